Background: an optimization exercise with open tools, aiming at small area and a short achievable clock period. Do not read the settings as production practice. The RTL was checked by simulation tests, not by an equivalence proof against the original design. Order is by start time. A run may have started before the one above it ended, and the first run may already hold edits. Not every run is shown, and edits may drop behaviour that the tests do not exercise. The flow treats the clock pin as an ideal source, which a real chip does not have.

`design/flow/design.v`:
```
package tnn_pkg;
    localparam int FEAT_CNT   = 16;
    localparam int FEAT_BITS  = 4;
    localparam int HIDDEN_CNT = 40;
    localparam int CLASS_CNT  = 10;
    localparam int CLASS_BITS = 4;
    localparam int ACC_BITS   = 9;                
    localparam int SUM_BITS   = 6;
    localparam int SCORE_BITS = SUM_BITS + 1;
    typedef logic [FEAT_BITS-1:0]  feature_t;
    typedef logic [HIDDEN_CNT-1:0] hidden_t;
    typedef logic [SCORE_BITS-1:0] score_t;
    localparam logic [HIDDEN_CNT*FEAT_CNT-1:0] HIDDEN_POS = {
        16'b0101_0000_0100_1001,                  
        16'b1011_0010_0000_0011,
        16'b0001_0000_0101_1010,
        16'b1110_1111_1000_0101,
        16'b0000_0000_0001_1010,
        16'b1010_0000_0010_0110,
        16'b0001_0110_0000_0001,
        16'b1010_1100_0000_0110,
        16'b0100_1010_1100_0000,
        16'b0001_0000_0101_1000,
        16'b1111_1000_0001_0011,                  
        16'b0100_0000_0000_1110,
        16'b0100_0001_0110_1000,
        16'b1010_0001_1000_0000,
        16'b1110_1000_1111_0100,
        16'b0100_1010_0000_0000,
        16'b1011_0000_0000_1101,
        16'b1100_0010_1011_1100,
        16'b0001_0000_0001_1010,
        16'b1010_0100_0001_1010,
        16'b1010_0000_0000_1010,                  
        16'b0110_1101_1000_0010,
        16'b1000_1011_1101_0000,
        16'b0100_0001_0011_1000,
        16'b0000_0100_0000_0110,
        16'b1010_0000_0001_1010,
        16'b0100_1010_0101_0010,
        16'b1111_1011_0001_0000,
        16'b1010_1001_0000_1010,
        16'b0101_1010_0000_0011,
        16'b1011_0010_1010_0101,                  
        16'b0100_1101_1100_0000,
        16'b1000_1010_1111_0100,
        16'b0100_1001_0010_0101,
        16'b1001_0010_1000_0001,
        16'b0001_0000_0000_0000,
        16'b1001_0010_0001_0001,
        16'b0110_0001_0000_1010,
        16'b0100_1000_0000_1010,
        16'b0100_1000_0010_1010
    };
    localparam logic [HIDDEN_CNT*FEAT_CNT-1:0] HIDDEN_NEG = {
        16'b1010_1101_0010_0100,                  
        16'b0100_0001_0100_0000,
        16'b1110_1010_0010_0101,
        16'b0001_0000_0101_1010,
        16'b1010_0000_1000_0101,
        16'b0100_1110_1100_0000,
        16'b1110_1001_0100_0000,
        16'b0101_0000_1000_1000,
        16'b1011_0000_0011_0001,
        16'b1110_1000_1010_0101,
        16'b0000_0011_1010_0100,                  
        16'b1001_0111_0001_0000,
        16'b1011_1110_0000_0011,
        16'b0100_1000_0000_0000,
        16'b0000_0101_0000_1011,
        16'b1011_0000_1000_0001,
        16'b0100_1111_0101_0000,
        16'b0011_0101_0000_0010,
        16'b0010_1010_1000_0000,
        16'b0101_1010_1010_0001,
        16'b0101_1010_1000_0001,                  
        16'b1001_0000_0001_1100,
        16'b0001_0000_0000_1011,
        16'b1011_1110_0000_0011,
        16'b1110_1010_0001_0000,
        16'b0101_1111_1000_0000,
        16'b0001_0101_1010_1101,
        16'b0000_0100_0000_1111,
        16'b0001_0010_0011_0101,
        16'b1010_0001_0101_1100,
        16'b0000_1001_0101_1010,                  
        16'b1000_0010_0011_1010,
        16'b0010_0101_0000_0001,
        16'b1010_0000_0100_1010,
        16'b0100_1001_0000_0010,
        16'b1010_1001_1010_0100,
        16'b0010_0001_0000_0010,
        16'b1001_0000_1001_0001,
        16'b1011_0010_1011_0101,
        16'b1011_0001_1000_0001
    };
    localparam logic [CLASS_CNT*HIDDEN_CNT-1:0] CLASS_USE = {
        40'b1000_0001_0010_1001_1100_1110_0101_1101_1011_1110,    
        40'b0000_1011_0001_0100_1100_1110_1101_0111_1110_0011,
        40'b1000_0000_0101_0010_1001_1000_1111_1001_1111_1111,
        40'b0000_0000_1111_0000_1110_1000_1101_0111_0111_1111,
        40'b1000_1011_1111_1100_1111_1010_1110_1100_0010_1100,
        40'b1000_1000_1100_0101_0100_0010_1101_0110_1000_0111,
        40'b0010_0101_0000_1011_1111_1111_1101_1101_1110_0010,
        40'b0001_0000_1011_1011_1010_0000_0101_0000_1101_1101,
        40'b1010_1101_0111_1111_1010_0111_1110_1001_0101_0000,
        40'b0010_0001_1100_0010_1110_1011_1001_0000_1111_1000
    };
    localparam logic [CLASS_CNT*HIDDEN_CNT-1:0] CLASS_POL = {
        40'b0000_0000_0000_1000_0000_1000_0000_0100_1000_1010,    
        40'b0000_0011_0000_0000_1000_0010_1101_0001_0000_0000,
        40'b1000_0000_0000_0010_1000_0000_1101_1001_0001_0101,
        40'b0000_0000_0000_0000_1100_1000_1001_0010_0101_0110,
        40'b1000_1010_1011_1000_0010_0000_1000_1100_0000_1000,
        40'b1000_0000_0100_0101_0100_0010_0100_0000_1000_0010,
        40'b0000_0000_0000_0011_0001_1101_0000_1100_1110_0010,
        40'b0000_0000_0001_1010_1010_0000_0101_0000_0001_0100,
        40'b0000_0101_0101_1010_1000_0101_0110_0000_0000_0000,
        40'b0000_0001_1100_0000_0110_0010_0000_0000_0100_1000
    };
    localparam logic [CLASS_CNT*SCORE_BITS-1:0] CLASS_BIAS = {
        7'd3, 7'd3, 7'd3, 7'd3, 7'd0, 7'd7, 7'd0, 7'd7, 7'd0, 7'd6
    };
endpackage
`timescale 1ns/1ps
module tnn_hidden_layer (
    input  logic                                         clk,
    input  logic                                         rst_n,
    input  tnn_pkg::feature_t [tnn_pkg::FEAT_CNT-1:0]    features,
    input  logic                                         features_valid,
    output tnn_pkg::hidden_t                             hidden,
    output logic                                         hidden_valid
);
    logic signed [tnn_pkg::ACC_BITS-1:0] feat_ext [tnn_pkg::FEAT_CNT];
    tnn_pkg::hidden_t                    fire;
    for (genvar f = 0; f < tnn_pkg::FEAT_CNT; f++) begin : g_ext
        assign feat_ext[f] = $signed({1'b0, features[f]});
    end
    for (genvar n = 0; n < tnn_pkg::HIDDEN_CNT; n++) begin : g_neuron
        logic signed [tnn_pkg::ACC_BITS-1:0] acc;
        always_comb begin
            acc = '0;
            for (int f = 0; f < tnn_pkg::FEAT_CNT; f++) begin
                if (tnn_pkg::HIDDEN_POS[(tnn_pkg::HIDDEN_CNT-1-n)*tnn_pkg::FEAT_CNT + f]) begin
                    acc = acc + feat_ext[f];
                end else if (tnn_pkg::HIDDEN_NEG[(tnn_pkg::HIDDEN_CNT-1-n)*tnn_pkg::FEAT_CNT + f]) begin
                    acc = acc - feat_ext[f];
                end
            end
        end
        assign fire[n] = (acc >= 0);              
    end
    always_ff @(posedge clk or negedge rst_n) begin
        if (!rst_n) begin
            hidden       <= '0;
            hidden_valid <= 1'b0;
        end else begin
            hidden_valid <= features_valid;
            if (features_valid) begin
                hidden <= fire;
            end
        end
    end
endmodule
`timescale 1ns/1ps
module tnn_output_layer (
    input  tnn_pkg::hidden_t                              hidden,
    output tnn_pkg::score_t [tnn_pkg::CLASS_CNT-1:0]      scores
);
    for (genvar c = 0; c < tnn_pkg::CLASS_CNT; c++) begin : g_class
        tnn_pkg::hidden_t              agree;
        logic [tnn_pkg::SUM_BITS-1:0]  count;
        assign agree = tnn_pkg::CLASS_USE[(tnn_pkg::CLASS_CNT-1-c)*tnn_pkg::HIDDEN_CNT +: tnn_pkg::HIDDEN_CNT] & ~(hidden ^ tnn_pkg::CLASS_POL[(tnn_pkg::CLASS_CNT-1-c)*tnn_pkg::HIDDEN_CNT +: tnn_pkg::HIDDEN_CNT]);
        always_comb begin
            count = '0;
            for (int j = 0; j < tnn_pkg::HIDDEN_CNT; j++) begin
                count = count + {{(tnn_pkg::SUM_BITS-1){1'b0}}, agree[j]};
            end
        end
        assign scores[c] = {count, 1'b0} + tnn_pkg::CLASS_BIAS[(tnn_pkg::CLASS_CNT-1-c)*tnn_pkg::SCORE_BITS +: tnn_pkg::SCORE_BITS];    
    end
endmodule
`timescale 1ns/1ps
module tnn_argmax #(
    parameter int class_cnt  = 10,
    parameter int score_bits = 7
) (
    input  logic                                   clk,
    input  logic                                   rst_n,
    input  logic [class_cnt-1:0][score_bits-1:0]   scores,
    input  logic                                   scores_valid,
    output logic [tnn_pkg::CLASS_BITS-1:0]         prediction,
    output logic                                   prediction_valid
);
    logic [score_bits-1:0]          best_score;
    logic [tnn_pkg::CLASS_BITS-1:0] best_idx;
    always_comb begin
        best_score = scores[0];
        best_idx   = '0;
        for (int c = 1; c < class_cnt; c++) begin
            if (scores[c] > best_score) begin
                best_score = scores[c];
                best_idx   = c[tnn_pkg::CLASS_BITS-1:0];
            end
        end
    end
    always_ff @(posedge clk or negedge rst_n) begin
        if (!rst_n) begin
            prediction       <= '0;
            prediction_valid <= 1'b0;
        end else begin
            prediction_valid <= scores_valid;
            if (scores_valid) begin
                prediction <= best_idx;
            end
        end
    end
endmodule
`timescale 1ns/1ps
module tnn_classifier (
    input  logic                                         clk,
    input  logic                                         rst_n,
    input  tnn_pkg::feature_t [tnn_pkg::FEAT_CNT-1:0]    features,
    input  logic                                         features_valid,
    output logic [tnn_pkg::CLASS_BITS-1:0]               prediction,
    output logic                                         prediction_valid
);
    tnn_pkg::hidden_t                            hidden;
    logic                                        hidden_valid;
    tnn_pkg::score_t [tnn_pkg::CLASS_CNT-1:0]    scores;
    tnn_hidden_layer u_hidden (
        .clk            (clk),
        .rst_n          (rst_n),
        .features       (features),
        .features_valid (features_valid),
        .hidden         (hidden),
        .hidden_valid   (hidden_valid)
    );
    tnn_output_layer u_output (
        .hidden (hidden),
        .scores (scores)
    );
    tnn_argmax #(
        .class_cnt  (tnn_pkg::CLASS_CNT),
        .score_bits (tnn_pkg::SCORE_BITS)
    ) u_argmax (
        .clk              (clk),
        .rst_n            (rst_n),
        .scores           (scores),
        .scores_valid     (hidden_valid),
        .prediction       (prediction),
        .prediction_valid (prediction_valid)
    );
endmodule
```
`design/flow/run.sh`:
```
#!/bin/bash
# synth_recipe.tcl (not shown) runs the flow's synth.tcl, then flattens the netlist and writes it again
# the make line also repeats each setting of config.mk as NAME=value (left out here)
make -C /OpenROAD-flow-scripts/flow DESIGN_CONFIG=/design/flow/config.mk WORK_HOME=/design/flow/orfs CLKGATE_MAP_FILE= SYNTH_SCRIPT=/design/flow/synth_recipe.tcl finish
```
`design/flow/config.mk`:
```
export PLATFORM = sky130hd
export DESIGN_NAME = tnn_classifier
export DESIGN_NICKNAME = tnn_classifier
export VERILOG_FILES = /design/flow/design.v
export SDC_FILE = /design/flow/constraint.sdc
export NUM_CORES = 4
export LEC_CHECK = 0
export CAP_MARGIN = 20
export CORE_MARGIN = 2
export CORE_UTILIZATION = 40
export SLEW_MARGIN = 20
```
`design/flow/constraint.sdc`:
```
create_clock -name core_clock -period 22.0 [get_ports {clk}]
set_input_delay 4.4000 -clock core_clock [delete_from_list [all_inputs] [get_ports {clk}]]
set_output_delay 4.4000 -clock core_clock [all_outputs]
set_load 0.01 [all_outputs]
```
==> results.ini, run 1 <==
[sta]
fmax_mhz=49.4
fin_setup_tns_ns=0
fin_crit_sh=0.921
max_slew.worst_pin.slew_ns=1.01
drv_slew=0
finalCriticalPeriod_ns=20.25
fin_skew_ns=0.0144
slew_headroom=0.327
hold_viol=0
fin_ws_ns=1.75
rsz0062_at_grt=no
setup_violations=0

[layout]
multi_input_area_sq_um=40800
regArea_sq_um=1130
area_growth_pct=7.59
final_layout_size_suffix_gt1_frac=0.0365
fin_cells=6282
antennaDiodeCount=0
fin_util=0.433
nets=6760
fillCellCount=11200

[synthesis]
ys_ff_latch=45
ys_seq_area_frac=0.0237
syn_avg_cell_area_sq_um=10.4
yosysUniqueCellTypes=85
synth_edf_count=0
synthArstFlopShare=1.00
syn_inst=4569
yosys_warnings=4
synth_area_sq_um=47400
synthFlopType=dfrtp_1

[cts]
cts.clk_slew.worst_paths_ns=0.08
post-cts-setup-buffers=0
cts_buffer_depth=2
cts_tree=built
h-tree-depth=2
clkSinkCount=45
clk-insertion-delay-late_ns=0.31
numCtsBuffers=5
root_buffer=clkbuf_16

[floorplanning]
die_w_microns=348
pin_count=72
core_area_sq_um=118000
rows=126
die_h_microns=348
design.die.area_sq_um=121000
initial_core_util=0.403

[worst_setup_path]
cp.arrival_ns=20.47
critical-path-max-stage-delay_ns=0.51
r2r_start=u_hidden.hidden[1]
crit_start=u_hidden.hidden[1]
worst_setup_path_start_kind=flop
criticalPathCategory=reg -> reg
cp_common_cell=ha_1
crit_path_end_kind=flop
crit_fanout=10
slowest_stage=dfrtp_1
cp.required_ns=22.22

[drt]
wl_mm=162
wl_per_cell_microns=25.8
route.detailed.drc=0
drt_iter0_markers=2720
drtPass1Iterations=5
num_vias=31600
avgViaCountPerCell=5.03
ant_nets=0

[job]
drv_cap=0

[worst_hold_path]
hp-class=reg -> reg
worstHoldStart=u_argmax.prediction[3]

[placement]
dp_hpwl_mm=139
gp_congestion=1.00
pre_cts_ws_ns=1.38
placedCellCount=6274
port_buffers=71

[global_routing]
grt_start_max_net_pins=72
grt_pass1_wl_mm=241
grt_pass1_vias=34400
gr-usage-all-layers=0.278
grt_remaining_overflow=0
antenna_found_initial=2

[run_status]
outcome=complete, no violations

placed cells by master (no fill, tap or decap), drive strengths merged, types with 22 or more instances in the layout:
cell type	count
nor2	107
xor2	72
clkdlybuf4s50	65
nor2b	48
a21o	80
inv	1445
fa	1230
o21bai	22
nand2b	52
o21ai	100
dfrtp	45
a21oi	176
ha	718
nand2	83
buf	119
nand3	24
xnor2	124
registers in the layout, summed over array words and instances, names as in the netlist:
signal,flops
u_hidden.hidden,39
u_argmax.prediction,4
u_argmax.prediction_valid,1
u_hidden.hidden_valid,1
path summary, 6_finish.rpt:
kind | end | slack (ns) | cells past startpoint
max in group asynchronous | u_hidden.hidden[34] | 17.29 | 2
setup reg to reg | u_argmax.prediction[2] | 1.75 | 90
hold / removal | u_argmax.prediction[3] | 0.55 | 1
min in group asynchronous | u_argmax.prediction_valid | 4.18 | 2
setup / recovery | u_argmax.prediction[2] | 1.75 | 90
hold reg to reg | u_argmax.prediction[3] | 0.55 | 1
worst max-delay path: cells and delay by family (launching register included):
| family | cells | cell delay [ns] |
|---|---|---|
| and+or+nand+nor | 22 | 3.75 |
| muxes | 3 | 0.82 |
| AOI/OAI and AO/OA | 35 | 7.37 |
| adders and majority gates | 17 | 6.06 |
| DFF | 1 | 0.51 |
| xor gates and xnor gates | 2 | 0.48 |
| buffers and inverters | 11 | 1.22 |
through the flow:
| step | hold slack (ns) | area [sq um] |
|---|---|---|
| 2_1_floorplan | 0.452 | 47400 |
| 3_3_place_gp | 0.536 | 50800 |
| 3_5_place_dp | 0.518 | 50800 |
| 4_1_cts | 0.552 | 51000 |
| 5_1_grt | 0.568 | 51000 |
| 6_report | 0.549 | 51000 |
final cells by class:
cell class	count	area share
well taps	1536	0.0377
clock buffers	6	0.00272
inverters	1445	0.106
clock inverters	2	0.000809
multi-input cells	3064	0.800
flip-flops and latches	45	0.0221
repair buffers	184	0.0300
cells in the mapped netlist (all sizes together) (4+ instances only):
master	number	area [sq um]
o22ai	9	56.3
nor2b	48	300
o31ai	6	45.0
a211o	6	52.6
a211oi	7	57.6
a21oi	176	881
o211a	4	40.0
o21ai	100	500
o21a	13	97.6
a21o	80	601
a31oi	8	50.1
and3	16	100
nand3b	4	30.0
nand4	6	37.5
nor3	11	55.1
inv	1445	5420
o21bai	22	165
o211ai	5	37.5
nor3b	5	37.5
mux2i	10	100
ha	718	8980
and2	14	87.6
nand2	83	314
a41o	7	70.1
clkbuf	14	52.6
or3	7	48.8
dfrtp	45	1130
a31o	12	105
a2111oi	5	46.3
nand2b	52	325
nor2	107	404
mux2	4	45.0
fa	1230	24600
nor4	4	43.8
maj3	8	80.1
or2	9	56.3
xor2	72	631
xnor2	124	1090
nand3	24	120
timing repair:
action / 4_1_cts / 5_1_grt
gates resized for setup: 0 / 4
endpoints found under the setup margin: 0 / 4
hold buffers: 0 / 0
per-layer routing:
layer	vias to the layer above	part of all wire	wire, microns	global-route usage
li1	14000	-	-	-
met1	16100	0.41	67100	0.373
met2	1192	0.45	73600	0.442
met3	298	0.076	12300	0.0515
met4	4	0.055	8930	0.119
met5	-	0.00015	24	0
cells by family (layout without fill, tap and decap cells):
family	count (synthesis)	after routing	share of synthesized area
simple gates	401	401	0.0437
mux	14	14	0.00306
xor+xnor	196	196	0.0362
fa+ha+maj	1956	1956	0.710
other cells	2	4	0.000158
buf+inv	1462	1637	0.116
compound gates	493	493	0.0667
flops	45	45	0.0237
Power of run 1 is not shown: default switching activity piles up to over one toggle a cycle in this logic, so the estimate is an artifact.
## Run 2: large edit since run 1, in outline
design/flow/design.v: 254 -> 2235 lines; modules unchanged: 0
  tnn_hidden_layer: edited, 39 -> 1597 lines, shown in part
  tnn_output_layer: edited, 17 -> 441 lines, not shown
  tnn_argmax: edited, 35 -> 33 lines
  tnn_classifier: edited, 35 -> 36 lines
==> module tnn_hidden_layer, changes in run 2, first 42 of 1634 lines <==
@@ -1,39 +1,1597 @@
 module tnn_hidden_layer (
-    input  logic                                         clk,
-    input  logic                                         rst_n,
-    input  tnn_pkg::feature_t [tnn_pkg::FEAT_CNT-1:0]    features,
-    input  logic                                         features_valid,
-    output tnn_pkg::hidden_t                             hidden,
-    output logic                                         hidden_valid
+    input  logic [63:0] x,
+    output logic [39:0] h
 );
-    logic signed [tnn_pkg::ACC_BITS-1:0] feat_ext [tnn_pkg::FEAT_CNT];
-    tnn_pkg::hidden_t                    fire;
-    for (genvar f = 0; f < tnn_pkg::FEAT_CNT; f++) begin : g_ext
-        assign feat_ext[f] = $signed({1'b0, features[f]});
-    end
-    for (genvar n = 0; n < tnn_pkg::HIDDEN_CNT; n++) begin : g_neuron
-        logic signed [tnn_pkg::ACC_BITS-1:0] acc;
-        always_comb begin
-            acc = '0;
-            for (int f = 0; f < tnn_pkg::FEAT_CNT; f++) begin
-                if (tnn_pkg::HIDDEN_POS[(tnn_pkg::HIDDEN_CNT-1-n)*tnn_pkg::FEAT_CNT + f]) begin
-                    acc = acc + feat_ext[f];
-                end else if (tnn_pkg::HIDDEN_NEG[(tnn_pkg::HIDDEN_CNT-1-n)*tnn_pkg::FEAT_CNT + f]) begin
-                    acc = acc - feat_ext[f];
-                end
-            end
-        end
-        assign fire[n] = (acc >= 0);              
-    end
-    always_ff @(posedge clk or negedge rst_n) begin
-        if (!rst_n) begin
-            hidden       <= '0;
-            hidden_valid <= 1'b0;
-        end else begin
-            hidden_valid <= features_valid;
-            if (features_valid) begin
-                hidden <= fire;
-            end
-        end
-    end
+    wire hn_0 = x[52] & x[60];
==> module tnn_argmax as of run 2 <==
module tnn_argmax (
    input  logic [49:0] a,
    output logic [3:0]  idx
);
    localparam int SB = 6;
    logic [SB-1:0] s [10];
    for (genvar c = 0; c < 10; c++) begin : g_score
        assign s[c] = {a[5*c +: 5], tnn_pkg::CLASS_BIAS[(9-c)*tnn_pkg::SCORE_BITS]};
    end
    logic [SB-1:0] s1 [5];
    logic          i1 [5];
    for (genvar p = 0; p < 5; p++) begin : g_r1
        assign i1[p] = s[2*p+1] > s[2*p];
        assign s1[p] = i1[p] ? s[2*p+1] : s[2*p];
    end
    logic [SB-1:0] s2 [2];
    logic [1:0]    i2 [2];
    for (genvar p = 0; p < 2; p++) begin : g_r2
        logic hi;
        assign hi    = s1[2*p+1] > s1[2*p];
        assign s2[p] = hi ? s1[2*p+1] : s1[2*p];
        assign i2[p] = hi ? {1'b1, i1[2*p+1]} : {1'b0, i1[2*p]};
    end
    logic          hi3;
    logic [SB-1:0] s3;
    logic [2:0]    i3;
    assign hi3 = s2[1] > s2[0];
    assign s3  = hi3 ? s2[1] : s2[0];
    assign i3  = hi3 ? {1'b1, i2[1]} : {1'b0, i2[0]};
    logic hi4;
    assign hi4 = s1[4] > s3;
    assign idx = hi4 ? {3'b100, i1[4]} : {1'b0, i3};
endmodule
==> module tnn_classifier as of run 2 <==
module tnn_classifier (
    input  logic                                         clk,
    input  logic                                         rst_n,
    input  tnn_pkg::feature_t [tnn_pkg::FEAT_CNT-1:0]    features,
    input  logic                                         features_valid,
    output logic [tnn_pkg::CLASS_BITS-1:0]               prediction,
    output logic                                         prediction_valid
);
    logic [63:0] x_q;
    logic [39:0] h, h_q;
    logic [49:0] a, a_q;
    logic [3:0]  idx;
    logic        v0_q, v1_q, v2_q;
    tnn_hidden_layer u_hidden (.x(x_q), .h(h));
    tnn_output_layer u_output (.h(h_q), .a(a));
    tnn_argmax       u_argmax (.a(a_q), .idx(idx));
    always_ff @(posedge clk) begin
        x_q        <= features;
        h_q        <= h;
        a_q        <= a;
        prediction <= idx;
    end
    always_ff @(posedge clk or negedge rst_n) begin
        if (!rst_n) begin
            v0_q             <= 1'b0;
            v1_q             <= 1'b0;
            v2_q             <= 1'b0;
            prediction_valid <= 1'b0;
        end else begin
            v0_q             <= features_valid;
            v1_q             <= v0_q;
            v2_q             <= v1_q;
            prediction_valid <= v2_q;
        end
    end
endmodule
==> results.ini, run 2 <==
[cts]
cts_tree=built
cts_resized=0
clkSinkCount=161
cts_buffer_depth=2
hold_buffers=0
post-cts-setup-buffers=0
cts.clk_slew.worst_paths_ns=0.08
numCtsBuffers=17
root_buffer=clkbuf_16
clk-insertion-delay-late_ns=0.52
h-tree-depth=4

[worst_hold_path]
hold_end=v2_q
worstHoldStart=v1_q
hp-class=reg -> reg
whs_path_depth=0

[worst_setup_path]
cp.required_ns=22.41
rrSetupSlack_ns=15.09
reg2reg_to=h_q[30]
crit_fanout=6
worst_setup_path_start_kind=flop
r2r_start=x_q[48]
reg2regPathDepth=19
cp.arrival_ns=7.32
criticalPathCategory=reg -> reg
crit_path_end_kind=flop

[sta]
setup_violations=0
slew_headroom=0.333
max_slew.worst_pin.slew_ns=0.994
fin_setup_tns_ns=0
fin_skew_ns=0.0208
finalCriticalPeriod_ns=6.91
fin_crit_sh=0.314
fin_ws_ns=15.09
rsz0062_at_grt=no
hold_viol=0
drv_slew=0
fmax_mhz=145

[placement]
placedCellCount=3310
gp_congestion=1.01
dp_hpwl_mm=79.9
port_buffers=71
pre_cts_ws_ns=15.09

[synthesis]
synthTopCellsByCount=inv_1, fa_1, ha_1
synth_area_leader_cell=fa_1
synth_edf_count=0
synth_top_area_share=0.500
synth_area_sq_um=25500
synth.most_common_cell=inv_1
synthAdderAreaFrac=0.648
synth.top_cells.by_area=fa_1, inv_1, dfxtp_1, ha_1, maj3_1
synthArstFlopShare=0.0248
syn_avg_cell_area_sq_um=10.7
ys_seq_area_frac=0.127
syn_inst=2390
synthXorXnorAreaFrac=0.00412
synth-simple-area-share=0.0311
synth_comb_area_leader=adder cells
synthMuxAreaShare=0.0164
yosys_warnings=7
ys_ff_latch=161
synth_compound_area_frac=0.0425
synthFlopType=dfxtp_1
yosysUniqueCellTypes=67

[drt]
drt_iter0_markers=1366
avgViaCountPerCell=4.98
wl_mm=87.8
num_vias=16700
ant_nets=0
drtPass1Iterations=5
route.detailed.drc=0
wl_per_cell_microns=26.3

[layout]
reg.largest.list=x_q x64, a_q x50, h_q x39
regMostFlops=x_q
layout_commonest_cell=inv_1
fin_cells=3343
final_cell_mix=inv_1, fa_1, ha_1
final_layout_size_suffix_gt1_frac=0.0236
largest_reg_flops=64
nets=3419
area_growth_pct=9.58

[global_routing]
grt_pass1_vias=19000
antenna_found_initial=1
gr-usage-all-layers=0.282
grt_remaining_overflow=0
grt_start_max_net_pins=17
grt_pass1_wl_mm=129

[floorplanning]
design.die.area_sq_um=65800
pin_count=72
rows=92
die_w_microns=257
initial_core_util=0.405
die_h_microns=257
core_area_sq_um=63100

[run_status]
outcome=complete, no violations

[job]
drv_cap=0

[run 2: changes by cell type after synthesis, sizes merged, moves of 72 or more]
cell	change
fa	-592
inv	-559
ha	-487
dfxtp	+157
a21oi	-139
xnor2	-118
maj3	+79
a21o	-72
[run 2: final cells by class]
class | instances | area (sq um)
Antenna cell | 1 | 2.50
Clock inverter | 13 | 193
Tap cell | 846 | 1060
Inverter | 886 | 3330
Fill cell | 6125 | 35100
Timing Repair Buffer | 76 | 748
Multi-Input combinational cell | 1341 | 18900
Sequential cell | 161 | 3240
Clock buffer | 19 | 453
[run 2: how the worst max path moves through the flow]
stage	start	to
6_report	x_q[48]	h_q[30]
5_1_grt	x_q[48]	h_q[30]
4_1_cts	x_q[48]	h_q[30]
3_5_place_dp	x_q[48]	h_q[30]
3_3_place_gp	x_q[48]	h_q[30]
2_1_floorplan	x_q[48]	h_q[30]
[run 2: critical path, cell delays in order (launching register included)]
cell and delay [ns]:
dfxtp_1 0.42, ha_1 0.22, fa_1 0.18, inv_1 0.08, fa_1 0.66, inv_1 0.12, fa_1 0.72, inv_1 0.15
fa_1 0.64, fa_1 0.53, fa_1 0.61, fa_1 0.48, ha_1 0.19, inv_1 0.06, fa_1 0.41, inv_1 0.14
fa_1 0.42, maj3_2 0.33, maj3_2 0.32, xnor2_1 0.12
[run 2: logic make-up after synthesis]
group / count (synthesis)
muxes: 41
and+or+nand+nor: 168
buffers and inverters: 888
AOI/OAI and AO/OA: 164
adders and majority gates: 956
xor gates and xnor gates: 12
DFF: 161
[run 2: layer usage]
layer	vias up	global-route usage	routed length, microns
li1	7161	-	-
met1	8821	0.379	37700
met2	571	0.452	40900
met3	108	0.0661	6440
met4	0	0.0861	2750
met5	-	0	0
[run 2: stage by stage]
| step | cell area [sq um] | util | hold slack (ns) |
|---|---|---|---|
| floorplan | 25500 | - | 0.331 |
| global placement | 27300 | 0.433 | 0.340 |
| detailed placement | 27300 | 0.433 | 0.336 |
| CTS | 28000 | 0.443 | 0.354 |
| global route | 28000 | 0.443 | 0.356 |
| finish | 28000 | 0.443 | 0.352 |
Power of run 2 is left out for the same reason.
--- run 3: outline of the changes from run 2 ---
design/flow/design.v: 2235 -> 2460 lines; modules unchanged: 1
  tnn_hidden_layer: edited, 1597 -> 1904 lines, shown in part
  tnn_fa: new, 10 lines
  tnn_ha: new, 9 lines
  tnn_output_layer: edited, 441 -> 348 lines, not shown
  tnn_argmax: edited, 33 -> 25 lines
==> module tnn_hidden_layer as of run 3, first 39 of 1904 lines <==
module tnn_hidden_layer (
    input  logic [63:0] x,
    output logic [39:0] h
);
    logic hn_0, hn_1;
    tnn_ha u_hn_0 (.a(x[52]), .b(x[60]), .s(hn_0), .co(hn_1));
    logic hn_2, hn_3;
    tnn_fa u_hn_2 (.a(x[53]), .b(x[61]), .c(hn_1), .s(hn_2), .co(hn_3));
    logic hn_4, hn_5;
    tnn_fa u_hn_4 (.a(x[54]), .b(x[62]), .c(hn_3), .s(hn_4), .co(hn_5));
    logic hn_6, hn_7;
    tnn_fa u_hn_6 (.a(x[55]), .b(x[63]), .c(hn_5), .s(hn_6), .co(hn_7));
    logic hn_8, hn_9;
    tnn_ha u_hn_8 (.a(x[44]), .b(x[56]), .s(hn_8), .co(hn_9));
    logic hn_10, hn_11;
    tnn_fa u_hn_10 (.a(x[45]), .b(x[57]), .c(hn_9), .s(hn_10), .co(hn_11));
    logic hn_12, hn_13;
    tnn_fa u_hn_12 (.a(x[46]), .b(x[58]), .c(hn_11), .s(hn_12), .co(hn_13));
    logic hn_14, hn_15;
    tnn_fa u_hn_14 (.a(x[47]), .b(x[59]), .c(hn_13), .s(hn_14), .co(hn_15));
    logic hn_16, hn_17;
    tnn_ha u_hn_16 (.a(x[0]), .b(x[48]), .s(hn_16), .co(hn_17));
    logic hn_18, hn_19;
    tnn_fa u_hn_18 (.a(x[1]), .b(x[49]), .c(hn_17), .s(hn_18), .co(hn_19));
    logic hn_20, hn_21;
    tnn_fa u_hn_20 (.a(x[2]), .b(x[50]), .c(hn_19), .s(hn_20), .co(hn_21));
    logic hn_22, hn_23;
    tnn_fa u_hn_22 (.a(x[3]), .b(x[51]), .c(hn_21), .s(hn_22), .co(hn_23));
    logic hn_24, hn_25;
    tnn_ha u_hn_24 (.a(x[4]), .b(~x[28]), .s(hn_24), .co(hn_25));
    logic hn_26, hn_27;
    tnn_fa u_hn_26 (.a(x[5]), .b(~x[29]), .c(hn_25), .s(hn_26), .co(hn_27));
    logic hn_28, hn_29;
    tnn_fa u_hn_28 (.a(x[6]), .b(~x[30]), .c(hn_27), .s(hn_28), .co(hn_29));
    logic hn_30, hn_31;
    tnn_fa u_hn_30 (.a(x[7]), .b(~x[31]), .c(hn_29), .s(hn_30), .co(hn_31));
    logic hn_32, hn_33;
    tnn_ha u_hn_32 (.a(x[12]), .b(~x[36]), .s(hn_32), .co(hn_33));
    logic hn_34, hn_35;
==> module tnn_fa as of run 3 <==
module tnn_fa (
    input  logic a,
    input  logic b,
    input  logic c,
    output logic s,
    output logic co
);
    assign s  = a ^ b ^ c;
    assign co = (a & b) | (a & c) | (b & c);
endmodule
==> module tnn_ha as of run 3 <==
module tnn_ha (
    input  logic a,
    input  logic b,
    output logic s,
    output logic co
);
    assign s  = a ^ b;
    assign co = a & b;
endmodule
==> module tnn_argmax as of run 3 <==
module tnn_argmax (
    input  logic [49:0] a,
    output logic [3:0]  idx
);
    logic [9:0] bitv [6];        
    logic [9:0] alive [7];       
    for (genvar c = 0; c < 10; c++) begin : g_bits
        assign bitv[0][c] = tnn_pkg::CLASS_BIAS[(9-c)*tnn_pkg::SCORE_BITS];
        for (genvar k = 1; k < 6; k++) begin : g_k
            assign bitv[k][c] = a[5*c + k - 1];
        end
    end
    assign alive[6] = '1;
    for (genvar k = 5; k >= 0; k--) begin : g_elim
        logic any;
        assign any      = |(alive[k+1] & bitv[k]);
        assign alive[k] = alive[k+1] & (bitv[k] | {10{~any}});
    end
    always_comb begin
        idx = '0;
        for (int c = 9; c >= 0; c--) begin
            if (alive[0][c]) idx = c[3:0];
        end
    end
endmodule
--- a/design/flow/config.mk
+++ b/design/flow/config.mk
@@ -11 +11,2 @@
 export SLEW_MARGIN = 20
+export SYNTH_HIERARCHICAL = 1
==> results.ini, run 3 <==
[run_status]
outcome=complete, no violations

[worst_setup_path]
reg2regPathDepth=16
cp.arrival_ns=7.22
criticalPathCategory=reg -> reg
cp.required_ns=22.44
crit_path_end_kind=flop
rrSetupSlack_ns=15.22
crit_fanout=6
crit_start=x_q[8]
worst_setup_path_start_kind=flop
reg2reg_to=h_q[26]
r2r_start=x_q[8]

[placement]
place_area_sq_um=25200
port_buffers=71
dp_hpwl_mm=72.8
gp_congestion=1.08
pre_cts_ws_ns=15.29

[drt]
ant_nets=0
drtPass1Iterations=20
route.detailed.drc=0
drt_iter0_markers=1461
wl_mm=85.0
num_vias=15100
wl_per_cell_microns=31.8
avgViaCountPerCell=5.64

[cts]
clkSinkCount=161
cts.clk_slew.worst_paths_ns=0.09
post-cts-setup-buffers=0
h-tree-depth=4
cts_resized=0
hold_buffers=0
numCtsBuffers=17
clk-insertion-delay-late_ns=0.51
cts_buffer_depth=2
root_buffer=clkbuf_16
cts_tree=built

[layout]
regMostFlops=x_q
area_growth_pct=7.91
final_cell_area_sq_um=25800
layout_commonest_cell=fa_1
nets=2785
final_layout_size_suffix_gt1_frac=0.0459
fillCellCount=5407
final_cell_mix=fa_1, inv_1, dfxtp_1
reg.largest.list=x_q x64, a_q x50, h_q x39
largest_reg_flops=64

[synthesis]
yosys_warnings=10
synth_area_sq_um=23900
syn_inst=1850
syn_avg_cell_area_sq_um=12.9

[sta]
max_slew.worst_pin.slew_ns=1.11
hold_viol=0
slew_headroom=0.255
rsz0062_at_grt=no
fin_hold_ws_ns=0.355
drv_slew=0
finalCriticalPeriod_ns=6.78
fmax_mhz=148
fin_setup_tns_ns=0
fin_skew_ns=0.0188
setup_violations=0
fin_ws_ns=15.22
fin_crit_sh=0.308

[global_routing]
gr-usage-all-layers=0.289
grt_start_max_net_pins=22
antenna_found_initial=4
grt_pass1_wl_mm=123
grt_pass1_vias=17100
grt_remaining_overflow=0

[floorplanning]
rows=89
core_area_sq_um=59100
initial_core_util=0.405
pin_count=72
die_h_microns=249
die_w_microns=249
design.die.area_sq_um=61800

[worst_hold_path]
hp-class=reg -> reg
hold_end=v1_q
whs_path_depth=0
worstHoldStart=v0_q

[job]
drv_cap=0

==> run 3: layer usage <==
layer	global-route usage	up-vias	share of wire
met5	0	-	0.00015
met4	0.148	2	0.056
met3	0.108	210	0.12
met2	0.426	873	0.44
met1	0.374	8116	0.39
li1	-	5882	-
==> run 3: final cells by class <==
class / instances / area, sq um / share of cell area
Multi-Input combinational cell: 1283 / 18900 / 0.731
Tap cell: 773 / 967 / 0.0374
Clock inverter: 15 / 209 / 0.00809
Timing Repair Buffer: 89 / 846 / 0.0327
Inverter: 331 / 1240 / 0.0481
Sequential cell: 161 / 3240 / 0.126
Antenna cell: 3 / 7.51 / 0.000291
Clock buffer: 17 / 425 / 0.0165
==> run 3: worst max path at each step <==
stage | slack [ns] | end | cells past startpoint
global placement | 15.29 | h_q[26] | 16
floorplan | 15.88 | h_q[30] | 16
global route | 15.09 | h_q[26] | 16
finish | 15.22 | h_q[26] | 16
CTS | 15.31 | h_q[26] | 16
detailed placement | 15.29 | h_q[26] | 16
==> run 3: stage by stage <==
step,utilization,cells
3_5_place_dp,0.426,2637
4_1_cts,0.437,2669
6_report,0.437,2672
2_1_floorplan,-,1850
3_3_place_gp,0.426,2637
5_1_grt,0.437,2669
==> run 3: worst max-delay path, stage by stage (launching register included) <==
cell,delay [ns]
dfxtp_1,0.52
ha_1,0.33
fa_1,0.38
fa_1,0.40
fa_1,0.86
inv_1,0.36
fa_1,0.51
fa_1,0.73
fa_1,0.64
inv_1,0.06
fa_1,0.38
ha_1,0.30
or2_2,0.31
fa_1,0.48
nand2_1,0.05
a211oi_1,0.24
xnor2_1,0.15
Power of run 3 is left out for the same reason.
==> run 4, diff against run 3 <==
==> design/flow/flow/run.sh (new file) <==
#!/bin/bash
# Own layout flow: the standard flow (standard.sh, standard synthesis
# unchanged) with two changes:
#  - ports are buffered with buf_1 cells instead of the default choice;
#  - after clock-tree synthesis, post_cts.tcl delays the clock of the h_q
#    and a_q registers: useful skew between internal pipeline stages only
#    (the input register x_q and the output registers keep the tree's clock).
# make's full output goes to flow_make.log here; ORFS keeps each step's log
# under orfs/logs.
set -euo pipefail
here=$(pwd)
export BUFFER_PORTS_ARGS="-buffer_cell sky130_fd_sc_hd__buf_1"
export POST_CTS_TCL="$here/flow/post_cts.tcl"
bash standard.sh > "$here/flow_make.log" 2>&1
==> design/flow/flow/post_cts.tcl (new file) <==
# Sourced by ORFS's cts.tcl after clock-tree synthesis (POST_CTS_TCL).
# Useful skew between internal pipeline stages only: the registers that
# capture the hidden layer (h_q) and the class counts (a_q) get their clock
# through a delay cell; the input (x_q) and output registers keep the tree's
# clock. The delay cells' strengths are picked to balance the three
# register-to-register stages.
source [file join [file dirname [info script]] skew.tcl]

set_propagated_clock [all_clocks]
my_skew_group "h_q*" root {sky130_fd_sc_hd__clkdlybuf4s25_1} sky130_fd_sc_hd__clkbuf_8 8
my_skew_group "a_q*" leaf {sky130_fd_sc_hd__clkdlybuf4s25_1} sky130_fd_sc_hd__clkbuf_8 8
my_skew_cleanup
my_skew_tune {h_q* a_q*} {h_q* a_q* prediction*} \
  {sky130_fd_sc_hd__clkdlybuf4s15_1 sky130_fd_sc_hd__clkdlybuf4s18_1 sky130_fd_sc_hd__clkdlybuf4s25_1 sky130_fd_sc_hd__clkdlybuf4s50_1}
detailed_placement
==> design/flow/flow/skew.tcl (new file) <==
# Useful skew between internal pipeline stages: the clock pins of a group of
# registers are moved off the clock tree's leaf nets onto one delay chain
# tapped from the tree's root net, so that group's clock arrives later.
proc my_skew_group {pattern tap cells leafcell maxsinks} {
  set block [ord::get_db_block]
  set pins [get_pins $pattern/CLK]
  set n [llength $pins]
  if {$n == 0} { return }
  set sx 0; set sy 0
  foreach p $pins {
    set loc [[[sta::sta_to_db_pin $p] getInst] getLocation]
    set sx [expr {$sx + [lindex $loc 0]}]
    set sy [expr {$sy + [lindex $loc 1]}]
  }
  set dbu [$block getDbUnitsPerMicron]
  set x [expr {double($sx) / $n / $dbu}]
  set y [expr {double($sy) / $n / $dbu}]
  # root net: the input net of the leaf buffer that drives the first pin
  set leafnet [[sta::sta_to_db_pin [lindex $pins 0]] getNet]
  set leafbuf [[$leafnet getFirstOutput] getInst]
  set rootnet ""
  foreach it [$leafbuf getITerms] {
    if {[$it isInputSignal]} { set rootnet [[$it getNet] getName] }
  }
  set tag [string map {* {} ? {}} $pattern]
  set k 0
  set net $rootnet
  set chain $cells
  if {$tap eq "leaf"} { set net ""; set cells {} }
  foreach cell $cells {
    set bn "skew_${tag}_$k"
    if {$k == 0} {
      insert_buffer -buffer_cell $cell -net [get_nets $net] -load_pins $pins -load_pins_on_diff_nets -location [list $x $y] -buffer_name $bn -net_name ${bn}_net
    } else {
      insert_buffer -buffer_cell $cell -net [get_nets $net] -load_pins $pins -location [list $x $y] -buffer_name $bn -net_name ${bn}_net
    }
    # the new net is the one the moved pins are now on
    set net [[[sta::sta_to_db_pin [lindex $pins 0]] getNet] getName]
    incr k
  }
  # the chain's end feeds one leaf buffer per cluster of nearby sinks
  set k [expr {($n + $maxsinks - 1) / $maxsinks}]
  set pts {}
  foreach p $pins {
    set loc [[[sta::sta_to_db_pin $p] getInst] getLocation]
    lappend pts [list $p [expr {double([lindex $loc 0]) / $dbu}] [expr {double([lindex $loc 1]) / $dbu}]]
  }
  set pts [lsort -real -index 1 $pts]
  set cx {}; set cy {}
  for {set c 0} {$c < $k} {incr c} {
    set q [lindex $pts [expr {int(($c + 0.5) * $n / $k)}]]
    lappend cx [lindex $q 1]; lappend cy [lindex $q 2]
  }
  for {set iter 0} {$iter < 20} {incr iter} {
    set members [lrepeat $k {}]
    foreach q $pts {
      set best 0; set bd 1e18
      for {set c 0} {$c < $k} {incr c} {
        set d [expr {pow([lindex $q 1] - [lindex $cx $c], 2) + pow([lindex $q 2] - [lindex $cy $c], 2)}]
        if {$d < $bd} { set bd $d; set best $c }
      }
      lset members $best [concat [lindex $members $best] [list $q]]
    }
    for {set c 0} {$c < $k} {incr c} {
      set m [lindex $members $c]
      if {[llength $m] == 0} continue
      set ax 0; set ay 0
      foreach q $m { set ax [expr {$ax + [lindex $q 1]}]; set ay [expr {$ay + [lindex $q 2]}] }
      lset cx $c [expr {$ax / [llength $m]}]; lset cy $c [expr {$ay / [llength $m]}]
    }
  }
  for {set c 0} {$c < $k} {incr c} {
    set m [lindex $members $c]
    if {[llength $m] == 0} continue
    set cp {}
    foreach q $m { lappend cp [lindex $q 0] }
    set src $net
    if {$src eq ""} {
      # leaf tap: this cluster's own chain, fed from the leaf net of its first sink
      set src [[[sta::sta_to_db_pin [lindex $cp 0]] getNet] getName]
      set j 0
      foreach cell $chain {
        insert_buffer -buffer_cell $cell -net [get_nets $src] -load_pins $cp -load_pins_on_diff_nets -location [list [lindex $cx $c] [lindex $cy $c]] -buffer_name "skew_${tag}_c${c}_$j" -net_name "skew_${tag}_c${c}_${j}_net"
        set src [[[sta::sta_to_db_pin [lindex $cp 0]] getNet] getName]
        incr j
      }
    }
    insert_buffer -buffer_cell $leafcell -net [get_nets $src] -load_pins $cp -load_pins_on_diff_nets -location [list [lindex $cx $c] [lindex $cy $c]] -buffer_name "skew_${tag}_leaf$c" -net_name "skew_${tag}_leaf${c}_net"
  }
  puts "skew: $pattern: $n sinks, $tap tap, chain [join $chain {, }], then $k $leafcell"
}

# Leaf clock buffers left without loads are removed.
proc my_skew_cleanup {} {
  set block [ord::get_db_block]
  foreach inst [$block getInsts] {
    if {![string match "clkbuf_*" [$inst getName]]} continue
    set out ""
    foreach it [$inst getITerms] { if {[$it isOutputSignal]} { set out [$it getNet] } }
    if {$out eq "" || $out eq "NULL"} continue
    if {[llength [$out getITerms]] == 1 && [llength [$out getBTerms]] == 0} {
      puts "skew: removing unloaded clock buffer [$inst getName]"
      odb::dbInst_destroy $inst
      odb::dbNet_destroy $out
    }
  }
}

proc my_skew_worst {pattern} {
  set w 1e9; set h 1e9
  foreach p [get_pins $pattern/D] {
    set s [get_property $p slack_max]; if {$s < $w} { set w $s }
    set s [get_property $p slack_min]; if {$s < $h} { set h $s }
  }
  return [list $w $h]
}

# Swaps the delay cells of each group's chain (cells of equal size) to the
# combination that gives the best worst setup slack over the stages ending
# at the endpoints, keeping hold slack of the delayed groups at 0.05 ns.
proc my_skew_tune {groups ends masters} {
  set block [ord::get_db_block]
  set db [ord::get_db]
  estimate_parasitics -placement
  set insts {}
  foreach g $groups {
    set tag [string map {* {} ? {}} $g]
    set l {}
    foreach inst [$block getInsts] {
      if {[string match "skew_${tag}_*" [$inst getName]] && [string match "*clkdlybuf4s*" [[$inst getMaster] getName]]} { lappend l $inst }
    }
    lappend insts $l
  }
  set best ""; set bestv -1e9
  set combos {{}}
  foreach g $groups {
    set nc {}
    foreach c $combos { foreach m $masters { lappend nc [concat $c [list $m]] } }
    set combos $nc
  }
  foreach c $combos {
    foreach l $insts m $c {
      set mm [$db findMaster $m]
      foreach inst $l { $inst swapMaster $mm }
    }
    estimate_parasitics -placement
    set v 1e9
    foreach e $ends { set v [expr {min($v, [lindex [my_skew_worst $e] 0])}] }
    set hv 1e9
    foreach g $groups { set hv [expr {min($hv, [lindex [my_skew_worst $g] 1])}] }
    puts "skew tune: [join $c { }]: worst setup slack [format %.3f $v], hold [format %.3f $hv]"
    if {$hv >= 0.05 && $v > $bestv} { set bestv $v; set best $c }
  }
  if {$best eq ""} { set best [lindex $combos 0] }
  foreach l $insts m $best {
    set mm [$db findMaster $m]
    foreach inst $l { $inst swapMaster $mm }
  }
  estimate_parasitics -placement
  puts "skew tune: picked [join $best { }]"
}
==> design/flow/standard.sh (new file) <==
#!/bin/bash
# synth_recipe.tcl (not shown) runs the flow's synth.tcl, then flattens the netlist and writes it again
# the make line also repeats each setting of config.mk as NAME=value (left out here)
make -C /OpenROAD-flow-scripts/flow DESIGN_CONFIG=/design/flow/config.mk WORK_HOME=/design/flow/orfs CLKGATE_MAP_FILE= SYNTH_SCRIPT=/design/flow/synth_recipe.tcl "${@:-finish}"
removed: design/flow/run.sh
==> results.ini, run 4 <==
[floorplanning]
rows=89
die_h_microns=249
initial_core_util=0.405
pin_count=72
core_area_sq_um=59100
die_w_microns=249
design.die.area_sq_um=61800

[drt]
avgViaCountPerCell=5.68
drtPass1Iterations=22
drt_iter0_markers=1515
wl_mm=84.6
route.detailed.drc=0
num_vias=15300
wl_per_cell_microns=31.4
ant_nets=0

[cts]
clk-insertion-delay-late_ns=1.41
cts.clk_slew.worst_paths_ns=0.09
cts_tree=built
clkSinkCount=161

[layout]
regMostFlops=x_q
reg.largest.list=x_q x64, a_q x50, h_q x39
area_growth_pct=7.17
largest_reg_flops=64
final_layout_size_suffix_gt1_frac=0.0521
layout_commonest_cell=fa_1
final_cell_mix=fa_1, inv_1, dfxtp_1
nets=2811

[placement]
dp_hpwl_mm=72.4
port_buffers=71
gp_congestion=1.04

[sta]
rsz0062_at_grt=no
fin_skew_ns=0.945
hold_viol=0
fin_crit_sh=0.266
finalCriticalPeriod_ns=5.84
fmax_mhz=171
fin_setup_tns_ns=0
setup_violations=0
drv_slew=0
slew_headroom=0.402
max_slew.worst_pin.slew_ns=0.896

[worst_setup_path]
cp.arrival_ns=7.13
crit_path_end_kind=flop
criticalPathCategory=reg -> reg
crit_fanout=6
worst_setup_path_start_kind=flop
cp.required_ns=23.29

[global_routing]
grt_remaining_overflow=0
gr-usage-all-layers=0.294
grt_start_max_net_pins=22
grt_pass1_wl_mm=123
grt_pass1_vias=17100
antenna_found_initial=2

[synthesis]
syn_avg_cell_area_sq_um=12.9
yosys_warnings=10
syn_inst=1850
synth_area_sq_um=23900

[worst_hold_path]
hp-class=reg -> reg

[run_status]
outcome=complete, no violations

[job]
drv_cap=0

## run 4: cell types whose count changed in the layout (fill, tap and decap cells not counted), moves of 3 or more
cell             before  now
inv_6                 4    1
clkdlybuf4s50_1      71    0
clkbuf_8              0   12
clkdlybuf4s25_1       0    8
clkinv_8              3    0
buf_4                18   24
buf_1                 0   71
clkbuf_1              0    3
inv_8                 5    0
## run 4: final cells by class, clock buffers not listed
type	instances	area [sq um]
flip-flops and latches	161	3240
inverters	331	1240
fillers	5450	33500
clock inverters	9	155
well taps	773	967
repair buffers	95	447
multi-input cells	1283	18900
diodes	1	2.50
## run 4: final timing paths
kind / slack [ns] / cells past startpoint / end / startpoint
max reg2reg: 16.16 / 13 / h_q[10] / x_q[8]
max: 16.16 / 13 / h_q[10] / x_q[8]
min reg2reg: 0.14 / 4 / h_q[18] / x_q[52]
min: 0.14 / 4 / h_q[18] / x_q[52]
max in group asynchronous: 18.09 / 1 / v2_q / rst_n
min in group asynchronous: 3.73 / 1 / prediction_valid / rst_n
## run 4: critical path, cell delays in order (launching register included)
cell     delay, ns
dfxtp_1       0.54
ha_1          0.34
fa_1          0.38
fa_1          0.39
fa_1          0.83
inv_1         0.35
fa_1          0.94
fa_1          0.58
fa_1          0.51
fa_1          0.42
fa_1          0.41
fa_1          0.49
o21ai_0       0.10
xnor2_1       0.32
## run 4: routing by layer
| layer | vias up | global-route usage | wire length [microns] |
|---|---|---|---|
| li1 | 5925 | - | - |
| met1 | 8284 | 0.386 | 34000 |
| met2 | 869 | 0.433 | 36900 |
| met3 | 209 | 0.0983 | 8760 |
| met4 | 4 | 0.158 | 4830 |
| met5 | - | 0 | 22 |
## run 4: stage by stage
| step | util | cell area, sq um | worst slack, ns | hold slack, ns | instances |
|---|---|---|---|---|---|
| after floorplan | - | 23900 | 15.88 | 0.331 | 1850 |
| after global placement | 0.419 | 24800 | 15.40 | 0.342 | 2643 |
| after detailed placement | 0.419 | 24800 | 15.36 | 0.342 | 2643 |
| after global routing | 0.434 | 25700 | 15.95 | 0.177 | 2693 |
| final | 0.434 | 25700 | 16.16 | 0.142 | 2694 |
Power of run 4 is left out for the same reason.
==> run 5, diff against run 4 <==
--- a/design/flow/config.mk
+++ b/design/flow/config.mk
@@ -9,3 +9,4 @@
 export CORE_MARGIN = 2
-export CORE_UTILIZATION = 40
+export CORE_UTILIZATION = 65
+export PLACE_DENSITY = 0.75
 export SLEW_MARGIN = 20
==> results.ini, run 5 <==
[run_status]
outcome=complete, no violations

[worst_setup_path]
crit_path_end_kind=flop
r2r_start=x_q[36]
cp.arrival_ns=7.05
critical-path-max-stage-delay_ns=0.99
worst_setup_path_start_kind=flop
rrSetupSlack_ns=16.17
crit_fanout=6
reg2regPathDepth=13
slowest_stage=fa_1
criticalPathCategory=reg -> reg
cp.required_ns=23.22
reg2reg_to=h_q[19]
cp_common_cell=fa_1
path_cells=inv_1 -> ha_1 -> fa_1 -> fa_1 -> fa_1 -> fa_1 -> fa_1 -> fa_1 -> fa_1 -> ha_1 -> a21o_1 -> maj3_1 -> maj3_1

[sta]
max_slew.worst_pin.slew_ns=0.956
fin_crit_sh=0.265
slew_headroom=0.358
finalCriticalPeriod_ns=5.83
setup_violations=0
rsz0062_at_grt=no
fin_skew_ns=0.911
hold_viol=0
fin_setup_tns_ns=0
drv_slew=0
fmax_mhz=172

[drt]
wl_mm=89.0
route.detailed.drc=0
avgViaCountPerCell=6.84
met3_length_mm=16.3
top_layer=met5
drt_iter0_markers=2180
met1Wirelength_mm=31.8
wl_per_cell_microns=37.2
num_vias=16400
drtPass1Iterations=8
met2WireLength_mm=35.3
ant_nets=0

[layout]
final_layout_size_suffix_gt1_frac=0.0556
final_cell_mix=fa_1, inv_1, dfxtp_1
layout_commonest_cell=fa_1
area_growth_pct=5.68
reg.largest.list=x_q x64, a_q x50, h_q x39
nets=2813
fillCellCount=2561
largest_reg_flops=64
regMostFlops=x_q

[global_routing]
antenna_found_initial=2
grt_pass1_wl_mm=128
grt_remaining_overflow=0
gr-usage-all-layers=0.509
grt_start_max_net_pins=22
grt_pass1_vias=18100

[floorplanning]
die_h_microns=196
rows=70
die_w_microns=196
pin_count=72
core_area_sq_um=36400
initial_core_util=0.657
design.die.area_sq_um=38400

[placement]
port_buffers=71
gp_congestion=1.11
dp_hpwl_mm=75.1

[synthesis]
synth_area_sq_um=23900
syn_inst=1850
yosys_warnings=10
syn_avg_cell_area_sq_um=12.9

[cts]
clk-insertion-delay-late_ns=1.37
cts_tree=built
cts.clk_slew.worst_paths_ns=0.11
clkSinkCount=161

[worst_hold_path]
hp-class=reg -> reg
hold_end=h_q[18]
worstHoldStart=x_q[52]
whs_path_depth=4

[job]
drv_cap=0

[run 5: layer usage]
metal	vias to the layer above	track usage
li1	5931	-
met1	8536	0.672
met2	1573	0.664
met3	310	0.294
met4	8	0.265
met5	-	0.0268
[run 5: how the worst max path moves through the flow]
stage / startpoint / to / slack (ns) / cells past startpoint
2_1_floorplan: x_q[48] / h_q[30] / 15.88 / 16
3_3_place_gp: x_q[48] / h_q[30] / 15.46 / 15
3_5_place_dp: x_q[48] / h_q[30] / 15.38 / 15
5_1_grt: x_q[48] / h_q[30] / 16.01 / 15
6_report: x_q[36] / h_q[19] / 16.17 / 13
[run 5: stage by stage]
stage | setup slack, ns | area (sq um) | std cells | hold slack (ns) | util
after detailed placement | 15.38 | 24400 | 2340 | 0.338 | 0.670
after global placement | 15.46 | 24400 | 2340 | 0.343 | 0.670
final | 16.17 | 25300 | 2393 | 0.121 | 0.694
after global routing | 16.01 | 25300 | 2392 | 0.137 | 0.694
after floorplan | 15.88 | 23900 | 1850 | 0.331 | -
[run 5: area by class of cell, clock buffers not listed]
class | instances | area (sq um) | area share
multi-input combinational | 1283 | 18900 | 0.747
timing repair buffer | 97 | 462 | 0.0183
tap | 468 | 586 | 0.0231
antenna | 1 | 2.50 | 0.0000989
sequential | 161 | 3240 | 0.128
inverter | 331 | 1240 | 0.0491
clock inverter | 15 | 201 | 0.00796
[run 5: critical path: cells and delay by family, from the launching register on]
| family | cells | cell delay, ns |
|---|---|---|
| flip-flops | 1 | 0.65 |
| adder cells (fa/ha/maj) | 11 | 5.47 |
| buffers and inverters | 1 | 0.27 |
| AO/OA/AOI/OAI | 1 | 0.16 |
Power of run 5 is left out for the same reason.
==> run 6, diff against run 5 <==
--- a/design/flow/design.v
+++ b/design/flow/design.v
@@ -2398,20 +2398,33 @@
 `timescale 1ns/1ps
-module tnn_argmax (
+module tnn_argmax_narrow (
     input  logic [49:0] a,
-    output logic [3:0]  idx
+    output logic [9:0]  alive
 );
-    logic [9:0] bitv [6];        
-    logic [9:0] alive [7];       
+    logic [9:0] bitv [5];        
+    logic [9:0] al [6];          
     for (genvar c = 0; c < 10; c++) begin : g_bits
-        assign bitv[0][c] = tnn_pkg::CLASS_BIAS[(9-c)*tnn_pkg::SCORE_BITS];
-        for (genvar k = 1; k < 6; k++) begin : g_k
-            assign bitv[k][c] = a[5*c + k - 1];
+        for (genvar k = 0; k < 5; k++) begin : g_k
+            assign bitv[k][c] = a[5*c + k];
         end
     end
-    assign alive[6] = '1;
-    for (genvar k = 5; k >= 0; k--) begin : g_elim
+    assign al[5] = '1;
+    for (genvar k = 4; k >= 0; k--) begin : g_elim
         logic any;
-        assign any      = |(alive[k+1] & bitv[k]);
-        assign alive[k] = alive[k+1] & (bitv[k] | {10{~any}});
+        assign any   = |(al[k+1] & bitv[k]);
+        assign al[k] = al[k+1] & (bitv[k] | {10{~any}});
     end
+    assign alive = al[0];
+endmodule
+module tnn_argmax_pick (
+    input  logic [9:0] alive,
+    output logic [3:0] idx
+);
+    logic [9:0] par;             
+    logic [9:0] best;
+    logic       any;
+    for (genvar c = 0; c < 10; c++) begin : g_par
+        assign par[c] = tnn_pkg::CLASS_BIAS[(9-c)*tnn_pkg::SCORE_BITS];
+    end
+    assign any  = |(alive & par);
+    assign best = alive & (par | {10{~any}});
     always_comb begin
@@ -2419,3 +2432,3 @@
         for (int c = 9; c >= 0; c--) begin
-            if (alive[0][c]) idx = c[3:0];
+            if (best[c]) idx = c[3:0];
         end
@@ -2435,7 +2448,9 @@
     logic [49:0] a, a_q;
+    logic [9:0]  m, m_q;
     logic [3:0]  idx;
-    logic        v0_q, v1_q, v2_q;
+    logic        v0_q, v1_q, v2_q, v3_q;
     tnn_hidden_layer u_hidden (.x(x_q), .h(h));
     tnn_output_layer u_output (.h(h_q), .a(a));
-    tnn_argmax       u_argmax (.a(a_q), .idx(idx));
+    tnn_argmax_narrow u_narrow (.a(a_q), .alive(m));
+    tnn_argmax_pick   u_pick   (.alive(m_q), .idx(idx));
     always_ff @(posedge clk) begin
@@ -2444,2 +2459,3 @@
         a_q        <= a;
+        m_q        <= m;
         prediction <= idx;
@@ -2451,2 +2467,3 @@
             v2_q             <= 1'b0;
+            v3_q             <= 1'b0;
             prediction_valid <= 1'b0;
@@ -2456,3 +2473,4 @@
             v2_q             <= v1_q;
-            prediction_valid <= v2_q;
+            v3_q             <= v2_q;
+            prediction_valid <= v3_q;
         end
--- a/design/flow/flow/run.sh
+++ b/design/flow/flow/run.sh
@@ -4,5 +4,6 @@
 #  - ports are buffered with buf_1 cells instead of the default choice;
-#  - after clock-tree synthesis, post_cts.tcl delays the clock of the h_q
-#    and a_q registers: useful skew between internal pipeline stages only
-#    (the input register x_q and the output registers keep the tree's clock).
+#  - after clock-tree synthesis, post_cts.tcl delays the clock of the h_q,
+#    a_q and m_q registers: useful skew between internal pipeline stages
+#    only (the input register x_q and the output registers keep the tree's
+#    clock).
 # make's full output goes to flow_make.log here; ORFS keeps each step's log
==> design/flow/flow/post_cts.tcl (replaced) <==
# Sourced by ORFS's cts.tcl after clock-tree synthesis (POST_CTS_TCL).
# Useful skew between internal pipeline stages only: the registers h_q, a_q
# and m_q (neither fed by input ports nor feeding output ports) get their
# clock later through delay cells; x_q and the output registers keep the
# tree's clock. The delay cells' strengths are then picked to balance the
# register-to-register stages; hold slack down to -0.5 ns is left to the
# hold repair after global routing, which pads the short paths.
source [file join [file dirname [info script]] skew.tcl]

set_propagated_clock [all_clocks]
set dly sky130_fd_sc_hd__clkdlybuf4s25_1
my_skew_group "h_q*" root 2 $dly sky130_fd_sc_hd__clkbuf_8 8
my_skew_group "a_q*" root 1 $dly sky130_fd_sc_hd__clkbuf_8 8
my_skew_group "m_q*" leaf 1 $dly sky130_fd_sc_hd__clkbuf_4 8
my_skew_cleanup
my_skew_tune {h_q* a_q* m_q* prediction*} {h_q* a_q* m_q*} \
  {sky130_fd_sc_hd__clkdlybuf4s15_1 sky130_fd_sc_hd__clkdlybuf4s18_1 sky130_fd_sc_hd__clkdlybuf4s18_2 sky130_fd_sc_hd__clkdlybuf4s25_1 sky130_fd_sc_hd__clkdlybuf4s25_2 sky130_fd_sc_hd__clkdlybuf4s50_1} \
  -0.5 2
detailed_placement
==> design/flow/flow/skew.tcl (replaced) <==
# Useful skew between internal pipeline stages, applied after clock-tree
# synthesis. A group of registers (all of them internal: neither fed by an
# input port nor feeding an output port) is moved off the tree's leaf nets:
#  - root tap: one chain of delay cells on the tree's root net, then one leaf
#    buffer per cluster of nearby registers;
#  - leaf tap: per cluster, a chain fed from the leaf net of its first
#    register, then its leaf buffer.
# The chains' delay cells all have one footprint, so my_skew_tune can
# swap their strengths to balance the register-to-register stages.

set ::my_skew_slots [dict create]

proc my_skew_pin_inst {p} { return [[sta::sta_to_db_pin $p] getInst] }

# driver instance of the net a pin is on
proc my_skew_driver {p} { return [[[[sta::sta_to_db_pin $p] getNet] getFirstOutput] getInst] }

proc my_skew_group {pattern tap nslots dlycell leafcell maxsinks} {
  set block [ord::get_db_block]
  set dbu [$block getDbUnitsPerMicron]
  set pins [get_pins $pattern/CLK]
  set n [llength $pins]
  if {$n == 0} { return }
  set tag [string map {* {} ? {} [ {} ] {}} $pattern]
  set pts {}
  foreach p $pins {
    set loc [[my_skew_pin_inst $p] getLocation]
    lappend pts [list $p [expr {double([lindex $loc 0]) / $dbu}] [expr {double([lindex $loc 1]) / $dbu}]]
  }
  # clusters of nearby registers (k-means on placement)
  set k [expr {($n + $maxsinks - 1) / $maxsinks}]
  set pts [lsort -real -index 1 $pts]
  set cx {}; set cy {}
  for {set c 0} {$c < $k} {incr c} {
    set q [lindex $pts [expr {int(($c + 0.5) * $n / $k)}]]
    lappend cx [lindex $q 1]; lappend cy [lindex $q 2]
  }
  for {set iter 0} {$iter < 20} {incr iter} {
    set members [lrepeat $k {}]
    foreach q $pts {
      set best 0; set bd 1e18
      for {set c 0} {$c < $k} {incr c} {
        set d [expr {pow([lindex $q 1] - [lindex $cx $c], 2) + pow([lindex $q 2] - [lindex $cy $c], 2)}]
        if {$d < $bd} { set bd $d; set best $c }
      }
      lset members $best [concat [lindex $members $best] [list $q]]
    }
    for {set c 0} {$c < $k} {incr c} {
      set m [lindex $members $c]
      if {[llength $m] == 0} continue
      set ax 0; set ay 0
      foreach q $m { set ax [expr {$ax + [lindex $q 1]}]; set ay [expr {$ay + [lindex $q 2]}] }
      lset cx $c [expr {$ax / [llength $m]}]; lset cy $c [expr {$ay / [llength $m]}]
    }
  }
  set gx 0; set gy 0
  foreach q $pts { set gx [expr {$gx + [lindex $q 1]}]; set gy [expr {$gy + [lindex $q 2]}] }
  set gx [expr {$gx / $n}]; set gy [expr {$gy / $n}]
  set root ""
  if {$tap eq "root"} {
    # the root net: input of the leaf buffer that drives the first register
    set leafbuf [my_skew_driver [lindex $pins 0]]
    foreach it [$leafbuf getITerms] { if {[$it isInputSignal]} { set root [[$it getNet] getName] } }
    set src $root
    for {set s 0} {$s < $nslots} {incr s} {
      if {$s == 0} {
        insert_buffer -buffer_cell $dlycell -net [get_nets $src] -load_pins $pins -load_pins_on_diff_nets -location [list $gx $gy] -buffer_name "skew_${tag}_d$s" -net_name "skew_${tag}_d${s}_net"
      } else {
        insert_buffer -buffer_cell $dlycell -net [get_nets $src] -load_pins $pins -location [list $gx $gy] -buffer_name "skew_${tag}_d$s" -net_name "skew_${tag}_d${s}_net"
      }
      dict lappend ::my_skew_slots "$tag:$s" [my_skew_driver [lindex $pins 0]]
      set src [[[sta::sta_to_db_pin [lindex $pins 0]] getNet] getName]
    }
  }
  set nc 0
  for {set c 0} {$c < $k} {incr c} {
    set m [lindex $members $c]
    if {[llength $m] == 0} continue
    incr nc
    set cp {}
    foreach q $m { lappend cp [lindex $q 0] }
    set loc [list [lindex $cx $c] [lindex $cy $c]]
    if {$tap eq "root"} {
      set src $root
      if {$nslots > 0} { set src [[[sta::sta_to_db_pin [lindex $pins 0]] getNet] getName] }
    } else {
      set src [[[sta::sta_to_db_pin [lindex $cp 0]] getNet] getName]
      for {set s 0} {$s < $nslots} {incr s} {
        insert_buffer -buffer_cell $dlycell -net [get_nets $src] -load_pins $cp -load_pins_on_diff_nets -location $loc -buffer_name "skew_${tag}_c${c}_d$s" -net_name "skew_${tag}_c${c}_d${s}_net"
        dict lappend ::my_skew_slots "$tag:$s" [my_skew_driver [lindex $cp 0]]
        set src [[[sta::sta_to_db_pin [lindex $cp 0]] getNet] getName]
      }
    }
    insert_buffer -buffer_cell $leafcell -net [get_nets $src] -load_pins $cp -load_pins_on_diff_nets -location $loc -buffer_name "skew_${tag}_c${c}_leaf" -net_name "skew_${tag}_c${c}_leaf_net"
  }
  puts "skew: $pattern: $n registers, $tap tap, $nslots delay cells, $nc clusters with $leafcell"
}

# Leaf clock buffers left without loads are removed.
proc my_skew_cleanup {} {
  set block [ord::get_db_block]
  foreach inst [$block getInsts] {
    if {![string match "clkbuf_*" [$inst getName]]} continue
    set out ""
    foreach it [$inst getITerms] { if {[$it isOutputSignal]} { set out [$it getNet] } }
    if {$out eq "" || $out eq "NULL"} continue
    if {[llength [$out getITerms]] == 1 && [llength [$out getBTerms]] == 0} {
      puts "skew: removing unloaded clock buffer [$inst getName]"
      odb::dbInst_destroy $inst
      odb::dbNet_destroy $out
    }
  }
}

proc my_skew_worst {pattern} {
  set w 1e9; set h 1e9
  foreach p [get_pins $pattern/D] {
    set s [get_property $p slack_max]; if {$s < $w} { set w $s }
    set s [get_property $p slack_min]; if {$s < $h} { set h $s }
  }
  return [list $w $h]
}

proc my_skew_eval {ends holdgroups} {
  estimate_parasitics -placement
  set v 1e9
  foreach e $ends { set v [expr {min($v, [lindex [my_skew_worst $e] 0])}] }
  set hv 1e9
  foreach g $holdgroups { set hv [expr {min($hv, [lindex [my_skew_worst $g] 1])}] }
  return [list $v $hv]
}

# Coordinate descent over the delay-cell slots: each slot's cells take the
# strength that gives the best worst setup slack over ends, with hold slack
# on the delayed groups at least holdmin.
proc my_skew_tune {ends holdgroups masters holdmin rounds} {
  set db [ord::get_db]
  set cur [dict create]
  dict for {slot insts} $::my_skew_slots { dict set cur $slot [[[lindex $insts 0] getMaster] getName] }
  set r [my_skew_eval $ends $holdgroups]
  puts "skew tune: start: setup [format %.3f [lindex $r 0]] hold [format %.3f [lindex $r 1]]"
  for {set round 0} {$round < $rounds} {incr round} {
    dict for {slot insts} $::my_skew_slots {
      set bestm [dict get $cur $slot]; set bestv -1e9; set besth -1e9
      foreach m $masters {
        set mm [$db findMaster $m]
        foreach inst $insts { $inst swapMaster $mm }
        set r [my_skew_eval $ends $holdgroups]
        set ok [expr {[lindex $r 1] >= $holdmin}]
        # feasible beats infeasible; then better setup; infeasible: better hold
        set sv [expr {round([lindex $r 0] * 200) / 200.0}]
        if {($ok && ($besth < $holdmin || $sv > $bestv || ($sv == $bestv && [lindex $r 1] > $besth))) || (!$ok && $besth < $holdmin && [lindex $r 1] > $besth)} {
          set bestm $m; set bestv $sv; set besth [lindex $r 1]
        }
      }
      set mm [$db findMaster $bestm]
      foreach inst $insts { $inst swapMaster $mm }
      dict set cur $slot $bestm
      puts "skew tune: round $round slot $slot: $bestm (setup [format %.3f $bestv], hold [format %.3f $besth])"
    }
  }
  set r [my_skew_eval $ends $holdgroups]
  puts "skew tune: end: setup [format %.3f [lindex $r 0]] hold [format %.3f [lindex $r 1]]"
}
--- a/design/flow/config.mk
+++ b/design/flow/config.mk
@@ -9,4 +9,4 @@
 export CORE_MARGIN = 2
-export CORE_UTILIZATION = 65
-export PLACE_DENSITY = 0.75
+export CORE_UTILIZATION = 40
+export HOLD_SLACK_MARGIN = 0.05
 export SLEW_MARGIN = 20
==> results.ini, run 6 <==
[run_status]
outcome=complete, no violations

[sta]
setup_violations=0
rsz0062_at_grt=no
fmax_mhz=175
hold_viol=0
fin_setup_tns_ns=0
fin_crit_sh=0.260
fin_skew_ns=1.08
drv_slew=0
max_slew.worst_pin.slew_ns=0.933
slew_headroom=0.377
finalCriticalPeriod_ns=5.72

[worst_setup_path]
worst_setup_path_start_kind=flop
critical-path-max-stage-delay_ns=1.11
path_buf_inv=0
slowest_stage=fa_1
crit_path_end_kind=flop
criticalPathCategory=reg -> reg
cpLargestDelayFamily=adder cells
path_cells=ha_1 -> fa_1 -> fa_1 -> fa_1 -> fa_1 -> fa_1 -> fa_1 -> fa_1 -> fa_1 -> fa_1 -> fa_1 -> nor3_1 -> nand2_1 -> xnor2_1
cp_common_cell=fa_1
rrSetupSlack_ns=16.28
crit_fanout=6
cp.required_ns=23.44
cp.arrival_ns=7.16

[floorplanning]
rows=90
die_h_microns=250
initial_core_util=0.403
core_area_sq_um=60000
design.die.area_sq_um=62400
pin_count=72
die_w_microns=250

[synthesis]
syn_avg_cell_area_sq_um=13.1
syn_inst=1844
synth_area_sq_um=24200
yosys_warnings=11

[global_routing]
antenna_found_initial=2
grt_pass1_wl_mm=123
gr-usage-all-layers=0.292
grt_remaining_overflow=0
grt_start_max_net_pins=19
grt_pass1_vias=17300

[drt]
avgViaCountPerCell=5.66
num_vias=15300
route.detailed.drc=0
ant_nets=0
wl_per_cell_microns=31.0
drt_iter0_markers=1394
drtPass1Iterations=8
wl_mm=83.7

[cts]
clkSinkCount=172
clk-insertion-delay-late_ns=1.55
cts_tree=built
cts.clk_slew.worst_paths_ns=0.09

[layout]
regMostFlops=x_q
largest_reg_flops=64
final_layout_size_suffix_gt1_frac=0.0557
multi_input_area_sq_um=18900
final_cell_mix=fa_1, inv_1, dfxtp_1
area_growth_pct=6.94
nets=2809
fillCellCount=5577
final_cell_area_sq_um=25800
reg.largest.list=x_q x64, a_q x50, h_q x39
antennaDiodeCount=0
regArea_sq_um=3470
layout_commonest_cell=fa_1

[placement]
port_buffers=71
place_area_sq_um=25000
dp_hpwl_mm=70.5
gp_congestion=1.07

[job]
drv_cap=0

[worst_hold_path]
hp-class=reg -> reg

## run 6: worst reg2reg max path, stage by stage (launching register included)
cell and delay, ns:
dfxtp_1 0.44, ha_1 0.26, fa_1 0.39, fa_1 0.39, fa_1 1.11, fa_1 0.78
fa_1 0.66, fa_1 0.44, fa_1 0.40, fa_1 0.42, fa_1 0.42, fa_1 0.44
nor3_1 0.14, nand2_1 0.09, xnor2_1 0.27
## run 6: stage by stage
step	worst slack, ns	util	hold WS [ns]	cells
2_1_floorplan	15.88	-	0.331	1844
3_3_place_gp	15.28	0.417	0.340	2650
3_5_place_dp	15.20	0.417	0.336	2650
5_1_grt	16.15	0.431	0.141	2702
6_report	16.28	0.431	0.190	2702
## run 6: path summary, 6_finish.rpt
check | to | depth (start not counted) | start
max | h_q[28] | 14 | x_q[60]
min | h_q[24] | 5 | x_q[11]
max reg2reg | h_q[28] | 14 | x_q[60]
min reg2reg | h_q[24] | 5 | x_q[11]
max in group asynchronous | v0_q | 1 | rst_n
min in group asynchronous | v2_q | 1 | rst_n
## run 6: final cells by class, clock buffers not listed
type                       count  share of cell area
multi-input combinational   1260               0.730
inverter                     339              0.0492
tap                          782              0.0379
timing repair buffer          98              0.0182
clock inverter                15             0.00523
sequential                   172               0.134
## run 6: routing by layer
metal  routed length [microns]  global-route usage
met5                        76             0.00772
met4                      4610               0.153
met3                      9710               0.121
met2                     36800               0.426
met1                     32600               0.370
Power of run 6 is left out for the same reason.
==> run 7, diff against run 6 <==
--- a/design/flow/flow/post_cts.tcl
+++ b/design/flow/flow/post_cts.tcl
@@ -12,8 +12,8 @@
 my_skew_group "h_q*" root 2 $dly sky130_fd_sc_hd__clkbuf_8 8
-my_skew_group "a_q*" root 1 $dly sky130_fd_sc_hd__clkbuf_8 8
+my_skew_group "a_q*" root 2 $dly sky130_fd_sc_hd__clkbuf_8 8
 my_skew_group "m_q*" leaf 1 $dly sky130_fd_sc_hd__clkbuf_4 8
 my_skew_cleanup
-my_skew_tune {h_q* a_q* m_q* prediction*} {h_q* a_q* m_q*} \
+my_skew_tune2 {h_q* a_q* m_q*} prediction* \
   {sky130_fd_sc_hd__clkdlybuf4s15_1 sky130_fd_sc_hd__clkdlybuf4s18_1 sky130_fd_sc_hd__clkdlybuf4s18_2 sky130_fd_sc_hd__clkdlybuf4s25_1 sky130_fd_sc_hd__clkdlybuf4s25_2 sky130_fd_sc_hd__clkdlybuf4s50_1} \
-  -0.5 2
+  -0.5
 detailed_placement
--- a/design/flow/flow/skew.tcl
+++ b/design/flow/flow/skew.tcl
@@ -164 +164,84 @@
 }
+
+proc my_skew_latency {pattern} {
+  set s 0.0; set n 0
+  foreach p [get_pins $pattern/CLK] { set s [expr {$s + [get_property $p arrival_max_rise]}]; incr n }
+  return [expr {$s / $n}]
+}
+
+proc my_skew_combos {lists} {
+  set combos {{}}
+  foreach l $lists {
+    set nc {}
+    foreach c $combos { foreach m $l { lappend nc [concat $c [list $m]] } }
+    set combos $nc
+  }
+  return $combos
+}
+
+# Chain of register groups g1..gn (launch side x, capture side y):
+# stage i ends at group i, the last stage ends at the endpoint pattern last.
+# Each group's latency is measured for every setting of its delay slots;
+# stage periods and hold slacks then follow the latency changes, and the
+# setting with the smallest worst stage period (hold slack at least
+# holdmin) is applied.
+proc my_skew_tune2 {groups last masters holdmin} {
+  set db [ord::get_db]
+  estimate_parasitics -placement
+  set P0 {}; set H0 {}; set L0 {}
+  foreach g $groups {
+    set r [my_skew_worst $g]
+    lappend P0 [expr {22.0 - [lindex $r 0]}]
+    lappend H0 [lindex $r 1]
+    lappend L0 [my_skew_latency $g]
+  }
+  set PL [expr {22.0 - [lindex [my_skew_worst $last] 0]}]
+  puts "skew tune: base periods [join $P0 { }] last $PL holds [join $H0 { }]"
+  # per group: settings and their latency change
+  set opts {}
+  foreach g $groups L $L0 {
+    set tag [string map {* {} ? {} [ {} ] {}} $g]
+    set slots {}
+    set s 0
+    while {[dict exists $::my_skew_slots "$tag:$s"]} { lappend slots [dict get $::my_skew_slots "$tag:$s"]; incr s }
+    set base {}
+    foreach sl $slots { lappend base [[[lindex $sl 0] getMaster] getName] }
+    set ml {}
+    foreach sl $slots { lappend ml $masters }
+    set gl {}
+    foreach c [my_skew_combos $ml] {
+      foreach sl $slots m $c { set mm [$db findMaster $m]; foreach inst $sl { $inst swapMaster $mm } }
+      estimate_parasitics -placement
+      lappend gl [list $c [expr {[my_skew_latency $g] - $L}]]
+    }
+    foreach sl $slots m $base { set mm [$db findMaster $m]; foreach inst $sl { $inst swapMaster $mm } }
+    lappend opts [list $slots $gl]
+  }
+  # search all settings with the latency model
+  set n [llength $groups]
+  set lists {}
+  foreach o $opts { lappend lists [lindex $o 1] }
+  set best ""; set bestv 1e9
+  foreach combo [my_skew_combos $lists] {
+    set ok 1; set worst 0.0; set prev 0.0
+    for {set i 0} {$i < $n} {incr i} {
+      set d [lindex [lindex $combo $i] 1]
+      set p [expr {[lindex $P0 $i] + $prev - $d}]
+      set h [expr {[lindex $H0 $i] + $prev - $d}]
+      if {$h < $holdmin} { set ok 0; break }
+      set worst [expr {max($worst, $p)}]
+      set prev $d
+    }
+    if {!$ok} continue
+    set worst [expr {max($worst, $PL + $prev)}]
+    if {$worst < $bestv - 1e-6} { set bestv $worst; set best $combo }
+  }
+  if {$best eq ""} { puts "skew tune: no setting keeps hold slack above $holdmin; keeping the base"; return }
+  foreach o $opts b $best {
+    foreach sl [lindex $o 0] m [lindex $b 0] { set mm [$db findMaster $m]; foreach inst $sl { $inst swapMaster $mm } }
+  }
+  estimate_parasitics -placement
+  set got {}
+  foreach g $groups { lappend got [format %.3f [expr {22.0 - [lindex [my_skew_worst $g] 0]}]] }
+  puts "skew tune: picked [join $best { | }]: model worst period [format %.3f $bestv], measured stage periods [join $got { }] last [format %.3f [expr {22.0 - [lindex [my_skew_worst $last] 0]}]]"
+}
--- a/design/flow/config.mk
+++ b/design/flow/config.mk
@@ -9,4 +9,5 @@
 export CORE_MARGIN = 2
-export CORE_UTILIZATION = 40
+export CORE_UTILIZATION = 65
 export HOLD_SLACK_MARGIN = 0.05
+export PLACE_DENSITY = 0.75
 export SLEW_MARGIN = 20
==> results.ini, run 7 <==
[cts]
clkSinkCount=172
clk-insertion-delay-late_ns=1.96
cts.clk_slew.worst_paths_ns=0.06
cts_tree=built

[worst_setup_path]
crit_fanout=1
cpLargestDelayFamily=flip-flops
slowest_stage=dfrtp_1
reg2regPathDepth=16
crit_start=prediction_valid
cp.arrival_ns=0.94
rrSetupSlack_ns=16.72
path_buf_inv=1
critical-path-max-stage-delay_ns=0.35
path_cells=buf_1
r2r_start=x_q[48]
reg2reg_to=h_q[22]
cp.required_ns=17.60
crit_path_end_kind=primary output
worst_setup_path_start_kind=flop
criticalPathCategory=reg -> out

[placement]
port_buffers=71
gp_congestion=1.11
pre_cts_ws_ns=15.37
dp_hpwl_mm=71.0

[synthesis]
syn_avg_cell_area_sq_um=13.1
synth_area_sq_um=24200
yosys_warnings=11
syn_inst=1844

[global_routing]
gr-usage-all-layers=0.464
antenna_found_initial=1
grt_pass1_wl_mm=118
grt_start_max_net_pins=18
grt_pass1_vias=16900
grt_remaining_overflow=0

[sta]
setup_violations=0
fin_ws_ns=16.66
slew_headroom=0.279
fin_setup_tns_ns=0
finalCriticalPeriod_ns=5.34
fin_skew_ns=1.52
drv_slew=0
rsz0062_at_grt=no
fmax_mhz=187
fin_crit_sh=0.243
max_slew.worst_pin.slew_ns=1.08
fin_hold_ws_ns=0.0698
hold_viol=0

[floorplanning]
initial_core_util=0.660
die_w_microns=197
rows=70
core_area_sq_um=36600
design.die.area_sq_um=38700
die_h_microns=197
pin_count=72

[layout]
regArea_sq_um=3470
multi_input_area_sq_um=18900
final_cell_mix=fa_1, inv_1, dfxtp_1
layout_commonest_cell=fa_1
fillCellCount=2649
nets=2804
fin_util=0.696
reg.largest.list=x_q x64, a_q x50, h_q x39
area_growth_pct=5.40
antennaDiodeCount=0
regMostFlops=x_q
largest_reg_flops=64
final_layout_size_suffix_gt1_frac=0.0465

[drt]
num_vias=15500
wl_per_cell_microns=33.8
wl_mm=80.6
ant_nets=0
route.detailed.drc=0
drt_iter0_markers=2252
avgViaCountPerCell=6.50
drtPass1Iterations=11

[worst_hold_path]
hold_end=h_q[19]
hp-class=reg -> reg
whs_path_depth=4
worstHoldStart=x_q[43]

[run_status]
outcome=complete, no violations

[job]
drv_cap=0

run 7: metrics by stage:
step / cells / instance area, sq um
6_report: 2383 / 25500
5_1_grt: 2383 / 25500
3_5_place_dp: 2319 / 24500
3_3_place_gp: 2319 / 24500
2_1_floorplan: 1844 / 24200
run 7: cell type report, clock buffers not listed:
type / instances / share of cell area
multi-input cells: 1260 / 0.740
well taps: 468 / 0.0230
flip-flops and latches: 172 / 0.136
repair buffers: 93 / 0.0182
clock inverters: 15 / 0.00707
inverters: 339 / 0.0499
run 7: worst max path at each step:
stage | end | slack [ns] | cells past startpoint
after detailed placement | h_q[30] | 15.37 | 15
after global placement | h_q[30] | 15.52 | 15
after floorplan | h_q[30] | 15.88 | 16
after global routing | h_q[22] | 16.50 | 16
final | prediction_valid | 16.66 | 1
run 7: layer usage:
metal / global-route usage / vias up / part of all wire
met4: 0.180 / 2 / 0.043
li1: - / 5898 / -
met3: 0.252 / 206 / 0.18
met1: 0.660 / 8050 / 0.38
met5: 0 / - / 0.00029
met2: 0.598 / 1343 / 0.39
Power of run 7 is left out for the same reason.
## Run 8: large edit since run 7, in outline
design/flow/design.v: 2478 -> 2175 lines; modules unchanged: 6
  tnn_hidden_layer: edited, 1904 -> 1601 lines, shown in part
==> module tnn_hidden_layer, changes in run 8, first 30 of 2480 lines <==
@@ -438,1467 +438,1164 @@
     logic hn_433, hn_434;
-    tnn_ha u_hn_433 (.a(x[24]), .b(~hn_60), .s(hn_433), .co(hn_434));
+    tnn_ha u_hn_433 (.a(hn_145), .b(~hn_259), .s(hn_433), .co(hn_434));
     logic hn_435, hn_436;
-    tnn_fa u_hn_435 (.a(x[25]), .b(hn_434), .c(~hn_62), .s(hn_435), .co(hn_436));
+    tnn_fa u_hn_435 (.a(hn_147), .b(hn_434), .c(~hn_261), .s(hn_435), .co(hn_436));
     logic hn_437, hn_438;
-    tnn_fa u_hn_437 (.a(x[26]), .b(~hn_64), .c(hn_436), .s(hn_437), .co(hn_438));
+    tnn_fa u_hn_437 (.a(hn_149), .b(~hn_263), .c(hn_436), .s(hn_437), .co(hn_438));
     logic hn_439, hn_440;
-    tnn_fa u_hn_439 (.a(x[27]), .b(~hn_66), .c(hn_438), .s(hn_439), .co(hn_440));
+    tnn_fa u_hn_439 (.a(hn_151), .b(~hn_265), .c(hn_438), .s(hn_439), .co(hn_440));
     logic hn_441, hn_442;
-    tnn_ha u_hn_441 (.a(~hn_67), .b(hn_440), .s(hn_441), .co(hn_442));
+    tnn_fa u_hn_441 (.a(hn_152), .b(~hn_267), .c(hn_440), .s(hn_441), .co(hn_442));
     logic hn_443, hn_444;
-    tnn_ha u_hn_443 (.a(x[20]), .b(hn_32), .s(hn_443), .co(hn_444));
+    tnn_ha u_hn_443 (.a(~hn_269), .b(hn_442), .s(hn_443), .co(hn_444));
     logic hn_445, hn_446;
-    tnn_fa u_hn_445 (.a(x[21]), .b(hn_444), .c(hn_34), .s(hn_445), .co(hn_446));
+    tnn_ha u_hn_445 (.a(~hn_270), .b(hn_444), .s(hn_445), .co(hn_446));
     logic hn_447, hn_448;
-    tnn_fa u_hn_447 (.a(x[22]), .b(hn_36), .c(hn_446), .s(hn_447), .co(hn_448));
+    tnn_ha u_hn_447 (.a(hn_16), .b(~hn_153), .s(hn_447), .co(hn_448));
     logic hn_449, hn_450;
-    tnn_fa u_hn_449 (.a(x[23]), .b(hn_38), .c(hn_448), .s(hn_449), .co(hn_450));
+    tnn_fa u_hn_449 (.a(hn_18), .b(hn_448), .c(~hn_155), .s(hn_449), .co(hn_450));
     logic hn_451, hn_452;
-    tnn_ha u_hn_451 (.a(hn_39), .b(hn_450), .s(hn_451), .co(hn_452));
--- a/design/flow/flow/post_cts.tcl
+++ b/design/flow/flow/post_cts.tcl
@@ -5,4 +5,5 @@
 # tree's clock. The delay cells' strengths are then picked to balance the
-# register-to-register stages; hold slack down to -0.5 ns is left to the
-# hold repair after global routing, which pads the short paths.
+# register-to-register stages; hold slack down to -0.9 ns is left to the
+# hold repair after global routing, which pads the short paths. The stage
+# estimates get a margin for what routing adds to them.
 source [file join [file dirname [info script]] skew.tcl]
@@ -11,3 +12,3 @@
 set dly sky130_fd_sc_hd__clkdlybuf4s25_1
-my_skew_group "h_q*" root 2 $dly sky130_fd_sc_hd__clkbuf_8 8
+my_skew_group "h_q*" root 3 $dly sky130_fd_sc_hd__clkbuf_8 8
 my_skew_group "a_q*" root 2 $dly sky130_fd_sc_hd__clkbuf_8 8
@@ -17,3 +18,3 @@
   {sky130_fd_sc_hd__clkdlybuf4s15_1 sky130_fd_sc_hd__clkdlybuf4s18_1 sky130_fd_sc_hd__clkdlybuf4s18_2 sky130_fd_sc_hd__clkdlybuf4s25_1 sky130_fd_sc_hd__clkdlybuf4s25_2 sky130_fd_sc_hd__clkdlybuf4s50_1} \
-  -0.5
+  -0.9 {0.3 0.0 0.2}
 detailed_placement
--- a/design/flow/flow/skew.tcl
+++ b/design/flow/flow/skew.tcl
@@ -73,2 +73,3 @@
     }
+    set chainnet $src
   }
@@ -83,4 +84,3 @@
     if {$tap eq "root"} {
-      set src $root
-      if {$nslots > 0} { set src [[[sta::sta_to_db_pin [lindex $pins 0]] getNet] getName] }
+      set src $chainnet
     } else {
@@ -187,3 +187,3 @@
 # holdmin) is applied.
-proc my_skew_tune2 {groups last masters holdmin} {
+proc my_skew_tune2 {groups last masters holdmin {bias {}}} {
   set db [ord::get_db]
@@ -191,5 +191,5 @@
   set P0 {}; set H0 {}; set L0 {}
-  foreach g $groups {
+  foreach g $groups b [lrange [concat $bias [lrepeat [llength $groups] 0.0]] 0 [expr {[llength $groups] - 1}]] {
     set r [my_skew_worst $g]
-    lappend P0 [expr {22.0 - [lindex $r 0]}]
+    lappend P0 [expr {22.0 - [lindex $r 0] + $b}]
     lappend H0 [lindex $r 1]
@@ -198,2 +198,8 @@
   set PL [expr {22.0 - [lindex [my_skew_worst $last] 0]}]
+  # below the output ports' own period a stage gains nothing
+  set floor 0.0
+  foreach port [get_ports -quiet *] {
+    if {[get_property $port direction] ne "output"} continue
+    set floor [expr {max($floor, 22.0 - [get_property $port slack_max])}]
+  }
   puts "skew tune: base periods [join $P0 { }] last $PL holds [join $H0 { }]"
@@ -223,5 +229,5 @@
   foreach o $opts { lappend lists [lindex $o 1] }
-  set best ""; set bestv 1e9
+  set best ""; set bestv 1e9; set besth -1e9
   foreach combo [my_skew_combos $lists] {
-    set ok 1; set worst 0.0; set prev 0.0
+    set ok 1; set worst 0.0; set prev 0.0; set hmin 1e9
     for {set i 0} {$i < $n} {incr i} {
@@ -231,2 +237,3 @@
       if {$h < $holdmin} { set ok 0; break }
+      set hmin [expr {min($hmin, $h)}]
       set worst [expr {max($worst, $p)}]
@@ -235,4 +242,4 @@
     if {!$ok} continue
-    set worst [expr {max($worst, $PL + $prev)}]
-    if {$worst < $bestv - 1e-6} { set bestv $worst; set best $combo }
+    set worst [expr {max($worst, $PL + $prev, $floor)}]
+    if {$worst < $bestv - 1e-6 || ($worst < $bestv + 1e-6 && $hmin > $besth)} { set bestv $worst; set best $combo; set besth $hmin }
   }
@@ -245,3 +252,34 @@
   foreach g $groups { lappend got [format %.3f [expr {22.0 - [lindex [my_skew_worst $g] 0]}]] }
-  puts "skew tune: picked [join $best { | }]: model worst period [format %.3f $bestv], measured stage periods [join $got { }] last [format %.3f [expr {22.0 - [lindex [my_skew_worst $last] 0]}]]"
-}
+  puts "skew tune: picked [join $best { | }]: model worst period [format %.3f $bestv] (output ports [format %.3f $floor]), hold [format %.3f $besth], measured stage periods [join $got { }] last [format %.3f [expr {22.0 - [lindex [my_skew_worst $last] 0]}]]"
+}
+
+# The buffers on the output ports take the strength that gives the best
+# worst slack at the output ports.
+proc my_port_out_tune {masters} {
+  set db [ord::get_db]
+  set insts {}
+  foreach port [get_ports -quiet *] {
+    if {[get_property $port direction] ne "output"} continue
+    set net [[sta::sta_to_db_port $port] getNet]
+    set drv [$net getFirstOutput]
+    if {$drv eq "NULL"} continue
+    lappend insts [$drv getInst]
+  }
+  set best ""; set bestv -1e9
+  foreach m $masters {
+    set mm [$db findMaster $m]
+    foreach inst $insts { $inst swapMaster $mm }
+    estimate_parasitics -placement
+    set v 1e9
+    foreach port [get_ports -quiet *] {
+      if {[get_property $port direction] ne "output"} continue
+      set s [get_property $port slack_max]
+      if {$s < $v} { set v $s }
+    }
+    puts "port tune: $m: worst output slack [format %.3f $v]"
+    if {$v > $bestv + 0.005} { set bestv $v; set best $m }
+  }
+  set mm [$db findMaster $best]
+  foreach inst $insts { $inst swapMaster $mm }
+  puts "port tune: output buffers [llength $insts] x $best"
+}
==> results.ini, run 8 <==
[run_status]
outcome=complete, no violations

[drt]
avgViaCountPerCell=6.64
met1Wirelength_mm=30.1
met3_length_mm=15.7
top_layer=met5
ant_nets=0
num_vias=15800
wl_per_cell_microns=36.5
drtPass1Iterations=7
met2WireLength_mm=34.8
route.detailed.drc=0
drt_iter0_markers=2415
wl_mm=86.7

[layout]
area_growth_pct=8.50
final_cell_mix=fa_1, inv_1, dfxtp_1
regMostFlops=x_q
reg.largest.list=x_q x64, a_q x50, h_q x39
largest_reg_flops=64
final_layout_size_suffix_gt1_frac=0.0475
nets=2760
layout_commonest_cell=fa_1

[floorplanning]
die_h_microns=194
design.die.area_sq_um=37500
die_w_microns=194
rows=69
initial_core_util=0.659
core_area_sq_um=35500
pin_count=72

[worst_setup_path]
worst_setup_path_start_kind=flop
rrSetupSlack_ns=15.63
criticalPathCategory=reg -> reg
cp.arrival_ns=8.52
crit_fanout=5
cp.required_ns=24.15
r2r_start=x_q[0]
crit_path_end_kind=flop
reg2regPathDepth=18
reg2reg_to=h_q[30]

[sta]
fin_skew_ns=1.81
setup_violations=0
drv_slew=0
finalCriticalPeriod_ns=6.37
max_slew.worst_pin.slew_ns=1.12
slew_headroom=0.245
fin_crit_sh=0.290
fin_setup_tns_ns=0
hold_viol=0
rsz0062_at_grt=no
fmax_mhz=157

[cts]
cts_tree=built
cts.clk_slew.worst_paths_ns=0.08
clk-insertion-delay-late_ns=2.26
clkSinkCount=172

[global_routing]
antenna_found_initial=4
grt_remaining_overflow=0
grt_start_max_net_pins=18
grt_pass1_vias=16900
grt_pass1_wl_mm=123
gr-usage-all-layers=0.496

[placement]
port_buffers=71
gp_congestion=1.10
dp_hpwl_mm=73.6

[synthesis]
syn_inst=1771
syn_avg_cell_area_sq_um=13.2
synth_area_sq_um=23400
yosys_warnings=11

[worst_hold_path]
whs_path_depth=4
hp-class=reg -> reg
worstHoldStart=x_q[47]
hold_end=h_q[34]

[job]
drv_cap=0

[run 8: changes by cell type in the layout (fill, tap and decap cells not counted), sizes merged, moves of 11 or more]
cell	change
dlygate4sd3	+59
maj3	+11
nand2	+14
fa	-11
ha	-33
inv	-13
[run 8: routing by layer]
metal  vias to the layer above  GRT usage
met3                       311      0.273
met2                      1618      0.645
met4                         4      0.261
met1                      8085      0.666
li1                       5778          -
met5                         -     0.0192
[run 8: worst max path at each step]
stage / from / cells after the start / slack [ns] / endpoint
6_report: x_q[0] / 18 / 15.63 / h_q[30]
5_1_grt: x_q[0] / 18 / 15.33 / h_q[30]
3_5_place_dp: x_q[48] / 16 / 14.95 / h_q[30]
3_3_place_gp: x_q[48] / 16 / 15.08 / h_q[30]
2_1_floorplan: x_q[48] / 16 / 15.39 / h_q[22]
[run 8: final cells by class, clock buffers not listed]
cell class	instances	area, sq um
antenna	2	5.00
multi-input combinational	1217	18200
tap	461	577
timing repair buffer	151	1050
clock inverter	12	115
inverter	323	1210
sequential	172	3470
fill	2440	10100
[run 8: metrics by stage]
step	setup WS (ns)	util	hold WS (ns)	instances	instance area, sq um
2_1_floorplan	15.39	-	0.331	1771	23400
3_3_place_gp	15.08	0.672	0.339	2252	23800
3_5_place_dp	14.95	0.672	0.342	2252	23800
5_1_grt	15.33	0.715	0.0504	2376	25400
6_report	15.63	0.715	0.0313	2378	25400
[run 8: critical path: stages (launching register included)]
cell and delay (ns):
dfxtp_1 0.33, dlygate4sd3_1 0.62, ha_1 0.23, fa_1 0.44, fa_1 0.70, inv_1 0.11
fa_1 0.74, fa_1 0.60, fa_1 0.66, fa_1 0.45, inv_1 0.10, fa_1 0.43
fa_1 0.40, fa_1 0.39, fa_1 0.40, fa_1 0.45, nor4_1 0.24, dlygate4sd3_1 0.60
xor2_1 0.15
Power of run 8 is left out for the same reason.
## Run 9: large edit since run 8, in outline
design/flow/design.v: 2175 -> 2485 lines; modules unchanged: 5
  tnn_hidden_layer: edited, 1601 -> 1904 lines, shown in part
  tnn_argmax_narrow: edited, 19 -> 17 lines
  tnn_argmax_step: new, 9 lines
==> module tnn_hidden_layer, changes in run 9, first 29 of 2480 lines <==
@@ -438,1164 +438,1467 @@
     logic hn_433, hn_434;
-    tnn_ha u_hn_433 (.a(hn_145), .b(~hn_259), .s(hn_433), .co(hn_434));
+    tnn_ha u_hn_433 (.a(x[24]), .b(~hn_60), .s(hn_433), .co(hn_434));
     logic hn_435, hn_436;
-    tnn_fa u_hn_435 (.a(hn_147), .b(hn_434), .c(~hn_261), .s(hn_435), .co(hn_436));
+    tnn_fa u_hn_435 (.a(x[25]), .b(hn_434), .c(~hn_62), .s(hn_435), .co(hn_436));
     logic hn_437, hn_438;
-    tnn_fa u_hn_437 (.a(hn_149), .b(~hn_263), .c(hn_436), .s(hn_437), .co(hn_438));
+    tnn_fa u_hn_437 (.a(x[26]), .b(~hn_64), .c(hn_436), .s(hn_437), .co(hn_438));
     logic hn_439, hn_440;
-    tnn_fa u_hn_439 (.a(hn_151), .b(~hn_265), .c(hn_438), .s(hn_439), .co(hn_440));
+    tnn_fa u_hn_439 (.a(x[27]), .b(~hn_66), .c(hn_438), .s(hn_439), .co(hn_440));
     logic hn_441, hn_442;
-    tnn_fa u_hn_441 (.a(hn_152), .b(~hn_267), .c(hn_440), .s(hn_441), .co(hn_442));
+    tnn_ha u_hn_441 (.a(~hn_67), .b(hn_440), .s(hn_441), .co(hn_442));
     logic hn_443, hn_444;
-    tnn_ha u_hn_443 (.a(~hn_269), .b(hn_442), .s(hn_443), .co(hn_444));
+    tnn_ha u_hn_443 (.a(x[20]), .b(hn_32), .s(hn_443), .co(hn_444));
     logic hn_445, hn_446;
-    tnn_ha u_hn_445 (.a(~hn_270), .b(hn_444), .s(hn_445), .co(hn_446));
+    tnn_fa u_hn_445 (.a(x[21]), .b(hn_444), .c(hn_34), .s(hn_445), .co(hn_446));
     logic hn_447, hn_448;
-    tnn_ha u_hn_447 (.a(hn_16), .b(~hn_153), .s(hn_447), .co(hn_448));
+    tnn_fa u_hn_447 (.a(x[22]), .b(hn_36), .c(hn_446), .s(hn_447), .co(hn_448));
     logic hn_449, hn_450;
-    tnn_fa u_hn_449 (.a(hn_18), .b(hn_448), .c(~hn_155), .s(hn_449), .co(hn_450));
+    tnn_fa u_hn_449 (.a(x[23]), .b(hn_38), .c(hn_448), .s(hn_449), .co(hn_450));
     logic hn_451, hn_452;
==> module tnn_argmax_narrow as of run 9 <==
module tnn_argmax_narrow (
    input  logic [49:0] a,
    output logic [9:0]  alive
);
    logic [9:0] bitv [5];        
    logic [9:0] al [5];          
    for (genvar c = 0; c < 10; c++) begin : g_bits
        for (genvar k = 0; k < 5; k++) begin : g_k
            assign bitv[k][c] = a[5*c + k];
        end
    end
    assign al[4] = bitv[4] | {10{~|bitv[4]}};
    for (genvar k = 3; k >= 0; k--) begin : g_elim
        tnn_argmax_step u_step (.alive(al[k+1]), .bits(bitv[k]), .left(al[k]));
    end
    assign alive = al[0];
endmodule
==> module tnn_argmax_step as of run 9 <==
module tnn_argmax_step (
    input  logic [9:0] alive,
    input  logic [9:0] bits,
    output logic [9:0] left
);
    logic any;
    assign any  = |(alive & bits);
    assign left = alive & (bits | {10{~any}});
endmodule
==> design/flow/flow/post_cts.tcl (replaced) <==
# Sourced by ORFS's cts.tcl after clock-tree synthesis (POST_CTS_TCL).
# Useful skew between internal pipeline stages only: the registers h_q, a_q
# and m_q (neither fed by input ports nor feeding output ports) get their
# clock later through delay cells; x_q and the output registers keep the
# tree's clock. h_q is split in two groups by timing windows, so registers
# at the ends of the longest paths can take more delay than those at the
# ends of short ones (hold). Leaf buffers left with few registers are
# downsized. The delay cells' strengths are then picked to balance the
# register-to-register stages, keeping hold slack above a small negative
# margin that the hold repair after global routing pads. The stage
# estimates get a margin for what routing adds to them.
source [file join [file dirname [info script]] skew.tcl]

set_propagated_clock [all_clocks]
set dly sky130_fd_sc_hd__clkdlybuf4s25_1
set split [my_skew_split2 "h_q*" 0.3 -0.25]
my_skew_group_pins he [lindex $split 0] root 2 $dly sky130_fd_sc_hd__clkbuf_8 8
my_skew_group_pins hl [lindex $split 1] root 3 $dly sky130_fd_sc_hd__clkbuf_8 8
my_skew_group "a_q*" root 2 $dly sky130_fd_sc_hd__clkbuf_8 8
my_skew_group "m_q*" leaf 1 $dly sky130_fd_sc_hd__clkbuf_4 8
my_skew_cleanup
my_clk_leaf_resize prediction* 0.09
my_skew_tune3 {hl he a_q m_q} {{} {} {hl he} {a_q}} prediction* {m_q} \
  {sky130_fd_sc_hd__clkbuf_1 sky130_fd_sc_hd__clkbuf_2 sky130_fd_sc_hd__clkdlybuf4s15_1 sky130_fd_sc_hd__clkdlybuf4s18_1 sky130_fd_sc_hd__clkdlybuf4s18_2 sky130_fd_sc_hd__clkdlybuf4s25_1 sky130_fd_sc_hd__clkdlybuf4s25_2 sky130_fd_sc_hd__clkdlybuf4s50_1} \
  -0.25 {0.3 0.3 0.0 0.2}
detailed_placement
--- a/design/flow/flow/skew.tcl
+++ b/design/flow/flow/skew.tcl
@@ -11,2 +11,3 @@
 set ::my_skew_slots [dict create]
+set ::my_skew_pins [dict create]
 
@@ -18,8 +19,12 @@
 proc my_skew_group {pattern tap nslots dlycell leafcell maxsinks} {
+  my_skew_group_pins [string map {* {} ? {} [ {} ] {}} $pattern] [get_pins $pattern/CLK] $tap $nslots $dlycell $leafcell $maxsinks
+}
+
+proc my_skew_group_pins {tag pins tap nslots dlycell leafcell maxsinks} {
   set block [ord::get_db_block]
   set dbu [$block getDbUnitsPerMicron]
-  set pins [get_pins $pattern/CLK]
   set n [llength $pins]
   if {$n == 0} { return }
-  set tag [string map {* {} ? {} [ {} ] {}} $pattern]
+  set pattern $tag
+  dict set ::my_skew_pins $tag $pins
   set pts {}
@@ -285 +290,203 @@
 }
+
+# The tree's leaf buffers keep fewer registers once groups have moved off
+# them: each takes a smaller clock buffer for the loads it has left, except
+# the ones that clock the output registers (pattern keep).
+proc my_clk_leaf_resize {keep maxslew} {
+  set db [ord::get_db]
+  foreach inst [[ord::get_db_block] getInsts] {
+    set name [$inst getName]
+    if {![string match "clkbuf_*" $name] || $name eq "clkbuf_0_clk"} continue
+    set out ""
+    foreach it [$inst getITerms] { if {[$it isOutputSignal]} { set out [$it getNet] } }
+    if {$out eq "" || $out eq "NULL"} continue
+    set skip 0; set pins {}
+    foreach it [$out getITerms] {
+      if {[$it isOutputSignal]} continue
+      if {[string match $keep [[$it getInst] getName]]} { set skip 1 }
+      lappend pins [get_pins "[[$it getInst] getName]/[[$it getMTerm] getName]"]
+    }
+    if {$skip} continue
+    set orig [[$inst getMaster] getName]
+    set done 0
+    foreach m {sky130_fd_sc_hd__clkbuf_2 sky130_fd_sc_hd__clkbuf_4 sky130_fd_sc_hd__clkbuf_8} {
+      if {$m eq $orig} break
+      $inst swapMaster [$db findMaster $m]
+      estimate_parasitics -placement
+      set w 0
+      foreach p $pins { set w [expr {max($w, [get_property $p slew_max])}] }
+      if {$w <= $maxslew} {
+        puts "clk leaf: $name ([llength $pins] loads) $orig -> $m, slew [format %.3f $w]"
+        set done 1
+        break
+      }
+    }
+    if {!$done} { $inst swapMaster [$db findMaster $orig] }
+  }
+}
+
+
+# D pins of the registers whose clock pins are given
+proc my_skew_dpins {clkpins} {
+  set l {}
+  foreach p $clkpins { lappend l [get_pins [string map {/CLK /D} [get_full_name $p]]] }
+  return $l
+}
+
+proc my_skew_worst_pins {pins} {
+  set w 1e9; set h 1e9
+  foreach p $pins {
+    set s [get_property $p slack_max]; if {$s < $w} { set w $s }
+    set s [get_property $p slack_min]; if {$s < $h} { set h $s }
+  }
+  return [list $w $h]
+}
+
+proc my_skew_latency_pins {pins} {
+  set s 0.0; set n 0
+  foreach p $pins { set s [expr {$s + [get_property $p arrival_max_rise]}]; incr n }
+  return [expr {$s / $n}]
+}
+
+# Splits the registers of pattern by the setup slack at their D pins: the
+# fraction frac with the least slack is returned first.
+proc my_skew_split {pattern frac} {
+  estimate_parasitics -placement
+  set l {}
+  foreach p [get_pins $pattern/CLK] {
+    set d [get_pins [string map {/CLK /D} [get_full_name $p]]]
+    lappend l [list $p [get_property $d slack_max]]
+  }
+  set l [lsort -real -index 1 $l]
+  set k [expr {int(ceil($frac * [llength $l]))}]
+  set a {}; set b {}
+  set i 0
+  foreach x $l { if {$i < $k} { lappend a [lindex $x 0] } else { lappend b [lindex $x 0] }; incr i }
+  return [list $a $b]
+}
+
+# Groups (tags from my_skew_group*) each capture one stage; preds gives,
+# per group, the groups that launch into it ({} = registers with the tree's
+# clock). Each group's latency is measured for every setting of its delay
+# slots (kept to distinct latencies); the stage periods and hold slacks then
+# follow the latency changes (a stage launched by several groups shifts by
+# the largest change for setup and the smallest for hold), and the setting
+# with the smallest worst period, hold slack at least holdmin, is applied.
+proc my_skew_tune3 {groups preds last lastpreds masters holdmin bias} {
+  set db [ord::get_db]
+  estimate_parasitics -placement
+  set floor 0.0
+  foreach port [get_ports -quiet *] {
+    if {[get_property $port direction] ne "output"} continue
+    set floor [expr {max($floor, 22.0 - [get_property $port slack_max])}]
+  }
+  set P0 {}; set H0 {}; set L0 {}
+  foreach g $groups b $bias {
+    set clk [dict get $::my_skew_pins $g]
+    set r [my_skew_worst_pins [my_skew_dpins $clk]]
+    lappend P0 [expr {22.0 - [lindex $r 0] + $b}]
+    lappend H0 [lindex $r 1]
+    lappend L0 [my_skew_latency_pins $clk]
+  }
+  set PL [expr {22.0 - [lindex [my_skew_worst $last] 0]}]
+  puts "skew tune: base periods [join $P0 { }] last $PL holds [join $H0 { }] output ports $floor"
+  set opts {}
+  foreach g $groups L $L0 {
+    set clk [dict get $::my_skew_pins $g]
+    set slots {}
+    set s 0
+    while {[dict exists $::my_skew_slots "$g:$s"]} { lappend slots [dict get $::my_skew_slots "$g:$s"]; incr s }
+    set base {}
+    foreach sl $slots { lappend base [[[lindex $sl 0] getMaster] getName] }
+    set ml {}
+    foreach sl $slots { lappend ml $masters }
+    set gl {}
+    foreach c [my_skew_combos $ml] {
+      foreach sl $slots m $c { set mm [$db findMaster $m]; foreach inst $sl { $inst swapMaster $mm } }
+      estimate_parasitics -placement
+      lappend gl [list $c [expr {[my_skew_latency_pins $clk] - $L}]]
+    }
+    foreach sl $slots m $base { set mm [$db findMaster $m]; foreach inst $sl { $inst swapMaster $mm } }
+    # one setting per 20 ps of latency
+    set gl [lsort -real -index 1 $gl]
+    set kept {}; set lastd -1e9
+    foreach x $gl { if {[lindex $x 1] > $lastd + 0.02} { lappend kept $x; set lastd [lindex $x 1] } }
+    lappend opts [list $slots $kept]
+    puts "skew tune: $g: [llength $gl] settings, [llength $kept] latency levels from [format %.3f [lindex [lindex $kept 0] 1]] to [format %.3f [lindex [lindex $kept end] 1]]"
+  }
+  set n [llength $groups]
+  set idx [dict create]
+  for {set i 0} {$i < $n} {incr i} { dict set idx [lindex $groups $i] $i }
+  set lists {}
+  foreach o $opts { lappend lists [lindex $o 1] }
+  set best ""; set bestv 1e9; set besth -1e9
+  foreach combo [my_skew_combos $lists] {
+    set ok 1; set worst $floor; set hmin 1e9
+    set ds {}
+    foreach c $combo { lappend ds [lindex $c 1] }
+    for {set i 0} {$i < $n} {incr i} {
+      set up 0.0; set dn 0.0; set first 1
+      foreach pg [lindex $preds $i] {
+        set pd [lindex $ds [dict get $idx $pg]]
+        if {$first} { set up $pd; set dn $pd; set first 0 } else { set up [expr {max($up, $pd)}]; set dn [expr {min($dn, $pd)}] }
+      }
+      set d [lindex $ds $i]
+      set h [expr {[lindex $H0 $i] + $dn - $d}]
+      if {$h < $holdmin} { set ok 0; break }
+      set hmin [expr {min($hmin, $h)}]
+      set worst [expr {max($worst, [lindex $P0 $i] + $up - $d)}]
+    }
+    if {!$ok} continue
+    foreach pg $lastpreds { set worst [expr {max($worst, $PL + [lindex $ds [dict get $idx $pg]])}] }
+    if {$worst < $bestv - 1e-6 || ($worst < $bestv + 1e-6 && $hmin > $besth)} { set bestv $worst; set best $combo; set besth $hmin }
+  }
+  if {$best eq ""} { puts "skew tune: no setting keeps hold slack above $holdmin; keeping the base"; return }
+  foreach o $opts b $best {
+    foreach sl [lindex $o 0] m [lindex $b 0] { set mm [$db findMaster $m]; foreach inst $sl { $inst swapMaster $mm } }
+  }
+  estimate_parasitics -placement
+  set got {}
+  foreach g $groups { lappend got [format %.3f [expr {22.0 - [lindex [my_skew_worst_pins [my_skew_dpins [dict get $::my_skew_pins $g]]] 0]}]] }
+  puts "skew tune: picked [join $best { | }]: model worst period [format %.3f $bestv], hold [format %.3f $besth], measured stage periods [join $got { }] last [format %.3f [expr {22.0 - [lindex [my_skew_worst $last] 0]}]]"
+}
+
+proc my_skew_split2 {pattern bias holdmin} {
+  estimate_parasitics -placement
+  set iv {}
+  foreach p [get_pins $pattern/CLK] {
+    set d [get_pins [string map {/CLK /D} [get_full_name $p]]]
+    lappend iv [list $p [expr {22.0 - [get_property $d slack_max] + $bias}] [expr {[get_property $d slack_min] - $holdmin}]]
+  }
+  set lo 3.0; set hi 9.0
+  for {set it 0} {$it < 30} {incr it} {
+    set T [expr {($lo + $hi) / 2}]
+    if {[llength [my_skew_stab $iv $T]] <= 2} { set hi $T } else { set lo $T }
+  }
+  set pts [my_skew_stab $iv $hi]
+  set a {}; set b {}
+  foreach x $iv {
+    set l [expr {[lindex $x 1] - $hi}]
+    if {$l <= [lindex $pts 0] + 1e-9 && [lindex $x 2] >= [lindex $pts 0] - 1e-9} { lappend a [lindex $x 0] } else { lappend b [lindex $x 0] }
+  }
+  puts "skew split: $pattern: target [format %.3f $hi], delays [join $pts { }], [llength $a] + [llength $b] registers"
+  return [list $a $b]
+}
+
+# points stabbing intervals [period - T, room]; an empty interval counts as
+# needing 99 points
+proc my_skew_stab {iv T} {
+  set l {}
+  foreach x $iv {
+    set lo [expr {[lindex $x 1] - $T}]
+    set hi [lindex $x 2]
+    if {$lo > $hi} { return [lrepeat 99 0] }
+    lappend l [list $lo $hi]
+  }
+  set l [lsort -real -index 1 $l]
+  set pts {}
+  set cur -1e9
+  foreach x $l {
+    if {[lindex $x 0] > $cur} { set cur [lindex $x 1]; lappend pts $cur }
+  }
+  return $pts
+}
==> results.ini, run 9 <==
[run_status]
outcome=complete, no violations

[floorplanning]
rows=70
core_area_sq_um=36500
pin_count=72
die_h_microns=196
initial_core_util=0.658
die_w_microns=196
design.die.area_sq_um=38500

[layout]
layout_commonest_cell=fa_1
final_cell_mix=fa_1, inv_1, dfxtp_1
reg.largest.list=x_q x64, a_q x50, h_q x39
fin_cells=2406
area_growth_pct=4.94
final_layout_size_suffix_gt1_frac=0.0558
nets=2824
regMostFlops=x_q
largest_reg_flops=64

[job]
drv_cap=0

[worst_setup_path]
rrSetupSlack_ns=16.11
cp.arrival_ns=7.71
crit_path_end_kind=flop
cp.required_ns=23.82
worst_setup_path_start_kind=flop
criticalPathCategory=reg -> reg
crit_fanout=7

[sta]
slew_headroom=0.278
hold_viol=0
rsz0062_at_grt=no
finalCriticalPeriod_ns=5.89
setup_violations=0
fin_ws_ns=16.11
fin_crit_sh=0.268
fin_setup_tns_ns=0
max_slew.worst_pin.slew_ns=1.08
fin_hold_ws_ns=0.0322
fmax_mhz=170
fin_skew_ns=1.52
drv_slew=0

[drt]
route.detailed.drc=0
num_vias=15400
ant_nets=0
avgViaCountPerCell=6.40
drtPass1Iterations=9
wl_per_cell_microns=34.3
drt_iter0_markers=2005
wl_mm=82.6

[global_routing]
gr-usage-all-layers=0.483
grt_pass1_wl_mm=120
grt_remaining_overflow=0
grt_pass1_vias=16900
grt_start_max_net_pins=20
antenna_found_initial=4

[placement]
port_buffers=71
pre_cts_ws_ns=15.40
gp_congestion=1.08
placedCellCount=2338
dp_hpwl_mm=71.9

[cts]
clk-insertion-delay-late_ns=1.92
cts.clk_slew.worst_paths_ns=0.09
clkSinkCount=172
cts_tree=built

[worst_hold_path]
hp-class=reg -> reg

[synthesis]
synth_area_sq_um=24000
syn_avg_cell_area_sq_um=13.0
syn_inst=1853
yosys_warnings=13

## run 9: cell types whose count changed in the layout (fill, tap and decap cells not counted), moves of 12 or more
| cell | previous run | this run |
|---|---|---|
| ha_1 | 94 | 127 |
| nand2b_1 | 24 | 12 |
| nand2_1 | 35 | 57 |
| and2_1 | 16 | 0 |
| inv_1 | 322 | 341 |
| o21ai_1 | 4 | 40 |
| a22oi_1 | 13 | 1 |
| dlygate4sd3_1 | 72 | 9 |
| nand3_1 | 15 | 48 |
## run 9: area by class of cell, clock buffers not listed
cell class | instances | area (sq um)
Timing Repair Buffer | 95 | 469
Antenna cell | 4 | 10.0
Tap cell | 468 | 586
Inverter | 341 | 1280
Sequential cell | 172 | 3470
Fill cell | 2601 | 11300
Multi-Input combinational cell | 1271 | 18800
Clock inverter | 12 | 92.6
## run 9: critical path: stages, from the launching register on
cell,delay (ns)
dfxtp_1,0.42
ha_1,0.25
fa_1,0.43
fa_1,0.40
fa_1,1.08
fa_1,0.80
fa_1,0.65
inv_1,0.06
fa_1,0.40
fa_1,0.52
fa_1,0.54
o211ai_1,0.11
nor3_1,0.25
dlygate4sd3_1,0.60
a21oi_1,0.06
dlygate4sd3_1,0.58
xnor2_1,0.13
## run 9: routing by layer
layer | global-route usage | wire length (microns)
met1 | 0.643 | 30600
met2 | 0.635 | 33400
met3 | 0.285 | 14300
met4 | 0.216 | 4150
met5 | 0.0217 | 81
## run 9: metrics by stage
step | util | area [sq um]
global placement | 0.670 | 24500
finish | 0.691 | 25200
global route | 0.691 | 25200
detailed placement | 0.670 | 24500
floorplan | - | 24000
## run 9: path summary, 6_finish.rpt
path	start	endpoint	depth (start not counted)
max	x_q[60]	h_q[2]	16
min	x_q[31]	h_q[13]	3
max reg2reg	x_q[60]	h_q[2]	16
min reg2reg	x_q[31]	h_q[13]	3
max in group asynchronous	rst_n	v0_q	1
min in group asynchronous	rst_n	prediction_valid	1
Power of run 9 is left out for the same reason.
==> run 10, diff against run 9 <==
--- a/design/flow/flow/post_cts.tcl
+++ b/design/flow/flow/post_cts.tcl
@@ -4,3 +4,3 @@
 # clock later through delay cells; x_q and the output registers keep the
-# tree's clock. h_q is split in two groups by timing windows, so registers
+# tree's clock. h_q is split in two groups by setup slack, so the registers
 # at the ends of the longest paths can take more delay than those at the
@@ -15,5 +15,5 @@
 set dly sky130_fd_sc_hd__clkdlybuf4s25_1
-set split [my_skew_split2 "h_q*" 0.3 -0.25]
+set split [my_skew_split2 "h_q*" 0.3 -0.1]
 my_skew_group_pins he [lindex $split 0] root 2 $dly sky130_fd_sc_hd__clkbuf_8 8
-my_skew_group_pins hl [lindex $split 1] root 3 $dly sky130_fd_sc_hd__clkbuf_8 8
+my_skew_group_pins hl [lindex $split 1] root 4 $dly sky130_fd_sc_hd__clkbuf_8 8
 my_skew_group "a_q*" root 2 $dly sky130_fd_sc_hd__clkbuf_8 8
@@ -21,2 +21,4 @@
 my_skew_cleanup
+# the late group has more delay cells, each with fewer strengths to try
+set my_skew_masters(hl) {sky130_fd_sc_hd__clkbuf_2 sky130_fd_sc_hd__clkdlybuf4s15_1 sky130_fd_sc_hd__clkdlybuf4s25_1 sky130_fd_sc_hd__clkdlybuf4s50_1}
 my_clk_leaf_resize prediction* 0.09
@@ -24,3 +26,3 @@
   {sky130_fd_sc_hd__clkbuf_1 sky130_fd_sc_hd__clkbuf_2 sky130_fd_sc_hd__clkdlybuf4s15_1 sky130_fd_sc_hd__clkdlybuf4s18_1 sky130_fd_sc_hd__clkdlybuf4s18_2 sky130_fd_sc_hd__clkdlybuf4s25_1 sky130_fd_sc_hd__clkdlybuf4s25_2 sky130_fd_sc_hd__clkdlybuf4s50_1} \
-  -0.25 {0.3 0.3 0.0 0.2}
+  -0.1 {0.3 0.3 0.0 0.2}
 detailed_placement
--- a/design/flow/flow/skew.tcl
+++ b/design/flow/flow/skew.tcl
@@ -401,3 +401,5 @@
     set ml {}
-    foreach sl $slots { lappend ml $masters }
+    set gm $masters
+    if {[info exists ::my_skew_masters($g)]} { set gm $::my_skew_masters($g) }
+    foreach sl $slots { lappend ml $gm }
     set gl {}
==> results.ini, run 10 <==
[layout]
largest_reg_flops=64
fin_util=0.690
area_growth_pct=4.80
final_cell_mix=fa_1, inv_1, dfxtp_1
reg.largest.list=x_q x64, a_q x50, h_q x39
nets=2823
final_layout_size_suffix_gt1_frac=0.0559
layout_commonest_cell=fa_1
regMostFlops=x_q

[sta]
fin_skew_ns=1.50
fmax_mhz=167
hold_viol=0
fin_crit_sh=0.272
max_slew.worst_pin.slew_ns=1.06
slew_headroom=0.291
fin_setup_tns_ns=0
finalCriticalPeriod_ns=5.99
setup_violations=0
rsz0062_at_grt=no
drv_slew=0

[global_routing]
gr-usage-all-layers=0.484
grt_pass1_vias=16900
grt_start_max_net_pins=20
antenna_found_initial=3
grt_pass1_wl_mm=120
grt_remaining_overflow=0

[floorplanning]
pin_count=72
core_area_sq_um=36500
die_h_microns=196
die_w_microns=196
initial_core_util=0.658
rows=70
design.die.area_sq_um=38500

[worst_setup_path]
criticalPathCategory=reg -> reg
path_cells=ha_1 -> fa_1 -> fa_1 -> fa_1 -> fa_1 -> fa_1 -> inv_1 -> fa_1 -> fa_1 -> fa_1 -> o211ai_1 -> nor3_1 -> dlygate4sd3_1 -> a21oi_1 -> dlygate4sd3_1 -> xnor2_1
cp_common_cell=fa_1
cp.arrival_ns=7.80
crit_fanout=7
slowest_stage=fa_1
critical-path-max-stage-delay_ns=1.09
cp.required_ns=23.80
worst_setup_path_start_kind=flop
crit_path_end_kind=flop

[drt]
wl_mm=82.9
ant_nets=0
drtPass1Iterations=9
num_vias=15500
drt_iter0_markers=2082
wl_per_cell_microns=34.5
route.detailed.drc=0
avgViaCountPerCell=6.43

[synthesis]
syn_inst=1853
syn_avg_cell_area_sq_um=13.0
synth_area_sq_um=24000
yosys_warnings=13

[cts]
clkSinkCount=172
cts.clk_slew.worst_paths_ns=0.10
clk-insertion-delay-late_ns=1.91
cts_tree=built

[job]
drv_cap=0

[placement]
dp_hpwl_mm=71.9
port_buffers=71
gp_congestion=1.08

[run_status]
outcome=complete, no violations

[worst_hold_path]
hp-class=reg -> reg

-- run 10: per-layer routing --
layer	track usage	up-vias	wire length, microns
li1	-	5886	-
met1	0.647	8055	30300
met2	0.635	1256	33300
met3	0.276	247	14500
met4	0.224	12	4400
met5	0.0600	-	433
-- run 10: path summary, 6_finish.rpt --
kind / from / end / slack (ns) / depth (start not counted)
max: x_q[60] / h_q[2] / 16.01 / 16
max reg2reg: x_q[60] / h_q[2] / 16.01 / 16
max in group asynchronous: rst_n / v0_q / 17.98 / 1
min: x_q[23] / h_q[19] / 0.05 / 5
min in group asynchronous: rst_n / prediction_valid / 3.82 / 1
min reg2reg: x_q[23] / h_q[19] / 0.05 / 5
-- run 10: critical path, delay by kind of cell, from the launching register on --
| family | cells | cell delay (ns) |
|---|---|---|
| AND/OR/NAND/NOR | 1 | 0.29 |
| XOR/XNOR | 1 | 0.14 |
| AO/OA/AOI/OAI | 2 | 0.16 |
| flip-flops | 1 | 0.43 |
| adder cells (fa/ha/maj) | 9 | 5.11 |
| buffers and inverters | 3 | 1.25 |
-- run 10: area by class of cell, clock buffers not listed --
class / count / area, sq um
flip-flops and latches: 172 / 3470
well taps: 468 / 586
diodes: 2 / 5.00
clock inverters: 12 / 92.6
multi-input cells: 1271 / 18800
repair buffers: 93 / 449
inverters: 341 / 1280
fillers: 2604 / 11300
-- run 10: through the flow --
stage	std cells	area (sq um)	hold slack, ns	worst slack, ns
3_5_place_dp	2338	24500	0.337	15.40
3_3_place_gp	2338	24500	0.341	15.45
2_1_floorplan	1853	24000	0.331	15.88
5_1_grt	2402	25200	0.0611	16.07
6_report	2403	25200	0.0488	16.01
Power of run 10 is left out for the same reason.
--- run 11: outline of the changes from run 10 ---
design/flow/design.v: 2485 -> 2480 lines; modules unchanged: 6
  tnn_hidden_layer: edited, 1904 -> 1904 lines, shown in part
  tnn_output_layer: edited, 348 -> 343 lines, not shown
==> module tnn_hidden_layer, changes in run 11, first 32 of 1668 lines <==
@@ -465,33 +465,33 @@
     tnn_fa u_hn_459 (.a(hn_52), .b(~hn_456), .c(hn_213), .s(hn_459), .co(hn_460));
-    wire hn_461 = hn_457 & ~hn_459;
-    wire hn_462 = hn_457 | ~hn_459;
+    logic hn_461, hn_462;
+    tnn_fa u_hn_461 (.a(x[14]), .b(hn_458), .c(hn_437), .s(hn_461), .co(hn_462));
     logic hn_463, hn_464;
-    tnn_fa u_hn_463 (.a(x[14]), .b(hn_458), .c(hn_437), .s(hn_463), .co(hn_464));
+    tnn_fa u_hn_463 (.a(hn_54), .b(hn_215), .c(hn_460), .s(hn_463), .co(hn_464));
     logic hn_465, hn_466;
-    tnn_fa u_hn_465 (.a(hn_54), .b(hn_215), .c(hn_460), .s(hn_465), .co(hn_466));
-    wire hn_467 = hn_463 & ~hn_465;
-    wire hn_468 = hn_463 | ~hn_465;
+    tnn_fa u_hn_465 (.a(x[15]), .b(hn_439), .c(hn_462), .s(hn_465), .co(hn_466));
+    logic hn_467, hn_468;
+    tnn_fa u_hn_467 (.a(hn_56), .b(hn_464), .c(hn_217), .s(hn_467), .co(hn_468));
     logic hn_469, hn_470;
-    tnn_fa u_hn_469 (.a(x[15]), .b(hn_439), .c(hn_464), .s(hn_469), .co(hn_470));
+    tnn_fa u_hn_469 (.a(~hn_58), .b(hn_441), .c(hn_466), .s(hn_469), .co(hn_470));
     logic hn_471, hn_472;
-    tnn_fa u_hn_471 (.a(hn_56), .b(hn_466), .c(hn_217), .s(hn_471), .co(hn_472));
-    wire hn_473 = hn_469 & ~hn_471;
-    wire hn_474 = hn_469 | ~hn_471;
+    tnn_fa u_hn_471 (.a(hn_219), .b(hn_468), .c(~hn_469), .s(hn_471), .co(hn_472));
+    logic hn_473, hn_474;
+    tnn_fa u_hn_473 (.a(~hn_59), .b(hn_442), .c(hn_470), .s(hn_473), .co(hn_474));
     logic hn_475, hn_476;
-    tnn_fa u_hn_475 (.a(~hn_58), .b(hn_441), .c(hn_470), .s(hn_475), .co(hn_476));
+    tnn_fa u_hn_475 (.a(hn_221), .b(~hn_473), .c(hn_472), .s(hn_475), .co(hn_476));
     logic hn_477, hn_478;
-    tnn_fa u_hn_477 (.a(hn_219), .b(hn_472), .c(~hn_475), .s(hn_477), .co(hn_478));
-    logic hn_479, hn_480;
==> design/flow/flow/post_cts.tcl (replaced) <==
# Sourced by ORFS's cts.tcl after clock-tree synthesis (POST_CTS_TCL).
# Useful skew between internal pipeline stages only: the registers h_q, a_q
# and m_q (neither fed by input ports nor feeding output ports) get their
# clock later through delay cells; x_q and the output registers keep the
# tree's clock. The delay cells' strengths are then picked to balance the
# register-to-register stages; hold slack down to -0.2 ns is left to the
# hold repair after global routing, which pads the short paths. The stage
# estimates get a margin for what routing adds to them.
source [file join [file dirname [info script]] skew.tcl]

set_propagated_clock [all_clocks]
set dly sky130_fd_sc_hd__clkdlybuf4s25_1
my_skew_group "h_q*" root 3 $dly sky130_fd_sc_hd__clkbuf_8 8
my_skew_group "a_q*" root 2 $dly sky130_fd_sc_hd__clkbuf_8 8
my_skew_group "m_q*" leaf 1 $dly sky130_fd_sc_hd__clkbuf_4 8
my_skew_cleanup
my_clk_leaf_resize prediction* 0.09
my_skew_tune2 {h_q* a_q* m_q*} prediction* \
  {sky130_fd_sc_hd__clkdlybuf4s15_1 sky130_fd_sc_hd__clkdlybuf4s18_1 sky130_fd_sc_hd__clkdlybuf4s18_2 sky130_fd_sc_hd__clkdlybuf4s25_1 sky130_fd_sc_hd__clkdlybuf4s25_2 sky130_fd_sc_hd__clkdlybuf4s50_1} \
  -0.2 {0.25 0.1 0.2}
detailed_placement
--- a/design/flow/flow/skew.tcl
+++ b/design/flow/flow/skew.tcl
@@ -11,3 +11,2 @@
 set ::my_skew_slots [dict create]
-set ::my_skew_pins [dict create]
 
@@ -19,12 +18,8 @@
 proc my_skew_group {pattern tap nslots dlycell leafcell maxsinks} {
-  my_skew_group_pins [string map {* {} ? {} [ {} ] {}} $pattern] [get_pins $pattern/CLK] $tap $nslots $dlycell $leafcell $maxsinks
-}
-
-proc my_skew_group_pins {tag pins tap nslots dlycell leafcell maxsinks} {
   set block [ord::get_db_block]
   set dbu [$block getDbUnitsPerMicron]
+  set pins [get_pins $pattern/CLK]
   set n [llength $pins]
   if {$n == 0} { return }
-  set pattern $tag
-  dict set ::my_skew_pins $tag $pins
+  set tag [string map {* {} ? {} [ {} ] {}} $pattern]
   set pts {}
@@ -326,169 +321 @@
 }
-
-
-# D pins of the registers whose clock pins are given
-proc my_skew_dpins {clkpins} {
-  set l {}
-  foreach p $clkpins { lappend l [get_pins [string map {/CLK /D} [get_full_name $p]]] }
-  return $l
-}
-
-proc my_skew_worst_pins {pins} {
-  set w 1e9; set h 1e9
-  foreach p $pins {
-    set s [get_property $p slack_max]; if {$s < $w} { set w $s }
-    set s [get_property $p slack_min]; if {$s < $h} { set h $s }
-  }
-  return [list $w $h]
-}
-
-proc my_skew_latency_pins {pins} {
-  set s 0.0; set n 0
-  foreach p $pins { set s [expr {$s + [get_property $p arrival_max_rise]}]; incr n }
-  return [expr {$s / $n}]
-}
-
-# Splits the registers of pattern by the setup slack at their D pins: the
-# fraction frac with the least slack is returned first.
-proc my_skew_split {pattern frac} {
-  estimate_parasitics -placement
-  set l {}
-  foreach p [get_pins $pattern/CLK] {
-    set d [get_pins [string map {/CLK /D} [get_full_name $p]]]
-    lappend l [list $p [get_property $d slack_max]]
-  }
-  set l [lsort -real -index 1 $l]
-  set k [expr {int(ceil($frac * [llength $l]))}]
-  set a {}; set b {}
-  set i 0
-  foreach x $l { if {$i < $k} { lappend a [lindex $x 0] } else { lappend b [lindex $x 0] }; incr i }
-  return [list $a $b]
-}
-
-# Groups (tags from my_skew_group*) each capture one stage; preds gives,
-# per group, the groups that launch into it ({} = registers with the tree's
-# clock). Each group's latency is measured for every setting of its delay
-# slots (kept to distinct latencies); the stage periods and hold slacks then
-# follow the latency changes (a stage launched by several groups shifts by
-# the largest change for setup and the smallest for hold), and the setting
-# with the smallest worst period, hold slack at least holdmin, is applied.
-proc my_skew_tune3 {groups preds last lastpreds masters holdmin bias} {
-  set db [ord::get_db]
-  estimate_parasitics -placement
-  set floor 0.0
-  foreach port [get_ports -quiet *] {
-    if {[get_property $port direction] ne "output"} continue
-    set floor [expr {max($floor, 22.0 - [get_property $port slack_max])}]
-  }
-  set P0 {}; set H0 {}; set L0 {}
-  foreach g $groups b $bias {
-    set clk [dict get $::my_skew_pins $g]
-    set r [my_skew_worst_pins [my_skew_dpins $clk]]
-    lappend P0 [expr {22.0 - [lindex $r 0] + $b}]
-    lappend H0 [lindex $r 1]
-    lappend L0 [my_skew_latency_pins $clk]
-  }
-  set PL [expr {22.0 - [lindex [my_skew_worst $last] 0]}]
-  puts "skew tune: base periods [join $P0 { }] last $PL holds [join $H0 { }] output ports $floor"
-  set opts {}
-  foreach g $groups L $L0 {
-    set clk [dict get $::my_skew_pins $g]
-    set slots {}
-    set s 0
-    while {[dict exists $::my_skew_slots "$g:$s"]} { lappend slots [dict get $::my_skew_slots "$g:$s"]; incr s }
-    set base {}
-    foreach sl $slots { lappend base [[[lindex $sl 0] getMaster] getName] }
-    set ml {}
-    set gm $masters
-    if {[info exists ::my_skew_masters($g)]} { set gm $::my_skew_masters($g) }
-    foreach sl $slots { lappend ml $gm }
-    set gl {}
-    foreach c [my_skew_combos $ml] {
-      foreach sl $slots m $c { set mm [$db findMaster $m]; foreach inst $sl { $inst swapMaster $mm } }
-      estimate_parasitics -placement
-      lappend gl [list $c [expr {[my_skew_latency_pins $clk] - $L}]]
-    }
-    foreach sl $slots m $base { set mm [$db findMaster $m]; foreach inst $sl { $inst swapMaster $mm } }
-    # one setting per 20 ps of latency
-    set gl [lsort -real -index 1 $gl]
-    set kept {}; set lastd -1e9
-    foreach x $gl { if {[lindex $x 1] > $lastd + 0.02} { lappend kept $x; set lastd [lindex $x 1] } }
-    lappend opts [list $slots $kept]
-    puts "skew tune: $g: [llength $gl] settings, [llength $kept] latency levels from [format %.3f [lindex [lindex $kept 0] 1]] to [format %.3f [lindex [lindex $kept end] 1]]"
-  }
-  set n [llength $groups]
-  set idx [dict create]
-  for {set i 0} {$i < $n} {incr i} { dict set idx [lindex $groups $i] $i }
-  set lists {}
-  foreach o $opts { lappend lists [lindex $o 1] }
-  set best ""; set bestv 1e9; set besth -1e9
-  foreach combo [my_skew_combos $lists] {
-    set ok 1; set worst $floor; set hmin 1e9
-    set ds {}
-    foreach c $combo { lappend ds [lindex $c 1] }
-    for {set i 0} {$i < $n} {incr i} {
-      set up 0.0; set dn 0.0; set first 1
-      foreach pg [lindex $preds $i] {
-        set pd [lindex $ds [dict get $idx $pg]]
-        if {$first} { set up $pd; set dn $pd; set first 0 } else { set up [expr {max($up, $pd)}]; set dn [expr {min($dn, $pd)}] }
-      }
-      set d [lindex $ds $i]
-      set h [expr {[lindex $H0 $i] + $dn - $d}]
-      if {$h < $holdmin} { set ok 0; break }
-      set hmin [expr {min($hmin, $h)}]
-      set worst [expr {max($worst, [lindex $P0 $i] + $up - $d)}]
-    }
-    if {!$ok} continue
-    foreach pg $lastpreds { set worst [expr {max($worst, $PL + [lindex $ds [dict get $idx $pg]])}] }
-    if {$worst < $bestv - 1e-6 || ($worst < $bestv + 1e-6 && $hmin > $besth)} { set bestv $worst; set best $combo; set besth $hmin }
-  }
-  if {$best eq ""} { puts "skew tune: no setting keeps hold slack above $holdmin; keeping the base"; return }
-  foreach o $opts b $best {
-    foreach sl [lindex $o 0] m [lindex $b 0] { set mm [$db findMaster $m]; foreach inst $sl { $inst swapMaster $mm } }
-  }
-  estimate_parasitics -placement
-  set got {}
-  foreach g $groups { lappend got [format %.3f [expr {22.0 - [lindex [my_skew_worst_pins [my_skew_dpins [dict get $::my_skew_pins $g]]] 0]}]] }
-  puts "skew tune: picked [join $best { | }]: model worst period [format %.3f $bestv], hold [format %.3f $besth], measured stage periods [join $got { }] last [format %.3f [expr {22.0 - [lindex [my_skew_worst $last] 0]}]]"
-}
-
-proc my_skew_split2 {pattern bias holdmin} {
-  estimate_parasitics -placement
-  set iv {}
-  foreach p [get_pins $pattern/CLK] {
-    set d [get_pins [string map {/CLK /D} [get_full_name $p]]]
-    lappend iv [list $p [expr {22.0 - [get_property $d slack_max] + $bias}] [expr {[get_property $d slack_min] - $holdmin}]]
-  }
-  set lo 3.0; set hi 9.0
-  for {set it 0} {$it < 30} {incr it} {
-    set T [expr {($lo + $hi) / 2}]
-    if {[llength [my_skew_stab $iv $T]] <= 2} { set hi $T } else { set lo $T }
-  }
-  set pts [my_skew_stab $iv $hi]
-  set a {}; set b {}
-  foreach x $iv {
-    set l [expr {[lindex $x 1] - $hi}]
-    if {$l <= [lindex $pts 0] + 1e-9 && [lindex $x 2] >= [lindex $pts 0] - 1e-9} { lappend a [lindex $x 0] } else { lappend b [lindex $x 0] }
-  }
-  puts "skew split: $pattern: target [format %.3f $hi], delays [join $pts { }], [llength $a] + [llength $b] registers"
-  return [list $a $b]
-}
-
-# points stabbing intervals [period - T, room]; an empty interval counts as
-# needing 99 points
-proc my_skew_stab {iv T} {
-  set l {}
-  foreach x $iv {
-    set lo [expr {[lindex $x 1] - $T}]
-    set hi [lindex $x 2]
-    if {$lo > $hi} { return [lrepeat 99 0] }
-    lappend l [list $lo $hi]
-  }
-  set l [lsort -real -index 1 $l]
-  set pts {}
-  set cur -1e9
-  foreach x $l {
-    if {[lindex $x 0] > $cur} { set cur [lindex $x 1]; lappend pts $cur }
-  }
-  return $pts
-}
==> results.ini, run 11 <==
[sta]
setup_violations=0
rsz0062_at_grt=no
finalCriticalPeriod_ns=5.57
slew_headroom=0.402
drv_slew=0
max_slew.worst_pin.slew_ns=0.895
fin_skew_ns=1.17
hold_viol=0
fin_crit_sh=0.253
fin_setup_tns_ns=0
fmax_mhz=180

[layout]
reg.largest.list=x_q x64, a_q x50, h_q x39
nets=2799
antennaDiodeCount=0
regMostFlops=x_q
layout_commonest_cell=fa_1
final_cell_mix=fa_1, inv_1, dfxtp_1
area_growth_pct=5.68
largest_reg_flops=64
fillCellCount=2608
final_layout_size_suffix_gt1_frac=0.0571

[drt]
wl_mm=85.5
num_vias=15600
drt_iter0_markers=1851
route.detailed.drc=0
drtPass1Iterations=17
met3_length_mm=13.5
top_layer=met5
ant_nets=0
met2WireLength_mm=34.9
wl_per_cell_microns=35.9
avgViaCountPerCell=6.57
met1Wirelength_mm=29.8

[synthesis]
yosys_warnings=13
syn_inst=1826
syn_avg_cell_area_sq_um=13.1
synth_area_sq_um=23900

[worst_setup_path]
crit_fanout=6
crit_path_end_kind=flop
reg2regPathDepth=16
cp.required_ns=23.54
path_buf_inv=2
r2r_start=x_q[28]
slowest_stage=fa_1
rrSetupSlack_ns=16.43
cp.arrival_ns=7.11
criticalPathCategory=reg -> reg
cpLargestDelayFamily=adder cells
cp_common_cell=fa_1
reg2reg_to=h_q[26]
worst_setup_path_start_kind=flop
critical-path-max-stage-delay_ns=1.03
path_cells=inv_1 -> ha_1 -> fa_1 -> fa_1 -> fa_1 -> fa_1 -> fa_1 -> fa_1 -> inv_1 -> fa_1 -> ha_1 -> or2_2 -> fa_1 -> nand2_1 -> a211oi_1 -> xor2_1

[placement]
gp_congestion=1.10
dp_hpwl_mm=73.2
port_buffers=71

[global_routing]
grt_start_max_net_pins=19
grt_pass1_wl_mm=124
antenna_found_initial=4
grt_pass1_vias=17900
gr-usage-all-layers=0.500
grt_remaining_overflow=0

[floorplanning]
die_w_microns=196
pin_count=72
rows=70
core_area_sq_um=36300
design.die.area_sq_um=38300
die_h_microns=196
initial_core_util=0.657

[run_status]
outcome=complete, no violations

[worst_hold_path]
hold_end=h_q[7]
worstHoldStart=x_q[15]
whs_path_depth=6
hp-class=reg -> reg

[cts]
clk-insertion-delay-late_ns=1.61
clkSinkCount=172
cts_tree=built
cts.clk_slew.worst_paths_ns=0.09

[job]
drv_cap=0

run 11: worst register-to-register path, cell delays in order, from the launching register on:
cell      delay (ns)
dfxtp_1         0.62
inv_1           0.25
ha_1            0.26
fa_1            0.39
fa_1            0.39
fa_1            1.04
fa_1            0.71
fa_1            0.48
fa_1            0.50
inv_1           0.06
fa_1            0.39
ha_1            0.30
or2_2           0.31
fa_1            0.48
nand2_1         0.05
a211oi_1        0.27
xor2_1          0.18
run 11: how the worst max path moves through the flow:
stage / start / to / slack [ns] / cells after the start
finish: x_q[28] / h_q[26] / 16.43 / 16
global route: x_q[28] / h_q[26] / 16.24 / 16
detailed placement: x_q[48] / h_q[30] / 15.38 / 15
global placement: x_q[48] / h_q[30] / 15.48 / 15
floorplan: x_q[48] / h_q[30] / 15.89 / 16
run 11: area by class of cell, clock buffers not listed:
| cell class | instances | area [sq um] | area share |
|---|---|---|---|
| multi-input combinational | 1271 | 18700 | 0.743 |
| clock inverter | 15 | 203 | 0.00803 |
| tap | 468 | 586 | 0.0232 |
| inverter | 323 | 1210 | 0.0481 |
| sequential | 172 | 3470 | 0.137 |
| timing repair buffer | 91 | 422 | 0.0167 |
run 11: stage by stage:
step           utilization  hold WS [ns]  instances  area, sq um  worst slack [ns]
2_1_floorplan            -         0.331       1826        23900             15.89
3_3_place_gp         0.671         0.341       2323        24400             15.48
3_5_place_dp         0.671         0.339       2323        24400             15.38
5_1_grt              0.694        0.0803       2378        25200             16.24
6_report             0.694        0.0581       2378        25200             16.43
run 11: layer usage:
layer,GRT usage,vias up
met2,0.677,1280
met5,0.0179,-
met3,0.257,368
li1,-,5824
met1,0.627,8156
met4,0.335,6
Power of run 11 is left out for the same reason.
==> run 12, diff against run 11 <==
--- a/design/flow/config.mk
+++ b/design/flow/config.mk
@@ -9,5 +9,4 @@
 export CORE_MARGIN = 2
-export CORE_UTILIZATION = 65
+export CORE_UTILIZATION = 40
 export HOLD_SLACK_MARGIN = 0.05
-export PLACE_DENSITY = 0.75
 export SLEW_MARGIN = 20
==> results.ini, run 12 <==
[worst_setup_path]
crit_path_end_kind=flop
criticalPathCategory=reg -> reg
cp.required_ns=23.60
path_buf_inv=0
path_depth=15
reg2regPathDepth=15
r2r_start=x_q[60]
crit_fanout=6
crit_start=x_q[60]
cpLargestDelayFamily=adder cells
worst_setup_path_start_kind=flop
cp_common_cell=fa_1
slowest_stage=dfxtp_1
cp.arrival_ns=7.05
critical-path-max-stage-delay_ns=0.61
path_cells=ha_1 -> ha_1 -> ha_1 -> fa_1 -> fa_1 -> fa_1 -> fa_1 -> fa_1 -> fa_1 -> fa_1 -> fa_1 -> fa_1 -> nor3_1 -> nand2_1 -> xnor2_1

[drt]
wl_mm=81.0
drtPass1Iterations=5
ant_nets=0
wl_per_cell_microns=30.2
drt_iter0_markers=1495
num_vias=14900
avgViaCountPerCell=5.57
route.detailed.drc=0

[floorplanning]
core_area_sq_um=59000
pin_count=72
rows=89
design.die.area_sq_um=61700
die_w_microns=248
die_h_microns=248
initial_core_util=0.404

[synthesis]
yosys_warnings=13
syn_avg_cell_area_sq_um=13.1
synth_area_sq_um=23900
syn_inst=1826

[sta]
fmax_mhz=183
fin_skew_ns=1.27
finalCriticalPeriod_ns=5.45
fin_setup_tns_ns=0
hold_viol=0
drv_slew=0
fin_crit_sh=0.248
rsz0062_at_grt=no
max_slew.worst_pin.slew_ns=0.838
slew_headroom=0.441
setup_violations=0

[global_routing]
grt_remaining_overflow=0
grt_pass1_wl_mm=118
gr-usage-all-layers=0.292
grt_start_max_net_pins=19
grt_pass1_vias=17200
antenna_found_initial=1

[layout]
antennaDiodeCount=0
area_growth_pct=7.24
largest_reg_flops=64
nets=2800
final_layout_size_suffix_gt1_frac=0.0555
final_cell_mix=fa_1, inv_1, dfxtp_1
layout_commonest_cell=fa_1
regMostFlops=x_q
reg.largest.list=x_q x64, a_q x50, h_q x39

[cts]
cts.clk_slew.worst_paths_ns=0.08
clk-insertion-delay-late_ns=1.73
clkSinkCount=172
cts_tree=built

[placement]
gp_congestion=1.02
dp_hpwl_mm=71.5
port_buffers=71

[run_status]
outcome=complete, no violations

[job]
drv_cap=0

[worst_hold_path]
hp-class=reg -> reg
worstHoldStart=x_q[47]
whs_path_depth=6

run 12: layout make-up, clock buffers not listed:
type | instances | area [sq um]
sequential | 172 | 3470
multi-input combinational | 1271 | 18700
inverter | 323 | 1210
tap | 773 | 967
timing repair buffer | 92 | 439
clock inverter | 15 | 210
fill | 5494 | 33400
run 12: through the flow:
stage	worst slack [ns]	area, sq um	utilization	hold WS (ns)	cells
2_1_floorplan	15.89	23900	-	0.331	1826
3_3_place_gp	15.35	24800	0.420	0.343	2625
3_5_place_dp	15.35	24800	0.420	0.337	2625
5_1_grt	16.51	25600	0.434	0.0585	2684
6_report	16.55	25600	0.434	0.0661	2684
run 12: worst paths after layout:
kind | to | slack (ns)
min | h_q[30] | 0.07
max in group asynchronous | v0_q | 18.05
max | h_q[28] | 16.55
min in group asynchronous | prediction_valid | 3.76
max reg2reg | h_q[28] | 16.55
min reg2reg | h_q[30] | 0.07
run 12: worst reg2reg max path: stages (launching register included):
cell and delay (ns):
dfxtp_1 0.61, ha_1 0.54, ha_1 0.50, ha_1 0.36
fa_1 0.39, fa_1 0.42, fa_1 0.52, fa_1 0.49
fa_1 0.51, fa_1 0.43, fa_1 0.43, fa_1 0.43
fa_1 0.44, nor3_1 0.14, nand2_1 0.09, xnor2_1 0.28
run 12: per-layer routing:
metal | share of wire | vias up | GRT usage
met3 | 0.084 | 164 | 0.0743
met2 | 0.46 | 766 | 0.444
met1 | 0.41 | 8191 | 0.389
li1 | - | 5824 | -
met5 | 0.00025 | - | 0
met4 | 0.052 | 2 | 0.145
Power of run 12 is left out for the same reason.
==> run 13: too many edits to list; what changed since run 12 <==
design/flow/design.v: 2480 -> 2507 lines; modules unchanged: 7
  tnn_hidden_layer: edited, 1904 -> 1931 lines, shown in part
==> module tnn_hidden_layer, changes in run 13, first 29 of 3157 lines <==
@@ -130,29 +130,29 @@
     logic hn_125, hn_126;
-    tnn_ha u_hn_125 (.a(x[44]), .b(hn_0), .s(hn_125), .co(hn_126));
+    tnn_ha u_hn_125 (.a(~hn_60), .b(hn_24), .s(hn_125), .co(hn_126));
     logic hn_127, hn_128;
-    tnn_fa u_hn_127 (.a(x[45]), .b(hn_126), .c(hn_2), .s(hn_127), .co(hn_128));
+    tnn_fa u_hn_127 (.a(hn_126), .b(~hn_62), .c(hn_26), .s(hn_127), .co(hn_128));
     logic hn_129, hn_130;
-    tnn_fa u_hn_129 (.a(x[46]), .b(hn_4), .c(hn_128), .s(hn_129), .co(hn_130));
+    tnn_fa u_hn_129 (.a(~hn_64), .b(hn_28), .c(hn_128), .s(hn_129), .co(hn_130));
     logic hn_131, hn_132;
-    tnn_fa u_hn_131 (.a(x[47]), .b(hn_130), .c(hn_6), .s(hn_131), .co(hn_132));
+    tnn_fa u_hn_131 (.a(~hn_66), .b(hn_30), .c(hn_130), .s(hn_131), .co(hn_132));
     logic hn_133, hn_134;
-    tnn_ha u_hn_133 (.a(hn_7), .b(hn_132), .s(hn_133), .co(hn_134));
+    tnn_fa u_hn_133 (.a(~hn_67), .b(hn_31), .c(hn_132), .s(hn_133), .co(hn_134));
     logic hn_135, hn_136;
-    tnn_ha u_hn_135 (.a(~hn_60), .b(hn_24), .s(hn_135), .co(hn_136));
+    tnn_ha u_hn_135 (.a(x[52]), .b(~x[60]), .s(hn_135), .co(hn_136));
     logic hn_137, hn_138;
-    tnn_fa u_hn_137 (.a(hn_136), .b(~hn_62), .c(hn_26), .s(hn_137), .co(hn_138));
+    tnn_fa u_hn_137 (.a(x[53]), .b(~x[61]), .c(hn_136), .s(hn_137), .co(hn_138));
     logic hn_139, hn_140;
-    tnn_fa u_hn_139 (.a(~hn_64), .b(hn_28), .c(hn_138), .s(hn_139), .co(hn_140));
+    tnn_fa u_hn_139 (.a(x[54]), .b(~x[62]), .c(hn_138), .s(hn_139), .co(hn_140));
     logic hn_141, hn_142;
-    tnn_fa u_hn_141 (.a(~hn_66), .b(hn_30), .c(hn_140), .s(hn_141), .co(hn_142));
+    tnn_fa u_hn_141 (.a(x[55]), .b(~x[63]), .c(hn_140), .s(hn_141), .co(hn_142));
     logic hn_143, hn_144;
--- a/design/flow/flow/post_cts.tcl
+++ b/design/flow/flow/post_cts.tcl
@@ -16,3 +16,2 @@
 my_skew_cleanup
-my_clk_leaf_resize prediction* 0.09
 my_skew_tune2 {h_q* a_q* m_q*} prediction* \
==> results.ini, run 13 <==
[drt]
ant_nets=0
num_vias=15000
route.detailed.drc=0
drt_iter0_markers=1368
wl_mm=81.9
wl_per_cell_microns=30.0
avgViaCountPerCell=5.51
drtPass1Iterations=7

[worst_setup_path]
cp.arrival_ns=7.04
crit_fanout=6
cp.required_ns=23.66
worst_setup_path_start_kind=flop
criticalPathCategory=reg -> reg
crit_path_end_kind=flop

[layout]
layout_commonest_cell=fa_1
final_cell_area_sq_um=26200
regMostFlops=x_q
fillCellCount=5561
area_growth_pct=7.79
largest_reg_flops=64
final_layout_size_suffix_gt1_frac=0.0546
nets=2849
final_cell_mix=fa_1, inv_1, dfxtp_1
reg.largest.list=x_q x64, a_q x50, h_q x39

[placement]
place_area_sq_um=25200
dp_hpwl_mm=72.6
gp_congestion=1.05
port_buffers=71
pre_cts_ws_ns=15.32

[cts]
cts_tree=built
cts.clk_slew.worst_paths_ns=0.08
clk-insertion-delay-late_ns=1.74
clkSinkCount=172

[synthesis]
syn_inst=1851
yosys_warnings=13
synth_area_sq_um=24300
syn_avg_cell_area_sq_um=13.1

[worst_hold_path]
hp-class=reg -> reg

[global_routing]
gr-usage-all-layers=0.289
grt_pass1_vias=17600
grt_pass1_wl_mm=120
antenna_found_initial=1
grt_start_max_net_pins=18
grt_remaining_overflow=0

[sta]
finalCriticalPeriod_ns=5.38
fmax_mhz=186
fin_skew_ns=1.26
slew_headroom=0.359
drv_slew=0
hold_viol=0
fin_setup_tns_ns=0
rsz0062_at_grt=no
fin_crit_sh=0.245
fin_ws_ns=16.62
max_slew.worst_pin.slew_ns=0.961
setup_violations=0

[floorplanning]
core_area_sq_um=60100
die_h_microns=250
pin_count=72
die_w_microns=250
design.die.area_sq_um=62700
initial_core_util=0.404
rows=90

[run_status]
outcome=complete, no violations

[job]
drv_cap=0

run 13: critical path, stage by stage (launching register included):
cell	delay, ns
dfxtp_1	0.50
ha_1	0.34
fa_1	0.44
fa_1	0.45
fa_1	0.81
inv_1	0.29
fa_1	0.73
fa_1	0.51
fa_1	0.50
inv_1	0.05
fa_1	0.38
ha_1	0.30
or2_2	0.31
fa_1	0.49
nand2_1	0.05
a211oi_1	0.23
xor2_1	0.16
run 13: routing by layer:
metal  share of wire  track usage  vias to the layer above
met4           0.041        0.113                        0
met3           0.099       0.0972                      173
li1                -            -                     5848
met1            0.40        0.377                     8214
met2            0.46        0.448                      767
met5               0            0                        -
run 13: layout make-up, clock buffers not listed:
type	instances	area, sq um	share of cell area
tap	782	978	0.0374
inverter	357	1340	0.0512
clock inverter	13	161	0.00617
timing repair buffer	99	504	0.0193
sequential	172	3470	0.133
multi-input combinational	1262	19000	0.727
antenna	1	2.50	0.0000956
run 13: per-stage QoR:
stage	hold WS [ns]	util	std cells
detailed placement	0.336	0.419	2661
global placement	0.336	0.419	2661
global route	0.0574	0.435	2725
floorplan	0.331	-	1851
finish	0.165	0.435	2725
run 13: path summary, 6_finish.rpt:
| check | from | to | slack [ns] | cells past startpoint |
|---|---|---|---|---|
| max reg2reg | x_q[20] | h_q[26] | 16.62 | 16 |
| min reg2reg | x_q[7] | h_q[1] | 0.16 | 6 |
| max | x_q[20] | h_q[26] | 16.62 | 16 |
| min in group asynchronous | rst_n | v1_q | 3.75 | 1 |
| min | x_q[7] | h_q[1] | 0.16 | 6 |
| max in group asynchronous | rst_n | v2_q | 18.06 | 1 |
Power of run 13 is left out for the same reason.
==> run 14, diff against run 13 <==
==> design/flow/design.v: back to that of run 11 <==
--- a/design/flow/flow/post_cts.tcl
+++ b/design/flow/flow/post_cts.tcl
@@ -5,3 +5,3 @@
 # tree's clock. The delay cells' strengths are then picked to balance the
-# register-to-register stages; hold slack down to -0.2 ns is left to the
+# register-to-register stages; hold slack down to -0.3 ns is left to the
 # hold repair after global routing, which pads the short paths. The stage
@@ -18,3 +18,3 @@
   {sky130_fd_sc_hd__clkdlybuf4s15_1 sky130_fd_sc_hd__clkdlybuf4s18_1 sky130_fd_sc_hd__clkdlybuf4s18_2 sky130_fd_sc_hd__clkdlybuf4s25_1 sky130_fd_sc_hd__clkdlybuf4s25_2 sky130_fd_sc_hd__clkdlybuf4s50_1} \
-  -0.2 {0.25 0.1 0.2}
+  -0.3 {0.3 0.1 0.15}
 detailed_placement
==> results.ini, run 14 <==
[run_status]
outcome=complete, no violations

[worst_setup_path]
crit_path_end_kind=primary output
cp.arrival_ns=1.00
path_cells=buf_1
crit_fanout=1
criticalPathCategory=reg -> out
cpLargestDelayFamily=flip-flops
cp.required_ns=17.60
worst_setup_path_start_kind=flop
critical-path-max-stage-delay_ns=0.37
slowest_stage=dfrtp_1
path_buf_inv=1

[drt]
ant_nets=0
drtPass1Iterations=8
wl_mm=80.9
drt_iter0_markers=1481
avgViaCountPerCell=5.58
wl_per_cell_microns=30.1
num_vias=15000
route.detailed.drc=0

[cts]
cts_tree=built
clkSinkCount=172
clk-insertion-delay-late_ns=1.84
cts.clk_slew.worst_paths_ns=0.09

[layout]
largest_reg_flops=64
layout_commonest_cell=fa_1
reg.largest.list=x_q x64, a_q x50, h_q x39
multi_input_area_sq_um=18700
regMostFlops=x_q
final_layout_size_suffix_gt1_frac=0.0553
final_cell_mix=fa_1, inv_1, dfxtp_1
fillCellCount=5466
antennaDiodeCount=0
area_growth_pct=7.96
nets=2806
regArea_sq_um=3470

[global_routing]
gr-usage-all-layers=0.292
grt_start_max_net_pins=19
grt_pass1_wl_mm=118
antenna_found_initial=1
grt_pass1_vias=17100
grt_remaining_overflow=0

[synthesis]
synth_area_sq_um=23900
yosys_warnings=13
syn_avg_cell_area_sq_um=13.1
syn_inst=1826

[sta]
fin_crit_sh=0.245
fin_skew_ns=1.35
fmax_mhz=185
drv_slew=0
max_slew.worst_pin.slew_ns=0.833
setup_violations=0
hold_viol=0
rsz0062_at_grt=no
finalCriticalPeriod_ns=5.40
slew_headroom=0.443
fin_setup_tns_ns=0

[worst_hold_path]
hp-class=reg -> reg

[job]
drv_cap=0

[floorplanning]
initial_core_util=0.404
rows=89
die_w_microns=248
design.die.area_sq_um=61700
core_area_sq_um=59000
die_h_microns=248
pin_count=72

[placement]
gp_congestion=1.02
port_buffers=71
dp_hpwl_mm=71.5

-- run 14: stage by stage --
step                cell area [sq um]  cells  worst slack, ns  hold slack (ns)   util
floorplan                       23900   1826            15.89            0.331      -
global placement                24800   2625            15.35            0.343  0.420
detailed placement              24800   2625            15.35            0.337  0.420
global route                    25800   2690            16.56           0.0617  0.437
finish                          25800   2690            16.60            0.104  0.437
-- run 14: final cells by class, clock buffers not listed --
cell class / instances / area share
multi-input cells: 1271 / 0.727
flip-flops and latches: 172 / 0.135
inverters: 323 / 0.0470
well taps: 773 / 0.0375
repair buffers: 98 / 0.0194
clock inverters: 15 / 0.00816
-- run 14: metal layers --
metal,global-route usage,vias to the layer above,share of wire
met5,0,-,0.00025
met3,0.0763,166,0.086
met1,0.389,8199,0.40
met2,0.444,805,0.46
met4,0.143,2,0.051
li1,-,5840,-
-- run 14: worst paths after layout --
| kind | from | to | slack, ns | cells past startpoint |
|---|---|---|---|---|
| worst max-delay path | prediction_valid | prediction_valid | 16.60 | 1 |
| worst min-delay path | x_q[31] | h_q[9] | 0.10 | 5 |
| worst max register to register | x_q[60] | h_q[28] | 16.65 | 15 |
| worst min register to register | x_q[31] | h_q[9] | 0.10 | 5 |
| max in group asynchronous | rst_n | v0_q | 18.08 | 1 |
| min in group asynchronous | rst_n | prediction_valid | 3.72 | 1 |
Power of run 14 is left out for the same reason.
==> run 15, diff against run 14 <==
--- a/design/flow/flow/post_cts.tcl
+++ b/design/flow/flow/post_cts.tcl
@@ -5,3 +5,3 @@
 # tree's clock. The delay cells' strengths are then picked to balance the
-# register-to-register stages; hold slack down to -0.3 ns is left to the
+# register-to-register stages; hold slack down to -0.45 ns is left to the
 # hold repair after global routing, which pads the short paths. The stage
@@ -18,3 +18,3 @@
   {sky130_fd_sc_hd__clkdlybuf4s15_1 sky130_fd_sc_hd__clkdlybuf4s18_1 sky130_fd_sc_hd__clkdlybuf4s18_2 sky130_fd_sc_hd__clkdlybuf4s25_1 sky130_fd_sc_hd__clkdlybuf4s25_2 sky130_fd_sc_hd__clkdlybuf4s50_1} \
-  -0.3 {0.3 0.1 0.15}
+  -0.45 {0.2 0.1 0.15}
 detailed_placement
==> results.ini, run 15 <==
[sta]
fmax_mhz=184
fin_setup_tns_ns=0
finalCriticalPeriod_ns=5.44
fin_skew_ns=1.49
max_slew.worst_pin.slew_ns=0.842
fin_hold_ws_ns=0.103
hold_viol=0
slew_headroom=0.437
drv_slew=0
fin_crit_sh=0.247
rsz0062_at_grt=no
setup_violations=0

[layout]
regArea_sq_um=3470
antennaDiodeCount=0
fin_cells=2714
nets=2830
fillCellCount=5453
regMostFlops=x_q
final_layout_size_suffix_gt1_frac=0.0546
reg.largest.list=x_q x64, a_q x50, h_q x39
layout_commonest_cell=fa_1
final_cell_area_sq_um=26000
multi_input_area_sq_um=18700
final_cell_mix=fa_1, inv_1, dfxtp_1
largest_reg_flops=64
area_growth_pct=8.97

[floorplanning]
design.die.area_sq_um=61700
pin_count=72
die_w_microns=248
initial_core_util=0.404
rows=89
core_area_sq_um=59000
die_h_microns=248

[placement]
port_buffers=71
place_area_sq_um=24800
gp_congestion=1.02
dp_hpwl_mm=71.5
placedCellCount=2625

[global_routing]
grt_start_max_net_pins=19
gr-usage-all-layers=0.292
antenna_found_initial=1
grt_remaining_overflow=0
grt_pass1_wl_mm=118
grt_pass1_vias=17100

[synthesis]
syn_inst=1826
syn_avg_cell_area_sq_um=13.1
synth_area_sq_um=23900
yosys_warnings=13

[drt]
num_vias=15100
avgViaCountPerCell=5.57
drt_iter0_markers=1426
wl_per_cell_microns=30.1
ant_nets=0
drtPass1Iterations=5
route.detailed.drc=0
wl_mm=81.7

[worst_setup_path]
crit_fanout=6
worst_setup_path_start_kind=flop
crit_path_end_kind=flop
reg2regPathDepth=17
criticalPathCategory=reg -> reg
cp.required_ns=23.83
cp.arrival_ns=7.27
r2r_start=x_q[8]
rrSetupSlack_ns=16.56
reg2reg_to=h_q[0]

[worst_hold_path]
hold_end=h_q[20]
worstHoldStart=x_q[0]
whs_path_depth=6
hp-class=reg -> reg

[cts]
cts.clk_slew.worst_paths_ns=0.08
clk-insertion-delay-late_ns=1.98
clkSinkCount=172
cts_tree=built

[run_status]
outcome=complete, no violations

[job]
drv_cap=0

==> run 15: critical path, stage by stage, from the launching register on <==
cell and delay [ns]:
dfxtp_1 0.48, ha_1 0.30, fa_1 0.76, inv_1 0.28, fa_1 0.50, fa_1 0.45
fa_1 0.48, dlygate4sd3_1 0.60, fa_1 0.42, fa_1 0.39, fa_1 0.50, inv_1 0.05
fa_1 0.41, fa_1 0.48, nand2_1 0.11, nor3b_1 0.05, a2111oi_0 0.35, nand3_1 0.13
==> run 15: worst max path at each step <==
stage                        from      end  slack, ns
after floorplan           x_q[48]  h_q[30]      15.89
after detailed placement  x_q[60]  h_q[28]      15.35
final                      x_q[8]   h_q[0]      16.56
after global placement    x_q[60]  h_q[28]      15.35
after global routing       x_q[8]   h_q[0]      16.40
==> run 15: area by class of cell, clock buffers not listed <==
type / count / share of cell area
inverter: 323 / 0.0466
tap: 773 / 0.0372
clock inverter: 15 / 0.00808
multi-input combinational: 1271 / 0.720
sequential: 172 / 0.133
timing repair buffer: 122 / 0.0284
==> run 15: routing by layer <==
metal / routed length (microns) / global-route usage / up-vias
li1: - / - / 5884
met1: 32600 / 0.389 / 8229
met2: 37100 / 0.444 / 815
met3: 7490 / 0.0763 / 176
met4: 4460 / 0.143 / 2
met5: 20 / 0 / -
==> run 15: stage by stage <==
| stage | setup WS, ns | utilization |
|---|---|---|
| 2_1_floorplan | 15.89 | - |
| 3_3_place_gp | 15.35 | 0.420 |
| 3_5_place_dp | 15.35 | 0.420 |
| 5_1_grt | 16.40 | 0.441 |
| 6_report | 16.56 | 0.441 |
Power of run 15 is left out for the same reason.
==> run 16, diff against run 15 <==
==> design/flow/design.v: back to that of run 13 <==
--- a/design/flow/flow/post_cts.tcl
+++ b/design/flow/flow/post_cts.tcl
@@ -5,3 +5,3 @@
 # tree's clock. The delay cells' strengths are then picked to balance the
-# register-to-register stages; hold slack down to -0.45 ns is left to the
+# register-to-register stages; hold slack down to -0.3 ns is left to the
 # hold repair after global routing, which pads the short paths. The stage
@@ -18,3 +18,3 @@
   {sky130_fd_sc_hd__clkdlybuf4s15_1 sky130_fd_sc_hd__clkdlybuf4s18_1 sky130_fd_sc_hd__clkdlybuf4s18_2 sky130_fd_sc_hd__clkdlybuf4s25_1 sky130_fd_sc_hd__clkdlybuf4s25_2 sky130_fd_sc_hd__clkdlybuf4s50_1} \
-  -0.45 {0.2 0.1 0.15}
+  -0.3 {0.3 0.1 0.15}
 detailed_placement
==> results.ini, run 16 <==
[run_status]
outcome=complete, no violations

[sta]
fin_skew_ns=1.35
slew_headroom=0.361
finalCriticalPeriod_ns=5.85
setup_violations=0
rsz0062_at_grt=no
fin_crit_sh=0.266
hold_viol=0
fin_setup_tns_ns=0
drv_slew=0
fin_hold_ws_ns=0.152
fmax_mhz=171
max_slew.worst_pin.slew_ns=0.958

[worst_setup_path]
cp.arrival_ns=7.63
crit_path_end_kind=flop
crit_fanout=6
criticalPathCategory=reg -> reg
worst_setup_path_start_kind=flop
cp.required_ns=23.78
rrSetupSlack_ns=16.15
cpLargestDelayFamily=adder cells
slowest_stage=fa_1
critical-path-max-stage-delay_ns=0.76
path_buf_inv=6
cp_common_cell=fa_1
path_cells=ha_1 -> fa_1 -> inv_1 -> fa_1 -> fa_1 -> inv_1 -> fa_1 -> fa_1 -> fa_1 -> dlygate4sd3_1 -> maj3_1 -> dlygate4sd3_1 -> a31oi_1 -> dlygate4sd3_1 -> xnor2_1 -> dlygate4sd3_1

[layout]
area_growth_pct=8.12
reg.largest.list=x_q x64, a_q x50, h_q x39
regMostFlops=x_q
final_cell_mix=fa_1, inv_1, dfxtp_1
largest_reg_flops=64
final_layout_size_suffix_gt1_frac=0.0544
layout_commonest_cell=fa_1
nets=2857

[worst_hold_path]
hp-class=reg -> reg

[placement]
port_buffers=71
gp_congestion=1.05
dp_hpwl_mm=72.6

[job]
drv_cap=0

[global_routing]
grt_remaining_overflow=0
gr-usage-all-layers=0.289
antenna_found_initial=1
grt_start_max_net_pins=18
grt_pass1_wl_mm=120
grt_pass1_vias=17600

[drt]
route.detailed.drc=0
wl_mm=82.0
met2WireLength_mm=38.4
num_vias=15100
met1Wirelength_mm=32.1
wl_per_cell_microns=30.0
top_layer=met4
met3_length_mm=8.50
ant_nets=0
drt_iter0_markers=1439
avgViaCountPerCell=5.53
drtPass1Iterations=7

[cts]
cts_tree=built
clk-insertion-delay-late_ns=1.83
clkSinkCount=172
cts.clk_slew.worst_paths_ns=0.08

[floorplanning]
core_area_sq_um=60100
design.die.area_sq_um=62700
initial_core_util=0.404
die_w_microns=250
rows=90
pin_count=72
die_h_microns=250

[synthesis]
synth_area_sq_um=24300
syn_inst=1851
syn_avg_cell_area_sq_um=13.1
yosys_warnings=13

## run 16: through the flow
step	cells	instance area, sq um	setup WS [ns]	util
detailed placement	2661	25200	15.32	0.419
floorplan	1851	24300	16.13	-
finish	2733	26300	16.15	0.437
global route	2733	26300	16.14	0.437
global placement	2661	25200	15.41	0.419
## run 16: worst paths after layout
path | to | start | cells after the start
setup reg to reg | h_q[1] | x_q[60] | 16
hold / removal | h_q[11] | x_q[7] | 5
setup / recovery | h_q[1] | x_q[60] | 16
max in group asynchronous | v2_q | rst_n | 1
hold reg to reg | h_q[11] | x_q[7] | 5
min in group asynchronous | v1_q | rst_n | 1
## run 16: cell type report, clock buffers not listed
| class | count | area, sq um |
|---|---|---|
| Antenna cell | 1 | 2.50 |
| Clock inverter | 13 | 161 |
| Fill cell | 5555 | 33900 |
| Inverter | 357 | 1340 |
| Multi-Input combinational cell | 1262 | 19000 |
| Sequential cell | 172 | 3470 |
| Tap cell | 782 | 978 |
| Timing Repair Buffer | 107 | 584 |
## run 16: routing by layer
layer  up-vias  track usage
met5         -            0
met4         0        0.113
met3       158       0.0972
met2       784        0.448
met1      8302        0.377
li1       5870            -
## run 16: worst min-delay path: stages (launching register included)
cell and delay (ns):
dfxtp_1 0.31, buf_4 0.24, fa_1 0.22, ha_1 0.26, fa_1 0.21, maj3_1 0.18
Power of run 16 is left out for the same reason.
==> run 17, diff against run 16 <==
==> design/flow/design.v: back to that of run 11 <==
--- a/design/flow/config.mk
+++ b/design/flow/config.mk
@@ -9,4 +9,5 @@
 export CORE_MARGIN = 2
-export CORE_UTILIZATION = 40
+export CORE_UTILIZATION = 65
 export HOLD_SLACK_MARGIN = 0.05
+export PLACE_DENSITY = 0.75
 export SLEW_MARGIN = 20
==> results.ini, run 17 <==
[run_status]
outcome=complete, no violations

[global_routing]
grt_start_max_net_pins=19
gr-usage-all-layers=0.500
grt_pass1_wl_mm=124
grt_pass1_vias=17900
grt_remaining_overflow=0
antenna_found_initial=4

[placement]
port_buffers=71
gp_congestion=1.10
dp_hpwl_mm=73.2

[layout]
antennaDiodeCount=0
final_cell_mix=fa_1, inv_1, dfxtp_1
largest_reg_flops=64
final_layout_size_suffix_gt1_frac=0.0569
layout_commonest_cell=fa_1
area_growth_pct=6.26
nets=2805
regMostFlops=x_q
reg.largest.list=x_q x64, a_q x50, h_q x39

[sta]
fin_setup_tns_ns=0
fmax_mhz=182
max_slew.worst_pin.slew_ns=0.932
setup_violations=0
finalCriticalPeriod_ns=5.48
hold_viol=0
fin_skew_ns=1.28
fin_crit_sh=0.249
rsz0062_at_grt=no
slew_headroom=0.378
drv_slew=0

[synthesis]
yosys_warnings=13
syn_inst=1826
syn_avg_cell_area_sq_um=13.1
synth_area_sq_um=23900

[floorplanning]
pin_count=72
die_h_microns=196
core_area_sq_um=36300
die_w_microns=196
rows=70
initial_core_util=0.657
design.die.area_sq_um=38300

[worst_setup_path]
cpLargestDelayFamily=adder cells
cp.required_ns=23.67
crit_path_end_kind=flop
slowest_stage=fa_1
critical-path-max-stage-delay_ns=1.04
path_cells=inv_1 -> ha_1 -> fa_1 -> fa_1 -> fa_1 -> fa_1 -> fa_1 -> fa_1 -> inv_1 -> fa_1 -> ha_1 -> or2_2 -> fa_1 -> nand2_1 -> a211oi_1 -> xor2_1
criticalPathCategory=reg -> reg
cp_common_cell=fa_1
path_buf_inv=2
cp.arrival_ns=7.16
worst_setup_path_start_kind=flop
crit_fanout=6

[cts]
clkSinkCount=172
clk-insertion-delay-late_ns=1.74
cts.clk_slew.worst_paths_ns=0.09
cts_tree=built

[drt]
wl_mm=85.3
met1Wirelength_mm=29.7
drtPass1Iterations=9
met3_length_mm=13.4
top_layer=met5
ant_nets=0
route.detailed.drc=0
wl_per_cell_microns=35.8
num_vias=15700
drt_iter0_markers=1879
met2WireLength_mm=34.7
avgViaCountPerCell=6.60

[worst_hold_path]
hp-class=reg -> reg

[job]
drv_cap=0

## run 17: cell types whose count changed in the layout (fill, tap and decap cells not counted), moves of 4 or more
cell and delta:
inv_1 -34, ha_1 +10, dlygate4sd3_1 -11, fa_1 -28, nand2_1 +5, a21oi_1 +5
xnor2_1 +4, a221oi_1 -4, nor2b_1 +6
## run 17: final cells by class, clock buffers not listed
type | count | area (sq um)
timing repair buffer | 97 | 482
fill | 2593 | 11000
sequential | 172 | 3470
tap | 468 | 586
multi-input combinational | 1271 | 18700
inverter | 323 | 1210
clock inverter | 15 | 203
## run 17: worst paths after layout
check                         from       to  slack, ns  cells after the start
min reg2reg                 x_q[7]   h_q[2]       0.03                      6
max                        x_q[28]  h_q[26]      16.52                     16
min in group asynchronous    rst_n     v2_q       3.77                      1
max reg2reg                x_q[28]  h_q[26]      16.52                     16
min                         x_q[7]   h_q[2]       0.03                      6
max in group asynchronous    rst_n     v0_q      18.03                      1
## run 17: per-layer routing
layer,up-vias,global-route usage
li1,5832,-
met1,8245,0.625
met2,1288,0.677
met3,373,0.260
met4,6,0.334
met5,-,0.0179
## run 17: worst register-to-register path, stage by stage, from the launching register on
cell,delay [ns]
dfxtp_1,0.64
inv_1,0.25
ha_1,0.26
fa_1,0.39
fa_1,0.39
fa_1,1.04
fa_1,0.71
fa_1,0.48
fa_1,0.50
inv_1,0.06
fa_1,0.38
ha_1,0.30
or2_2,0.31
fa_1,0.48
nand2_1,0.05
a211oi_1,0.27
xor2_1,0.18
## run 17: metrics by stage
step	util	instance area (sq um)	instances	hold slack, ns	setup WS (ns)
finish	0.698	25400	2384	0.0319	16.52
global route	0.698	25400	2384	0.0536	16.36
detailed placement	0.671	24400	2323	0.339	15.38
global placement	0.671	24400	2323	0.341	15.48
floorplan	-	23900	1826	0.331	15.89
Power of run 17 is left out for the same reason.
==> run 18, diff against run 17 <==
--- a/design/flow/flow/post_cts.tcl
+++ b/design/flow/flow/post_cts.tcl
@@ -5,5 +5,6 @@
 # tree's clock. The delay cells' strengths are then picked to balance the
-# register-to-register stages; hold slack down to -0.3 ns is left to the
-# hold repair after global routing, which pads the short paths. The stage
-# estimates get a margin for what routing adds to them.
+# register-to-register stages (hold slack down to -0.4 ns); the short paths
+# are then padded by the hold repair and the delays picked again around the
+# pads with hold slack kept positive. The stage estimates get a margin for
+# what routing adds to them.
 source [file join [file dirname [info script]] skew.tcl]
@@ -18,3 +19,9 @@
   {sky130_fd_sc_hd__clkdlybuf4s15_1 sky130_fd_sc_hd__clkdlybuf4s18_1 sky130_fd_sc_hd__clkdlybuf4s18_2 sky130_fd_sc_hd__clkdlybuf4s25_1 sky130_fd_sc_hd__clkdlybuf4s25_2 sky130_fd_sc_hd__clkdlybuf4s50_1} \
-  -0.3 {0.3 0.1 0.15}
+  -0.4 {0.3 0.1 0.15}
+# pad the short paths now, with the skew in place, then tune again around
+# the pads (the stage estimates now include them)
+repair_timing -hold -hold_margin 0.1
+my_skew_tune2 {h_q* a_q* m_q*} prediction* \
+  {sky130_fd_sc_hd__clkdlybuf4s15_1 sky130_fd_sc_hd__clkdlybuf4s18_1 sky130_fd_sc_hd__clkdlybuf4s18_2 sky130_fd_sc_hd__clkdlybuf4s25_1 sky130_fd_sc_hd__clkdlybuf4s25_2 sky130_fd_sc_hd__clkdlybuf4s50_1} \
+  0.05 {0.3 0.1 0.15}
 detailed_placement
--- a/design/flow/config.mk
+++ b/design/flow/config.mk
@@ -9,5 +9,4 @@
 export CORE_MARGIN = 2
-export CORE_UTILIZATION = 65
+export CORE_UTILIZATION = 40
 export HOLD_SLACK_MARGIN = 0.05
-export PLACE_DENSITY = 0.75
 export SLEW_MARGIN = 20
==> results.ini, run 18 <==
[global_routing]
grt_start_max_net_pins=19
grt_pass1_wl_mm=119
grt_remaining_overflow=0
grt_pass1_vias=17300
antenna_found_initial=0
gr-usage-all-layers=0.293

[drt]
top_layer=met4
met1Wirelength_mm=32.7
wl_mm=81.4
avgViaCountPerCell=5.60
drt_iter0_markers=1619
drtPass1Iterations=5
ant_nets=0
met2WireLength_mm=37.0
num_vias=15200
met3_length_mm=7.37
route.detailed.drc=0
wl_per_cell_microns=30.0

[cts]
clk-insertion-delay-late_ns=1.96
cts_tree=built
clkSinkCount=172
cts.clk_slew.worst_paths_ns=0.09

[worst_hold_path]
hp-class=reg -> reg

[layout]
final_cell_mix=fa_1, inv_1, dfxtp_1
final_layout_size_suffix_gt1_frac=0.0548
antennaDiodeCount=0
multi_input_area_sq_um=18700
fillCellCount=5454
nets=2825
largest_reg_flops=64
regArea_sq_um=3470
fin_cells=2709
layout_commonest_cell=fa_1
reg.largest.list=x_q x64, a_q x50, h_q x39
area_growth_pct=8.76
regMostFlops=x_q

[worst_setup_path]
crit_path_end_kind=flop
critical-path-max-stage-delay_ns=0.96
path_cells=dlygate4sd3_1 -> inv_1 -> fa_1 -> fa_1 -> fa_1 -> fa_1 -> fa_1 -> fa_1 -> inv_1 -> fa_1 -> fa_1 -> a221oi_1 -> o2bb2ai_1 -> dlygate4sd3_1
worst_setup_path_start_kind=flop
cp.required_ns=23.91
slowest_stage=fa_1
crit_fanout=6
criticalPathCategory=reg -> reg
cp_common_cell=fa_1
cp.arrival_ns=7.56

[floorplanning]
design.die.area_sq_um=61700
die_h_microns=248
die_w_microns=248
pin_count=72
core_area_sq_um=59000
rows=89
initial_core_util=0.404

[placement]
gp_congestion=1.02
placedCellCount=2625
pre_cts_ws_ns=15.35
dp_hpwl_mm=71.5
port_buffers=71

[sta]
fin_skew_ns=1.47
fin_crit_sh=0.257
slew_headroom=0.451
hold_viol=0
fin_setup_tns_ns=0
rsz0062_at_grt=no
finalCriticalPeriod_ns=5.65
fin_ws_ns=16.35
setup_violations=0
max_slew.worst_pin.slew_ns=0.822
fmax_mhz=177
drv_slew=0

[synthesis]
synth_area_sq_um=23900
syn_avg_cell_area_sq_um=13.1
yosys_warnings=13
syn_inst=1826

[run_status]
outcome=complete, no violations

[job]
drv_cap=0

[run 18: worst max-delay path: cells and delay by family, from the launching register on]
| kind | cells | cell delay, ns |
|---|---|---|
| AOI/OAI and AO/OA | 2 | 0.45 |
| adders and majority gates | 8 | 4.56 |
| buffers and inverters | 4 | 1.43 |
| DFF | 1 | 0.61 |
[run 18: path summary, 6_finish.rpt]
| kind | slack (ns) | startpoint | endpoint | cells past startpoint |
|---|---|---|---|---|
| setup reg to reg | 16.35 | x_q[37] | h_q[25] | 14 |
| hold / removal | 0.11 | x_q[55] | h_q[18] | 5 |
| min in group asynchronous | 3.73 | rst_n | prediction_valid | 1 |
| max in group asynchronous | 18.08 | rst_n | v0_q | 1 |
| setup / recovery | 16.35 | x_q[37] | h_q[25] | 14 |
| hold reg to reg | 0.11 | x_q[55] | h_q[18] | 5 |
[run 18: through the flow]
stage	hold WS (ns)	cell area, sq um	utilization
final	0.106	26000	0.440
after global routing	0.0518	26000	0.440
after detailed placement	0.337	24800	0.420
after global placement	0.343	24800	0.420
after floorplan	0.331	23900	-
[run 18: area by class of cell, clock buffers not listed]
type	count	share of cell area
inverters	323	0.0467
flip-flops and latches	172	0.134
multi-input cells	1271	0.722
well taps	773	0.0373
clock inverters	15	0.00810
repair buffers	117	0.0266
[run 18: per-layer routing]
metal,up-vias,track usage
met2,851,0.447
li1,5888,-
met5,-,0
met4,0,0.141
met3,196,0.0809
met1,8239,0.389
Power of run 18 is left out for the same reason.
==> run 19, diff against run 18 <==
==> design/flow/flow/post_cts.tcl (replaced) <==
# Sourced by ORFS's cts.tcl after clock-tree synthesis (POST_CTS_TCL).
# Useful skew between internal pipeline stages only: the registers h_q, a_q
# and m_q (neither fed by input ports nor feeding output ports) get their
# clock later through delay cells; x_q and the output registers keep the
# tree's clock. The delay cells' strengths are then picked to balance the
# register-to-register stages; hold slack down to -0.35 ns is left to the
# hold repair after global routing, which pads the short paths. The stage
# estimates get a margin for what routing adds to them.
source [file join [file dirname [info script]] skew.tcl]

set_propagated_clock [all_clocks]
set dly sky130_fd_sc_hd__clkdlybuf4s25_1
my_skew_group "h_q*" root 3 $dly sky130_fd_sc_hd__clkbuf_8 8
my_skew_group "a_q*" root 2 $dly sky130_fd_sc_hd__clkbuf_8 8
my_skew_group "m_q*" leaf 1 $dly sky130_fd_sc_hd__clkbuf_4 8
my_skew_cleanup
my_skew_tune2 {h_q* a_q* m_q*} prediction* \
  {sky130_fd_sc_hd__clkdlybuf4s15_1 sky130_fd_sc_hd__clkdlybuf4s18_1 sky130_fd_sc_hd__clkdlybuf4s18_2 sky130_fd_sc_hd__clkdlybuf4s25_1 sky130_fd_sc_hd__clkdlybuf4s25_2 sky130_fd_sc_hd__clkdlybuf4s50_1} \
  -0.35 {0.15 0.1 0.15}
detailed_placement
==> results.ini, run 19 <==
[synthesis]
syn_inst=1826
syn_avg_cell_area_sq_um=13.1
synth_area_sq_um=23900
yosys_warnings=13

[layout]
final_cell_mix=fa_1, inv_1, dfxtp_1
largest_reg_flops=64
antennaDiodeCount=0
layout_commonest_cell=fa_1
nets=2818
area_growth_pct=8.46
reg.largest.list=x_q x64, a_q x50, h_q x39
final_layout_size_suffix_gt1_frac=0.0550
regMostFlops=x_q

[drt]
drt_iter0_markers=1512
num_vias=15000
avgViaCountPerCell=5.56
route.detailed.drc=0
ant_nets=0
drtPass1Iterations=6
wl_per_cell_microns=30.1
wl_mm=81.3

[global_routing]
grt_remaining_overflow=0
gr-usage-all-layers=0.292
grt_pass1_vias=17100
antenna_found_initial=1
grt_start_max_net_pins=19
grt_pass1_wl_mm=118

[run_status]
outcome=complete, no violations

[worst_hold_path]
hp-class=reg -> reg

[sta]
setup_violations=0
fin_crit_sh=0.245
fin_skew_ns=1.41
fin_setup_tns_ns=0
fmax_mhz=185
rsz0062_at_grt=no
hold_viol=0
max_slew.worst_pin.slew_ns=0.847
slew_headroom=0.434
drv_slew=0
finalCriticalPeriod_ns=5.39

[cts]
cts_tree=built
clk-insertion-delay-late_ns=1.90
cts.clk_slew.worst_paths_ns=0.07
clkSinkCount=172

[placement]
gp_congestion=1.02
port_buffers=71
dp_hpwl_mm=71.5

[worst_setup_path]
slowest_stage=dfrtp_1
path_buf_inv=1
crit_fanout=1
worst_setup_path_start_kind=flop
critical-path-max-stage-delay_ns=0.37
cp.required_ns=17.60
criticalPathCategory=reg -> out
crit_path_end_kind=primary output
path_cells=buf_1
cpLargestDelayFamily=flip-flops
cp.arrival_ns=0.99

[floorplanning]
pin_count=72
die_w_microns=248
initial_core_util=0.404
design.die.area_sq_um=61700
die_h_microns=248
rows=89
core_area_sq_um=59000

[job]
drv_cap=0

==> run 19: final cells by class, clock buffers not listed <==
| class | instances | area (sq um) |
|---|---|---|
| Fill cell | 5461 | 33100 |
| Multi-Input combinational cell | 1271 | 18700 |
| Inverter | 323 | 1210 |
| Sequential cell | 172 | 3470 |
| Tap cell | 773 | 967 |
| Timing Repair Buffer | 110 | 619 |
| Clock inverter | 15 | 210 |
==> run 19: path summary, 6_finish.rpt <==
kind	start	to	slack (ns)	cells past startpoint
min in group asynchronous	rst_n	prediction_valid	3.73	1
max reg2reg	x_q[60]	h_q[25]	16.67	14
max	prediction_valid	prediction_valid	16.61	1
min reg2reg	x_q[10]	h_q[24]	0.15	7
min	x_q[10]	h_q[24]	0.15	7
max in group asynchronous	rst_n	v0_q	18.08	1
==> run 19: worst min-delay path, cell delays in order, from the launching register on <==
cell,delay [ns]
dfxtp_1,0.31
buf_4,0.21
fa_1,0.21
nand2b_1,0.06
o31ai_1,0.18
maj3_1,0.22
nand3_1,0.08
a21o_1,0.20
==> run 19: per-layer routing <==
| metal | part of all wire | track usage | vias up |
|---|---|---|---|
| li1 | - | - | 5861 |
| met1 | 0.40 | 0.389 | 8208 |
| met2 | 0.46 | 0.444 | 786 |
| met3 | 0.090 | 0.0763 | 177 |
| met4 | 0.052 | 0.143 | 2 |
| met5 | 0.00025 | 0 | - |
==> run 19: metrics by stage <==
step | worst slack [ns] | std cells | util | instance area (sq um) | hold WS, ns
floorplan | 15.89 | 1826 | - | 23900 | 0.331
global placement | 15.35 | 2625 | 0.420 | 24800 | 0.343
detailed placement | 15.35 | 2625 | 0.420 | 24800 | 0.337
global route | 16.56 | 2702 | 0.439 | 25900 | 0.0707
finish | 16.61 | 2702 | 0.439 | 25900 | 0.147
Power of run 19 is left out for the same reason.

-- what the ideal ports hide --
The flow's constraints put no driver on any port. The routed layouts listed below were extracted and timed again, unchanged, in two steps.
Step 1, drivers: a clkbuf_16 drives clk and a buf_2 each remaining input, both assumed.
Step 2, shift: input delay + t, output delay - t, t = (earliest + latest rising clock arrival at the registers) / 2. This alone moves slack from input paths to output paths.
Slacks: no drivers / after step 1 / after step 2; pairs: no drivers / after step 1.
run	shift t [ns]	setup WS [ns]	worst setup path after step 2	latest minus earliest clock arrival (ns)
run 1	0.360	1.749 / 1.749 / 1.749	register to register	0.018 / 0.017
run 2	0.573	15.092 / 15.092 / 15.092	register to register	0.021 / 0.021
run 3	0.559	15.223 / 15.223 / 15.223	register to register	0.019 / 0.019
run 4	1.000	16.158 / 16.158 / 16.158	register to register	0.946 / 0.945
run 5	0.979	16.171 / 16.171 / 16.171	register to register	0.913 / 0.913
run 6	1.073	16.280 / 16.280 / 16.280	register to register	1.076 / 1.076
run 7	1.256	16.657 / 16.602 / 16.611	input to register	1.520 / 1.519
run 8	1.402	15.630 / 15.630 / 15.630	register to register	1.822 / 1.822
run 9	1.245	16.107 / 16.107 / 16.107	register to register	1.568 / 1.568
run 10	1.217	16.007 / 16.007 / 16.007	register to register	1.497 / 1.496
run 11	1.061	16.432 / 16.432 / 16.432	register to register	1.196 / 1.196
run 12	1.159	16.550 / 16.550 / 16.550	register to register	1.276 / 1.277
run 13	1.163	16.621 / 16.577 / 16.621	register to register	1.260 / 1.259
run 14	1.227	16.603 / 16.541 / 16.645	register to register	1.348 / 1.348
run 15	1.297	16.560 / 16.544 / 16.560	register to register	1.493 / 1.492
run 16	1.211	16.151 / 16.151 / 16.151	register to register	1.352 / 1.352
run 17	1.143	16.518 / 16.518 / 16.518	register to register	1.308 / 1.309
run 18	1.285	16.349 / 16.349 / 16.349	register to register	1.473 / 1.473
run 19	1.256	16.606 / 16.543 / 16.673	register to register	1.413 / 1.414
Clock arrivals are far apart in 16 of these runs, so t is only a midpoint there and step 2 fits no single register. For run 7, which loses most, drivers alone change the setup slack by -0.055 ns; drivers and shift together by -0.046 ns.
